Source: an optimization exercise on an open RTL-to-GDS flow (aim: small area and a short achievable clock period). Production flows keep margins and buffers that such runs may drop.
At most, simulation tests tie the RTL to the original design; equivalence was not proved.
The runs stand in the order in which they began. Some may have run side by side, so a run need not build on the results above it, and the first need not be the original design.
Not every run is shown, and edits may drop behaviour that the tests do not exercise.
The RTL of runs 1, 3 and 4 was laid out without a check of its function.
Power and IR drop assume default switching activity.

==> design/flow/design.v <==
package enc_bridge_pkg;
    typedef logic [31:0] wb_word_t;
    typedef logic [1:0]  in_sym_t;
    typedef logic [5:0]  out_sym_t;
    typedef logic [5:0]  param_sel_t;
    typedef logic [9:0]  blocksize_t;
    typedef logic [9:0]  conf_p_t;
    typedef logic [11:0] conf_q_t;
    typedef struct packed {
        logic     cyc;
        logic     stb;
        logic     we;
        wb_word_t dat;
    } wb_req_t;
    typedef struct packed {
        logic     ack;
        wb_word_t dat;
    } wb_rsp_t;
    typedef struct packed {
        logic    eof;
        logic    bof;
        in_sym_t sym;
    } rx_entry_t;
    typedef struct packed {
        logic     eof;
        logic     bof;
        out_sym_t sym;
    } tx_entry_t;
    typedef struct packed {
        logic      valid;
        rx_entry_t entry;
    } enc_in_t;
    typedef struct packed {
        logic      valid;
        tx_entry_t entry;
    } enc_out_t;
    typedef struct packed {
        blocksize_t blocksize;
        conf_p_t    p;
        conf_q_t    q0;
        conf_q_t    q1;
        conf_q_t    q2;
        conf_q_t    q3;
    } block_conf_t;
    typedef enum logic {
        PHASE_IDLE,
        PHASE_ACK
    } bus_phase_t;
endpackage
`timescale 1ns/10ps
module sym_fifo
#(
    parameter int DATA_W = 8,
    parameter int ADDR_W = 8
)
(
    input  logic              clk,
    input  logic              rst,
    input  logic              i_wr,
    input  logic [DATA_W-1:0] i_wdata,
    input  logic              i_rd,
    output logic [DATA_W-1:0] o_rdata,
    output logic              o_empty,
    output logic              o_full
);
    logic [DATA_W-1:0] mem [0:(1 << ADDR_W)-1];
    logic [ADDR_W:0]   wr_ptr;
    logic [ADDR_W:0]   rd_ptr;
    logic              rd_en;
    logic              wr_en;
    assign o_empty = (wr_ptr == rd_ptr);
    assign o_full  = (wr_ptr[ADDR_W] != rd_ptr[ADDR_W]) &&
                     (wr_ptr[ADDR_W-1:0] == rd_ptr[ADDR_W-1:0]);
    assign rd_en = i_rd && !o_empty;
    assign wr_en = i_wr && (!o_full || rd_en);
    assign o_rdata = mem[rd_ptr[ADDR_W-1:0]];
    always_ff @(posedge clk)
    begin
        if (wr_en)
            mem[wr_ptr[ADDR_W-1:0]] <= i_wdata;
    end
    always_ff @(posedge clk)
    begin
        if (rst)
        begin
            wr_ptr <= '0;
            rd_ptr <= '0;
        end
        else
        begin
            if (wr_en)
                wr_ptr <= wr_ptr + 1'b1;
            if (rd_en)
                rd_ptr <= rd_ptr + 1'b1;
        end
    end
endmodule
`timescale 1ns/10ps
module block_conf_rom
(
    input  logic                        clk,
    input  logic                        rst,
    input  enc_bridge_pkg::param_sel_t  i_sel,
    output enc_bridge_pkg::block_conf_t o_conf
);
    enc_bridge_pkg::block_conf_t conf_d;
    function automatic enc_bridge_pkg::block_conf_t mk_conf(input int bs, input int p,
                                                            input int q0, input int q1,
                                                            input int q2, input int q3);
        mk_conf = {bs[9:0], p[9:0], q0[11:0], q1[11:0], q2[11:0], q3[11:0]};
    endfunction
    always_comb
    begin
        conf_d = '0;
        if (i_sel < 34)
        begin
            case (i_sel)
                6'd0:  conf_d = mk_conf(14, 9, 3, 11, 51, 19);
                6'd1:  conf_d = mk_conf(38, 17, 3, 23, 63, 11);
                6'd2:  conf_d = mk_conf(51, 23, 3, 23, 107, 107);
                6'd3:  conf_d = mk_conf(55, 23, 3, 43, 131, 115);
                6'd4:  conf_d = mk_conf(59, 23, 3, 11, 23, 219);
                6'd5:  conf_d = mk_conf(62, 23, 3, 35, 63, 63);
                6'd6:  conf_d = mk_conf(69, 25, 3, 7, 111, 103);
                6'd7:  conf_d = mk_conf(84, 23, 3, 7, 83, 71);
                6'd8:  conf_d = mk_conf(85, 23, 3, 55, 255, 215);
                6'd9:  conf_d = mk_conf(93, 25, 3, 31, 111, 107);
                6'd10: conf_d = mk_conf(96, 25, 3, 11, 103, 107);
                6'd11: conf_d = mk_conf(100, 23, 3, 35, 131, 127);
                6'd12: conf_d = mk_conf(108, 29, 3, 19, 123, 123);
                6'd13: conf_d = mk_conf(115, 29, 3, 23, 239, 239);
                6'd14: conf_d = mk_conf(123, 31, 3, 15, 7, 3);
                6'd15: conf_d = mk_conf(128, 31, 3, 7, 135, 131);
                6'd16: conf_d = mk_conf(130, 31, 3, 7, 11, 3);
                6'd17: conf_d = mk_conf(144, 31, 3, 3, 3, 3);
                6'd18: conf_d = mk_conf(170, 33, 3, 63, 523, 515);
                6'd19: conf_d = mk_conf(175, 37, 3, 11, 3, 11);
                6'd20: conf_d = mk_conf(188, 37, 3, 15, 167, 159);
                6'd21: conf_d = mk_conf(192, 37, 3, 7, 183, 123);
                6'd22: conf_d = mk_conf(194, 39, 3, 3, 319, 319);
                6'd23: conf_d = mk_conf(256, 45, 3, 7, 199, 183);
                6'd24: conf_d = mk_conf(264, 43, 3, 3, 27, 11);
                6'd25: conf_d = mk_conf(298, 49, 3, 15, 23, 3);
                6'd26: conf_d = mk_conf(307, 49, 3, 27, 3, 7);
                6'd27: conf_d = mk_conf(333, 49, 3, 23, 3, 23);
                6'd28: conf_d = mk_conf(355, 53, 3, 19, 239, 223);
                6'd29: conf_d = mk_conf(400, 53, 3, 43, 243, 219);
                6'd30: conf_d = mk_conf(438, 59, 3, 7, 247, 243);
                6'd31: conf_d = mk_conf(444, 59, 3, 35, 731, 715);
                6'd32: conf_d = mk_conf(539, 65, 3, 15, 31, 3);
                6'd33: conf_d = mk_conf(59, 23, 3, 11, 23, 219);
                default: conf_d = '0;
            endcase
        end
    end
    always_ff @(posedge clk)
    begin
        if (rst)
            o_conf <= '0;
        else
            o_conf <= conf_d;
    end
endmodule
`timescale 1ns/10ps
module enc_bridge_ctrl
(
    input  logic                    clk,
    input  logic                    rst,
    input  enc_bridge_pkg::wb_req_t i_req,
    input  logic                    i_rx_empty,
    input  logic                    i_tx_empty,
    input  logic                    i_tx_eof_in,
    output logic                    o_ack,
    output logic                    o_rx_push,
    output logic                    o_rx_pop,
    output logic                    o_tx_pop,
    output logic                    o_frame_ready
);
    enc_bridge_pkg::bus_phase_t phase;
    logic access;
    logic drain_start;
    logic drain_active;
    logic frame_ready;
    logic rden;
    assign access      = i_req.cyc && i_req.stb && (phase == enc_bridge_pkg::PHASE_IDLE);
    assign o_rx_push   = access && i_req.we && i_req.dat[15];
    assign drain_start = o_rx_push && i_req.dat[7];
    always_ff @(posedge clk)
    begin
        if (rst)
        begin
            phase <= enc_bridge_pkg::PHASE_IDLE;
        end
        else
        begin
            case (phase)
                enc_bridge_pkg::PHASE_IDLE:
                begin
                    if (access)
                    begin
                        phase <= enc_bridge_pkg::PHASE_ACK;
                    end
                end
                default:
                begin
                    phase <= enc_bridge_pkg::PHASE_IDLE;
                end
            endcase
        end
    end
    always_ff @(posedge clk)
    begin
        if (rst)
        begin
            drain_active <= 1'b0;
            frame_ready  <= 1'b0;
            rden         <= 1'b0;
        end
        else
        begin
            if (drain_start)
                drain_active <= 1'b1;
            else if (i_rx_empty)
                drain_active <= 1'b0;
            if (i_tx_eof_in)
                frame_ready <= 1'b1;
            else if (i_tx_empty)
                frame_ready <= 1'b0;
            if (access)
                rden <= i_req.dat[13];
        end
    end
    assign o_ack         = (phase == enc_bridge_pkg::PHASE_ACK);
    assign o_rx_pop      = drain_active && !i_rx_empty;
    assign o_tx_pop      = o_ack && rden;
    assign o_frame_ready = frame_ready;
endmodule
`timescale 1ns/10ps
module enc_bridge_top
(
    input  logic                        clk,
    input  logic                        rst,
    input  logic [34:0]                 i_req,
    output logic [32:0]                 o_rsp,
    input  logic [5:0]                  i_param_sel,
    output logic [4:0]                  o_enc_in,
    input  logic [8:0]                  i_enc_out,
    output logic [67:0]                 o_conf
);
    enc_bridge_pkg::wb_req_t     req;
    enc_bridge_pkg::wb_rsp_t     rsp;
    enc_bridge_pkg::enc_in_t     enc_in;
    enc_bridge_pkg::enc_out_t    enc_out;
    enc_bridge_pkg::block_conf_t conf;
    assign req      = i_req;
    assign enc_out  = i_enc_out;
    assign o_rsp    = rsp;
    assign o_enc_in = enc_in;
    assign o_conf   = conf;
    logic                      rx_push;
    logic                      rx_pop;
    logic                      rx_empty;
    logic                      tx_pop;
    logic                      tx_empty;
    logic                      tx_eof_in;
    logic                      ack;
    logic                      frame_ready;
    enc_bridge_pkg::rx_entry_t rx_wdata;
    enc_bridge_pkg::rx_entry_t rx_head;
    enc_bridge_pkg::tx_entry_t tx_head;
    assign rx_wdata.eof = req.dat[7];
    assign rx_wdata.bof = req.dat[6];
    assign rx_wdata.sym = req.dat[1:0];
    assign tx_eof_in = enc_out.valid && enc_out.entry.eof;
    enc_bridge_ctrl u_ctrl (
        .clk           (clk),
        .rst           (rst),
        .i_req         (req),
        .i_rx_empty    (rx_empty),
        .i_tx_empty    (tx_empty),
        .i_tx_eof_in   (tx_eof_in),
        .o_ack         (ack),
        .o_rx_push     (rx_push),
        .o_rx_pop      (rx_pop),
        .o_tx_pop      (tx_pop),
        .o_frame_ready (frame_ready)
    );
    sym_fifo #(.DATA_W(4), .ADDR_W(8)) u_rx_fifo (
        .clk     (clk),
        .rst     (rst),
        .i_wr    (rx_push),
        .i_wdata (rx_wdata),
        .i_rd    (rx_pop),
        .o_rdata (rx_head),
        .o_empty (rx_empty),
        .o_full  ()
    );
    sym_fifo #(.DATA_W(8), .ADDR_W(8)) u_tx_fifo (
        .clk     (clk),
        .rst     (rst),
        .i_wr    (enc_out.valid),
        .i_wdata (enc_out.entry),
        .i_rd    (tx_pop),
        .o_rdata (tx_head),
        .o_empty (tx_empty),
        .o_full  ()
    );
    block_conf_rom u_conf_rom (
        .clk    (clk),
        .rst    (rst),
        .i_sel  (i_param_sel),
        .o_conf (conf)
    );
    assign enc_in.valid = rx_pop;
    assign enc_in.entry = rx_pop ? rx_head : '0;
    assign rsp.ack = ack;
    assign rsp.dat = (enc_bridge_pkg::wb_word_t'(frame_ready) << 15) |
                       (enc_bridge_pkg::wb_word_t'(1'b1) << 14) |
                       enc_bridge_pkg::wb_word_t'(tx_head);
endmodule
==> design/flow/run.sh <==
#!/bin/bash
# synth_recipe.tcl (not shown) runs the flow's synth.tcl, then flattens the netlist and writes it again
# the make line also repeats each setting of config.mk as NAME=value (left out here)
make -C /OpenROAD-flow-scripts/flow DESIGN_CONFIG=/design/flow/config.mk WORK_HOME=/design/flow/orfs CLKGATE_MAP_FILE= SYNTH_SCRIPT=/design/flow/synth_recipe.tcl finish
==> design/flow/config.mk <==
export PLATFORM = sky130hd
export DESIGN_NAME = enc_bridge_top
export DESIGN_NICKNAME = enc_bridge_top
export VERILOG_FILES = /design/flow/design.v
export SDC_FILE = /design/flow/constraint.sdc
export NUM_CORES = 4
export LEC_CHECK = 0
export CAP_MARGIN = 20
export CORE_MARGIN = 2
export CORE_UTILIZATION = 40
export SETUP_SLACK_MARGIN = 0.2
export SLEW_MARGIN = 20
==> design/flow/constraint.sdc <==
create_clock -name core_clock -period 5.5 [get_ports {clk}]
set_input_delay 1.1000 -clock core_clock [delete_from_list [all_inputs] [get_ports {clk}]]
set_output_delay 1.1000 -clock core_clock [all_outputs]
set_load 0.01 [all_outputs]
==> summary.log, run 1 <==
qor: logic_synthesis.synthCells 6330
qor: clock_tree.clock_tree.buffer_depth 4
qor: timing.slew_violations 0
qor: global_route.globalRouteOverflowTotal 0
qor: power_and_ir_drop.peakVddDrop 0.335 mV
qor: route.drt_iter0_drc 6798
qor: route.postRouteAntennaNets 0
qor: logic_synthesis.yosys-top-cells-count edfxtp_1, mux4_2, nor2_1
qor: worst_hold_path.hold_path_class flip-flop to flip-flop
qor: timing.setup-tns-final 0 ns
qor: setup_path.crit_arrival 4.21 ns
qor: timing.final_min_period_over_clock_period 0.966
qor: logic_synthesis.ys_async_sr_fraction 0
qor: global_route.grt_pass1_wl 444000 um
qor: placed_design.gp_congestion 0.862
qor: global_route.grt_pass1_vias 63.9k
qor: clock_tree.worst_setup_hold_path_clk_slew 0.06 ns
qor: timing.max_slew_margin 0.254
qor: route.detail_route.first_pass.iterations 6
qor: timing.setup_viol 0
qor: layout.final_layout_size_suffix_gt1_frac 0.251
qor: logic_synthesis.post-synth-top-area-fraction 0.736
qor: placed_design.dp.cells 10.5k
qor: run.maxCapViolations 0
qor: logic_synthesis.synthesis.area_per_instance 19.8 um^2
qor: setup_path.criticalPathCategory flip-flop to output pin
qor: logic_synthesis.number_of_enable_flip_flop_cells_after_synthesis 3072
qor: global_route.grt_use_met3 0.0246
qor: route.dr_total_vias 63.3k
qor: logic_synthesis.synthFlopType edfxtp_1
qor: route.routed_wl 307000 um
qor: setup_path.critPathCaptureType output pin
qor: global_route.groute.layer.met1.usage 0.258
qor: floorplanning.chipHeight 564 um
qor: clock_tree.cts_buffers 334
qor: timing.setup_ws 0.190 ns
qor: setup_path.cp_max_fo 12
qor: logic_synthesis.post_synth_instance_area 0.125 mm^2
qor: floorplanning.start_util 0.402
qor: route.avgRoutedWirePerCell 27.4 um
qor: global_route.grt_start_max_net_pins 163
qor: layout.area_delta_synth_final 15.9%
qor: power_and_ir_drop.p_clk_frac 0.450
qor: floorplanning.num_io_pins 158
qor: route.drt_drc_violations_left 0
qor: worst_hold_path.hold_path_startpoint u_rx_fifo.wr_ptr[8]
qor: global_route.antenna_found_initial 7
qor: placed_design.cell_area_reported_after_detailed_placement 0.132 mm^2
qor: timing.fmax 188 MHz
qor: logic_synthesis.synthMostInstantiatedCell edfxtp_1
qor: timing.final_period_minus_worst_setup_slack 5.31 ns
qor: power_and_ir_drop.p_leak 44.4 nW
qor: global_route.groute.usage.overall 0.189
qor: timing.timing.final.hold_violations 0
qor: clock_tree.numClockSinks 3162
qor: power_and_ir_drop.fin_total_pwr 49.6 mW
qor: clock_tree.worst_skew_pair_latency 0.91 ns
qor: timing.slew_at_the_pin_closest_to_its_max_slew_limit 1.12 ns
qor: route.via_per_inst 5.64
qor: run_status.outcome complete, no violations
qor: placed_design.detailedPlace.worstSlack 0.517 ns
qor: global_route.grtUsageMet2 0.315
qor: power_and_ir_drop.comb_power_share 0.016
qor: layout.utilization 0.466
qor: logic_synthesis.synth.top_cells.by_area edfxtp_1, mux4_2, nor2_1, mux2i_1, dfxtp_1
qor: layout.finish.cell_count_without_fillers 11.2k
qor: clock_tree.tritoncts built
qor: timing.unrepaired_setup_endpoints_after_global_routing true
qor: layout.final_net_count 6876
qor: floorplanning.rows 205
qor: floorplanning.floorplan.die_area 0.318 mm^2
qor: logic_synthesis.yosysWarningCount 4
qor: placed_design.port_buffers 85
qor: logic_synthesis.synth_largest_area_cell edfxtp_1
qor: setup_path.reg2reg_from u_tx_fifo.wr_ptr[5]
qor: power_and_ir_drop.p_sw_frac 0.202
qor: power_and_ir_drop.internal-power 39.6 mW
qor: floorplanning.die_x 564 um
qor: layout.final_cell_area 0.145 mm^2
qor: setup_path.timing.critical_path.required 4.40 ns
qor: setup_path.setup.worst_path.start_class flip-flop
qor: logic_synthesis.yosys_register_bits 3162
qor: power_and_ir_drop.power.sequential.fraction 0.534
qor: logic_synthesis.netlist-cell-type-count 85
qor: logic_synthesis.seq_area_frac_synth 0.751
qor: power_and_ir_drop.sw_pwr 10.0 mW
qor: clock_tree.clk_root_buffer_cell clkbuf_16
qor: placed_design.hpwl 187000 um
qor: floorplanning.coreArea 0.312 mm^2
qor: timing.clock_skew 0.0874 ns
qor: global_route.top_usage_layer met2
qor: timing.hold_slack 0.543 ns
qor: clock_tree.clock_tree.htree_level_count 5
qor: power_and_ir_drop.power-per-cell-area 341 mW/mm^2
-- metal layers --
metal,share of wire,vias to the layer above
met3,0.065,477
met1,0.41,33550
met2,0.49,2466
li1,-,26836
met5,0,-
met4,0.031,0
-- state kept, by name, summed over array words and instances (netlist names), named ones only --
register,cells
u_ctrl.phase,1
u_tx_fifo.wr_ptr,9
u_ctrl.frame_ready,1
u_tx_fifo.mem,2048
u_ctrl.drain_active,1
u_tx_fifo.rd_ptr,9
u_rx_fifo.rd_ptr,9
u_rx_fifo.mem,1024
u_conf_rom.o_conf,34
u_ctrl.rden,1
u_rx_fifo.wr_ptr,9
-- critical path: stages (launching register included) --
cell and delay (ns):
dfxtp_4 0.37, buf_12 0.13, buf_6 0.15, bufbuf_16 0.32, mux4_2 0.51, a22oi_1 0.18
nand3_1 0.12, a21oi_2 0.27, a41o_2 0.27, a21oi_1 0.07, buf_4 0.17, and3_1 0.22
clkdlybuf4s50_1 0.51
-- layout by cell type, fill, tap and decap left out, drive strengths merged, types with 90 or more instances in the layout --
master     n
buf      439
clkbuf   416
dfxtp     90
mux4     738
a21oi    124
clkinv   144
nand2    205
edfxtp  3072
mux2i    191
nor2     652
-- final timing paths --
path / to / slack, ns / cells past startpoint
max reg2reg: u_tx_fifo.mem[23][1] / 1.73 / 6
min reg2reg: u_rx_fifo.wr_ptr[8] / 0.54 / 2
min: u_rx_fifo.wr_ptr[8] / 0.54 / 2
max: o_rsp[7] / 0.19 / 12
-- power groups by stage --
stage / Combinational, mW / Sequential [mW] / Clock, mW
floorplan: 0.239 / 27.0 / 0
global placement: 0.770 / 27.0 / 0
detailed placement: 0.802 / 27.0 / 0
CTS: 0.812 / 26.4 / 22.7
global route: 0.872 / 26.4 / 23.6
finish: 0.809 / 26.4 / 22.3
-- cell type report --
cell class	count	area, um^2
tap	4140	5180
clock inverter	205	2140
multi-input combinational	2748	29100
sequential	3162	94100
timing repair buffer	538	5870
clock buffer	401	8710
fill	25762	166000
inverter	22	95.1
antenna	3	7.51
-- what timing repair did --
| action | 4_1_cts | 5_1_grt |
|---|---|---|
| hold buffers | 0 | 0 |
| setup buffers | 38 | 15 |
| setup endpoints to repair | 12 | 12 |
| cloned | 19 | 8 |
| hold endpoints to repair | 0 | 0 |
| pin swaps | 6 | 15 |
| gates resized for setup | 146 | 74 |
-- cell families after synthesis --
group,Yosys count,synth area share
other cells,2,0.0000599
xor+xnor,51,0.00357
buf+inv,465,0.0229
simple gates,1133,0.0390
flops,3162,0.751
fa+ha+maj,18,0.00180
mux,948,0.152
compound gates,551,0.0304
==> run 2, diff against run 1 <==
==> design/flow/design.v (replaced) <==
package enc_bridge_pkg;
    typedef logic [31:0] wb_word_t;
    typedef logic [1:0]  in_sym_t;
    typedef logic [5:0]  out_sym_t;
    typedef logic [5:0]  param_sel_t;
    typedef logic [9:0]  blocksize_t;
    typedef logic [9:0]  conf_p_t;
    typedef logic [11:0] conf_q_t;
    typedef struct packed {
        logic     cyc;
        logic     stb;
        logic     we;
        wb_word_t dat;
    } wb_req_t;
    typedef struct packed {
        logic     ack;
        wb_word_t dat;
    } wb_rsp_t;
    typedef struct packed {
        logic    eof;
        logic    bof;
        in_sym_t sym;
    } rx_entry_t;
    typedef struct packed {
        logic     eof;
        logic     bof;
        out_sym_t sym;
    } tx_entry_t;
    typedef struct packed {
        logic      valid;
        rx_entry_t entry;
    } enc_in_t;
    typedef struct packed {
        logic      valid;
        tx_entry_t entry;
    } enc_out_t;
    typedef struct packed {
        blocksize_t blocksize;
        conf_p_t    p;
        conf_q_t    q0;
        conf_q_t    q1;
        conf_q_t    q2;
        conf_q_t    q3;
    } block_conf_t;
    typedef enum logic {
        PHASE_IDLE,
        PHASE_ACK
    } bus_phase_t;
endpackage
`timescale 1ns/10ps
module sym_mem
#(
    parameter int DATA_W = 8,
    parameter int ADDR_W = 8
)
(
    input  logic              clk,
    input  logic              i_wr,
    input  logic [ADDR_W-1:0] i_waddr,
    input  logic [DATA_W-1:0] i_wdata,
    input  logic [ADDR_W-1:0] i_raddr,
    output logic [DATA_W-1:0] o_rdata
);
    logic [DATA_W-1:0] mem [0:(1 << ADDR_W)-1];
    assign o_rdata = mem[i_raddr];
    always_ff @(posedge clk)
    begin
        if (i_wr)
            mem[i_waddr] <= i_wdata;
    end
endmodule
`timescale 1ns/10ps
module block_conf_rom
(
    input  logic                        clk,
    input  logic                        rst,
    input  enc_bridge_pkg::param_sel_t  i_sel,
    output enc_bridge_pkg::block_conf_t o_conf
);
    enc_bridge_pkg::block_conf_t conf_d;
    function automatic enc_bridge_pkg::block_conf_t mk_conf(input int bs, input int p,
                                                            input int q0, input int q1,
                                                            input int q2, input int q3);
        mk_conf = {bs[9:0], p[9:0], q0[11:0], q1[11:0], q2[11:0], q3[11:0]};
    endfunction
    always_comb
    begin
        conf_d = '0;
        if (i_sel < 34)
        begin
            case (i_sel)
                6'd0:  conf_d = mk_conf(14, 9, 3, 11, 51, 19);
                6'd1:  conf_d = mk_conf(38, 17, 3, 23, 63, 11);
                6'd2:  conf_d = mk_conf(51, 23, 3, 23, 107, 107);
                6'd3:  conf_d = mk_conf(55, 23, 3, 43, 131, 115);
                6'd4:  conf_d = mk_conf(59, 23, 3, 11, 23, 219);
                6'd5:  conf_d = mk_conf(62, 23, 3, 35, 63, 63);
                6'd6:  conf_d = mk_conf(69, 25, 3, 7, 111, 103);
                6'd7:  conf_d = mk_conf(84, 23, 3, 7, 83, 71);
                6'd8:  conf_d = mk_conf(85, 23, 3, 55, 255, 215);
                6'd9:  conf_d = mk_conf(93, 25, 3, 31, 111, 107);
                6'd10: conf_d = mk_conf(96, 25, 3, 11, 103, 107);
                6'd11: conf_d = mk_conf(100, 23, 3, 35, 131, 127);
                6'd12: conf_d = mk_conf(108, 29, 3, 19, 123, 123);
                6'd13: conf_d = mk_conf(115, 29, 3, 23, 239, 239);
                6'd14: conf_d = mk_conf(123, 31, 3, 15, 7, 3);
                6'd15: conf_d = mk_conf(128, 31, 3, 7, 135, 131);
                6'd16: conf_d = mk_conf(130, 31, 3, 7, 11, 3);
                6'd17: conf_d = mk_conf(144, 31, 3, 3, 3, 3);
                6'd18: conf_d = mk_conf(170, 33, 3, 63, 523, 515);
                6'd19: conf_d = mk_conf(175, 37, 3, 11, 3, 11);
                6'd20: conf_d = mk_conf(188, 37, 3, 15, 167, 159);
                6'd21: conf_d = mk_conf(192, 37, 3, 7, 183, 123);
                6'd22: conf_d = mk_conf(194, 39, 3, 3, 319, 319);
                6'd23: conf_d = mk_conf(256, 45, 3, 7, 199, 183);
                6'd24: conf_d = mk_conf(264, 43, 3, 3, 27, 11);
                6'd25: conf_d = mk_conf(298, 49, 3, 15, 23, 3);
                6'd26: conf_d = mk_conf(307, 49, 3, 27, 3, 7);
                6'd27: conf_d = mk_conf(333, 49, 3, 23, 3, 23);
                6'd28: conf_d = mk_conf(355, 53, 3, 19, 239, 223);
                6'd29: conf_d = mk_conf(400, 53, 3, 43, 243, 219);
                6'd30: conf_d = mk_conf(438, 59, 3, 7, 247, 243);
                6'd31: conf_d = mk_conf(444, 59, 3, 35, 731, 715);
                6'd32: conf_d = mk_conf(539, 65, 3, 15, 31, 3);
                6'd33: conf_d = mk_conf(59, 23, 3, 11, 23, 219);
                default: conf_d = '0;
            endcase
        end
    end
    always_ff @(posedge clk)
    begin
        if (rst)
            o_conf <= '0;
        else
            o_conf <= conf_d;
    end
endmodule
`timescale 1ns/10ps
module enc_bridge_ctrl
(
    input  logic                    clk,
    input  logic                    rst,
    input  enc_bridge_pkg::wb_req_t i_req,
    output logic                    o_ack,
    output logic                    o_rden,
    output logic                    o_access,
    output logic                    o_rx_push
);
    logic ack;
    logic rden;
    assign o_access  = i_req.cyc && i_req.stb && !ack;
    assign o_rx_push = o_access && i_req.we && i_req.dat[15];
    always_ff @(posedge clk)
    begin
        if (rst)
        begin
            ack  <= 1'b0;
            rden <= 1'b0;
        end
        else
        begin
            ack <= o_access;
            if (o_access)
                rden <= i_req.dat[13];
        end
    end
    assign o_ack  = ack;
    assign o_rden = rden;
endmodule
`timescale 1ns/10ps
module enc_bridge_top
(
    input  logic                        clk,
    input  logic                        rst,
    input  logic [34:0]                 i_req,
    output logic [32:0]                 o_rsp,
    input  logic [5:0]                  i_param_sel,
    output logic [4:0]                  o_enc_in,
    input  logic [8:0]                  i_enc_out,
    output logic [67:0]                 o_conf
);
    localparam int AW = 8;
    enc_bridge_pkg::wb_req_t     req;
    enc_bridge_pkg::enc_out_t    enc_out;
    enc_bridge_pkg::block_conf_t conf;
    assign req     = i_req;
    assign enc_out = i_enc_out;
    assign o_conf  = conf;
    logic access;
    logic rx_push;
    logic ack;
    logic rden;
    enc_bridge_ctrl u_ctrl (
        .clk       (clk),
        .rst       (rst),
        .i_req     (req),
        .o_ack     (ack),
        .o_rden    (rden),
        .o_access  (access),
        .o_rx_push (rx_push)
    );
    block_conf_rom u_conf_rom (
        .clk    (clk),
        .rst    (rst),
        .i_sel  (i_param_sel),
        .o_conf (conf)
    );
    enc_bridge_pkg::rx_entry_t rx_wdata;
    enc_bridge_pkg::rx_entry_t rx_rdata;
    enc_bridge_pkg::rx_entry_t rx_head;       
    enc_bridge_pkg::rx_entry_t rx_head_d;
    logic [AW-1:0]             rx_wp;
    logic [AW-1:0]             rx_rp1;        
    logic [AW:0]               rx_cnt;
    logic                      rx_empty, rx_one, rx_full;
    logic                      rx_wr, rx_pop, rx_pop_d, rx_last;
    logic                      drain_active, drain_d;
    logic [4:0]                enc_in_q;
    assign rx_wdata.eof = req.dat[7];
    assign rx_wdata.bof = req.dat[6];
    assign rx_wdata.sym = req.dat[1:0];
    assign rx_empty = (rx_cnt == '0);
    assign rx_one   = (rx_cnt == (AW+1)'(1));
    assign rx_full  = rx_cnt[AW];
    assign rx_pop  = drain_active && !rx_empty;
    assign rx_wr   = rx_push && (!rx_full || rx_pop);
    assign rx_last = rx_empty || (rx_one && rx_pop);
    assign drain_d  = (rx_push && req.dat[7]) || (drain_active && !rx_empty);
    assign rx_pop_d = drain_d && (!rx_last || rx_wr);
    always_comb
    begin
        if (rx_last)
            rx_head_d = rx_wdata;
        else if (rx_pop)
            rx_head_d = rx_rdata;
        else
            rx_head_d = rx_head;
    end
    sym_mem #(.DATA_W(4), .ADDR_W(AW)) u_rx_mem (
        .clk     (clk),
        .i_wr    (rx_wr),
        .i_waddr (rx_wp),
        .i_wdata (rx_wdata),
        .i_raddr (rx_rp1),
        .o_rdata (rx_rdata)
    );
    always_ff @(posedge clk)
    begin
        rx_head <= rx_head_d;
    end
    always_ff @(posedge clk)
    begin
        if (rst)
        begin
            rx_wp        <= '0;
            rx_rp1       <= AW'(1);
            rx_cnt       <= '0;
            drain_active <= 1'b0;
            enc_in_q     <= '0;
        end
        else
        begin
            if (rx_wr)
                rx_wp <= rx_wp + 1'b1;
            if (rx_pop)
                rx_rp1 <= rx_rp1 + 1'b1;
            if (rx_wr && !rx_pop)
                rx_cnt <= rx_cnt + 1'b1;
            else if (!rx_wr && rx_pop)
                rx_cnt <= rx_cnt - 1'b1;
            drain_active <= drain_d;
            enc_in_q     <= rx_pop_d ? {1'b1, rx_head_d} : 5'b0;
        end
    end
    assign o_enc_in = enc_in_q;
    enc_bridge_pkg::tx_entry_t tx_rdata;
    enc_bridge_pkg::tx_entry_t tx_head_q;
    logic [AW-1:0]             tx_wp;
    logic [AW-1:0]             tx_rp;
    logic [AW:0]               tx_cnt;
    logic                      tx_empty, tx_full;
    logic                      tx_wr, tx_pop;
    logic                      frame_ready;
    assign tx_empty = (tx_cnt == '0);
    assign tx_full  = tx_cnt[AW];
    assign tx_pop   = ack && rden && !tx_empty;
    assign tx_wr    = enc_out.valid && (!tx_full || tx_pop);
    sym_mem #(.DATA_W(8), .ADDR_W(AW)) u_tx_mem (
        .clk     (clk),
        .i_wr    (tx_wr),
        .i_waddr (tx_wp),
        .i_wdata (enc_out.entry),
        .i_raddr (tx_rp),
        .o_rdata (tx_rdata)
    );
    always_ff @(posedge clk)
    begin
        tx_head_q <= tx_empty ? enc_out.entry : tx_rdata;
    end
    always_ff @(posedge clk)
    begin
        if (rst)
        begin
            tx_wp       <= '0;
            tx_rp       <= '0;
            tx_cnt      <= '0;
            frame_ready <= 1'b0;
        end
        else
        begin
            if (tx_wr)
                tx_wp <= tx_wp + 1'b1;
            if (tx_pop)
                tx_rp <= tx_rp + 1'b1;
            if (tx_wr && !tx_pop)
                tx_cnt <= tx_cnt + 1'b1;
            else if (!tx_wr && tx_pop)
                tx_cnt <= tx_cnt - 1'b1;
            if (enc_out.valid && enc_out.entry.eof)
                frame_ready <= 1'b1;
            else if (tx_empty)
                frame_ready <= 1'b0;
        end
    end
    assign o_rsp = {ack, 16'b0, frame_ready, 1'b1, 6'b0, tx_head_q};
endmodule
==> run 2 against run 1 <==
Net effect:
- still clean
- clock skew shrank 0.0066 ns
- final cell count is essentially flat
- register-to-register slack lost 0.20 ns
- via count shrank 0.31%
- worst hold slack lost 0.038 ns
- sequential share of layout area grew 1.3 points
- combinational power grew 110%
- largest power group unchanged
- highest routed layer is now met5
==> summary.log, run 2 <==
qor: clock_tree.tritoncts built
qor: global_route.globalRouteOverflowTotal 0
qor: clock_tree.cts_hold_repair.buffers 0
qor: timing.final_period_minus_worst_setup_slack 3.97 ns
qor: placed_design.gp_congestion 0.858
qor: setup_path.criticalPathCategory flip-flop to flip-flop
qor: worst_hold_path.hold_path_class flip-flop to flip-flop
qor: setup_path.critPathCaptureType flip-flop
qor: timing.setup-tns-final 0 ns
qor: floorplanning.start_util 0.401
qor: timing.slew_violations 0
qor: layout.final_net_count 6873
qor: floorplanning.floorplan.die_area 0.320 mm^2
qor: layout.mostFrequentLayoutCell edfxtp_1
qor: floorplanning.coreArea 0.314 mm^2
qor: power_and_ir_drop.fin_total_pwr 50.9 mW
qor: floorplanning.num_io_pins 158
qor: logic_synthesis.netlist-cell-type-count 71
qor: route.routed_wl 300000 um
qor: route.drt_drc_violations_left 0
qor: clock_tree.clk_root_buffer_cell clkbuf_16
qor: clock_tree.cts_resized 0
qor: clock_tree.numClockSinks 3193
qor: layout.area_delta_synth_final 13.7%
qor: global_route.grtUsageMet2 0.302
qor: timing.timing.final.hold_violations 0
qor: route.drt_iter0_drc 6857
qor: logic_synthesis.synthCells 6496
qor: logic_synthesis.post_synth_instance_area 0.126 mm^2
qor: route.avgRoutedWirePerCell 26.7 um
qor: global_route.grt_pass1_vias 63.8k
qor: logic_synthesis.synth.top_cells.by_area edfxtp_1, mux4_2, nor2_1, dfxtp_1, mux2i_1
qor: timing.fmax 252 MHz
qor: layout.number_of_fill_cells_in_the_layout 26.2k
qor: global_route.grt_start_max_net_pins 155
qor: setup_path.setup.worst_path.start_class flip-flop
qor: layout.final_cell_mix edfxtp_1, mux4_2, nor2_1, clkbuf_16, buf_4
qor: timing.slew_at_the_pin_closest_to_its_max_slew_limit 1.14 ns
qor: global_route.grt_pass1_wl 437000 um
qor: clock_tree.clock_tree.buffer_depth 4
qor: layout.utilization 0.456
qor: clock_tree.clock_tree.htree_level_count 5
qor: power_and_ir_drop.peakVddDrop 0.268 mV
qor: clock_tree.worst_setup_hold_path_clk_slew 0.06 ns
qor: clock_tree.worst_skew_pair_latency 0.92 ns
qor: power_and_ir_drop.p_leak 43.9 nW
qor: run.maxCapViolations 0
qor: logic_synthesis.synthMostInstantiatedCell edfxtp_1
qor: global_route.grt_use_met3 0.0265
qor: logic_synthesis.ys_async_sr_fraction 0
qor: timing.unrepaired_setup_endpoints_after_global_routing false
qor: clock_tree.cts_buffers 338
qor: global_route.groute.layer.met1.usage 0.260
qor: route.via_per_inst 5.62
qor: logic_synthesis.synthFlopType edfxtp_1
qor: power_and_ir_drop.power-per-cell-area 355 mW/mm^2
qor: logic_synthesis.yosys-top-cells-count edfxtp_1, mux4_2, nor2_1
qor: logic_synthesis.number_of_enable_flip_flop_cells_after_synthesis 3072
qor: logic_synthesis.yosysWarningCount 5
qor: global_route.antenna_found_initial 8
qor: layout.largest_reg_flops 2048
qor: logic_synthesis.post-synth-top-area-fraction 0.731
qor: setup_path.cp_max_fo 39
qor: floorplanning.rows 206
qor: logic_synthesis.synthesis.area_per_instance 19.4 um^2
qor: route.detail_route.first_pass.iterations 5
qor: logic_synthesis.synth_largest_area_cell edfxtp_1
qor: floorplanning.die_x 565 um
qor: logic_synthesis.yosys_register_bits 3193
qor: setup_path.timing.critical_path.required 6.24 ns
qor: route.postRouteAntennaNets 0
qor: route.dr_total_vias 63.1k
qor: placed_design.hpwl 183000 um
qor: timing.final_min_period_over_clock_period 0.722
qor: global_route.top_usage_layer met2
qor: timing.clock_skew 0.0809 ns
qor: timing.setup_viol 0
qor: setup_path.crit_arrival 4.72 ns
qor: timing.max_slew_margin 0.239
qor: layout.final_layout_size_suffix_gt1_frac 0.227
qor: clock_tree.cts.repair_timing.setup_buffer_count 0
qor: placed_design.port_buffers 85
qor: layout.multi_input_comb_area 0.0291 mm^2
qor: global_route.groute.usage.overall 0.185
qor: logic_synthesis.seq_area_frac_synth 0.751
qor: floorplanning.chipHeight 565 um
qor: layout.seqCellArea 0.0947 mm^2
qor: run_status.outcome complete, no violations
==> run 2: layout make-up <==
type / instances / share of cell area
well taps: 4160 / 0.0363
flip-flops and latches: 3193 / 0.661
clock inverters: 210 / 0.0138
clock buffers: 405 / 0.0619
multi-input cells: 2868 / 0.203
inverters: 28 / 0.000733
repair buffers: 360 / 0.0235
diodes: 6 / 0.000105
==> run 2: final timing paths <==
| check | cells after the start | slack (ns) | start | endpoint |
|---|---|---|---|---|
| hold reg to reg | 2 | 0.51 | tx_cnt[4] | tx_cnt[4] |
| hold / removal | 2 | 0.51 | tx_cnt[4] | tx_cnt[4] |
| setup / recovery | 7 | 1.53 | flip-flop | enc_in_q[2] |
| setup reg to reg | 7 | 1.53 | flip-flop | enc_in_q[2] |
==> run 2: cells by family (layout without fill, tap and decap cells) <==
kind of cell | Yosys count | in the layout | share of synthesized area
adder cells (fa/ha/maj) | 32 | 32 | 0.00323
AO/OA/AOI/OAI | 623 | 623 | 0.0333
other | 2 | 52 | 0.0000596
flip-flops | 3193 | 3193 | 0.751
buffers and inverters | 479 | 1003 | 0.0201
XOR/XNOR | 43 | 43 | 0.00299
multiplexers | 1029 | 1029 | 0.153
AND/OR/NAND/NOR | 1095 | 1095 | 0.0367
==> run 2: critical path: stages, from the launching register on <==
cell	delay, ns
dfxtp_4	0.83
nand2_1	0.79
o221ai_1	0.43
nand3b_1	0.11
nor4bb_1	0.20
o21ai_0	0.72
a22o_1	0.34
a32o_1	0.33
==> run 2: layer usage <==
layer  vias to the layer above  routed length [um]
li1                      27008                   -
met1                     33373              127000
met2                      2317              146000
met3                       433               19500
met4                         2                7540
met5                         -                  49
==> run 2: through the flow <==
step / std cells / area [um^2] / hold WS, ns / worst slack, ns
final: 11230 / 143000 / 0.506 / 1.53
after global placement: 10607 / 132000 / 0.481 / 1.05
after global routing: 11227 / 143000 / 0.534 / 1.43
after floorplan: 6540 / 126000 / 0.458 / 1.86
after detailed placement: 10607 / 132000 / 0.491 / 1.21
after CTS: 11222 / 143000 / 0.501 / 1.55
==> run 2: where the power goes <==
group	leakage (nW)	switching, mW	internal [mW]	total, mW
clock	5.30	9.43	12.8	22.3
combinational	9.96	1.18	0.543	1.72
sequential	28.6	0.0986	26.8	26.9
total	43.9	10.7	40.2	50.9
==> run 3, diff against run 2 <==
--- a/design/flow/design.v
+++ b/design/flow/design.v
@@ -56,11 +56,27 @@
 (
-    input  logic              clk,
-    input  logic              i_wr,
-    input  logic [ADDR_W-1:0] i_waddr,
-    input  logic [DATA_W-1:0] i_wdata,
-    input  logic [ADDR_W-1:0] i_raddr,
-    output logic [DATA_W-1:0] o_rdata
+    input  logic                        clk,
+    input  logic                        i_wr,
+    input  logic [ADDR_W-1:0]           i_waddr,
+    input  logic [DATA_W-1:0]           i_wdata,
+    input  logic [(1 << (ADDR_W/2))-1:0] i_rsel_lo,
+    input  logic [(1 << (ADDR_W/2))-1:0] i_rsel_hi,
+    output logic [DATA_W-1:0]           o_rdata
 );
+    localparam int LO_W = ADDR_W / 2;
+    localparam int NG   = 1 << (ADDR_W - LO_W);
+    localparam int NL   = 1 << LO_W;
     logic [DATA_W-1:0] mem [0:(1 << ADDR_W)-1];
-    assign o_rdata = mem[i_raddr];
+    logic [DATA_W-1:0] grp [0:NG-1];
+    always_comb
+    begin
+        for (int g = 0; g < NG; g++)
+        begin
+            grp[g] = '0;
+            for (int i = 0; i < NL; i++)
+                grp[g] = grp[g] | (mem[g * NL + i] & {DATA_W{i_rsel_lo[i]}});
+        end
+        o_rdata = '0;
+        for (int g = 0; g < NG; g++)
+            o_rdata = o_rdata | (grp[g] & {DATA_W{i_rsel_hi[g]}});
+    end
     always_ff @(posedge clk)
@@ -212,3 +228,4 @@
     logic [AW-1:0]             rx_wp;
-    logic [AW-1:0]             rx_rp1;        
+    logic [15:0]               rx_r1_lo;      
+    logic [15:0]               rx_r1_hi;      
     logic [AW:0]               rx_cnt;
@@ -243,3 +260,4 @@
         .i_wdata (rx_wdata),
-        .i_raddr (rx_rp1),
+        .i_rsel_lo (rx_r1_lo),
+        .i_rsel_hi (rx_r1_hi),
         .o_rdata (rx_rdata)
@@ -255,3 +273,4 @@
             rx_wp        <= '0;
-            rx_rp1       <= AW'(1);
+            rx_r1_lo     <= 16'h0002;
+            rx_r1_hi     <= 16'h0001;
             rx_cnt       <= '0;
@@ -265,3 +284,7 @@
             if (rx_pop)
-                rx_rp1 <= rx_rp1 + 1'b1;
+            begin
+                rx_r1_lo <= {rx_r1_lo[14:0], rx_r1_lo[15]};
+                if (rx_r1_lo[15])
+                    rx_r1_hi <= {rx_r1_hi[14:0], rx_r1_hi[15]};
+            end
             if (rx_wr && !rx_pop)
@@ -278,3 +301,4 @@
     logic [AW-1:0]             tx_wp;
-    logic [AW-1:0]             tx_rp;
+    logic [15:0]               tx_r_lo;       
+    logic [15:0]               tx_r_hi;       
     logic [AW:0]               tx_cnt;
@@ -292,3 +316,4 @@
         .i_wdata (enc_out.entry),
-        .i_raddr (tx_rp),
+        .i_rsel_lo (tx_r_lo),
+        .i_rsel_hi (tx_r_hi),
         .o_rdata (tx_rdata)
@@ -304,3 +329,4 @@
             tx_wp       <= '0;
-            tx_rp       <= '0;
+            tx_r_lo     <= 16'h0001;
+            tx_r_hi     <= 16'h0001;
             tx_cnt      <= '0;
@@ -313,3 +339,7 @@
             if (tx_pop)
-                tx_rp <= tx_rp + 1'b1;
+            begin
+                tx_r_lo <= {tx_r_lo[14:0], tx_r_lo[15]};
+                if (tx_r_lo[15])
+                    tx_r_hi <= {tx_r_hi[14:0], tx_r_hi[15]};
+            end
             if (tx_wr && !tx_pop)
--- a/design/flow/config.mk
+++ b/design/flow/config.mk
@@ -10,3 +10,3 @@
 export CORE_UTILIZATION = 40
-export SETUP_SLACK_MARGIN = 0.2
+export SETUP_SLACK_MARGIN = 2.6
 export SLEW_MARGIN = 20
==> run 3 against run 2 <==
Net effect:
- still clean on timing, DRC and antenna
- first-iteration DRC count up 59%
- final cell count up 1.6%
- sequential power about the same
- worst setup slack improved by 0.98 ns
- maximum frequency increased by 33%
- via count rose by 14%
- sequential cell count up 32
- synthesized cell count up 8.0%
- clock skew rose by 0.018 ns
- combinational power up 5%
- power is 0.85% higher
- critical path type unchanged
- largest cell class unchanged
==> summary.log, run 3 <==
qor: run_status.outcome complete, no violations
qor: timing.timing.final.hold_violations 0
qor: timing.setup-tns-final 0 ns
qor: timing.slew_at_the_pin_closest_to_its_max_slew_limit 1.18 ns
qor: floorplanning.num_io_pins 158
qor: layout.final_net_count 7289
qor: clock_tree.tritoncts built
qor: power_and_ir_drop.power-per-cell-area 371 mW/mm^2
qor: timing.slew_violations 0
qor: floorplanning.chipHeight 550 um
qor: clock_tree.numClockSinks 3225
qor: global_route.groute.layer.met1.usage 0.342
qor: clock_tree.worst_skew_pair_latency 0.95 ns
qor: layout.seqCellArea 0.0954 mm^2
qor: power_and_ir_drop.comb_power_share 0.035
qor: timing.fmax 334 MHz
qor: logic_synthesis.post-synth-top-area-fraction 0.773
qor: power_and_ir_drop.peakVddDrop 0.282 mV
qor: setup_path.timing.critical_path.required 6.23 ns
qor: power_and_ir_drop.p_clk_frac 0.437
qor: global_route.grt_pass1_wl 524000 um
qor: route.routed_wl 376000 um
qor: setup_path.critPathCaptureType flip-flop
qor: route.drt_iter0_drc 10.9k
qor: route.detail_route.first_pass.iterations 6
qor: global_route.grt_start_max_net_pins 132
qor: layout.multi_input_comb_area 0.0231 mm^2
qor: power_and_ir_drop.fin_total_pwr 51.3 mW
qor: logic_synthesis.yosysWarningCount 7
qor: logic_synthesis.seq_area_frac_synth 0.798
qor: setup_path.crit_arrival 3.72 ns
qor: clock_tree.clock_tree.buffer_depth 4
qor: logic_synthesis.number_of_enable_flip_flop_cells_after_synthesis 3072
qor: floorplanning.start_util 0.402
qor: power_and_ir_drop.p_sw_frac 0.215
qor: floorplanning.coreArea 0.297 mm^2
qor: global_route.grt_pass1_vias 68.8k
qor: placed_design.gp_congestion 0.878
qor: route.via_per_inst 6.32
qor: global_route.antenna_found_initial 17
qor: power_and_ir_drop.internal-power 40.3 mW
qor: logic_synthesis.synthMostInstantiatedCell edfxtp_1
qor: timing.max_slew_margin 0.210
qor: placed_design.port_buffers 85
qor: timing.unrepaired_setup_endpoints_after_global_routing true
qor: power_and_ir_drop.sw_pwr 11.0 mW
qor: global_route.grtUsageMet2 0.369
qor: global_route.grt_use_met3 0.0503
qor: layout.mostFrequentLayoutCell edfxtp_1
qor: setup_path.cp_max_fo 65
qor: setup_path.slowest_stage nand4_1
qor: worst_hold_path.hold_path_class flip-flop to flip-flop
qor: logic_synthesis.synthFlopType edfxtp_1
qor: layout.final_cell_area 0.138 mm^2
qor: logic_synthesis.netlist-cell-type-count 61
qor: power_and_ir_drop.p_leak 42.6 nW
qor: power_and_ir_drop.power.sequential.fraction 0.528
qor: logic_synthesis.synth.top_cells.by_area edfxtp_1, a22o_1, a221oi_1, a22oi_1, dfxtp_1
qor: global_route.globalRouteOverflowTotal 0
qor: setup_path.setup.worst_path.start_class flip-flop
qor: global_route.groute.usage.overall 0.241
qor: floorplanning.floorplan.die_area 0.303 mm^2
qor: logic_synthesis.yosys_register_bits 3225
qor: clock_tree.clock_tree.htree_level_count 5
qor: timing.final_period_minus_worst_setup_slack 2.99 ns
qor: placed_design.cell_area_reported_after_detailed_placement 0.125 mm^2
qor: logic_synthesis.synthCells 7018
qor: clock_tree.clk_root_buffer_cell clkbuf_16
qor: logic_synthesis.synth_largest_area_cell edfxtp_1
qor: route.postRouteAntennaNets 0
qor: timing.final_min_period_over_clock_period 0.544
qor: timing.hold_slack 0.517 ns
qor: logic_synthesis.post_synth_instance_area 0.119 mm^2
qor: route.avgRoutedWirePerCell 32.9 um
qor: timing.clock_skew 0.0989 ns
qor: floorplanning.rows 200
qor: run.maxCapViolations 0
qor: setup_path.reg2reg_from tx_r_lo[12]
qor: worst_hold_path.hold_path_startpoint tx_cnt[8]
qor: layout.area_delta_synth_final 15.7%
qor: global_route.top_usage_layer met2
qor: clock_tree.worst_setup_hold_path_clk_slew 0.06 ns
qor: setup_path.critical_path.startpoint tx_r_lo[12]
qor: setup_path.path_cells buf_12, a22o_1, a221oi_1, nand4_1, a22oi_2, and4_2, a31oi_2
qor: layout.final_cell_mix edfxtp_1, a22o_1, a221oi_1, nor2_1, a22oi_1
qor: logic_synthesis.synthesis.area_per_instance 17.0 um^2
qor: logic_synthesis.ys_async_sr_fraction 0
qor: clock_tree.cts_buffers 331
qor: layout.final_layout_size_suffix_gt1_frac 0.141
qor: floorplanning.die_x 550 um
qor: setup_path.timing.critical_path.slowest_cell_delay 0.51 ns
qor: setup_path.criticalPathCategory flip-flop to flip-flop
qor: timing.setup_viol 0
qor: layout.number_of_fill_cells_in_the_layout 24.9k
qor: logic_synthesis.yosys-top-cells-count edfxtp_1, nor2_1, a22o_1
qor: layout.largest_reg_flops 2048
qor: route.dr_total_vias 72.1k
qor: route.drt_drc_violations_left 0
qor: placed_design.hpwl 212000 um
[run 3: layout make-up]
class                      count  share of cell area
sequential                  3225               0.691
multi-input combinational   3267               0.167
clock buffer                 419              0.0642
tap                         3939              0.0357
timing repair buffer         362              0.0275
clock inverter               181              0.0137
inverter                      21            0.000743
antenna                        1           0.0000181
[run 3: routing by layer]
metal / up-vias / share of wire
met1: 37377 / 0.39
met5: - / 0.00015
met4: 10 / 0.036
met2: 4825 / 0.45
met3: 634 / 0.12
li1: 29283 / -
[run 3: what timing repair did]
item / in CTS / in global routing
pin swaps: 43 / 30
setup endpoints to repair: 2502 / 541
resized for setup: 210 / 114
gates cloned: 2 / 0
setup buffers: 41 / 20
hold buffers: 0 / 0
[run 3: path summary, 6_finish.rpt]
kind / slack (ns) / endpoint / depth (start not counted)
setup / recovery: 2.51 / tx_head_q[1] / 7
hold / removal: 0.52 / tx_cnt[8] / 2
setup reg to reg: 2.51 / tx_head_q[1] / 7
hold reg to reg: 0.52 / tx_cnt[8] / 2
[run 3: kinds of logic (layout without fill, tap and decap cells)]
group / Yosys count / in the layout / synth area share
flip-flops: 3225 / 3225 / 0.798
AO/OA/AOI/OAI: 1893 / 1893 / 0.128
AND/OR/NAND/NOR: 1266 / 1266 / 0.0476
buffers and inverters: 570 / 983 / 0.0202
adder cells (fa/ha/maj): 29 / 29 / 0.00310
XOR/XNOR: 28 / 28 / 0.00205
multiplexers: 5 / 5 / 0.000419
other: 2 / 47 / 0.0000629
[run 3: through the flow]
stage,std cells,setup WS (ns),utilization
after floorplan,7062,2.41,-
after global placement,10750,0.494,0.422
after detailed placement,10750,0.412,0.422
after CTS,11393,2.35,0.463
after global routing,11415,2.44,0.465
final,11415,2.51,0.465
[run 3: worst max-delay path: cells and delay by family (launching register included)]
family,cells,cell delay [ns]
AO/OA/AOI/OAI,4,1.16
AND/OR/NAND/NOR,2,0.85
flip-flops,1,0.50
buffers and inverters,1,0.25
[run 3: power groups by stage]
stage / clock (mW) / combinational [mW] / sequential [mW]
floorplan: 0 / 0.686 / 27.6
global placement: 0 / 1.61 / 27.6
detailed placement: 0 / 1.63 / 27.6
CTS: 22.6 / 1.67 / 27.1
global route: 23.6 / 1.90 / 27.1
finish: 22.4 / 1.80 / 27.1
==> run 4, diff against run 3 <==
--- a/design/flow/design.v
+++ b/design/flow/design.v
@@ -53,3 +53,4 @@
     parameter int DATA_W = 8,
-    parameter int ADDR_W = 8
+    parameter int ADDR_W = 8,
+    parameter int LO_W   = 4
 )
@@ -60,7 +61,6 @@
     input  logic [DATA_W-1:0]           i_wdata,
-    input  logic [(1 << (ADDR_W/2))-1:0] i_rsel_lo,
-    input  logic [(1 << (ADDR_W/2))-1:0] i_rsel_hi,
+    input  logic [(1 << LO_W)-1:0]          i_rsel_lo,
+    input  logic [(1 << (ADDR_W-LO_W))-1:0] i_rsel_hi,
     output logic [DATA_W-1:0]           o_rdata
 );
-    localparam int LO_W = ADDR_W / 2;
     localparam int NG   = 1 << (ADDR_W - LO_W);
@@ -235,2 +235,5 @@
     logic [4:0]                enc_in_q;
+    logic [2:0]                rx_rdata_lo;   
+    logic                      rx_rdata_eof;
+    logic [AW:0]               rx_old;        
     assign rx_wdata.eof = req.dat[7];
@@ -255,11 +258,21 @@
     end
-    sym_mem #(.DATA_W(4), .ADDR_W(AW)) u_rx_mem (
-        .clk     (clk),
-        .i_wr    (rx_wr),
-        .i_waddr (rx_wp),
-        .i_wdata (rx_wdata),
+    sym_mem #(.DATA_W(3), .ADDR_W(AW)) u_rx_mem (
+        .clk       (clk),
+        .i_wr      (rx_wr),
+        .i_waddr   (rx_wp),
+        .i_wdata   (rx_wdata[2:0]),
         .i_rsel_lo (rx_r1_lo),
         .i_rsel_hi (rx_r1_hi),
-        .o_rdata (rx_rdata)
+        .o_rdata   (rx_rdata_lo)
+    );
+    sym_mem #(.DATA_W(1), .ADDR_W(AW-1)) u_rx_eof (
+        .clk       (clk),
+        .i_wr      (rx_wr),
+        .i_waddr   (rx_wp[AW-2:0]),
+        .i_wdata   (rx_wdata.eof),
+        .i_rsel_lo (rx_r1_lo),
+        .i_rsel_hi (rx_r1_hi[7:0] | rx_r1_hi[15:8]),
+        .o_rdata   (rx_rdata_eof)
     );
+    assign rx_rdata = {rx_rdata_eof && (rx_old[AW:1] == '0), rx_rdata_lo};
     always_ff @(posedge clk)
@@ -276,2 +289,3 @@
             rx_cnt       <= '0;
+            rx_old       <= '0;
             drain_active <= 1'b0;
@@ -293,2 +307,6 @@
                 rx_cnt <= rx_cnt - 1'b1;
+            if (!drain_active)
+                rx_old <= rx_cnt;
+            else if (rx_pop && (rx_old != '0))
+                rx_old <= rx_old - 1'b1;
             drain_active <= drain_d;
--- a/design/flow/config.mk
+++ b/design/flow/config.mk
@@ -10,3 +10,5 @@
 export CORE_UTILIZATION = 40
-export SETUP_SLACK_MARGIN = 2.6
+export CTS_CLUSTER_DIAMETER = 100
+export CTS_CLUSTER_SIZE = 30
+export SETUP_SLACK_MARGIN = 2.9
 export SLEW_MARGIN = 20
==> run 4 against run 3 <==
Net effect:
- still clean
- sequential share of layout area decreased by 1.4 points
- combinational power increased by 23%
- power decreased by 23%
- sequential power decreased by 4%
- critical endpoint is now tx_cnt[8]
- highest routed layer unchanged
==> summary.log, run 4 <==
qor: run_status.outcome complete, no violations
qor: setup_path.critPathCaptureType flip-flop
qor: timing.setup_ws 2.53 ns
qor: power_and_ir_drop.fin_total_pwr 39.7 mW
qor: setup_path.crit_arrival 3.73 ns
qor: logic_synthesis.post_synth_instance_area 0.116 mm^2
qor: worst_hold_path.hold_path_startpoint rx_old[5]
qor: clock_tree.worst_skew_pair_latency 0.94 ns
qor: setup_path.reg2reg_setup_slack 2.53 ns
qor: floorplanning.chipHeight 542 um
qor: logic_synthesis.seq_area_frac_synth 0.791
qor: setup_path.cp_max_fo 4
qor: power_and_ir_drop.peakVddDrop 0.309 mV
qor: power_and_ir_drop.p_sw_frac 0.221
qor: logic_synthesis.synthesis.area_per_instance 16.3 um^2
qor: route.drt_drc_violations_left 0
qor: global_route.grt_pass1_vias 66.8k
qor: timing.max_slew_margin 0.189
qor: worst_hold_path.hold_path_class flip-flop to flip-flop
qor: logic_synthesis.post-synth-top-area-fraction 0.763
qor: power_and_ir_drop.power-per-cell-area 293 mW/mm^2
qor: route.wl_met2 172000 um
qor: timing.clock_skew 0.124 ns
qor: timing.timing.final.hold_violations 0
qor: logic_synthesis.synth_compound_gate_area_share 0.125
qor: route.routed_wl 381000 um
qor: timing.setup_viol 0
qor: timing.slew_violations 0
qor: clock_tree.clk_root_buffer_cell clkbuf_16
qor: logic_synthesis.yosysWarningCount 9
qor: layout.mostFrequentLayoutCell edfxtp_1
qor: route.routedLengthMet1 150000 um
qor: global_route.globalRouteOverflowTotal 0
qor: floorplanning.coreArea 0.288 mm^2
qor: layout.area_delta_synth_final 17.0%
qor: layout.utilization 0.471
qor: route.postRouteAntennaNets 0
qor: logic_synthesis.synthCells 7106
qor: placed_design.hpwl 210000 um
qor: route.avgRoutedWirePerCell 33.7 um
qor: global_route.grt_start_max_net_pins 145
qor: setup_path.reg2reg_from tx_cnt[4]
qor: clock_tree.cts_hold_repair.buffers 0
qor: floorplanning.num_io_pins 158
qor: route.wl_met3 46600 um
qor: logic_synthesis.muxShareOfSynthArea 0.000691
qor: layout.final_layout_size_suffix_gt1_frac 0.223
qor: logic_synthesis.ys_async_sr_fraction 0
qor: setup_path.critical-path-top-delay-family compound AO/OA/AOI/OAI gates
qor: route.drt_iter0_drc 11.7k
qor: power_and_ir_drop.internal-power 30.9 mW
qor: placed_design.detailedPlace.worstSlack 1.02 ns
qor: route.dr_total_vias 71.9k
qor: timing.final_min_period_over_clock_period 0.539
qor: logic_synthesis.synth_comb_area_leader compound AO/OA/AOI/OAI gates
qor: logic_synthesis.yosys_register_bits 3106
qor: clock_tree.clock_tree.buffer_depth 4
qor: logic_synthesis.synthMostInstantiatedCell edfxtp_1
qor: placed_design.gp_congestion 0.900
qor: logic_synthesis.synthXorXnorAreaFrac 0.00242
qor: logic_synthesis.synth_simple_gate_area_frac 0.0567
qor: clock_tree.worst_setup_hold_path_clk_slew 0.12 ns
qor: floorplanning.die_x 542 um
qor: timing.fmax 337 MHz
qor: global_route.antenna_found_initial 17
qor: setup_path.timing.critical_path.slowest_cell_delay 0.38 ns
qor: logic_synthesis.number_of_enable_flip_flop_cells_after_synthesis 2944
qor: setup_path.count_of_cells_along_the_worst_register_to_register_path 14
qor: power_and_ir_drop.sw_pwr 8.78 mW
qor: timing.setup-tns-final 0 ns
qor: route.detail_route.first_pass.iterations 6
qor: setup_path.setup.worst_path.start_class flip-flop
qor: route.via_per_inst 6.37
qor: timing.slew_at_the_pin_closest_to_its_max_slew_limit 1.22 ns
qor: floorplanning.floorplan.die_area 0.294 mm^2
qor: timing.unrepaired_setup_endpoints_after_global_routing true
qor: setup_path.timing.critical_path.required 6.26 ns
qor: logic_synthesis.synth.top_cells.by_area edfxtp_1, a22oi_1, a221oi_1, a22o_1, dfxtp_1
qor: logic_synthesis.yosys.area_share.adder 0.00330
qor: layout.largest_reg_flops 2048
qor: global_route.groute.usage.overall 0.247
qor: setup_path.path_cells nor4_4, a31oi_4, clkinv_4, buf_12, ha_4, inv_8, fa_2, a21o_1, a211oi_2, o21ai_1, and3_1, o21bai_1, xor2_1, nor2_1
qor: logic_synthesis.netlist-cell-type-count 70
qor: worst_hold_path.min_to rx_old[5]
qor: route.highest-signal-layer met5
qor: clock_tree.clock_tree.htree_level_count 3
qor: logic_synthesis.yosys-top-cells-count edfxtp_1, nor2_1, a22oi_1
qor: floorplanning.rows 197
qor: setup_path.cp.buffers_inverters 3
qor: logic_synthesis.synth_largest_area_cell edfxtp_1
qor: power_and_ir_drop.power.sequential.fraction 0.655
qor: setup_path.critical_path.reg2reg.endpoint tx_cnt[8]
qor: layout.final_cell_mix edfxtp_1, a22oi_1, a22o_1, buf_4, a221oi_1
qor: setup_path.slowest_stage dfxtp_4
qor: placed_design.port_buffers 85
qor: power_and_ir_drop.p_clk_frac 0.289
qor: layout.number_of_fill_cells_in_the_layout 24.0k
qor: timing.final_period_minus_worst_setup_slack 2.97 ns
qor: floorplanning.start_util 0.402
qor: logic_synthesis.synthFlopType edfxtp_1
qor: worst_hold_path.worst_hold_path.num_cells 2
qor: run.maxCapViolations 0
qor: clock_tree.cts_buffers 122
qor: global_route.grt_pass1_wl 520000 um
qor: setup_path.criticalPathCategory flip-flop to flip-flop
qor: clock_tree.tritoncts built
qor: power_and_ir_drop.p_leak 40.7 nW
qor: layout.final_net_count 7518
qor: power_and_ir_drop.comb_power_share 0.056
qor: clock_tree.numClockSinks 3106
run 4: worst reg2reg max path: stages (launching register included):
cell	delay, ns
dfxtp_4	0.38
nor4_4	0.36
a31oi_4	0.17
clkinv_4	0.09
buf_12	0.10
ha_4	0.16
inv_8	0.04
fa_2	0.33
a21o_1	0.22
a211oi_2	0.26
o21ai_1	0.13
and3_1	0.16
o21bai_1	0.16
xor2_1	0.16
nor2_1	0.05
run 4: worst max-delay path by stage:
stage	start	to	cells after the start
after floorplan	i_enc_out[8]	tx_cnt[7]	10
after global placement	i_enc_out[8]	u_tx_mem.mem[181][1]	6
after detailed placement	i_enc_out[8]	u_tx_mem.mem[75][0]	5
after CTS	tx_cnt[6]	tx_cnt[8]	14
after global routing	tx_cnt[4]	tx_cnt[8]	14
final	tx_cnt[4]	tx_cnt[8]	14
run 4: routing by layer:
metal	track usage	vias to the layer above
met5	0	-
met4	0.0654	10
met3	0.0505	574
met2	0.381	4807
met1	0.355	37246
li1	-	29271
run 4: logic make-up (layout without fill, tap and decap cells):
group,count (synthesis),in the layout
mux,8,8
simple gates,1489,1489
buf+inv,571,932
xor+xnor,32,32
flops,3106,3106
compound gates,1868,1868
fa+ha+maj,30,30
other cells,2,49
run 4: what timing repair did:
action / 4_1_cts / 5_1_grt
endpoints found under the hold margin: 0 / 0
gates cloned: 10 / 13
resized for setup: 793 / 267
setup endpoints to repair: 3014 / 1014
setup buffers: 222 / 126
pin swaps: 139 / 153
run 4: area by class of cell:
class                   count  area (um^2)  share of cell area
flip-flops and latches   3106        91800               0.677
multi-input cells        3473        26700               0.197
repair buffers            707         8670              0.0639
well taps                3781         4730              0.0349
clock buffers             183         3300              0.0244
clock inverters            16          241             0.00178
inverters                  25          129            0.000950
repair inverters            1         8.76           0.0000646
diodes                      3         7.51           0.0000554
run 4: per-stage QoR:
stage | hold slack (ns) | std cells | area, um^2
5_1_grt | 0.511 | 11293 | 136000
3_3_place_gp | 0.454 | 10721 | 124000
4_1_cts | 0.494 | 11152 | 133000
6_report | 0.490 | 11295 | 136000
3_5_place_dp | 0.474 | 10721 | 124000
2_1_floorplan | 0.439 | 7150 | 118000
run 4: power groups by stage:
stage | clock, mW | combinational [mW] | sequential (mW)
after global placement | 0 | 1.67 | 26.6
after detailed placement | 0 | 1.70 | 26.6
final | 11.5 | 2.21 | 26.0
after floorplan | 0 | 0.778 | 26.6
after global routing | 12.3 | 2.33 | 26.0
after CTS | 11.5 | 1.98 | 26.0
==> run 5, diff against run 4 <==
--- a/design/flow/design.v
+++ b/design/flow/design.v
@@ -57,12 +57,13 @@
 (
-    input  logic                        clk,
-    input  logic                        i_wr,
-    input  logic [ADDR_W-1:0]           i_waddr,
-    input  logic [DATA_W-1:0]           i_wdata,
+    input  logic                            clk,
+    input  logic                            i_wr,
+    input  logic [ADDR_W-1:0]               i_waddr,
+    input  logic [DATA_W-1:0]               i_wdata,
     input  logic [(1 << LO_W)-1:0]          i_rsel_lo,
     input  logic [(1 << (ADDR_W-LO_W))-1:0] i_rsel_hi,
-    output logic [DATA_W-1:0]           o_rdata
+    output logic [4*DATA_W-1:0]             o_qdata
 );
-    localparam int NG   = 1 << (ADDR_W - LO_W);
-    localparam int NL   = 1 << LO_W;
+    localparam int NG = 1 << (ADDR_W - LO_W);
+    localparam int NL = 1 << LO_W;
+    localparam int GQ = NG / 4;
     logic [DATA_W-1:0] mem [0:(1 << ADDR_W)-1];
@@ -77,5 +78,7 @@
         end
-        o_rdata = '0;
-        for (int g = 0; g < NG; g++)
-            o_rdata = o_rdata | (grp[g] & {DATA_W{i_rsel_hi[g]}});
+        o_qdata = '0;
+        for (int q = 0; q < 4; q++)
+            for (int g = q * GQ; g < (q + 1) * GQ; g++)
+                o_qdata[q*DATA_W +: DATA_W] = o_qdata[q*DATA_W +: DATA_W] |
+                                              (grp[g] & {DATA_W{i_rsel_hi[g]}});
     end
@@ -228,6 +231,5 @@
     logic [AW-1:0]             rx_wp;
-    logic [15:0]               rx_r1_lo;      
-    logic [15:0]               rx_r1_hi;      
     logic [AW:0]               rx_cnt;
     logic                      rx_empty, rx_one, rx_full;
+    logic [AW:0]               rx_cnt_up, rx_cnt_dn;
     logic                      rx_wr, rx_pop, rx_pop_d, rx_last;
@@ -238,2 +240,10 @@
     logic [AW:0]               rx_old;        
+    logic [15:0]               rx_r1_lo_n;
+    logic [15:0]               rx_r1_hi_n;
+    logic [11:0]               rx_q_d, rx_q;   
+    logic [3:0]                rx_eq_d, rx_eq;
+    logic [3:0]                rx_qsel, rx_eqsel;
+    logic [7:0]                rx_r1_hi7_n;
+    logic                      rx_byp;        
+    enc_bridge_pkg::rx_entry_t rx_bypd;
     assign rx_wdata.eof = req.dat[7];
@@ -241,5 +251,10 @@
     assign rx_wdata.sym = req.dat[1:0];
-    assign rx_empty = (rx_cnt == '0);
-    assign rx_one   = (rx_cnt == (AW+1)'(1));
-    assign rx_full  = rx_cnt[AW];
+    logic rx_inc, rx_dec;
+    logic rx_two, rx_n255;
+    assign rx_two  = (rx_cnt == (AW+1)'(2));
+    assign rx_n255 = (rx_cnt == (AW+1)'(255));
+    assign rx_inc  = rx_wr && !rx_pop;
+    assign rx_dec  = rx_pop && !rx_wr;
+    assign rx_cnt_up = rx_cnt + 1'b1;
+    assign rx_cnt_dn = rx_cnt - 1'b1;
     assign rx_pop  = drain_active && !rx_empty;
@@ -258,2 +273,3 @@
     end
+    assign rx_r1_hi7_n = rx_r1_hi_n[7:0] | rx_r1_hi_n[15:8];
     sym_mem #(.DATA_W(3), .ADDR_W(AW)) u_rx_mem (
@@ -263,5 +279,5 @@
         .i_wdata   (rx_wdata[2:0]),
-        .i_rsel_lo (rx_r1_lo),
-        .i_rsel_hi (rx_r1_hi),
-        .o_rdata   (rx_rdata_lo)
+        .i_rsel_lo (rx_r1_lo_n),
+        .i_rsel_hi (rx_r1_hi_n),
+        .o_qdata   (rx_q_d)
     );
@@ -272,7 +288,24 @@
         .i_wdata   (rx_wdata.eof),
-        .i_rsel_lo (rx_r1_lo),
-        .i_rsel_hi (rx_r1_hi[7:0] | rx_r1_hi[15:8]),
-        .o_rdata   (rx_rdata_eof)
+        .i_rsel_lo (rx_r1_lo_n),
+        .i_rsel_hi (rx_r1_hi7_n),
+        .o_qdata   (rx_eq_d)
     );
-    assign rx_rdata = {rx_rdata_eof && (rx_old[AW:1] == '0), rx_rdata_lo};
+    always_ff @(posedge clk)
+    begin
+        rx_q    <= rx_q_d;
+        rx_eq   <= rx_eq_d;
+        rx_bypd <= rx_wdata;
+    end
+    always_comb
+    begin
+        rx_rdata_lo  = '0;
+        rx_rdata_eof = 1'b0;
+        for (int q = 0; q < 4; q++)
+        begin
+            rx_rdata_lo  = rx_rdata_lo | (rx_q[3*q +: 3] & {3{rx_qsel[q]}});
+            rx_rdata_eof = rx_rdata_eof | (rx_eq[q] & rx_eqsel[q]);
+        end
+    end
+    assign rx_rdata = rx_byp ? rx_bypd :
+                      {rx_rdata_eof && (rx_old[AW:1] == '0), rx_rdata_lo};
     always_ff @(posedge clk)
@@ -286,5 +319,11 @@
             rx_wp        <= '0;
-            rx_r1_lo     <= 16'h0002;
-            rx_r1_hi     <= 16'h0001;
+            rx_r1_lo_n   <= 16'h0002;
+            rx_r1_hi_n   <= 16'h0001;
+            rx_qsel      <= 4'b0001;
+            rx_eqsel     <= 4'b0001;
+            rx_byp       <= 1'b0;
             rx_cnt       <= '0;
+            rx_empty     <= 1'b1;
+            rx_one       <= 1'b0;
+            rx_full      <= 1'b0;
             rx_old       <= '0;
@@ -297,12 +336,21 @@
                 rx_wp <= rx_wp + 1'b1;
-            if (rx_pop)
+            if (rx_pop_d)
             begin
-                rx_r1_lo <= {rx_r1_lo[14:0], rx_r1_lo[15]};
-                if (rx_r1_lo[15])
-                    rx_r1_hi <= {rx_r1_hi[14:0], rx_r1_hi[15]};
+                rx_r1_lo_n <= {rx_r1_lo_n[14:0], rx_r1_lo_n[15]};
+                if (rx_r1_lo_n[15])
+                    rx_r1_hi_n <= {rx_r1_hi_n[14:0], rx_r1_hi_n[15]};
             end
-            if (rx_wr && !rx_pop)
-                rx_cnt <= rx_cnt + 1'b1;
-            else if (!rx_wr && rx_pop)
-                rx_cnt <= rx_cnt - 1'b1;
+            for (int q = 0; q < 4; q++)
+            begin
+                rx_qsel[q]  <= |rx_r1_hi_n[4*q +: 4];
+                rx_eqsel[q] <= |rx_r1_hi7_n[2*q +: 2];
+            end
+            rx_byp   <= rx_wr && ((rx_one && !rx_pop) || (rx_two && rx_pop));
+            if (rx_inc)
+                rx_cnt <= rx_cnt_up;
+            else if (rx_dec)
+                rx_cnt <= rx_cnt_dn;
+            rx_empty <= (rx_empty && !rx_inc) || (rx_one && rx_dec);
+            rx_one   <= (rx_one && !rx_inc && !rx_dec) || (rx_empty && rx_inc) || (rx_two && rx_dec);
+            rx_full  <= (rx_full && !rx_dec) || (rx_n255 && rx_inc);
             if (!drain_active)
@@ -319,4 +367,2 @@
     logic [AW-1:0]             tx_wp;
-    logic [15:0]               tx_r_lo;       
-    logic [15:0]               tx_r_hi;       
     logic [AW:0]               tx_cnt;
@@ -325,4 +371,18 @@
     logic                      frame_ready;
-    assign tx_empty = (tx_cnt == '0);
-    assign tx_full  = tx_cnt[AW];
+    logic [15:0]               tx_r_lo_n;     
+    logic [15:0]               tx_r_hi_n;     
+    logic                      tx_pop_d;
+    logic [31:0]               tx_q_d, tx_q;
+    logic [3:0]                tx_qsel;
+    logic                      tx_byp;
+    enc_bridge_pkg::tx_entry_t tx_bypd;
+    logic        tx_inc, tx_dec;
+    logic        tx_one, tx_n255;
+    logic [AW:0] tx_cnt_up, tx_cnt_dn;
+    assign tx_one    = (tx_cnt == (AW+1)'(1));
+    assign tx_n255   = (tx_cnt == (AW+1)'(255));
+    assign tx_cnt_up = tx_cnt + 1'b1;
+    assign tx_cnt_dn = tx_cnt - 1'b1;
+    assign tx_inc    = tx_wr && !tx_pop;
+    assign tx_dec    = tx_pop && !tx_wr;
     assign tx_pop   = ack && rden && !tx_empty;
@@ -334,6 +394,22 @@
         .i_wdata (enc_out.entry),
-        .i_rsel_lo (tx_r_lo),
-        .i_rsel_hi (tx_r_hi),
-        .o_rdata (tx_rdata)
+        .i_rsel_lo (tx_r_lo_n),
+        .i_rsel_hi (tx_r_hi_n),
+        .o_qdata (tx_q_d)
     );
+    assign tx_pop_d = access && req.dat[13] &&
+                      !((tx_empty && !tx_inc) || (tx_one && tx_dec));
+    always_ff @(posedge clk)
+    begin
+        tx_q    <= tx_q_d;
+        tx_bypd <= enc_out.entry;
+    end
+    always_comb
+    begin
+        tx_rdata = '0;
+        if (tx_byp)
+            tx_rdata = tx_bypd;
+        else
+            for (int q = 0; q < 4; q++)
+                tx_rdata = tx_rdata | (tx_q[8*q +: 8] & {8{tx_qsel[q]}});
+    end
     always_ff @(posedge clk)
@@ -347,5 +423,9 @@
             tx_wp       <= '0;
-            tx_r_lo     <= 16'h0001;
-            tx_r_hi     <= 16'h0001;
+            tx_r_lo_n   <= 16'h0001;
+            tx_r_hi_n   <= 16'h0001;
+            tx_qsel     <= 4'b0001;
+            tx_byp      <= 1'b0;
             tx_cnt      <= '0;
+            tx_empty    <= 1'b1;
+            tx_full     <= 1'b0;
             frame_ready <= 1'b0;
@@ -356,12 +436,17 @@
                 tx_wp <= tx_wp + 1'b1;
-            if (tx_pop)
+            if (tx_pop_d)
             begin
-                tx_r_lo <= {tx_r_lo[14:0], tx_r_lo[15]};
-                if (tx_r_lo[15])
-                    tx_r_hi <= {tx_r_hi[14:0], tx_r_hi[15]};
+                tx_r_lo_n <= {tx_r_lo_n[14:0], tx_r_lo_n[15]};
+                if (tx_r_lo_n[15])
+                    tx_r_hi_n <= {tx_r_hi_n[14:0], tx_r_hi_n[15]};
             end
-            if (tx_wr && !tx_pop)
-                tx_cnt <= tx_cnt + 1'b1;
-            else if (!tx_wr && tx_pop)
-                tx_cnt <= tx_cnt - 1'b1;
+            for (int q = 0; q < 4; q++)
+                tx_qsel[q] <= |tx_r_hi_n[4*q +: 4];
+            tx_byp  <= tx_wr && (tx_empty || (tx_one && tx_pop));
+            if (tx_inc)
+                tx_cnt <= tx_cnt_up;
+            else if (tx_dec)
+                tx_cnt <= tx_cnt_dn;
+            tx_empty <= (tx_empty && !tx_inc) || (tx_one && tx_dec);
+            tx_full  <= (tx_full && !tx_dec) || (tx_n255 && tx_inc);
             if (enc_out.valid && enc_out.entry.eof)
--- a/design/flow/config.mk
+++ b/design/flow/config.mk
@@ -9,6 +9,7 @@
 export CORE_MARGIN = 2
-export CORE_UTILIZATION = 40
-export CTS_CLUSTER_DIAMETER = 100
-export CTS_CLUSTER_SIZE = 30
+export CORE_UTILIZATION = 60
+export CTS_CLUSTER_DIAMETER = 80
+export CTS_CLUSTER_SIZE = 24
 export SETUP_SLACK_MARGIN = 2.9
 export SLEW_MARGIN = 20
+export TNS_END_PERCENT = 20
==> run 5 against run 4 <==
Net effect:
- maximum frequency grew 0.95%
- global-route usage up 8.4 points
- non-clock buffer count decreased by 320
- wire length is 11% lower
- sequential share of layout area is 4.3 points higher
- worst setup slack better by 0.028 ns
- power grew 2.5%
- critical path depth down 2
- utilization rose by 19 points
- sequential power is 2% higher
==> summary.log, run 5 <==
qor: route.drt_drc_violations_left 0
qor: setup_path.timing.critical_path.slowest_cell_delay 0.39 ns
qor: worst_hold_path.min_to tx_full
qor: clock_tree.numClockSinks 3185
qor: global_route.grt_start_max_net_pins 146
qor: setup_path.path_cells dlygate4sd2_1, nand3b_1, buf_8, a211oi_4, ha_4, inv_8, fa_2, a21oi_4, o2111ai_2, o211ai_1, mux2i_1, mux2_2
qor: floorplanning.start_util 0.602
qor: floorplanning.rows 163
qor: logic_synthesis.post-synth-top-area-fraction 0.747
qor: layout.seqCellArea 0.0933 mm^2
qor: route.drt_iter0_drc 8933
qor: worst_hold_path.worst_hold_path.num_cells 2
qor: setup_path.critical_path.reg2reg.endpoint rx_cnt[8]
qor: setup_path.slowest_stage fa_2
qor: global_route.grt_pass1_vias 66.6k
qor: setup_path.setup.worst_path.start_class primary input
qor: layout.mostFrequentLayoutCell edfxtp_1
qor: logic_synthesis.synthCells 7209
qor: power_and_ir_drop.peakVddDrop 0.345 mV
qor: layout.final_cell_mix edfxtp_1, nor2_1, a22oi_1, a22o_1, a221oi_1
qor: logic_synthesis.synthMostInstantiatedCell edfxtp_1
qor: logic_synthesis.yosysWarningCount 9
qor: global_route.grt_pass1_wl 477000 um
qor: floorplanning.floorplan.die_area 0.201 mm^2
qor: timing.fmax 340 MHz
qor: clock_tree.tritoncts built
qor: setup_path.timing.critical_path.required 6.23 ns
qor: clock_tree.clock_tree.buffer_depth 3
qor: setup_path.critical-path-top-delay-family compound AO/OA/AOI/OAI gates
qor: clock_tree.cts_buffers 154
qor: route.routed_wl 337000 um
qor: route.detail_route.first_pass.iterations 7
qor: route.postRouteAntennaNets 0
qor: logic_synthesis.yosys_register_bits 3185
qor: timing.final_min_period_over_clock_period 0.534
qor: run_status.outcome complete, no violations
qor: logic_synthesis.yosys-top-cells-count edfxtp_1, nor2_1, a22oi_1
qor: logic_synthesis.synthesis.area_per_instance 16.4 um^2
qor: layout.largest_reg_flops 2048
qor: route.dr_total_vias 69.4k
qor: logic_synthesis.synthFlopType edfxtp_1
qor: timing.slew_violations 0
qor: timing.clock_skew 0.0326 ns
qor: logic_synthesis.post_synth_instance_area 0.118 mm^2
qor: power_and_ir_drop.power-per-cell-area 314 mW/mm^2
qor: clock_tree.clock_tree.htree_level_count 4
qor: logic_synthesis.ys_async_sr_fraction 0
qor: floorplanning.die_x 448 um
qor: setup_path.criticalPathCategory primary input to flip-flop
qor: clock_tree.worst_skew_pair_latency 0.87 ns
qor: placed_design.hpwl 198000 um
qor: run.maxCapViolations 0
qor: global_route.globalRouteOverflowTotal 0
qor: logic_synthesis.netlist-cell-type-count 74
qor: setup_path.cp.buffers_inverters 3
qor: timing.final_period_minus_worst_setup_slack 2.94 ns
qor: setup_path.reg2reg_from u_ctrl.ack
qor: layout.final_layout_size_suffix_gt1_frac 0.122
qor: placed_design.port_buffers 85
qor: floorplanning.num_io_pins 158
qor: layout.multi_input_comb_area 0.0243 mm^2
qor: timing.setup_viol 0
qor: setup_path.critPathCaptureType flip-flop
qor: timing.setup-tns-final 0 ns
qor: floorplanning.chipHeight 448 um
qor: floorplanning.coreArea 0.197 mm^2
qor: clock_tree.worst_setup_hold_path_clk_slew 0.09 ns
qor: logic_synthesis.synth_largest_area_cell edfxtp_1
qor: setup_path.critical_path_cell_count 12
qor: worst_hold_path.hold_path_startpoint tx_full
qor: setup_path.count_of_cells_along_the_worst_register_to_register_path 11
qor: logic_synthesis.number_of_enable_flip_flop_cells_after_synthesis 2944
qor: setup_path.crit_arrival 3.67 ns
qor: global_route.groute.usage.overall 0.331
qor: timing.timing.final.hold_violations 0
qor: logic_synthesis.synth.top_cells.by_area edfxtp_1, dfxtp_1, a22o_1, a221oi_1, a22oi_1
qor: worst_hold_path.hold_path_class flip-flop to flip-flop
qor: layout.number_of_fill_cells_in_the_layout 13.8k
qor: power_and_ir_drop.p_leak 40.3 nW
qor: route.avgRoutedWirePerCell 33.8 um
qor: layout.utilization 0.658
qor: layout.area_delta_synth_final 9.40%
qor: placed_design.gp_congestion 0.904
qor: global_route.antenna_found_initial 5
qor: logic_synthesis.seq_area_frac_synth 0.787
qor: layout.final_net_count 7329
qor: timing.unrepaired_setup_endpoints_after_global_routing true
qor: timing.slew_at_the_pin_closest_to_its_max_slew_limit 1.19 ns
qor: route.via_per_inst 6.95
qor: setup_path.reg2reg_setup_slack 2.57 ns
qor: clock_tree.clk_root_buffer_cell clkbuf_16
qor: setup_path.cp_max_fo 5
qor: timing.max_slew_margin 0.209
==> run 5: cell types whose count changed in the layout (fill, tap and decap cells not counted), sizes merged, moves of 33 or more <==
| cell | change |
|---|---|
| nand2 | -144 |
| clkbuf | +33 |
| a21oi | -56 |
| dfxtp | +79 |
| a22oi | -117 |
| a22o | +83 |
| mux2i | +48 |
| nand3 | +75 |
| dlymetal6s2s | +57 |
| buf | -342 |
| a221oi | +78 |
==> run 5: layer usage <==
layer / GRT usage / up-vias / share of wire
met4: 0.114 / 2 / 0.039
met1: 0.458 / 35950 / 0.39
met3: 0.0437 / 528 / 0.087
li1: - / 29122 / -
met5: 0 / - / 0.000033
met2: 0.546 / 3805 / 0.49
==> run 5: cell type report <==
type,count,share of cell area
well taps,2640,0.0255
multi-input cells,3484,0.187
inverters,31,0.000976
clock buffers,235,0.0339
repair buffers,387,0.0300
flip-flops and latches,3185,0.721
clock inverters,20,0.00173
diodes,3,0.0000580
repair inverters,1,0.0000483
==> run 5: kinds of logic (layout without fill, tap and decap cells) <==
family,after synthesis,count (layout),share of synthesized area
AND/OR/NAND/NOR,1458,1458,0.0563
flip-flops,3185,3185,0.787
other,2,49,0.0000634
multiplexers,58,58,0.00492
XOR/XNOR,31,31,0.00229
adder cells (fa/ha/maj),33,33,0.00355
AO/OA/AOI/OAI,1858,1858,0.125
buffers and inverters,584,674,0.0209
==> run 5: worst max path at each step <==
stage                       startpoint              endpoint  slack [ns]
after CTS                   u_ctrl.ack             rx_cnt[8]        2.55
after global placement    i_enc_out[8]  u_tx_mem.mem[138][0]        0.74
after floorplan              i_req[33]             rx_cnt[8]        1.99
final                        i_req[34]             rx_cnt[8]        2.56
after detailed placement  i_enc_out[8]  u_tx_mem.mem[138][6]        0.68
after global routing        u_ctrl.ack             rx_cnt[8]        2.40
==> run 5: stage by stage <==
stage,instance area [um^2],cells,power (mW),setup WS [ns],hold slack (ns)
after floorplan,119000,7253,27.5,1.99,0.433
after global placement,123000,9678,28.1,0.738,0.472
after detailed placement,123000,9678,28.1,0.681,0.471
after CTS,129000,9959,40.8,2.55,0.491
after global routing,130000,9985,41.7,2.40,0.529
final,130000,9986,40.7,2.56,0.487
==> run 5: where the power goes <==
part,total (mW),switching (mW),internal [mW],leakage [nW]
combinational,1.10,0.821,0.281,9.66
clock,13.1,7.42,5.70,2.23
sequential,26.5,0.0557,26.4,28.4
total,40.7,8.29,32.4,40.3
==> run 5: worst reg2reg max path: stages (launching register included) <==
cell	delay [ns]
dfxtp_4	0.38
nand3b_1	0.24
buf_8	0.22
a211oi_4	0.30
ha_4	0.25
inv_8	0.06
fa_2	0.39
a21oi_4	0.16
o2111ai_2	0.14
o211ai_1	0.13
mux2i_1	0.22
mux2_2	0.34
==> run 5: what timing repair did <==
item,4_1_cts,5_1_grt
gates resized for setup,270,149
hold buffers,0,0
endpoints found under the setup margin,3113,2140
setup buffers,25,21
pin swaps,21,14
cloned,1,3
==> run 6, diff against run 5 <==
--- a/design/flow/design.v
+++ b/design/flow/design.v
@@ -231,5 +231,6 @@
     logic [AW-1:0]             rx_wp;
-    logic [AW:0]               rx_cnt;
+    logic [AW:0]               rx_cnt;        
+    logic [AW:0]               rx_cnt_q;      
+    logic                      rx_inc_q, rx_dec_q;
     logic                      rx_empty, rx_one, rx_full;
-    logic [AW:0]               rx_cnt_up, rx_cnt_dn;
     logic                      rx_wr, rx_pop, rx_pop_d, rx_last;
@@ -257,4 +258,4 @@
     assign rx_dec  = rx_pop && !rx_wr;
-    assign rx_cnt_up = rx_cnt + 1'b1;
-    assign rx_cnt_dn = rx_cnt - 1'b1;
+    assign rx_cnt = rx_inc_q ? rx_cnt_q + 1'b1 :
+                    rx_dec_q ? rx_cnt_q - 1'b1 : rx_cnt_q;
     assign rx_pop  = drain_active && !rx_empty;
@@ -324,3 +325,5 @@
             rx_byp       <= 1'b0;
-            rx_cnt       <= '0;
+            rx_cnt_q     <= '0;
+            rx_inc_q     <= 1'b0;
+            rx_dec_q     <= 1'b0;
             rx_empty     <= 1'b1;
@@ -348,6 +351,5 @@
             rx_byp   <= rx_wr && ((rx_one && !rx_pop) || (rx_two && rx_pop));
-            if (rx_inc)
-                rx_cnt <= rx_cnt_up;
-            else if (rx_dec)
-                rx_cnt <= rx_cnt_dn;
+            rx_cnt_q <= rx_cnt;
+            rx_inc_q <= rx_inc;
+            rx_dec_q <= rx_dec;
             rx_empty <= (rx_empty && !rx_inc) || (rx_one && rx_dec);
@@ -367,3 +369,5 @@
     logic [AW-1:0]             tx_wp;
-    logic [AW:0]               tx_cnt;
+    logic [AW:0]               tx_cnt;        
+    logic [AW:0]               tx_cnt_q;      
+    logic                      tx_inc_q, tx_dec_q;
     logic                      tx_empty, tx_full;
@@ -380,7 +384,6 @@
     logic        tx_one, tx_n255;
-    logic [AW:0] tx_cnt_up, tx_cnt_dn;
     assign tx_one    = (tx_cnt == (AW+1)'(1));
     assign tx_n255   = (tx_cnt == (AW+1)'(255));
-    assign tx_cnt_up = tx_cnt + 1'b1;
-    assign tx_cnt_dn = tx_cnt - 1'b1;
+    assign tx_cnt = tx_inc_q ? tx_cnt_q + 1'b1 :
+                    tx_dec_q ? tx_cnt_q - 1'b1 : tx_cnt_q;
     assign tx_inc    = tx_wr && !tx_pop;
@@ -427,3 +430,5 @@
             tx_byp      <= 1'b0;
-            tx_cnt      <= '0;
+            tx_cnt_q    <= '0;
+            tx_inc_q    <= 1'b0;
+            tx_dec_q    <= 1'b0;
             tx_empty    <= 1'b1;
@@ -445,6 +450,5 @@
             tx_byp  <= tx_wr && (tx_empty || (tx_one && tx_pop));
-            if (tx_inc)
-                tx_cnt <= tx_cnt_up;
-            else if (tx_dec)
-                tx_cnt <= tx_cnt_dn;
+            tx_cnt_q <= tx_cnt;
+            tx_inc_q <= tx_inc;
+            tx_dec_q <= tx_dec;
             tx_empty <= (tx_empty && !tx_inc) || (tx_one && tx_dec);
==> run 6 against run 5 <==
Net effect:
- critical path depth is 9 lower
- still clean
- worst setup slack better by 0.025 ns
- power is 0.85% lower
- critical endpoint is now u_tx_mem.mem[65][7]
- die area is 0.12% lower
- via count is 1.9% lower
- largest cell class unchanged
==> summary.log, run 6 <==
qor: floorplanning.start_util 0.605
qor: layout.mostFrequentLayoutCell edfxtp_1
qor: route.highest-signal-layer met4
qor: setup_path.setup.worst_path.start_class flip-flop
qor: global_route.grt_start_max_net_pins 145
qor: floorplanning.coreArea 0.195 mm^2
qor: clock_tree.tritoncts built
qor: layout.largest_reg_flops 2048
qor: clock_tree.cts_buffers 154
qor: timing.timing.final.hold_violations 0
qor: route.routed_wl 327000 um
qor: setup_path.critical_path.reg2reg.endpoint u_tx_mem.mem[65][7]
qor: global_route.groute.usage.overall 0.320
qor: power_and_ir_drop.power.sequential.fraction 0.656
qor: power_and_ir_drop.power-per-cell-area 313 mW/mm^2
qor: setup_path.worst_setup_path_endpoint u_tx_mem.mem[65][7]
qor: logic_synthesis.yosysWarningCount 9
qor: placed_design.port_buffers 85
qor: clock_tree.clock_tree.htree_level_count 4
qor: setup_path.timing.critical_path.required 5.99 ns
qor: setup_path.reg2reg_from tx_wp[4]
qor: timing.final_min_period_over_clock_period 0.530
qor: route.routedLengthMet1 131000 um
qor: floorplanning.num_io_pins 158
qor: floorplanning.chipHeight 448 um
qor: setup_path.cp.buffers_inverters 0
qor: timing.setup_viol 0
qor: setup_path.critical_path_cell_count 3
qor: setup_path.cp_max_fo 16
qor: setup_path.criticalPathCategory flip-flop to flip-flop
qor: power_and_ir_drop.comb_power_share 0.024
qor: logic_synthesis.synthCells 7219
qor: placed_design.hpwl 190000 um
qor: power_and_ir_drop.peakVddDrop 0.362 mV
qor: power_and_ir_drop.p_clk_frac 0.320
qor: floorplanning.rows 162
qor: setup_path.reg2reg_setup_slack 2.59 ns
qor: layout.final_cell_area 0.129 mm^2
qor: layout.finish.cell_count_without_fillers 9855
qor: clock_tree.numClockSinks 3189
qor: logic_synthesis.number_of_enable_flip_flop_cells_after_synthesis 2944
qor: setup_path.crit_arrival 3.40 ns
qor: setup_path.critical_path.startpoint tx_wp[4]
qor: logic_synthesis.synthesis.area_per_instance 16.4 um^2
qor: clock_tree.clock_tree.buffer_depth 3
qor: layout.number_of_fill_cells_in_the_layout 13.6k
qor: route.drt_iter0_drc 9223
qor: global_route.antenna_found_initial 2
qor: logic_synthesis.synthFlopType edfxtp_1
qor: run_status.outcome complete, no violations
qor: route.postRouteAntennaNets 0
qor: route.via_per_inst 6.91
qor: clock_tree.worst_skew_pair_latency 0.86 ns
qor: logic_synthesis.synth_largest_area_cell edfxtp_1
qor: setup_path.slowest_stage nor2_1
qor: logic_synthesis.netlist-cell-type-count 72
qor: logic_synthesis.yosys-top-cells-count edfxtp_1, nor2_1, a22oi_1
qor: setup_path.critPathCaptureType flip-flop
qor: timing.unrepaired_setup_endpoints_after_global_routing true
qor: layout.area_delta_synth_final 8.91%
qor: global_route.grt_pass1_wl 463000 um
qor: power_and_ir_drop.p_sw_frac 0.201
qor: route.wl_met2 158000 um
qor: logic_synthesis.synth.top_cells.by_area edfxtp_1, dfxtp_1, a22o_1, a221oi_1, a22oi_1
qor: setup_path.critical-path-top-delay-family simple AND/OR/NAND/NOR gates
qor: route.dr_total_vias 68.1k
qor: clock_tree.clk_root_buffer_cell clkbuf_16
qor: logic_synthesis.synthMostInstantiatedCell edfxtp_1
qor: power_and_ir_drop.internal-power 32.2 mW
qor: floorplanning.floorplan.die_area 0.201 mm^2
qor: timing.fmax 343 MHz
qor: clock_tree.worst_setup_hold_path_clk_slew 0.09 ns
qor: route.wl_met3 26900 um
qor: power_and_ir_drop.p_leak 39.2 nW
qor: logic_synthesis.yosys_register_bits 3189
qor: timing.setup-tns-final 0 ns
qor: layout.utilization 0.659
qor: power_and_ir_drop.sw_pwr 8.12 mW
qor: setup_path.path_cells nor2_1, nand2_1, nor2_1
qor: placed_design.dp.cells 9584
qor: logic_synthesis.post-synth-top-area-fraction 0.748
qor: timing.clock_skew 0.0322 ns
qor: timing.max_slew_margin 0.335
qor: logic_synthesis.post_synth_instance_area 0.118 mm^2
qor: setup_path.count_of_cells_along_the_worst_register_to_register_path 3
qor: layout.final_cell_mix edfxtp_1, a22oi_1, nor2_1, a22o_1, a221oi_1
qor: route.drt_drc_violations_left 0
qor: worst_hold_path.hold_path_startpoint u_ctrl.rden
qor: placed_design.cell_area_reported_after_detailed_placement 0.123 mm^2
qor: worst_hold_path.hold_path_class flip-flop to flip-flop
qor: layout.final_layout_size_suffix_gt1_frac 0.106
qor: layout.final_net_count 7224
qor: logic_synthesis.seq_area_frac_synth 0.789
qor: timing.final_period_minus_worst_setup_slack 2.91 ns
qor: route.detail_route.first_pass.iterations 6
qor: timing.slew_violations 0
qor: logic_synthesis.ys_async_sr_fraction 0
qor: setup_path.timing.critical_path.slowest_cell_delay 0.96 ns
qor: power_and_ir_drop.fin_total_pwr 40.4 mW
qor: run.maxCapViolations 0
qor: floorplanning.die_x 448 um
qor: route.avgRoutedWirePerCell 33.1 um
qor: timing.slew_at_the_pin_closest_to_its_max_slew_limit 0.998 ns
qor: global_route.globalRouteOverflowTotal 0
qor: placed_design.gp_congestion 0.882
qor: setup_path.crit_path_frequent_cell nor2_1
qor: global_route.grt_pass1_vias 65.2k
run 6: cell count changes after synthesis, moves of 12 or more:
cell and delta:
a221oi_1 +12, a22oi_1 -18, buf_1 -31, clkbuf_1 +38, mux2i_1 -24, nand2_1 +40, nand3_2 -17, nor2_1 -26
nor2b_1 +13, o21ai_0 +15
run 6: cell type report:
type                            count  area (um^2)  area share
Sequential cell                  3189        93400       0.725
Multi-Input combinational cell   3495        24400       0.190
Clock buffer                      212         4290      0.0333
Tap cell                         2624         3280      0.0255
Timing Repair Buffer              288         3090      0.0240
Clock inverter                     23          219     0.00170
Inverter                           23         86.3    0.000670
Antenna cell                        1         2.50   0.0000194
run 6: power by group through the flow:
stage / Combinational (mW) / Sequential (mW) / Clock [mW]
floorplan: 0.336 / 27.1 / 0
global placement: 0.918 / 27.1 / 0
detailed placement: 0.931 / 27.1 / 0
CTS: 0.949 / 26.5 / 13.0
global route: 1.02 / 26.5 / 13.8
finish: 0.957 / 26.5 / 12.9
run 6: what timing repair did:
item                                    in CTS  in global routing
setup buffers                               23                 12
endpoints found under the setup margin    3101               1970
gates resized for setup                    228                119
pin swaps                                   20                  7
hold buffers                                 0                  0
run 6: how the worst min path moves through the flow:
stage,cells past startpoint,to
after floorplan,1,tx_r_hi_n[0]
after detailed placement,2,u_ctrl.rden
final,2,u_ctrl.rden
after global placement,2,u_ctrl.rden
after CTS,2,u_ctrl.rden
after global routing,2,frame_ready
run 6: worst register-to-register path, stage by stage, from the launching register on:
cell,delay (ns)
dfxtp_1,0.37
nor2_1,0.48
nand2_1,0.72
nor2_1,0.98
run 6: logic make-up after synthesis:
kind of cell | after synthesis | share of synthesized area
XOR/XNOR | 31 | 0.00230
AO/OA/AOI/OAI | 1873 | 0.125
flip-flops | 3189 | 0.789
AND/OR/NAND/NOR | 1489 | 0.0573
adder cells (fa/ha/maj) | 21 | 0.00222
other | 2 | 0.0000635
buffers and inverters | 579 | 0.0208
multiplexers | 35 | 0.00299
run 6: through the flow:
step	hold slack, ns	setup WS [ns]
after global placement	0.456	0.856
after floorplan	0.433	2.79
after CTS	0.474	2.60
final	0.472	2.59
after global routing	0.498	2.54
after detailed placement	0.461	0.746
run 6: layer usage:
metal	up-vias	global-route usage
li1	28938	-
met1	35299	0.460
met2	3353	0.517
met3	467	0.0409
met4	0	0.0996
met5	-	0
==> run 7, diff against run 6 <==
--- a/design/flow/design.v
+++ b/design/flow/design.v
@@ -59,3 +59,4 @@
     input  logic                            i_wr,
-    input  logic [ADDR_W-1:0]               i_waddr,
+    input  logic [(1 << LO_W)-1:0]          i_wsel_lo_n,    
+    input  logic [(1 << (ADDR_W-LO_W))-1:0] i_wsel_hi,
     input  logic [DATA_W-1:0]               i_wdata,
@@ -70,2 +71,12 @@
     logic [DATA_W-1:0] grp [0:NG-1];
+    logic [NG-1:0]     wgrp_n;
+    logic [(1 << ADDR_W)-1:0] wrow;
+    for (genvar g = 0; g < NG; g++)
+    begin : g_wsel
+        assign wgrp_n[g] = ~(i_wr & i_wsel_hi[g]);
+        for (genvar i = 0; i < NL; i++)
+        begin : g_e
+            assign wrow[g * NL + i] = ~(wgrp_n[g] | i_wsel_lo_n[i]);
+        end
+    end
     always_comb
@@ -86,4 +97,6 @@
     begin
-        if (i_wr)
-            mem[i_waddr] <= i_wdata;
+        for (int g = 0; g < NG; g++)
+            for (int i = 0; i < NL; i++)
+                if (wrow[g * NL + i])
+                    mem[g * NL + i] <= i_wdata;
     end
@@ -163,2 +176,3 @@
     output logic                    o_ack,
+    output logic                    o_ack_out,
     output logic                    o_rden,
@@ -169,2 +183,3 @@
     logic rden;
+    logic ack_out;
     assign o_access  = i_req.cyc && i_req.stb && !ack;
@@ -175,3 +190,4 @@
         begin
-            ack  <= 1'b0;
+            ack     <= 1'b0;
+            ack_out <= 1'b0;
             rden <= 1'b0;
@@ -180,3 +196,4 @@
         begin
-            ack <= o_access;
+            ack     <= o_access;
+            ack_out <= i_req.cyc && i_req.stb && !ack_out;
             if (o_access)
@@ -185,3 +202,4 @@
     end
-    assign o_ack  = ack;
+    assign o_ack     = ack;
+    assign o_ack_out = ack_out;
     assign o_rden = rden;
@@ -210,2 +228,3 @@
     logic ack;
+    logic ack_out;
     logic rden;
@@ -216,2 +235,3 @@
         .o_ack     (ack),
+        .o_ack_out (ack_out),
         .o_rden    (rden),
@@ -230,3 +250,4 @@
     enc_bridge_pkg::rx_entry_t rx_head_d;
-    logic [AW-1:0]             rx_wp;
+    logic [15:0]               rx_w_lo_n;     
+    logic [15:0]               rx_w_hi;       
     logic [AW:0]               rx_cnt;        
@@ -278,3 +299,4 @@
         .i_wr      (rx_wr),
-        .i_waddr   (rx_wp),
+        .i_wsel_lo_n (rx_w_lo_n),
+        .i_wsel_hi (rx_w_hi),
         .i_wdata   (rx_wdata[2:0]),
@@ -287,3 +309,4 @@
         .i_wr      (rx_wr),
-        .i_waddr   (rx_wp[AW-2:0]),
+        .i_wsel_lo_n (rx_w_lo_n),
+        .i_wsel_hi (rx_w_hi[7:0] | rx_w_hi[15:8]),
         .i_wdata   (rx_wdata.eof),
@@ -319,3 +342,4 @@
         begin
-            rx_wp        <= '0;
+            rx_w_lo_n    <= 16'hfffe;
+            rx_w_hi      <= 16'h0001;
             rx_r1_lo_n   <= 16'h0002;
@@ -338,3 +362,7 @@
             if (rx_wr)
-                rx_wp <= rx_wp + 1'b1;
+            begin
+                rx_w_lo_n <= {rx_w_lo_n[14:0], rx_w_lo_n[15]};
+                if (!rx_w_lo_n[15])
+                    rx_w_hi <= {rx_w_hi[14:0], rx_w_hi[15]};
+            end
             if (rx_pop_d)
@@ -368,3 +396,4 @@
     enc_bridge_pkg::tx_entry_t tx_head_q;
-    logic [AW-1:0]             tx_wp;
+    logic [15:0]               tx_w_lo_n;     
+    logic [15:0]               tx_w_hi;       
     logic [AW:0]               tx_cnt;        
@@ -395,3 +424,4 @@
         .i_wr    (tx_wr),
-        .i_waddr (tx_wp),
+        .i_wsel_lo_n (tx_w_lo_n),
+        .i_wsel_hi (tx_w_hi),
         .i_wdata (enc_out.entry),
@@ -425,3 +455,4 @@
         begin
-            tx_wp       <= '0;
+            tx_w_lo_n   <= 16'hfffe;
+            tx_w_hi     <= 16'h0001;
             tx_r_lo_n   <= 16'h0001;
@@ -440,3 +471,7 @@
             if (tx_wr)
-                tx_wp <= tx_wp + 1'b1;
+            begin
+                tx_w_lo_n <= {tx_w_lo_n[14:0], tx_w_lo_n[15]};
+                if (!tx_w_lo_n[15])
+                    tx_w_hi <= {tx_w_hi[14:0], tx_w_hi[15]};
+            end
             if (tx_pop_d)
@@ -461,3 +496,3 @@
     end
-    assign o_rsp = {ack, 16'b0, frame_ready, 1'b1, 6'b0, tx_head_q};
+    assign o_rsp = {ack_out, 16'b0, frame_ready, 1'b1, 6'b0, tx_head_q};
 endmodule
==> run 7 against run 6 <==
Net effect:
- non-clock buffer count decreased by 13
- sequential power about the same
- maximum frequency decreased by 3.6%
- critical path type unchanged
- first-iteration DRC count increased by 23%
- sequential share of layout area increased by 0.34 points
- cell area increased by 0.57%
==> summary.log, run 7 <==
qor: setup_path.path_cells buf_4, a221oi_1, nand4_1, a22oi_1, nand3_1
qor: floorplanning.start_util 0.604
qor: timing.clock_skew 0.0325 ns
qor: floorplanning.coreArea 0.200 mm^2
qor: setup_path.cp_max_fo 49
qor: timing.fmax 331 MHz
qor: timing.final_period_minus_worst_setup_slack 3.02 ns
qor: route.highest-signal-layer met5
qor: setup_path.slowest_stage dfxtp_4
qor: power_and_ir_drop.p_leak 40.7 nW
qor: worst_hold_path.worst_hold_path.num_cells 1
qor: logic_synthesis.yosys_register_bits 3238
qor: route.drt_iter0_drc 11.4k
qor: clock_tree.clock_tree.buffer_depth 3
qor: placed_design.cell_area_reported_after_detailed_placement 0.124 mm^2
qor: layout.final_cell_area 0.130 mm^2
qor: logic_synthesis.synth.top_cells.by_area edfxtp_1, dfxtp_1, a22o_1, a221oi_1, a22oi_1
qor: logic_synthesis.yosys-top-cells-count edfxtp_1, a22oi_1, a22o_1
qor: route.avgRoutedWirePerCell 34.0 um
qor: logic_synthesis.number_of_enable_flip_flop_cells_after_synthesis 2944
qor: timing.slew_at_the_pin_closest_to_its_max_slew_limit 1.18 ns
qor: layout.final_net_count 7331
qor: floorplanning.chipHeight 452 um
qor: placed_design.port_buffers 85
qor: layout.final_cell_mix edfxtp_1, a22oi_1, a22o_1, a221oi_1, and2_1
qor: floorplanning.num_io_pins 158
qor: power_and_ir_drop.power-per-cell-area 315 mW/mm^2
qor: layout.mostFrequentLayoutCell edfxtp_1
qor: worst_hold_path.hold_path_class flip-flop to flip-flop
qor: logic_synthesis.synthesis.area_per_instance 16.4 um^2
qor: logic_synthesis.post_synth_instance_area 0.121 mm^2
qor: clock_tree.numClockSinks 3238
qor: route.drt_drc_violations_left 0
qor: timing.unrepaired_setup_endpoints_after_global_routing true
qor: placed_design.hpwl 197000 um
qor: logic_synthesis.synthFlopType edfxtp_1
qor: placed_design.gp_congestion 0.878
qor: setup_path.count_of_cells_along_the_worst_register_to_register_path 5
qor: logic_synthesis.post-synth-top-area-fraction 0.733
qor: floorplanning.die_x 452 um
qor: route.postRouteAntennaNets 0
qor: logic_synthesis.synthCells 7363
qor: floorplanning.rows 164
qor: global_route.groute.usage.overall 0.331
qor: route.wl_met2 156000 um
qor: route.dr_total_vias 70.5k
qor: run_status.outcome complete, no violations
qor: route.wl_met3 36100 um
qor: setup_path.crit_arrival 3.66 ns
qor: route.detail_route.first_pass.iterations 8
qor: setup_path.timing.critical_path.slowest_cell_delay 0.64 ns
qor: setup_path.setup.worst_path.start_class flip-flop
qor: setup_path.reg2reg_setup_slack 2.48 ns
qor: setup_path.critPathCaptureType flip-flop
qor: clock_tree.tritoncts built
qor: global_route.grt_start_max_net_pins 175
qor: clock_tree.clock_tree.htree_level_count 4
qor: timing.timing.final.hold_violations 0
qor: logic_synthesis.synthMostInstantiatedCell edfxtp_1
qor: placed_design.dp.cells 9731
qor: layout.largest_reg_flops 2048
qor: timing.hold_slack 0.429 ns
qor: timing.slew_violations 0
qor: layout.finish.cell_count_without_fillers 10.1k
qor: layout.final_layout_size_suffix_gt1_frac 0.0752
qor: timing.setup-tns-final 0 ns
qor: timing.final_min_period_over_clock_period 0.550
qor: logic_synthesis.synth_largest_area_cell edfxtp_1
qor: global_route.grt_pass1_wl 486000 um
qor: global_route.grt_pass1_vias 66.6k
qor: floorplanning.floorplan.die_area 0.205 mm^2
qor: clock_tree.cts_buffers 155
qor: setup_path.criticalPathCategory flip-flop to flip-flop
qor: timing.max_slew_margin 0.216
qor: layout.area_delta_synth_final 7.43%
qor: clock_tree.worst_setup_hold_path_clk_slew 0.10 ns
qor: logic_synthesis.netlist-cell-type-count 73
qor: setup_path.timing.critical_path.required 6.14 ns
qor: run.maxCapViolations 0
qor: route.routedLengthMet1 143000 um
qor: clock_tree.worst_skew_pair_latency 0.85 ns
qor: power_and_ir_drop.fin_total_pwr 40.8 mW
qor: route.routed_wl 342000 um
qor: timing.setup_viol 0
qor: logic_synthesis.ys_async_sr_fraction 0
qor: clock_tree.cts_hold_repair.buffers 0
qor: global_route.antenna_found_initial 37
qor: logic_synthesis.seq_area_frac_synth 0.782
qor: global_route.globalRouteOverflowTotal 0
qor: route.via_per_inst 7.02
qor: logic_synthesis.yosysWarningCount 12
qor: clock_tree.clk_root_buffer_cell clkbuf_16
qor: power_and_ir_drop.peakVddDrop 0.315 mV
## run 7: final cells by class
cell class | instances | area (um^2)
sequential | 3238 | 94400
fill | 14147 | 70100
multi-input combinational | 3540 | 24200
clock buffer | 252 | 4340
tap | 2656 | 3320
timing repair buffer | 275 | 2840
inverter | 56 | 233
clock inverter | 16 | 134
antenna | 18 | 45.0
## run 7: repair_timing
action                                  in CTS  in global routing
resized for setup                           24                131
hold endpoints to repair                     0                  0
pin swaps                                    7                  6
gates cloned                                 0                  0
endpoints found under the setup margin    2786               2450
setup buffers                               16                 18
## run 7: path summary, 6_finish.rpt
kind                  startpoint        endpoint
hold reg to reg   u_ctrl.ack_out  u_ctrl.ack_out
setup reg to reg    tx_r_lo_n[3]         tx_q[1]
hold / removal    u_ctrl.ack_out  u_ctrl.ack_out
setup / recovery    tx_r_lo_n[3]         tx_q[1]
## run 7: kinds of logic after synthesis
logic type,count (synthesis),share of synthesized area
AOI/OAI and AO/OA,1955,0.127
DFF,3238,0.782
muxes,38,0.00328
other,2,0.0000623
buffers and inverters,629,0.0217
adders and majority gates,14,0.00143
xor gates and xnor gates,19,0.00138
and+or+nand+nor,1468,0.0635
## run 7: through the flow
step	setup WS (ns)	utilization
final	2.48	0.649
after global routing	2.55	0.649
after CTS	2.38	0.646
after detailed placement	1.12	0.623
after global placement	1.14	0.623
after floorplan	2.84	-
## run 7: per-layer routing
| layer | vias up | global-route usage |
|---|---|---|
| li1 | 29299 | - |
| met1 | 36791 | 0.517 |
| met2 | 4033 | 0.498 |
| met3 | 412 | 0.0507 |
| met4 | 2 | 0.0748 |
| met5 | - | 0 |
## run 7: report_power, final
group	switching (mW)	total [mW]	internal, mW	leakage (nW)
registers	0.0320	26.8	26.8	28.9
logic	0.721	0.937	0.216	9.65
clock network	7.46	13.0	5.53	2.15
total	8.21	40.8	32.6	40.7
## run 7: worst max-delay path, delay by kind of cell, from the launching register on
kind / cells / cell delay (ns)
buf+inv: 1 / 0.41
compound gates: 2 / 1.13
simple gates: 2 / 0.58
flops: 1 / 0.64
==> run 8, diff against run 7 <==
==> design/flow/flow/run.sh (new file) <==
#!/bin/bash
# The standard layout (standard.sh), with the platform's delay cells kept
# out of the layout: port buffering and timing repair otherwise pick them as
# plain buffers on input and output paths, where they only add delay.
set -euo pipefail
cat >> config.mk <<'MK'
export DONT_USE_CELLS += sky130_fd_sc_hd__clkdlybuf4s15_1 sky130_fd_sc_hd__clkdlybuf4s15_2 sky130_fd_sc_hd__clkdlybuf4s18_1 sky130_fd_sc_hd__clkdlybuf4s18_2 sky130_fd_sc_hd__clkdlybuf4s25_1 sky130_fd_sc_hd__clkdlybuf4s25_2 sky130_fd_sc_hd__clkdlybuf4s50_1 sky130_fd_sc_hd__clkdlybuf4s50_2 sky130_fd_sc_hd__dlygate4sd1_1 sky130_fd_sc_hd__dlygate4sd2_1 sky130_fd_sc_hd__dlygate4sd3_1 sky130_fd_sc_hd__dlymetal6s2s_1 sky130_fd_sc_hd__dlymetal6s4s_1 sky130_fd_sc_hd__dlymetal6s6s_1
MK
bash standard.sh > standard_flow.log 2>&1
==> design/flow/standard.sh (new file) <==
#!/bin/bash
# synth_recipe.tcl (not shown) runs the flow's synth.tcl, then flattens the netlist and writes it again
# the make line also repeats each setting of config.mk as NAME=value (left out here)
make -C /OpenROAD-flow-scripts/flow DESIGN_CONFIG=/design/flow/config.mk WORK_HOME=/design/flow/orfs CLKGATE_MAP_FILE= SYNTH_SCRIPT=/design/flow/synth_recipe.tcl "${@:-finish}"
--- a/design/flow/config.mk
+++ b/design/flow/config.mk
@@ -15 +15,2 @@
 export TNS_END_PERCENT = 20
+export DONT_USE_CELLS += sky130_fd_sc_hd__clkdlybuf4s15_1 sky130_fd_sc_hd__clkdlybuf4s15_2 sky130_fd_sc_hd__clkdlybuf4s18_1 sky130_fd_sc_hd__clkdlybuf4s18_2 sky130_fd_sc_hd__clkdlybuf4s25_1 sky130_fd_sc_hd__clkdlybuf4s25_2 sky130_fd_sc_hd__clkdlybuf4s50_1 sky130_fd_sc_hd__clkdlybuf4s50_2 sky130_fd_sc_hd__dlygate4sd1_1 sky130_fd_sc_hd__dlygate4sd2_1 sky130_fd_sc_hd__dlygate4sd3_1 sky130_fd_sc_hd__dlymetal6s2s_1 sky130_fd_sc_hd__dlymetal6s4s_1 sky130_fd_sc_hd__dlymetal6s6s_1
removed: design/flow/run.sh
==> run 8 against run 7 <==
Net effect:
- still clean on timing, DRC and antenna
- cell area down 0.21%
- via count fell by 0.53%
- clock skew rose by 0.0089 ns
- register-to-register slack better by 0.09 ns
- worst setup slack gained 0.093 ns
- clock-buffer cell count increased by 10
- wire length grew 2.4%
- combinational power is 4.1% lower
- final cell count up 0.62%
- worst hold slack improved by 0.0060 ns
- largest power group unchanged
- highest routed layer unchanged
==> summary.log, run 8 <==
qor: run_status.outcome complete, no violations
qor: setup_path.crit_arrival 3.43 ns
qor: power_and_ir_drop.power.sequential.fraction 0.653
qor: layout.seqCellArea 0.0944 mm^2
qor: logic_synthesis.synth_simple_gate_area_frac 0.0637
qor: setup_path.critPathCaptureType flip-flop
qor: placed_design.hpwl 202000 um
qor: layout.final_layout_size_suffix_gt1_frac 0.0740
qor: setup_path.reg2reg_setup_slack 2.57 ns
qor: clock_tree.numClockSinks 3238
qor: floorplanning.coreArea 0.200 mm^2
qor: route.detail_route.first_pass.iterations 6
qor: power_and_ir_drop.sw_pwr 8.34 mW
qor: placed_design.port_buffers 85
qor: floorplanning.start_util 0.604
qor: timing.timing.final.hold_violations 0
qor: timing.slew_violations 0
qor: logic_synthesis.number_of_enable_flip_flop_cells_after_synthesis 2944
qor: power_and_ir_drop.p_clk_frac 0.325
qor: route.via_per_inst 6.94
qor: power_and_ir_drop.internal-power 32.8 mW
qor: global_route.groute.layer.met1.usage 0.457
qor: logic_synthesis.post_synth_instance_area 0.121 mm^2
qor: setup_path.criticalPathCategory flip-flop to flip-flop
qor: clock_tree.worst_skew_pair_latency 0.87 ns
qor: setup_path.worst_setup_path_endpoint u_tx_mem.mem[223][7]
qor: logic_synthesis.synthesis.area_per_instance 16.4 um^2
qor: clock_tree.cts_buffers 156
qor: logic_synthesis.seq_area_frac_synth 0.782
qor: setup_path.path_cells and3b_1, o21ai_4, buf_6, buf_1, nor2_2, buf_6, nand2_1, inv_1
qor: logic_synthesis.synthCells 7363
qor: clock_tree.clock_tree.htree_level_count 4
qor: route.drt_drc_violations_left 0
qor: floorplanning.num_io_pins 158
qor: timing.slew_at_the_pin_closest_to_its_max_slew_limit 1.18 ns
qor: global_route.top_usage_layer met2
qor: setup_path.timing.critical_path.slowest_cell_delay 0.47 ns
qor: setup_path.critical_path_cell_count 8
qor: timing.fmax 341 MHz
qor: clock_tree.clk_root_buffer_cell clkbuf_16
qor: setup_path.critical-path-top-delay-family buffers and inverters
qor: route.drt_iter0_drc 10.3k
qor: floorplanning.floorplan.die_area 0.205 mm^2
qor: timing.final_period_minus_worst_setup_slack 2.93 ns
qor: floorplanning.die_x 452 um
qor: layout.final_cell_mix edfxtp_1, a22oi_1, a22o_1, a221oi_1, and2_1
qor: logic_synthesis.yosys_register_bits 3238
qor: logic_synthesis.synth_comb_area_leader compound AO/OA/AOI/OAI gates
qor: timing.clock_skew 0.0414 ns
qor: global_route.grt_use_met3 0.0407
qor: layout.finish.cell_count_without_fillers 10.1k
qor: route.postRouteAntennaNets 0
qor: setup_path.cp_max_fo 12
qor: logic_synthesis.synth_compound_gate_area_share 0.127
qor: layout.final_net_count 7374
qor: power_and_ir_drop.peakVddDrop 0.367 mV
qor: layout.area_delta_synth_final 7.19%
qor: timing.setup_viol 0
qor: layout.largest_reg_flops 2048
qor: timing.unrepaired_setup_endpoints_after_global_routing true
qor: route.dr_total_vias 70.2k
qor: floorplanning.chipHeight 452 um
qor: setup_path.count_of_cells_along_the_worst_register_to_register_path 8
qor: logic_synthesis.netlist-cell-type-count 73
qor: global_route.grt_start_max_net_pins 172
qor: logic_synthesis.yosysWarningCount 12
qor: placed_design.gp_congestion 0.911
qor: timing.max_slew_margin 0.214
qor: clock_tree.worst_setup_hold_path_clk_slew 0.09 ns
qor: logic_synthesis.synth.top_cells.by_area edfxtp_1, dfxtp_1, a22o_1, a221oi_1, a22oi_1
qor: logic_synthesis.yosys-top-cells-count edfxtp_1, a22oi_1, a22o_1
qor: logic_synthesis.muxShareOfSynthArea 0.00328
qor: setup_path.slowest_stage inv_1
qor: logic_synthesis.synth_largest_area_cell edfxtp_1
qor: logic_synthesis.post-synth-top-area-fraction 0.733
qor: layout.number_of_fill_cells_in_the_layout 14.1k
qor: setup_path.crit_path_frequent_cell buf_6
qor: power_and_ir_drop.comb_power_share 0.022
qor: global_route.grt_pass1_wl 490000 um
qor: floorplanning.rows 164
qor: setup_path.cp.buffers_inverters 4
qor: logic_synthesis.ys_async_sr_fraction 0
qor: layout.utilization 0.647
qor: global_route.antenna_found_initial 23
qor: setup_path.setup.worst_path.start_class flip-flop
qor: placed_design.dp.cells 9746
qor: setup_path.critical_path.reg2reg.endpoint u_tx_mem.mem[223][7]
qor: timing.setup_ws 2.57 ns
qor: logic_synthesis.synthXorXnorAreaFrac 0.00138
qor: power_and_ir_drop.p_leak 40.5 nW
qor: global_route.globalRouteOverflowTotal 0
qor: logic_synthesis.yosys.area_share.adder 0.00143
qor: timing.setup-tns-final 0 ns
qor: global_route.groute.usage.overall 0.335
qor: clock_tree.clock_tree.buffer_depth 3
qor: power_and_ir_drop.p_sw_frac 0.203
qor: layout.multi_input_comb_area 0.0243 mm^2
qor: timing.final_min_period_over_clock_period 0.533
qor: setup_path.timing.critical_path.required 6.00 ns
qor: worst_hold_path.hold_path_class flip-flop to flip-flop
qor: placed_design.detailedPlace.worstSlack 0.942 ns
qor: power_and_ir_drop.power-per-cell-area 318 mW/mm^2
qor: route.avgRoutedWirePerCell 34.6 um
qor: run.maxCapViolations 0
qor: layout.mostFrequentLayoutCell edfxtp_1
qor: global_route.grt_pass1_vias 67.2k
qor: clock_tree.tritoncts built
qor: logic_synthesis.synthFlopType edfxtp_1
qor: setup_path.critical_path.startpoint tx_empty
qor: logic_synthesis.synthMostInstantiatedCell edfxtp_1
qor: setup_path.reg2reg_from tx_empty
qor: global_route.grtUsageMet2 0.548
qor: route.routed_wl 350000 um
-- run 8: what timing repair did --
action	4_1_cts	5_1_grt
hold endpoints to repair	0	0
setup buffers	29	30
pin swaps	10	13
hold buffers	0	0
endpoints found under the setup margin	3110	1821
gates resized for setup	33	87
-- run 8: area by class of cell --
type / count / share of cell area
multi-input cells: 3540 / 0.188
well taps: 2656 / 0.0257
flip-flops and latches: 3238 / 0.730
diodes: 22 / 0.000426
clock buffers: 262 / 0.0348
clock inverters: 22 / 0.00174
repair buffers: 317 / 0.0177
inverters: 56 / 0.00163
-- run 8: cell families (layout without fill, tap and decap cells) --
group	after synthesis	after routing
adders and majority gates	14	14
muxes	38	38
xor gates and xnor gates	19	19
and+or+nand+nor	1468	1468
AOI/OAI and AO/OA	1955	1955
buffers and inverters	629	657
DFF	3238	3238
other	2	68
-- run 8: power groups by stage --
stage | logic, mW | clock network, mW | registers (mW)
finish | 0.899 | 13.4 | 26.8
global route | 0.956 | 14.3 | 26.8
CTS | 0.869 | 13.4 | 26.8
detailed placement | 0.863 | 0 | 27.4
global placement | 0.848 | 0 | 27.4
floorplan | 0.317 | 0 | 27.4
-- run 8: worst min path at each step --
stage	start	endpoint	slack (ns)	cells past startpoint
3_5_place_dp	u_ctrl.ack_out	u_ctrl.ack_out	0.41	1
4_1_cts	u_ctrl.ack_out	u_ctrl.ack_out	0.43	1
6_report	u_ctrl.ack_out	u_ctrl.ack_out	0.43	1
3_3_place_gp	u_ctrl.ack_out	u_ctrl.ack_out	0.41	1
5_1_grt	u_ctrl.ack_out	u_ctrl.ack_out	0.44	1
2_1_floorplan	u_ctrl.ack_out	u_ctrl.ack_out	0.40	1
-- run 8: routing by layer --
| layer | share of wire | up-vias |
|---|---|---|
| li1 | - | 29428 |
| met1 | 0.38 | 36343 |
| met2 | 0.49 | 3852 |
| met3 | 0.083 | 539 |
| met4 | 0.043 | 2 |
| met5 | 0.000037 | - |
-- run 8: worst reg2reg max path, cell delays in order (launching register included) --
cell	delay, ns
dfxtp_2	0.41
and3b_1	0.34
o21ai_4	0.16
buf_6	0.21
buf_1	0.16
nor2_2	0.28
buf_6	0.29
nand2_1	0.24
inv_1	0.47
-- run 8: per-stage QoR --
stage | area [um^2] | power, mW | hold WS, ns
2_1_floorplan | 121000 | 27.7 | 0.396
3_3_place_gp | 123000 | 28.3 | 0.407
3_5_place_dp | 123000 | 28.3 | 0.410
4_1_cts | 129000 | 41.1 | 0.430
5_1_grt | 129000 | 42.1 | 0.439
6_report | 129000 | 41.1 | 0.435
==> run 9, diff against run 8 <==
--- a/design/flow/design.v
+++ b/design/flow/design.v
@@ -257,2 +257,3 @@
     logic                      rx_wr, rx_pop, rx_pop_d, rx_last;
+    logic                      rx_wok;        
     logic                      drain_active, drain_d;
@@ -282,3 +283,3 @@
     assign rx_pop  = drain_active && !rx_empty;
-    assign rx_wr   = rx_push && (!rx_full || rx_pop);
+    assign rx_wr   = rx_push && rx_wok;
     assign rx_last = rx_empty || (rx_one && rx_pop);
@@ -355,2 +356,3 @@
             rx_full      <= 1'b0;
+            rx_wok       <= 1'b1;
             rx_old       <= '0;
@@ -385,2 +387,3 @@
             rx_full  <= (rx_full && !rx_dec) || (rx_n255 && rx_inc);
+            rx_wok   <= !((rx_full && !rx_dec) || (rx_n255 && rx_inc)) || rx_pop_d;
             if (!drain_active)
@@ -403,2 +406,3 @@
     logic                      tx_wr, tx_pop;
+    logic                      tx_wok;        
     logic                      frame_ready;
@@ -420,3 +424,3 @@
     assign tx_pop   = ack && rden && !tx_empty;
-    assign tx_wr    = enc_out.valid && (!tx_full || tx_pop);
+    assign tx_wr    = enc_out.valid && tx_wok;
     sym_mem #(.DATA_W(8), .ADDR_W(AW)) u_tx_mem (
@@ -466,2 +470,3 @@
             tx_full     <= 1'b0;
+            tx_wok      <= 1'b1;
             frame_ready <= 1'b0;
@@ -490,2 +495,3 @@
             tx_full  <= (tx_full && !tx_dec) || (tx_n255 && tx_inc);
+            tx_wok   <= !((tx_full && !tx_dec) || (tx_n255 && tx_inc)) || tx_pop_d;
             if (enc_out.valid && enc_out.entry.eof)
==> design/flow/run.sh (new file) <==
#!/bin/bash
# synth_recipe.tcl (not shown) runs the flow's synth.tcl, then flattens the netlist and writes it again
# the make line also repeats each setting of config.mk as NAME=value (left out here)
make -C /OpenROAD-flow-scripts/flow DESIGN_CONFIG=/design/flow/config.mk WORK_HOME=/design/flow/orfs CLKGATE_MAP_FILE= SYNTH_SCRIPT=/design/flow/synth_recipe.tcl finish
==> design/flow/config.mk (replaced) <==
export PLATFORM = sky130hd
export DESIGN_NAME = enc_bridge_top
export DESIGN_NICKNAME = enc_bridge_top
export VERILOG_FILES = /design/flow/design.v
export SDC_FILE = /design/flow/constraint.sdc
export NUM_CORES = 4
export LEC_CHECK = 0
export CAP_MARGIN = 20
export CORE_MARGIN = 2
export CORE_UTILIZATION = 60
export CTS_CLUSTER_DIAMETER = 80
export CTS_CLUSTER_SIZE = 24
export SETUP_SLACK_MARGIN = 2.9
export SLEW_MARGIN = 20
export TNS_END_PERCENT = 20
removed: design/flow/flow/run.sh
removed: design/flow/standard.sh
==> run 9 against run 8 <==
Net effect:
- clock skew is 0.024 ns lower
- combinational power is 4.8% higher
- die area hardly changed
- power is 0.22% higher
- global-route usage is 0.067 points lower
- cell area is 0.80% higher
- largest cell class unchanged
- maximum frequency is 5.4% higher
- sequential cell count is 2 higher
- still clean on timing, DRC and antenna
- clock-buffer cell count stayed put
- utilization is 0.52 points higher
==> summary.log, run 9 <==
qor: route.routed_wl 350000 um
qor: placed_design.port_buffers 85
qor: timing.slew_violations 0
qor: setup_path.timing.critical_path.required 6.21 ns
qor: power_and_ir_drop.p_leak 41.9 nW
qor: layout.number_of_fill_cells_in_the_layout 14.0k
qor: clock_tree.worst_setup_hold_path_clk_slew 0.10 ns
qor: clock_tree.worst_skew_pair_latency 0.85 ns
qor: clock_tree.clk_root_buffer_cell clkbuf_16
qor: timing.setup_viol 0
qor: setup_path.slowest_stage a22oi_1
qor: global_route.antenna_found_initial 22
qor: setup_path.reg2reg_setup_slack 2.72 ns
qor: route.avgRoutedWirePerCell 34.8 um
qor: logic_synthesis.seq_area_frac_synth 0.783
qor: logic_synthesis.yosysWarningCount 12
qor: worst_hold_path.worst_hold_path.num_cells 1
qor: placed_design.hpwl 202000 um
qor: setup_path.setup.worst_path.start_class flip-flop
qor: route.via_per_inst 7.01
qor: clock_tree.cts_buffers 156
qor: setup_path.cp_max_fo 32
qor: power_and_ir_drop.power-per-cell-area 316 mW/mm^2
qor: global_route.globalRouteOverflowTotal 0
qor: timing.unrepaired_setup_endpoints_after_global_routing true
qor: placed_design.cell_area_reported_after_detailed_placement 0.124 mm^2
qor: global_route.grt_start_max_net_pins 155
qor: power_and_ir_drop.peakVddDrop 0.364 mV
qor: setup_path.reg2reg_from tx_r_lo_n[3]
qor: timing.fmax 360 MHz
qor: setup_path.critical_path.reg2reg.endpoint tx_q[29]
qor: clock_tree.numClockSinks 3240
qor: power_and_ir_drop.fin_total_pwr 41.2 mW
qor: route.drt_iter0_drc 9619
qor: layout.mostFrequentLayoutCell edfxtp_1
qor: timing.setup-tns-final 0 ns
qor: clock_tree.clock_tree.buffer_depth 3
qor: logic_synthesis.post-synth-top-area-fraction 0.733
qor: worst_hold_path.hold_path_class flip-flop to flip-flop
qor: logic_synthesis.synthFlopType edfxtp_1
qor: logic_synthesis.yosys-top-cells-count edfxtp_1, a22oi_1, a221oi_1, a22o_1, and2_1
qor: placed_design.gp_congestion 0.892
qor: global_route.grt_pass1_vias 67.1k
qor: logic_synthesis.ys_async_sr_fraction 0
qor: floorplanning.num_io_pins 158
qor: global_route.groute.usage.overall 0.334
qor: run_status.outcome complete, no violations
qor: timing.clock_skew 0.0176 ns
qor: clock_tree.cts_hold_repair.buffers 0
qor: logic_synthesis.netlist-cell-type-count 81
qor: worst_hold_path.hold_path_startpoint u_ctrl.ack_out
qor: floorplanning.die_x 452 um
qor: floorplanning.chipHeight 452 um
qor: clock_tree.tritoncts built
qor: layout.final_cell_mix edfxtp_1, a22oi_1, a22o_1, a221oi_1, and2_1
qor: setup_path.path_cells buf_4, a22o_1, a221oi_1, nand4_1, a22oi_1, nand3_1
qor: global_route.grt_pass1_wl 490000 um
qor: setup_path.critical_path.startpoint tx_r_lo_n[3]
qor: setup_path.crit_arrival 3.49 ns
qor: floorplanning.coreArea 0.200 mm^2
qor: timing.final_min_period_over_clock_period 0.506
qor: logic_synthesis.synthMostInstantiatedCell edfxtp_1
qor: layout.final_cell_area 0.130 mm^2
qor: route.postRouteAntennaNets 0
qor: logic_synthesis.synth_largest_area_cell edfxtp_1
qor: setup_path.timing.critical_path.slowest_cell_delay 0.58 ns
qor: floorplanning.start_util 0.604
qor: logic_synthesis.synthesis.area_per_instance 16.5 um^2
qor: timing.timing.final.hold_violations 0
qor: logic_synthesis.post_synth_instance_area 0.121 mm^2
qor: layout.final_net_count 7326
qor: route.drt_drc_violations_left 0
qor: logic_synthesis.synthCells 7324
qor: logic_synthesis.number_of_enable_flip_flop_cells_after_synthesis 2944
qor: route.dr_total_vias 70.4k
qor: timing.max_slew_margin 0.214
qor: setup_path.critPathCaptureType flip-flop
qor: floorplanning.floorplan.die_area 0.204 mm^2
qor: setup_path.count_of_cells_along_the_worst_register_to_register_path 6
qor: layout.area_delta_synth_final 8.09%
qor: run.maxCapViolations 0
qor: clock_tree.clock_tree.htree_level_count 4
qor: floorplanning.rows 164
qor: layout.largest_reg_flops 2048
qor: timing.final_period_minus_worst_setup_slack 2.78 ns
qor: setup_path.criticalPathCategory flip-flop to flip-flop
qor: timing.hold_slack 0.420 ns
qor: logic_synthesis.synth.top_cells.by_area edfxtp_1, dfxtp_1, a221oi_1, a22o_1, a22oi_1
qor: logic_synthesis.yosys_register_bits 3240
qor: layout.final_layout_size_suffix_gt1_frac 0.0942
qor: route.detail_route.first_pass.iterations 8
qor: timing.slew_at_the_pin_closest_to_its_max_slew_limit 1.18 ns
qor: worst_hold_path.min_to u_ctrl.ack_out
-- run 9: worst max-delay path by stage --
stage | end | slack (ns) | cells past startpoint
final | tx_q[29] | 2.72 | 6
after global routing | rx_q[9] | 2.73 | 6
after CTS | o_conf[65] | 2.63 | 1
after detailed placement | u_tx_mem.mem[37][4] | 1.12 | 6
after global placement | u_tx_mem.mem[37][7] | 1.16 | 6
after floorplan | rx_r1_hi_n[0] | 2.86 | 8
-- run 9: area by class of cell --
type | instances | area [um^2] | share of cell area
tap | 2656 | 3320 | 0.0255
clock inverter | 21 | 186 | 0.00143
timing repair buffer | 277 | 3230 | 0.0248
inverter | 58 | 218 | 0.00167
clock buffer | 262 | 4540 | 0.0349
antenna | 11 | 27.5 | 0.000211
multi-input combinational | 3528 | 24300 | 0.187
sequential | 3240 | 94400 | 0.725
-- run 9: kinds of logic after synthesis --
group                      after synthesis  share of synthesized area
AOI/OAI and AO/OA                     1973                      0.127
muxes                                   16                    0.00133
adders and majority gates               13                    0.00135
buffers and inverters                  601                     0.0208
xor gates and xnor gates                12                   0.000872
other                                    2                  0.0000623
and+or+nand+nor                       1467                     0.0659
DFF                                   3240                      0.783
-- run 9: through the flow --
stage | cells | utilization | worst slack [ns]
3_3_place_gp | 9702 | 0.623 | 1.16
2_1_floorplan | 7368 | - | 2.86
6_report | 10053 | 0.653 | 2.72
5_1_grt | 10044 | 0.652 | 2.73
4_1_cts | 10026 | 0.649 | 2.63
3_5_place_dp | 9703 | 0.623 | 1.12
-- run 9: routing by layer --
layer | global-route usage | part of all wire
met1 | 0.487 | 0.40
met2 | 0.526 | 0.47
met3 | 0.0543 | 0.10
met4 | 0.0986 | 0.030
met5 | 0 | 0.000066
-- run 9: report_power, final --
group	switching, mW	total (mW)	internal (mW)
sequential	0.0416	26.9	26.8
combinational	0.737	0.942	0.205
clock	7.60	13.4	5.79
-- run 9: critical path, delay by kind of cell (launching register included) --
| kind | cells | cell delay (ns) |
|---|---|---|
| AOI/OAI and AO/OA | 3 | 1.28 |
| DFF | 1 | 0.56 |
| and+or+nand+nor | 2 | 0.46 |
| buffers and inverters | 1 | 0.33 |
-- run 9: what timing repair did --
action / CTS / global route
pin swaps: 18 / 5
setup endpoints to repair: 3144 / 319
setup buffers: 40 / 10
cloned: 0 / 6
resized for setup: 103 / 101
==> run 10, diff against run 9 <==
--- a/design/flow/design.v
+++ b/design/flow/design.v
@@ -62,3 +62,3 @@
     input  logic [DATA_W-1:0]               i_wdata,
-    input  logic [(1 << LO_W)-1:0]          i_rsel_lo,
+    input  logic [4*(1 << LO_W)-1:0]        i_rsel_lo,      
     input  logic [(1 << (ADDR_W-LO_W))-1:0] i_rsel_hi,
@@ -87,3 +87,3 @@
             for (int i = 0; i < NL; i++)
-                grp[g] = grp[g] | (mem[g * NL + i] & {DATA_W{i_rsel_lo[i]}});
+                grp[g] = grp[g] | (mem[g * NL + i] & {DATA_W{i_rsel_lo[(g / GQ) * NL + i]}});
         end
@@ -303,3 +303,3 @@
         .i_wdata   (rx_wdata[2:0]),
-        .i_rsel_lo (rx_r1_lo_n),
+        .i_rsel_lo ({4{rx_r1_lo_n}}),
         .i_rsel_hi (rx_r1_hi_n),
@@ -313,3 +313,3 @@
         .i_wdata   (rx_wdata.eof),
-        .i_rsel_lo (rx_r1_lo_n),
+        .i_rsel_lo ({4{rx_r1_lo_n}}),
         .i_rsel_hi (rx_r1_hi7_n),
@@ -408,3 +408,4 @@
     logic                      frame_ready;
-    logic [15:0]               tx_r_lo_n;     
+    logic [15:0]               tx_r_lo_n [4];
+    logic [63:0]               tx_r_lo_sel;   
     logic [15:0]               tx_r_hi_n;     
@@ -431,3 +432,3 @@
         .i_wdata (enc_out.entry),
-        .i_rsel_lo (tx_r_lo_n),
+        .i_rsel_lo (tx_r_lo_sel),
         .i_rsel_hi (tx_r_hi_n),
@@ -435,2 +436,3 @@
     );
+    assign tx_r_lo_sel = {tx_r_lo_n[3], tx_r_lo_n[2], tx_r_lo_n[1], tx_r_lo_n[0]};
     assign tx_pop_d = access && req.dat[13] &&
@@ -461,3 +463,4 @@
             tx_w_hi     <= 16'h0001;
-            tx_r_lo_n   <= 16'h0001;
+            for (int k = 0; k < 4; k++)
+                tx_r_lo_n[k] <= 16'h0001;
             tx_r_hi_n   <= 16'h0001;
@@ -483,4 +486,5 @@
             begin
-                tx_r_lo_n <= {tx_r_lo_n[14:0], tx_r_lo_n[15]};
-                if (tx_r_lo_n[15])
+                for (int k = 0; k < 4; k++)
+                    tx_r_lo_n[k] <= {tx_r_lo_n[k][14:0], tx_r_lo_n[k][15]};
+                if (tx_r_lo_n[0][15])
                     tx_r_hi_n <= {tx_r_hi_n[14:0], tx_r_hi_n[15]};
==> design/flow/flow/run.sh (new file) <==
#!/bin/bash
# The standard layout (standard.sh), with the platform's delay cells kept
# out of the layout: port buffering and timing repair otherwise pick them as
# plain buffers on input and output paths, where they only add delay.
set -euo pipefail
cat >> config.mk <<'MK'
export DONT_USE_CELLS += sky130_fd_sc_hd__clkdlybuf4s15_1 sky130_fd_sc_hd__clkdlybuf4s15_2 sky130_fd_sc_hd__clkdlybuf4s18_1 sky130_fd_sc_hd__clkdlybuf4s18_2 sky130_fd_sc_hd__clkdlybuf4s25_1 sky130_fd_sc_hd__clkdlybuf4s25_2 sky130_fd_sc_hd__clkdlybuf4s50_1 sky130_fd_sc_hd__clkdlybuf4s50_2 sky130_fd_sc_hd__dlygate4sd1_1 sky130_fd_sc_hd__dlygate4sd2_1 sky130_fd_sc_hd__dlygate4sd3_1 sky130_fd_sc_hd__dlymetal6s2s_1 sky130_fd_sc_hd__dlymetal6s4s_1 sky130_fd_sc_hd__dlymetal6s6s_1
MK
bash standard.sh > standard_flow.log 2>&1
==> design/flow/standard.sh (new file) <==
#!/bin/bash
# synth_recipe.tcl (not shown) runs the flow's synth.tcl, then flattens the netlist and writes it again
# the make line also repeats each setting of config.mk as NAME=value (left out here)
make -C /OpenROAD-flow-scripts/flow DESIGN_CONFIG=/design/flow/config.mk WORK_HOME=/design/flow/orfs CLKGATE_MAP_FILE= SYNTH_SCRIPT=/design/flow/synth_recipe.tcl "${@:-finish}"
--- a/design/flow/config.mk
+++ b/design/flow/config.mk
@@ -15 +15,2 @@
 export TNS_END_PERCENT = 20
+export DONT_USE_CELLS += sky130_fd_sc_hd__clkdlybuf4s15_1 sky130_fd_sc_hd__clkdlybuf4s15_2 sky130_fd_sc_hd__clkdlybuf4s18_1 sky130_fd_sc_hd__clkdlybuf4s18_2 sky130_fd_sc_hd__clkdlybuf4s25_1 sky130_fd_sc_hd__clkdlybuf4s25_2 sky130_fd_sc_hd__clkdlybuf4s50_1 sky130_fd_sc_hd__clkdlybuf4s50_2 sky130_fd_sc_hd__dlygate4sd1_1 sky130_fd_sc_hd__dlygate4sd2_1 sky130_fd_sc_hd__dlygate4sd3_1 sky130_fd_sc_hd__dlymetal6s2s_1 sky130_fd_sc_hd__dlymetal6s4s_1 sky130_fd_sc_hd__dlymetal6s6s_1
removed: design/flow/run.sh
==> run 10 against run 9 <==
Net effect:
- sequential cell count up 48
- register-to-register slack better by 0.06 ns
- cell area increased by 0.47%
- non-clock buffer count increased by 51
- worst setup slack improved by 0.0055 ns
- critical path depth is 1 lower
- utilization is 0.62 points lower
- maximum frequency grew 0.20%
- wire length decreased by 1.4%
- critical endpoint is now u_tx_mem.mem[28][3]
- largest cell class unchanged
- synthesized cell count is 3.0% higher
- clock-buffer cell count grew 6
==> summary.log, run 10 <==
qor: logic_synthesis.synthMostInstantiatedCell edfxtp_1
qor: floorplanning.floorplan.die_area 0.208 mm^2
qor: setup_path.reg2reg_from tx_r_lo_n[3][6]
qor: power_and_ir_drop.p_leak 41.4 nW
qor: power_and_ir_drop.peakVddDrop 0.368 mV
qor: run_status.outcome complete, no violations
qor: setup_path.timing.critical_path.slowest_cell_delay 0.54 ns
qor: timing.final_period_minus_worst_setup_slack 2.78 ns
qor: logic_synthesis.synthXorXnorAreaFrac 0.00136
qor: timing.slew_violations 0
qor: timing.setup_ws 2.72 ns
qor: placed_design.detailedPlace.worstSlack 1.27 ns
qor: layout.final_net_count 7541
qor: timing.setup-tns-final 0 ns
qor: power_and_ir_drop.comb_power_share 0.022
qor: setup_path.cp_max_fo 19
qor: clock_tree.clock_tree.htree_level_count 4
qor: logic_synthesis.seq_area_frac_synth 0.779
qor: logic_synthesis.synth_simple_gate_area_frac 0.0674
qor: layout.largest_reg_flops 2048
qor: clock_tree.tritoncts built
qor: power_and_ir_drop.internal-power 33.3 mW
qor: timing.max_slew_margin 0.237
qor: run.maxCapViolations 0
qor: route.via_per_inst 6.95
qor: setup_path.path_cells buf_1, nand2_8, nor2_4, buf_6, and2_1
qor: floorplanning.num_io_pins 158
qor: clock_tree.worst_setup_hold_path_clk_slew 0.10 ns
qor: clock_tree.worst_skew_pair_latency 0.85 ns
qor: logic_synthesis.post-synth-top-area-fraction 0.722
qor: logic_synthesis.muxShareOfSynthArea 0.00189
qor: global_route.grt_pass1_wl 494000 um
qor: global_route.globalRouteOverflowTotal 0
qor: logic_synthesis.synth_comb_area_leader compound AO/OA/AOI/OAI gates
qor: power_and_ir_drop.p_clk_frac 0.327
qor: logic_synthesis.yosys-top-cells-count edfxtp_1, a22oi_1, a22o_1
qor: placed_design.port_buffers 85
qor: logic_synthesis.synth_largest_area_cell edfxtp_1
qor: floorplanning.coreArea 0.203 mm^2
qor: timing.clock_skew 0.0288 ns
qor: route.drt_drc_violations_left 0
qor: logic_synthesis.synth_compound_gate_area_share 0.128
qor: route.postRouteAntennaNets 0
qor: power_and_ir_drop.p_sw_frac 0.203
qor: logic_synthesis.post_synth_instance_area 0.122 mm^2
qor: timing.unrepaired_setup_endpoints_after_global_routing true
qor: setup_path.crit_arrival 3.26 ns
qor: logic_synthesis.synthesis.area_per_instance 16.2 um^2
qor: route.detail_route.first_pass.iterations 6
qor: worst_hold_path.worst_hold_path.num_cells 1
qor: clock_tree.clock_tree.buffer_depth 3
qor: timing.fmax 360 MHz
qor: logic_synthesis.ys_async_sr_fraction 0
qor: floorplanning.chipHeight 456 um
qor: global_route.grt_start_max_net_pins 149
qor: timing.hold_slack 0.462 ns
qor: timing.slew_at_the_pin_closest_to_its_max_slew_limit 1.14 ns
qor: layout.mostFrequentLayoutCell edfxtp_1
qor: power_and_ir_drop.power-per-cell-area 319 mW/mm^2
qor: power_and_ir_drop.power.sequential.fraction 0.652
qor: logic_synthesis.yosysWarningCount 13
qor: layout.final_cell_mix edfxtp_1, a22oi_1, a22o_1, a221oi_1, and2_1
qor: logic_synthesis.synthFlopType edfxtp_1
qor: logic_synthesis.yosys.area_share.adder 0.00133
qor: worst_hold_path.hold_path_startpoint u_ctrl.ack_out
qor: route.routed_wl 345000 um
qor: global_route.groute.usage.overall 0.327
qor: logic_synthesis.yosys_register_bits 3288
qor: setup_path.critical_path.startpoint i_enc_out[8]
qor: timing.timing.final.hold_violations 0
qor: power_and_ir_drop.sw_pwr 8.50 mW
qor: floorplanning.die_x 456 um
qor: global_route.antenna_found_initial 23
qor: floorplanning.rows 165
qor: route.avgRoutedWirePerCell 33.5 um
qor: setup_path.timing.critical_path.required 5.98 ns
qor: logic_synthesis.netlist-cell-type-count 76
qor: logic_synthesis.number_of_enable_flip_flop_cells_after_synthesis 2944
qor: floorplanning.start_util 0.604
qor: clock_tree.cts_buffers 158
qor: layout.final_layout_size_suffix_gt1_frac 0.0719
qor: setup_path.criticalPathCategory primary input to flip-flop
qor: logic_synthesis.synth.top_cells.by_area edfxtp_1, dfxtp_1, a22o_1, a221oi_1, a22oi_1
qor: timing.final_min_period_over_clock_period 0.505
qor: clock_tree.clk_root_buffer_cell clkbuf_16
qor: global_route.grt_pass1_vias 67.9k
qor: worst_hold_path.hold_path_class flip-flop to flip-flop
qor: placed_design.hpwl 210000 um
qor: route.dr_total_vias 71.5k
qor: setup_path.setup.worst_path.start_class primary input
qor: route.drt_iter0_drc 10.9k
qor: setup_path.slowest_stage and2_1
qor: logic_synthesis.synthCells 7541
qor: layout.area_delta_synth_final 6.96%
qor: layout.number_of_fill_cells_in_the_layout 14.4k
qor: placed_design.gp_congestion 0.899
qor: timing.setup_viol 0
qor: setup_path.count_of_cells_along_the_worst_register_to_register_path 6
qor: setup_path.critPathCaptureType flip-flop
qor: clock_tree.numClockSinks 3288
[run 10: changes by cell type after synthesis, sizes merged, moves of 15 or more]
cell / change
clkbuf: +82
o21bai: +32
a21oi: +47
nor2b: +15
dfxtp: +48
o21ai: -54
buf: -27
nand2: +77
[run 10: cells by family (layout without fill, tap and decap cells)]
group,count (synthesis),after routing
other cells,2,59
mux,23,23
flops,3288,3288
fa+ha+maj,13,13
buf+inv,649,668
simple gates,1542,1543
compound gates,2005,2005
xor+xnor,19,19
[run 10: critical path: cells and delay by family]
kind	cells	cell delay [ns]
buffers and inverters	2	0.77
and+or+nand+nor	3	1.34
[run 10: final cells by class]
type / instances / area [um^2] / share of cell area
clock buffer: 268 / 4570 / 0.0349
sequential: 3288 / 95300 / 0.728
multi-input combinational: 3649 / 25000 / 0.191
timing repair buffer: 328 / 2170 / 0.0165
clock inverter: 21 / 258 / 0.00197
tap: 2672 / 3340 / 0.0255
inverter: 51 / 195 / 0.00149
antenna: 13 / 32.5 / 0.000249
[run 10: metrics by stage]
stage | util | instances | instance area [um^2] | total power [mW]
after floorplan | - | 7585 | 123000 | 28.1
after global placement | 0.619 | 9941 | 125000 | 28.7
after detailed placement | 0.619 | 9941 | 125000 | 28.7
after CTS | 0.645 | 10271 | 131000 | 41.8
after global routing | 0.646 | 10280 | 131000 | 42.8
final | 0.646 | 10290 | 131000 | 41.8
[run 10: power groups by stage]
| stage | sequential (mW) | combinational [mW] | clock [mW] |
|---|---|---|---|
| finish | 27.2 | 0.912 | 13.7 |
| global placement | 27.8 | 0.868 | 0 |
| detailed placement | 27.8 | 0.888 | 0 |
| floorplan | 27.8 | 0.334 | 0 |
| global route | 27.2 | 0.970 | 14.6 |
| CTS | 27.2 | 0.897 | 13.7 |
[run 10: path summary, 6_finish.rpt]
check	end	slack, ns
setup / recovery	u_tx_mem.mem[28][3]	2.72
hold reg to reg	u_ctrl.ack_out	0.46
setup reg to reg	tx_q[31]	2.78
hold / removal	u_ctrl.ack_out	0.46
[run 10: metal layers]
layer  vias up  track usage  part of all wire
li1      29969            -                 -
met1     36959        0.487              0.41
met2      4030        0.512              0.47
met3       513       0.0437             0.092
met4         4       0.0952             0.030
met5         -            0          0.000078
[run 10: what timing repair did]
| item | in CTS | in global routing |
|---|---|---|
| pin swaps | 14 | 2 |
| hold buffers | 0 | 0 |
| endpoints found under the setup margin | 2951 | 1501 |
| gates cloned | 1 | 0 |
| resized for setup | 30 | 71 |
| setup buffers | 40 | 5 |
==> run 11, diff against run 10 <==
--- a/design/flow/flow/run.sh
+++ b/design/flow/flow/run.sh
@@ -1,5 +1,8 @@
 #!/bin/bash
-# The standard layout (standard.sh), with the platform's delay cells kept
-# out of the layout: port buffering and timing repair otherwise pick them as
-# plain buffers on input and output paths, where they only add delay.
+# The standard layout (standard.sh) with two changes to how cells are
+# picked: the platform's delay cells are kept out of the layout (port
+# buffering and timing repair otherwise use them as plain buffers on input
+# and output paths, where they only add delay), and timing repair may resize
+# a cell to one of another width (the platform only lets it pick cells of the
+# same width). Placement is legalised after each repair as usual.
 set -euo pipefail
@@ -8,2 +11,6 @@
 MK
-bash standard.sh > standard_flow.log 2>&1
+# The platform sets MATCH_CELL_FOOTPRINT in its config.mk; make's command line
+# outranks it
+sed 's/CLKGATE_MAP_FILE= /CLKGATE_MAP_FILE= MATCH_CELL_FOOTPRINT=0 /' standard.sh > standard_nofp.sh
+grep -q 'MATCH_CELL_FOOTPRINT=0' standard_nofp.sh
+bash standard_nofp.sh > standard_flow.log 2>&1
==> run 11 against run 10 <==
Net effect:
- still clean
- non-clock buffer count down 5
- via count rose by 0.19%
- maximum frequency up 0.38%
- first-iteration DRC count rose by 0.85%
- final cell count is essentially flat
- utilization barely moved
==> summary.log, run 11 <==
qor: clock_tree.clock_tree.buffer_depth 3
qor: placed_design.dp.cells 9957
qor: power_and_ir_drop.p_sw_frac 0.204
qor: logic_synthesis.netlist-cell-type-count 76
qor: floorplanning.chipHeight 456 um
qor: floorplanning.die_x 456 um
qor: setup_path.cp.buffers_inverters 2
qor: timing.max_slew_margin 0.300
qor: power_and_ir_drop.p_clk_frac 0.326
qor: logic_synthesis.synth.top_cells.by_area edfxtp_1, dfxtp_1, a22o_1, a221oi_1, a22oi_1
qor: power_and_ir_drop.sw_pwr 8.49 mW
qor: clock_tree.cts_hold_repair.buffers 0
qor: floorplanning.rows 165
qor: power_and_ir_drop.comb_power_share 0.022
qor: timing.setup-tns-final 0 ns
qor: global_route.globalRouteOverflowTotal 0
qor: route.drt_drc_violations_left 0
qor: setup_path.critical-path-top-delay-family simple AND/OR/NAND/NOR gates
qor: route.avgRoutedWirePerCell 33.5 um
qor: logic_synthesis.synthFlopType edfxtp_1
qor: logic_synthesis.post-synth-top-area-fraction 0.722
qor: logic_synthesis.yosysWarningCount 13
qor: placed_design.port_buffers 85
qor: layout.largest_reg_flops 2048
qor: clock_tree.clock_tree.htree_level_count 4
qor: floorplanning.floorplan.die_area 0.208 mm^2
qor: placed_design.hpwl 210000 um
qor: logic_synthesis.yosys-top-cells-count edfxtp_1, a22oi_1, a22o_1
qor: worst_hold_path.hold_path_class flip-flop to flip-flop
qor: layout.final_cell_mix edfxtp_1, a22oi_1, a22o_1, a221oi_1, and2_1
qor: placed_design.gp_congestion 0.910
qor: timing.clock_skew 0.0366 ns
qor: clock_tree.cts_buffers 159
qor: run.maxCapViolations 0
qor: floorplanning.num_io_pins 158
qor: setup_path.path_cells buf_1, nand2_8, nor2_4, buf_4, and2_1
qor: logic_synthesis.synthCells 7541
qor: timing.final_period_minus_worst_setup_slack 2.76 ns
qor: power_and_ir_drop.power.sequential.fraction 0.653
qor: layout.final_net_count 7536
qor: layout.final_layout_size_suffix_gt1_frac 0.0722
qor: logic_synthesis.ys_async_sr_fraction 0
qor: logic_synthesis.seq_area_frac_synth 0.779
qor: setup_path.timing.critical_path.slowest_cell_delay 0.52 ns
qor: logic_synthesis.yosys_register_bits 3288
qor: setup_path.cp_max_fo 20
qor: timing.setup_viol 0
qor: global_route.grt_pass1_vias 68.1k
qor: route.routed_wl 345000 um
qor: clock_tree.numClockSinks 3288
qor: run_status.outcome complete, no violations
qor: layout.area_delta_synth_final 6.88%
qor: route.drt_iter0_drc 11.0k
qor: timing.unrepaired_setup_endpoints_after_global_routing true
qor: logic_synthesis.synthMostInstantiatedCell edfxtp_1
qor: timing.slew_at_the_pin_closest_to_its_max_slew_limit 1.05 ns
qor: timing.fmax 362 MHz
qor: floorplanning.coreArea 0.203 mm^2
qor: clock_tree.worst_skew_pair_latency 0.86 ns
qor: route.dr_total_vias 71.6k
qor: timing.setup_ws 2.74 ns
qor: clock_tree.tritoncts built
qor: setup_path.setup.worst_path.start_class primary input
qor: logic_synthesis.number_of_enable_flip_flop_cells_after_synthesis 2944
qor: setup_path.critPathCaptureType flip-flop
qor: route.postRouteAntennaNets 0
qor: setup_path.timing.critical_path.required 5.99 ns
qor: layout.mostFrequentLayoutCell edfxtp_1
qor: route.via_per_inst 6.96
qor: timing.final_min_period_over_clock_period 0.503
qor: logic_synthesis.post_synth_instance_area 0.122 mm^2
qor: route.detail_route.first_pass.iterations 6
qor: layout.finish.cell_count_without_fillers 10.3k
qor: global_route.antenna_found_initial 21
qor: floorplanning.start_util 0.604
qor: global_route.groute.usage.overall 0.326
qor: logic_synthesis.synth_largest_area_cell edfxtp_1
qor: timing.timing.final.hold_violations 0
qor: placed_design.detailedPlace.worstSlack 1.21 ns
qor: power_and_ir_drop.internal-power 33.2 mW
qor: logic_synthesis.synthesis.area_per_instance 16.2 um^2
qor: global_route.grt_pass1_wl 493000 um
qor: setup_path.criticalPathCategory primary input to flip-flop
qor: power_and_ir_drop.peakVddDrop 0.354 mV
qor: global_route.grt_start_max_net_pins 142
qor: power_and_ir_drop.power-per-cell-area 319 mW/mm^2
qor: power_and_ir_drop.p_leak 41.3 nW
qor: setup_path.crit_arrival 3.25 ns
qor: setup_path.slowest_stage and2_1
qor: timing.slew_violations 0
qor: clock_tree.worst_setup_hold_path_clk_slew 0.09 ns
qor: clock_tree.clk_root_buffer_cell clkbuf_16
run 11: kinds of logic after synthesis:
family          after synthesis  synth area share
compound gates             2005             0.128
xor+xnor                     19           0.00136
fa+ha+maj                    13           0.00133
buf+inv                     649            0.0218
flops                      3288             0.779
mux                          23           0.00189
other cells                   2         0.0000614
simple gates               1542            0.0674
run 11: path summary, 6_finish.rpt:
kind | from | to | slack [ns] | depth (start not counted)
worst max-delay path | i_enc_out[8] | u_tx_mem.mem[209][3] | 2.74 | 5
worst min-delay path | u_ctrl.ack_out | u_ctrl.ack_out | 0.43 | 1
worst max register to register | tx_r_lo_n[1][12] | tx_q[10] | 2.76 | 6
worst min register to register | u_ctrl.ack_out | u_ctrl.ack_out | 0.43 | 1
run 11: power by group through the flow:
| stage | clock network, mW | logic (mW) | registers [mW] |
|---|---|---|---|
| after detailed placement | 0 | 0.890 | 27.8 |
| after global placement | 0 | 0.869 | 27.8 |
| after global routing | 14.5 | 0.964 | 27.2 |
| after CTS | 13.7 | 0.895 | 27.2 |
| final | 13.6 | 0.904 | 27.2 |
| after floorplan | 0 | 0.332 | 27.8 |
run 11: routing by layer:
| metal | global-route usage | wire [um] | up-vias |
|---|---|---|---|
| met2 | 0.515 | 163000 | 3965 |
| met5 | 0 | 29 | - |
| met4 | 0.0877 | 9010 | 4 |
| met1 | 0.482 | 141000 | 37239 |
| li1 | - | - | 29956 |
| met3 | 0.0485 | 31700 | 444 |
run 11: layout make-up:
cell class / instances / area (um^2)
timing repair buffer: 323 / 2090
sequential: 3288 / 95300
clock inverter: 19 / 179
inverter: 51 / 191
antenna: 16 / 40.0
tap: 2672 / 3340
clock buffer: 277 / 4650
multi-input combinational: 3648 / 25000
fill: 14475 / 71700
run 11: per-stage QoR:
stage / util / power, mW / hold WS [ns] / cell area (um^2)
after global routing: 0.646 / 42.7 / 0.446 / 131000
after CTS: 0.645 / 41.8 / 0.427 / 131000
after floorplan: - / 28.1 / 0.399 / 123000
after global placement: 0.619 / 28.7 / 0.406 / 125000
after detailed placement: 0.619 / 28.7 / 0.414 / 125000
final: 0.646 / 41.7 / 0.426 / 131000
run 11: what timing repair did:
| item | 4_1_cts | 5_1_grt |
|---|---|---|
| pin swaps | 8 | 1 |
| setup buffers | 24 | 0 |
| endpoints found under the setup margin | 3006 | 852 |
| resized for setup | 52 | 82 |
==> run 12, diff against run 11 <==
--- a/design/flow/design.v
+++ b/design/flow/design.v
@@ -62,3 +62,3 @@
     input  logic [DATA_W-1:0]               i_wdata,
-    input  logic [4*(1 << LO_W)-1:0]        i_rsel_lo,      
+    input  logic [(1 << LO_W)-1:0]          i_rsel_lo,
     input  logic [(1 << (ADDR_W-LO_W))-1:0] i_rsel_hi,
@@ -87,3 +87,3 @@
             for (int i = 0; i < NL; i++)
-                grp[g] = grp[g] | (mem[g * NL + i] & {DATA_W{i_rsel_lo[(g / GQ) * NL + i]}});
+                grp[g] = grp[g] | (mem[g * NL + i] & {DATA_W{i_rsel_lo[i]}});
         end
@@ -303,3 +303,3 @@
         .i_wdata   (rx_wdata[2:0]),
-        .i_rsel_lo ({4{rx_r1_lo_n}}),
+        .i_rsel_lo (rx_r1_lo_n),
         .i_rsel_hi (rx_r1_hi_n),
@@ -313,3 +313,3 @@
         .i_wdata   (rx_wdata.eof),
-        .i_rsel_lo ({4{rx_r1_lo_n}}),
+        .i_rsel_lo (rx_r1_lo_n),
         .i_rsel_hi (rx_r1_hi7_n),
@@ -408,4 +408,3 @@
     logic                      frame_ready;
-    logic [15:0]               tx_r_lo_n [4];
-    logic [63:0]               tx_r_lo_sel;   
+    logic [15:0]               tx_r_lo_n;     
     logic [15:0]               tx_r_hi_n;     
@@ -432,3 +431,3 @@
         .i_wdata (enc_out.entry),
-        .i_rsel_lo (tx_r_lo_sel),
+        .i_rsel_lo (tx_r_lo_n),
         .i_rsel_hi (tx_r_hi_n),
@@ -436,3 +435,2 @@
     );
-    assign tx_r_lo_sel = {tx_r_lo_n[3], tx_r_lo_n[2], tx_r_lo_n[1], tx_r_lo_n[0]};
     assign tx_pop_d = access && req.dat[13] &&
@@ -463,4 +461,3 @@
             tx_w_hi     <= 16'h0001;
-            for (int k = 0; k < 4; k++)
-                tx_r_lo_n[k] <= 16'h0001;
+            tx_r_lo_n   <= 16'h0001;
             tx_r_hi_n   <= 16'h0001;
@@ -486,5 +483,4 @@
             begin
-                for (int k = 0; k < 4; k++)
-                    tx_r_lo_n[k] <= {tx_r_lo_n[k][14:0], tx_r_lo_n[k][15]};
-                if (tx_r_lo_n[0][15])
+                tx_r_lo_n <= {tx_r_lo_n[14:0], tx_r_lo_n[15]};
+                if (tx_r_lo_n[15])
                     tx_r_hi_n <= {tx_r_hi_n[14:0], tx_r_hi_n[15]};
==> run 12 against run 11 <==
Net effect:
- largest cell class unchanged
- sequential power about the same
- power decreased by 1.5%
- die area decreased by 1.5%
- via count decreased by 1.5%
- utilization about the same
==> summary.log, run 12 <==
qor: route.postRouteAntennaNets 0
qor: logic_synthesis.synth.top_cells.by_area edfxtp_1, dfxtp_1, a221oi_1, a22o_1, a22oi_1
qor: timing.setup_ws 2.63 ns
qor: global_route.antenna_found_initial 30
qor: clock_tree.worst_setup_hold_path_clk_slew 0.09 ns
qor: power_and_ir_drop.peakVddDrop 0.323 mV
qor: global_route.grt_pass1_wl 487000 um
qor: logic_synthesis.post_synth_instance_area 0.121 mm^2
qor: logic_synthesis.ys_async_sr_fraction 0
qor: global_route.grt_start_max_net_pins 101
qor: floorplanning.rows 164
qor: setup_path.crit_arrival 3.58 ns
qor: route.drt_iter0_drc 10.9k
qor: timing.final_min_period_over_clock_period 0.521
qor: logic_synthesis.yosys-top-cells-count edfxtp_1, a22oi_1, a221oi_1, a22o_1, and2_1
qor: power_and_ir_drop.p_leak 40.7 nW
qor: global_route.grt_pass1_vias 67.0k
qor: placed_design.detailedPlace.worstSlack 0.981 ns
qor: layout.number_of_fill_cells_in_the_layout 14.1k
qor: worst_hold_path.worst_hold_path.num_cells 1
qor: route.detail_route.first_pass.iterations 6
qor: layout.utilization 0.645
qor: logic_synthesis.seq_area_frac_synth 0.783
qor: setup_path.critPathCaptureType flip-flop
qor: floorplanning.chipHeight 452 um
qor: setup_path.count_of_cells_along_the_worst_register_to_register_path 6
qor: floorplanning.start_util 0.604
qor: clock_tree.clock_tree.buffer_depth 3
qor: setup_path.setup.worst_path.start_class flip-flop
qor: logic_synthesis.yosys_register_bits 3240
qor: timing.setup_viol 0
qor: layout.seqCellArea 0.0944 mm^2
qor: timing.slew_violations 0
qor: logic_synthesis.synth_largest_area_cell edfxtp_1
qor: timing.final_period_minus_worst_setup_slack 2.87 ns
qor: run_status.outcome complete, no violations
qor: layout.largest_reg_flops 2048
qor: clock_tree.worst_skew_pair_latency 0.85 ns
qor: logic_synthesis.post-synth-top-area-fraction 0.733
qor: layout.final_net_count 7356
qor: route.via_per_inst 7.01
qor: worst_hold_path.hold_path_class flip-flop to flip-flop
qor: logic_synthesis.synthesis.area_per_instance 16.5 um^2
qor: route.avgRoutedWirePerCell 34.1 um
qor: layout.area_delta_synth_final 6.92%
qor: placed_design.dp.cells 9747
qor: floorplanning.coreArea 0.200 mm^2
qor: route.dr_total_vias 70.6k
qor: floorplanning.num_io_pins 158
qor: power_and_ir_drop.power-per-cell-area 319 mW/mm^2
qor: setup_path.cp_max_fo 38
qor: setup_path.criticalPathCategory flip-flop to flip-flop
qor: logic_synthesis.synthCells 7325
qor: run.maxCapViolations 0
qor: timing.slew_at_the_pin_closest_to_its_max_slew_limit 1.18 ns
qor: global_route.groute.usage.overall 0.331
qor: layout.final_cell_mix edfxtp_1, a22oi_1, a22o_1, a221oi_1, and2_1
qor: logic_synthesis.netlist-cell-type-count 80
qor: placed_design.port_buffers 85
qor: placed_design.hpwl 208000 um
qor: logic_synthesis.yosysWarningCount 12
qor: timing.clock_skew 0.0384 ns
qor: timing.fmax 349 MHz
qor: route.routed_wl 344000 um
qor: route.drt_drc_violations_left 0
qor: layout.multi_input_comb_area 0.0242 mm^2
qor: timing.unrepaired_setup_endpoints_after_global_routing true
qor: setup_path.timing.critical_path.required 6.21 ns
qor: timing.timing.final.hold_violations 0
qor: layout.final_layout_size_suffix_gt1_frac 0.0833
qor: clock_tree.numClockSinks 3240
qor: logic_synthesis.synthFlopType edfxtp_1
qor: clock_tree.clk_root_buffer_cell clkbuf_16
qor: floorplanning.die_x 452 um
qor: logic_synthesis.number_of_enable_flip_flop_cells_after_synthesis 2944
qor: timing.setup-tns-final 0 ns
qor: clock_tree.clock_tree.htree_level_count 4
qor: floorplanning.floorplan.die_area 0.204 mm^2
qor: layout.finish.cell_count_without_fillers 10.1k
qor: logic_synthesis.synthMostInstantiatedCell edfxtp_1
qor: clock_tree.cts_buffers 156
qor: clock_tree.tritoncts built
qor: placed_design.gp_congestion 0.897
qor: timing.max_slew_margin 0.216
qor: layout.mostFrequentLayoutCell edfxtp_1
qor: global_route.globalRouteOverflowTotal 0
## run 12: stage by stage
step	hold WS [ns]	total power [mW]	area, um^2
CTS	0.443	41.2	129000
global placement	0.407	28.3	124000
floorplan	0.399	27.7	121000
global route	0.458	42.0	129000
finish	0.431	41.1	129000
detailed placement	0.430	28.3	124000
## run 12: layer usage
layer | global-route usage | part of all wire | up-vias
met5 | 0 | 0.00016 | -
met4 | 0.0727 | 0.021 | 8
met3 | 0.0505 | 0.11 | 402
met2 | 0.501 | 0.46 | 4087
met1 | 0.513 | 0.42 | 36714
li1 | - | - | 29351
## run 12: final cells by class
class / count / area share
diodes: 9 / 0.000175
flip-flops and latches: 3240 / 0.733
clock buffers: 252 / 0.0351
inverters: 58 / 0.00177
clock inverters: 22 / 0.00151
multi-input cells: 3527 / 0.188
repair buffers: 308 / 0.0155
well taps: 2656 / 0.0258
## run 12: final timing paths
kind	startpoint	end	slack, ns
min reg2reg	u_ctrl.ack_out	u_ctrl.ack_out	0.43
max reg2reg	tx_r_lo_n[3]	tx_q[1]	2.63
max	tx_r_lo_n[3]	tx_q[1]	2.63
min	u_ctrl.ack_out	u_ctrl.ack_out	0.43
## run 12: report_power, final
group | total [mW] | switching (mW) | leakage, nW | internal, mW
clock | 13.4 | 7.57 | 2.27 | 5.78
sequential | 26.9 | 0.0392 | 28.9 | 26.8
combinational | 0.896 | 0.729 | 9.53 | 0.167
## run 12: worst max-delay path, stage by stage, from the launching register on
cell	delay (ns)
dfxtp_4	0.56
buf_4	0.42
a22o_1	0.27
a221oi_1	0.51
nand4_1	0.39
a22oi_1	0.39
nand3_1	0.14
## run 12: timing repair
item,CTS,global route
pin swaps,8,6
setup buffers,22,20
endpoints found under the setup margin,2610,1852
hold buffers,0,0
resized for setup,31,35
## run 12: kinds of logic (layout without fill, tap and decap cells)
kind of cell / count (synthesis) / count (layout) / synth area share
xor+xnor: 12 / 12 / 0.000872
other cells: 2 / 55 / 0.0000623
buf+inv: 602 / 640 / 0.0208
compound gates: 1973 / 1973 / 0.127
flops: 3240 / 3240 / 0.783
simple gates: 1467 / 1467 / 0.0659
fa+ha+maj: 13 / 13 / 0.00135
mux: 16 / 16 / 0.00133
==> run 13, diff against run 12 <==
--- a/design/flow/config.mk
+++ b/design/flow/config.mk
@@ -9,3 +9,3 @@
 export CORE_MARGIN = 2
-export CORE_UTILIZATION = 60
+export CORE_UTILIZATION = 70
 export CTS_CLUSTER_DIAMETER = 80
==> run 13 against run 12 <==
Net effect:
- first-iteration DRC count rose by 13%
- register-to-register slack better by 0.04 ns
- sequential cell count unchanged
- via count rose by 1.8%
- global-route usage grew 4.1 points
- critical path type unchanged
==> summary.log, run 13 <==
qor: worst_hold_path.worst_hold_path.num_cells 1
qor: logic_synthesis.yosys_register_bits 3240
qor: setup_path.criticalPathCategory flip-flop to flip-flop
qor: logic_synthesis.netlist-cell-type-count 80
qor: floorplanning.num_io_pins 158
qor: layout.area_delta_synth_final 6.44%
qor: logic_synthesis.post_synth_instance_area 0.121 mm^2
qor: global_route.antenna_found_initial 24
qor: logic_synthesis.synth_largest_area_cell edfxtp_1
qor: logic_synthesis.yosysWarningCount 12
qor: layout.multi_input_comb_area 0.0242 mm^2
qor: logic_synthesis.post-synth-top-area-fraction 0.733
qor: power_and_ir_drop.p_leak 40.4 nW
qor: route.postRouteAntennaNets 0
qor: placed_design.port_buffers 85
qor: power_and_ir_drop.sw_pwr 8.15 mW
qor: route.avgRoutedWirePerCell 34.1 um
qor: timing.setup_viol 0
qor: setup_path.cp_max_fo 30
qor: clock_tree.clk_root_buffer_cell clkbuf_16
qor: timing.max_slew_margin 0.210
qor: power_and_ir_drop.power-per-cell-area 318 mW/mm^2
qor: route.drt_iter0_drc 12.3k
qor: layout.final_layout_size_suffix_gt1_frac 0.0821
qor: logic_synthesis.synthCells 7325
qor: global_route.globalRouteOverflowTotal 0
qor: floorplanning.rows 152
qor: timing.final_min_period_over_clock_period 0.514
qor: route.via_per_inst 7.39
qor: setup_path.count_of_cells_along_the_worst_register_to_register_path 6
qor: global_route.groute.usage.overall 0.372
qor: logic_synthesis.synthesis.area_per_instance 16.5 um^2
qor: power_and_ir_drop.comb_power_share 0.021
qor: layout.final_net_count 7331
qor: clock_tree.worst_skew_pair_latency 0.85 ns
qor: timing.final_period_minus_worst_setup_slack 2.83 ns
qor: logic_synthesis.synth.top_cells.by_area edfxtp_1, dfxtp_1, a221oi_1, a22o_1, a22oi_1
qor: logic_synthesis.number_of_enable_flip_flop_cells_after_synthesis 2944
qor: floorplanning.coreArea 0.171 mm^2
qor: power_and_ir_drop.p_sw_frac 0.200
qor: global_route.grt_start_max_net_pins 139
qor: setup_path.critPathCaptureType flip-flop
qor: power_and_ir_drop.fin_total_pwr 40.8 mW
qor: floorplanning.start_util 0.703
qor: logic_synthesis.synthFlopType edfxtp_1
qor: route.drt_drc_violations_left 0
qor: worst_hold_path.hold_path_class flip-flop to flip-flop
qor: placed_design.gp_congestion 0.925
qor: timing.unrepaired_setup_endpoints_after_global_routing true
qor: timing.clock_skew 0.0368 ns
qor: timing.timing.final.hold_violations 0
qor: logic_synthesis.yosys-top-cells-count edfxtp_1, a22oi_1, a221oi_1, a22o_1, and2_1
qor: setup_path.timing.critical_path.required 6.11 ns
qor: global_route.grt_pass1_vias 66.6k
qor: clock_tree.cts_buffers 154
qor: power_and_ir_drop.power.sequential.fraction 0.659
qor: floorplanning.floorplan.die_area 0.176 mm^2
qor: placed_design.hpwl 198000 um
qor: placed_design.cell_area_reported_after_detailed_placement 0.123 mm^2
qor: clock_tree.clock_tree.htree_level_count 4
qor: clock_tree.numClockSinks 3240
qor: layout.seqCellArea 0.0944 mm^2
qor: layout.number_of_fill_cells_in_the_layout 10.3k
qor: power_and_ir_drop.peakVddDrop 0.362 mV
qor: clock_tree.tritoncts built
qor: setup_path.setup.worst_path.start_class flip-flop
qor: layout.largest_reg_flops 2048
qor: floorplanning.chipHeight 419 um
qor: setup_path.crit_arrival 3.44 ns
qor: clock_tree.clock_tree.buffer_depth 3
qor: route.routed_wl 331000 um
qor: logic_synthesis.ys_async_sr_fraction 0
qor: timing.slew_violations 0
qor: timing.slew_at_the_pin_closest_to_its_max_slew_limit 1.18 ns
qor: route.dr_total_vias 71.8k
qor: clock_tree.worst_setup_hold_path_clk_slew 0.09 ns
qor: global_route.grt_pass1_wl 467000 um
qor: timing.setup-tns-final 0 ns
qor: layout.mostFrequentLayoutCell edfxtp_1
qor: run.maxCapViolations 0
qor: power_and_ir_drop.internal-power 32.6 mW
qor: run_status.outcome complete, no violations
qor: floorplanning.die_x 419 um
qor: logic_synthesis.synthMostInstantiatedCell edfxtp_1
qor: timing.fmax 354 MHz
qor: logic_synthesis.seq_area_frac_synth 0.783
qor: layout.final_cell_mix edfxtp_1, a22oi_1, a22o_1, a221oi_1, and2_1
qor: layout.final_cell_area 0.128 mm^2
qor: power_and_ir_drop.p_clk_frac 0.320
qor: route.detail_route.first_pass.iterations 6
==> run 13: cell count changes in the layout (fill, tap and decap cells not counted), moves of 4 or more <==
cell	before	now
inv_1	54	45
buf_4	58	48
nor2_2	3	7
diode_2	9	14
clkbuf_1	83	105
clkinvlp_4	4	11
and2_1	488	480
buf_2	70	53
buf_8	12	7
buf_6	27	32
clkbuf_16	167	163
and2_2	7	13
==> run 13: final timing paths <==
path                       start              to  slack [ns]
setup / recovery   rx_r1_lo_n[9]         rx_q[3]        2.67
hold reg to reg   u_ctrl.ack_out  u_ctrl.ack_out        0.42
setup reg to reg   rx_r1_lo_n[9]         rx_q[3]        2.67
hold / removal    u_ctrl.ack_out  u_ctrl.ack_out        0.42
==> run 13: critical path, cell delays in order, from the launching register on <==
cell      delay [ns]
dfxtp_2         0.53
buf_4           0.42
a22o_1          0.29
a221oi_1        0.31
nand4_1         0.38
a22oi_1         0.38
nand3_1         0.27
==> run 13: repair_timing <==
item                                    in CTS  in global routing
setup buffers                               22                  9
resized for setup                           25                 66
hold buffers                                 0                  0
cloned                                       0                  0
endpoints found under the setup margin    2709               1377
pin swaps                                    7                  3
==> run 13: through the flow <==
stage | hold WS [ns] | utilization | std cells | setup WS (ns)
final | 0.422 | 0.749 | 9717 | 2.67
after global routing | 0.435 | 0.749 | 9709 | 2.71
after CTS | 0.425 | 0.747 | 9694 | 2.67
after detailed placement | 0.412 | 0.719 | 9389 | 0.942
after global placement | 0.406 | 0.719 | 9389 | 0.980
after floorplan | 0.399 | - | 7369 | 2.83
==> run 13: area by class of cell <==
class	instances	area share
diodes	14	0.000273
well taps	2310	0.0225
inverters	58	0.00199
clock buffers	268	0.0349
flip-flops and latches	3240	0.736
multi-input cells	3527	0.189
repair buffers	285	0.0146
clock inverters	15	0.000985
==> run 13: logic make-up (layout without fill, tap and decap cells) <==
group / count (synthesis) / after routing / share of synthesized area
other cells: 2 / 60 / 0.0000623
simple gates: 1467 / 1467 / 0.0659
flops: 3240 / 3240 / 0.783
xor+xnor: 12 / 12 / 0.000872
compound gates: 1973 / 1973 / 0.127
fa+ha+maj: 13 / 13 / 0.00135
mux: 16 / 16 / 0.00133
buf+inv: 602 / 626 / 0.0208
==> run 13: power groups by stage <==
| stage | sequential (mW) | combinational, mW | clock (mW) |
|---|---|---|---|
| after floorplan | 27.4 | 0.315 | 0 |
| after global placement | 27.4 | 0.815 | 0 |
| after detailed placement | 27.4 | 0.836 | 0 |
| after CTS | 26.9 | 0.838 | 13.0 |
| after global routing | 26.9 | 0.923 | 13.8 |
| final | 26.9 | 0.871 | 13.0 |
==> run 13: per-layer routing <==
metal  wire length (um)  global-route usage
met5                 79                   0
met4               9090              0.0996
met3              51700               0.102
met2             147000               0.543
met1             123000               0.562
==> run 14, diff against run 13 <==
==> design/flow/run.sh (new file) <==
#!/bin/bash
# synth_recipe.tcl (not shown) runs the flow's synth.tcl, then flattens the netlist and writes it again
# the make line also repeats each setting of config.mk as NAME=value (left out here)
make -C /OpenROAD-flow-scripts/flow DESIGN_CONFIG=/design/flow/config.mk WORK_HOME=/design/flow/orfs CLKGATE_MAP_FILE= SYNTH_SCRIPT=/design/flow/synth_recipe.tcl finish
==> design/flow/config.mk (replaced) <==
export PLATFORM = sky130hd
export DESIGN_NAME = enc_bridge_top
export DESIGN_NICKNAME = enc_bridge_top
export VERILOG_FILES = /design/flow/design.v
export SDC_FILE = /design/flow/constraint.sdc
export NUM_CORES = 4
export LEC_CHECK = 0
export CAP_MARGIN = 20
export CORE_MARGIN = 2
export CORE_UTILIZATION = 70
export CTS_CLUSTER_DIAMETER = 80
export CTS_CLUSTER_SIZE = 24
export SETUP_SLACK_MARGIN = 2.9
export SLEW_MARGIN = 20
export TNS_END_PERCENT = 20
removed: design/flow/flow/run.sh
removed: design/flow/standard.sh
==> run 14 against run 13 <==
Net effect:
- maximum frequency shrank 1.9%
- sequential power is essentially flat
- sequential share of layout area shrank 0.68 points
- clock-buffer cell count shrank 17
- critical endpoint is now tx_q[20]
- first-iteration DRC count grew 6.8%
- power is essentially flat
- still clean
- global-route usage is essentially flat
- worst hold slack is essentially flat
==> summary.log, run 14 <==
qor: layout.largest_reg_flops 2048
qor: run.maxCapViolations 0
qor: route.drt_iter0_drc 13.1k
qor: layout.area_delta_synth_final 7.43%
qor: clock_tree.clk_root_buffer_cell clkbuf_16
qor: floorplanning.chipHeight 419 um
qor: logic_synthesis.synthFlopType edfxtp_1
qor: timing.max_slew_margin 0.148
qor: worst_hold_path.hold_path_class flip-flop to flip-flop
qor: clock_tree.numClockSinks 3240
qor: setup_path.critPathCaptureType flip-flop
qor: timing.final_period_minus_worst_setup_slack 2.88 ns
qor: setup_path.path_cells buf_4, a22o_1, a221oi_1, nand4_1, a22oi_1, nand3_1
qor: logic_synthesis.number_of_enable_flip_flop_cells_after_synthesis 2944
qor: placed_design.dp.cells 9374
qor: setup_path.criticalPathCategory flip-flop to flip-flop
qor: logic_synthesis.post-synth-top-area-fraction 0.733
qor: route.via_per_inst 7.39
qor: logic_synthesis.ys_async_sr_fraction 0
qor: logic_synthesis.yosys-top-cells-count edfxtp_1, a22oi_1, a221oi_1, a22o_1, and2_1
qor: logic_synthesis.synth_comb_area_leader compound AO/OA/AOI/OAI gates
qor: layout.utilization 0.756
qor: setup_path.reg2reg_from tx_r_lo_n[7]
qor: timing.slew_at_the_pin_closest_to_its_max_slew_limit 1.28 ns
qor: setup_path.worst_setup_path_endpoint tx_q[20]
qor: timing.hold_slack 0.421 ns
qor: route.avgRoutedWirePerCell 34.0 um
qor: placed_design.port_buffers 85
qor: logic_synthesis.synth_largest_area_cell edfxtp_1
qor: setup_path.slowest_stage dfxtp_4
qor: timing.setup_viol 0
qor: power_and_ir_drop.peakVddDrop 0.385 mV
qor: global_route.groute.usage.overall 0.372
qor: global_route.antenna_found_initial 22
qor: route.routed_wl 330000 um
qor: clock_tree.worst_setup_hold_path_clk_slew 0.09 ns
qor: power_and_ir_drop.power-per-cell-area 315 mW/mm^2
qor: global_route.grt_pass1_vias 67.2k
qor: clock_tree.tritoncts built
qor: route.detail_route.first_pass.iterations 6
qor: logic_synthesis.synthesis.area_per_instance 16.5 um^2
qor: worst_hold_path.worst_hold_path.num_cells 1
qor: layout.final_net_count 7332
qor: setup_path.crit_arrival 3.53 ns
qor: setup_path.critical_path.startpoint tx_r_lo_n[7]
qor: timing.clock_skew 0.0239 ns
qor: power_and_ir_drop.p_leak 41.1 nW
qor: route.postRouteAntennaNets 0
qor: floorplanning.coreArea 0.171 mm^2
qor: route.drt_drc_violations_left 0
qor: logic_synthesis.seq_area_frac_synth 0.783
qor: setup_path.timing.critical_path.slowest_cell_delay 0.58 ns
qor: global_route.grt_start_max_net_pins 137
qor: logic_synthesis.yosysWarningCount 12
qor: floorplanning.rows 152
qor: timing.slew_violations 0
qor: layout.number_of_fill_cells_in_the_layout 10.1k
qor: global_route.grt_use_met3 0.0967
qor: timing.fmax 347 MHz
qor: logic_synthesis.synthXorXnorAreaFrac 0.000872
qor: logic_synthesis.synthMostInstantiatedCell edfxtp_1
qor: clock_tree.clock_tree.buffer_depth 3
qor: global_route.top_usage_layer met1
qor: logic_synthesis.netlist-cell-type-count 81
qor: layout.mostFrequentLayoutCell edfxtp_1
qor: timing.unrepaired_setup_endpoints_after_global_routing true
qor: floorplanning.num_io_pins 158
qor: clock_tree.clock_tree.htree_level_count 4
qor: global_route.globalRouteOverflowTotal 0
qor: setup_path.setup.worst_path.start_class flip-flop
qor: logic_synthesis.yosys.area_share.adder 0.00135
qor: setup_path.reg2reg_setup_slack 2.62 ns
qor: logic_synthesis.yosys_register_bits 3240
qor: run_status.outcome complete, no violations
qor: timing.setup-tns-final 0 ns
qor: placed_design.gp_congestion 0.916
qor: setup_path.timing.critical_path.required 6.15 ns
qor: logic_synthesis.synth_simple_gate_area_frac 0.0659
qor: layout.final_cell_mix edfxtp_1, a22oi_1, a22o_1, a221oi_1, and2_1
qor: clock_tree.cts_hold_repair.buffers 0
qor: layout.finish.cell_count_without_fillers 9700
qor: logic_synthesis.post_synth_instance_area 0.121 mm^2
qor: setup_path.cp_max_fo 36
qor: floorplanning.start_util 0.703
qor: setup_path.critical_path.reg2reg.endpoint tx_q[20]
qor: logic_synthesis.synth_compound_gate_area_share 0.127
qor: timing.timing.final.hold_violations 0
qor: power_and_ir_drop.fin_total_pwr 40.8 mW
qor: route.dr_total_vias 71.7k
qor: global_route.grtUsageMet2 0.540
qor: placed_design.hpwl 198000 um
qor: global_route.groute.layer.met1.usage 0.570
qor: timing.final_min_period_over_clock_period 0.524
qor: layout.final_layout_size_suffix_gt1_frac 0.0889
qor: floorplanning.floorplan.die_area 0.176 mm^2
qor: logic_synthesis.muxShareOfSynthArea 0.00133
qor: logic_synthesis.synth.top_cells.by_area edfxtp_1, dfxtp_1, a221oi_1, a22o_1, a22oi_1
qor: setup_path.count_of_cells_along_the_worst_register_to_register_path 6
qor: clock_tree.worst_skew_pair_latency 0.85 ns
qor: clock_tree.cts_buffers 154
qor: global_route.grt_pass1_wl 468000 um
qor: floorplanning.die_x 419 um
qor: logic_synthesis.synthCells 7324
==> run 14: layer usage <==
layer / vias to the layer above / part of all wire
li1: 29314 / -
met1: 36420 / 0.38
met2: 5383 / 0.45
met3: 547 / 0.14
met4: 7 / 0.027
met5: - / 0.00060
==> run 14: worst min-delay path by stage <==
| stage | end | from | slack, ns |
|---|---|---|---|
| 4_1_cts | u_ctrl.ack_out | u_ctrl.ack_out | 0.43 |
| 5_1_grt | u_ctrl.ack_out | u_ctrl.ack_out | 0.43 |
| 6_report | u_ctrl.ack_out | u_ctrl.ack_out | 0.42 |
| 2_1_floorplan | u_ctrl.ack_out | u_ctrl.ack_out | 0.40 |
| 3_3_place_gp | u_ctrl.ack_out | u_ctrl.ack_out | 0.41 |
| 3_5_place_dp | u_ctrl.ack_out | u_ctrl.ack_out | 0.41 |
==> run 14: final cells by class <==
| class | count | area [um^2] | area share |
|---|---|---|---|
| antenna | 13 | 32.5 | 0.000251 |
| clock buffer | 251 | 4430 | 0.0342 |
| clock inverter | 15 | 150 | 0.00116 |
| inverter | 58 | 218 | 0.00168 |
| multi-input combinational | 3527 | 24200 | 0.187 |
| sequential | 3240 | 94400 | 0.729 |
| tap | 2310 | 2890 | 0.0223 |
| timing repair buffer | 286 | 3130 | 0.0241 |
==> run 14: cell families (layout without fill, tap and decap cells) <==
group	count (synthesis)	count (layout)
xor gates and xnor gates	12	12
buffers and inverters	601	610
and+or+nand+nor	1467	1467
AOI/OAI and AO/OA	1973	1973
adders and majority gates	13	13
muxes	16	16
DFF	3240	3240
other	2	59
==> run 14: repair_timing <==
item,in CTS,in global routing
gates resized for setup,34,46
setup buffers,37,6
cloned,0,0
endpoints found under the hold margin,0,0
endpoints found under the setup margin,3098,1876
pin swaps,19,3
==> run 14: power breakdown <==
group	switching, mW	internal, mW
clock network	7.35	5.65
registers	0.0413	26.8
logic	0.706	0.210
total	8.10	32.7
==> run 14: critical path, delay by kind of cell (launching register included) <==
family                 cells  cell delay (ns)
AO/OA/AOI/OAI              3             1.11
flip-flops                 1             0.58
AND/OR/NAND/NOR            2             0.62
buffers and inverters      1             0.34
==> run 14: through the flow <==
step / area (um^2) / worst slack, ns
2_1_floorplan: 121000 / 2.86
3_3_place_gp: 124000 / 0.911
3_5_place_dp: 124000 / 0.820
4_1_cts: 129000 / 2.59
5_1_grt: 129000 / 2.59
6_report: 129000 / 2.62
==> run 15, diff against run 14 <==
--- a/design/flow/config.mk
+++ b/design/flow/config.mk
@@ -9,3 +9,3 @@
 export CORE_MARGIN = 2
-export CORE_UTILIZATION = 70
+export CORE_UTILIZATION = 60
 export CTS_CLUSTER_DIAMETER = 80
@@ -14,2 +14,2 @@
 export SLEW_MARGIN = 20
-export TNS_END_PERCENT = 20
+export TNS_END_PERCENT = 100
==> run 15 against run 14 <==
Net effect:
- still clean on timing, DRC and antenna
- die area rose by 17%
- clock-buffer cell count rose by 1
- power rose by 1.2%
- maximum frequency rose by 8.2%
- worst hold slack improved by 0.0019 ns
- worst setup slack improved by 0.22 ns
- non-clock buffer count rose by 24
- wire length rose by 4.8%
- register-to-register slack improved by 0.22 ns
- global-route usage fell by 3.9 points
- via count fell by 1.7%
- combinational power barely moved
- largest cell class unchanged
==> summary.log, run 15 <==
qor: layout.area_delta_synth_final 8.48%
qor: route.postRouteAntennaNets 0
qor: global_route.grt_start_max_net_pins 189
qor: timing.fmax 375 MHz
qor: timing.timing.final.hold_violations 0
qor: route.detail_route.first_pass.iterations 6
qor: clock_tree.clock_tree.buffer_depth 3
qor: power_and_ir_drop.power-per-cell-area 315 mW/mm^2
qor: clock_tree.tritoncts built
qor: clock_tree.cts_buffers 157
qor: route.drt_iter0_drc 10.0k
qor: layout.final_cell_area 0.131 mm^2
qor: setup_path.count_of_cells_along_the_worst_register_to_register_path 6
qor: global_route.globalRouteOverflowTotal 0
qor: setup_path.criticalPathCategory flip-flop to flip-flop
qor: placed_design.cell_area_reported_after_detailed_placement 0.124 mm^2
qor: logic_synthesis.synthesis.area_per_instance 16.5 um^2
qor: setup_path.timing.critical_path.slowest_cell_delay 0.57 ns
qor: route.via_per_inst 6.99
qor: setup_path.reg2reg_from tx_r_lo_n[2]
qor: logic_synthesis.synthFlopType edfxtp_1
qor: worst_hold_path.hold_path_startpoint u_ctrl.ack_out
qor: power_and_ir_drop.fin_total_pwr 41.3 mW
qor: floorplanning.start_util 0.604
qor: setup_path.reg2reg_setup_slack 2.83 ns
qor: run_status.outcome complete, no violations
qor: floorplanning.rows 164
qor: route.routed_wl 346000 um
qor: logic_synthesis.netlist-cell-type-count 81
qor: layout.mostFrequentLayoutCell edfxtp_1
qor: clock_tree.cts_hold_repair.buffers 0
qor: setup_path.critical_path.reg2reg.endpoint tx_q[0]
qor: setup_path.path_cells buf_4, a22o_1, a221oi_1, nand4_1, a22oi_1, nand3_1
qor: timing.max_slew_margin 0.247
qor: route.dr_total_vias 70.5k
qor: layout.largest_reg_flops 2048
qor: logic_synthesis.synth.top_cells.by_area edfxtp_1, dfxtp_1, a221oi_1, a22o_1, a22oi_1
qor: logic_synthesis.post-synth-top-area-fraction 0.733
qor: logic_synthesis.seq_area_frac_synth 0.783
qor: global_route.grt_pass1_vias 66.7k
qor: worst_hold_path.min_to u_ctrl.ack_out
qor: floorplanning.chipHeight 452 um
qor: worst_hold_path.hold_path_class flip-flop to flip-flop
qor: setup_path.crit_arrival 3.33 ns
qor: clock_tree.numClockSinks 3240
qor: timing.clock_skew 0.0311 ns
qor: placed_design.gp_congestion 0.891
qor: timing.setup_viol 0
qor: setup_path.cp_max_fo 33
qor: layout.final_cell_mix edfxtp_1, a22oi_1, a22o_1, a221oi_1, and2_1
qor: setup_path.slowest_stage dfxtp_4
qor: run.maxCapViolations 0
qor: route.drt_drc_violations_left 0
qor: timing.unrepaired_setup_endpoints_after_global_routing true
qor: logic_synthesis.yosysWarningCount 12
qor: route.avgRoutedWirePerCell 34.3 um
qor: power_and_ir_drop.p_leak 41.6 nW
qor: placed_design.dp.cells 9713
qor: logic_synthesis.post_synth_instance_area 0.121 mm^2
qor: logic_synthesis.number_of_enable_flip_flop_cells_after_synthesis 2944
qor: logic_synthesis.synthCells 7324
qor: timing.setup-tns-final 0 ns
qor: floorplanning.floorplan.die_area 0.204 mm^2
qor: timing.final_min_period_over_clock_period 0.485
qor: layout.finish.cell_count_without_fillers 10.1k
qor: setup_path.critical_path.startpoint tx_r_lo_n[2]
qor: timing.hold_slack 0.423 ns
qor: clock_tree.clock_tree.htree_level_count 4
qor: logic_synthesis.synthMostInstantiatedCell edfxtp_1
qor: clock_tree.worst_skew_pair_latency 0.86 ns
qor: layout.final_net_count 7360
qor: logic_synthesis.synth_largest_area_cell edfxtp_1
qor: global_route.groute.usage.overall 0.333
qor: floorplanning.coreArea 0.200 mm^2
qor: clock_tree.worst_setup_hold_path_clk_slew 0.09 ns
qor: timing.slew_at_the_pin_closest_to_its_max_slew_limit 1.13 ns
qor: layout.final_layout_size_suffix_gt1_frac 0.110
qor: clock_tree.clk_root_buffer_cell clkbuf_16
qor: power_and_ir_drop.peakVddDrop 0.341 mV
qor: global_route.grt_pass1_wl 487000 um
qor: placed_design.hpwl 201000 um
qor: setup_path.timing.critical_path.required 6.17 ns
qor: logic_synthesis.yosys_register_bits 3240
qor: worst_hold_path.worst_hold_path.num_cells 1
qor: setup_path.critPathCaptureType flip-flop
qor: floorplanning.die_x 452 um
qor: timing.final_period_minus_worst_setup_slack 2.67 ns
qor: floorplanning.num_io_pins 158
qor: setup_path.setup.worst_path.start_class flip-flop
qor: timing.slew_violations 0
qor: logic_synthesis.ys_async_sr_fraction 0
qor: placed_design.port_buffers 85
qor: global_route.antenna_found_initial 16
qor: logic_synthesis.yosys-top-cells-count edfxtp_1, a22oi_1, a221oi_1, a22o_1, and2_1
==> run 15: changes by cell type in the layout (fill, tap and decap cells not counted), sizes merged, moves of 2 or more <==
cell / delta
buf: +48
clkbuf: -4
clkdlybuf4s15: +6
clkdlybuf4s50: -52
clkinv: +4
clkinvlp: +2
dlygate4sd2: +28
inv: +3
==> run 15: timing repair <==
item                        CTS  global route
cloned                        0             4
gates resized for setup     306            50
pin swaps                    30             8
setup buffers                67             8
setup endpoints to repair  3075          1014
==> run 15: how the worst max path moves through the flow <==
stage,to,slack [ns],cells after the start
3_3_place_gp,u_tx_mem.mem[83][7],1.03,5
4_1_cts,o_conf[1],2.81,2
5_1_grt,rx_wok,2.84,8
2_1_floorplan,u_rx_eof.mem[100],2.90,7
3_5_place_dp,u_tx_mem.mem[83][5],1.07,5
6_report,tx_q[0],2.83,6
==> run 15: area by class of cell <==
type,instances,area (um^2)
clock buffers,252,4550
well taps,2656,3320
multi-input cells,3528,24500
fillers,13876,68900
clock inverters,25,236
repair buffers,310,3440
flip-flops and latches,3240,94400
diodes,13,32.5
inverters,58,226
==> run 15: stage by stage <==
| step | worst slack, ns | utilization |
|---|---|---|
| final | 2.83 | 0.655 |
| after global routing | 2.84 | 0.655 |
| after CTS | 2.81 | 0.653 |
| after global placement | 1.03 | 0.623 |
| after floorplan | 2.90 | - |
| after detailed placement | 1.07 | 0.623 |
==> run 15: power breakdown <==
part / internal, mW / switching, mW / leakage, nW / total [mW]
clock network: 5.87 / 7.59 / 2.31 / 13.5
logic: 0.203 / 0.710 / 10.4 / 0.913
registers: 26.8 / 0.0502 / 28.9 / 26.9
==> run 15: kinds of logic (layout without fill, tap and decap cells) <==
family,count (synthesis),in the layout,share of synthesized area
AO/OA/AOI/OAI,1973,1973,0.127
XOR/XNOR,12,12,0.000872
adder cells (fa/ha/maj),13,13,0.00135
buffers and inverters,601,645,0.0208
flip-flops,3240,3240,0.783
multiplexers,16,16,0.00133
other,2,59,0.0000623
AND/OR/NAND/NOR,1467,1468,0.0659
==> run 15: critical path, delay by kind of cell (launching register included) <==
| kind | cells | cell delay, ns |
|---|---|---|
| compound gates | 3 | 1.02 |
| buf+inv | 1 | 0.44 |
| flops | 1 | 0.57 |
| simple gates | 2 | 0.46 |
==> run 15: routing by layer <==
| layer | global-route usage | part of all wire |
|---|---|---|
| met4 | 0.106 | 0.034 |
| met1 | 0.485 | 0.40 |
| met3 | 0.0503 | 0.095 |
| met2 | 0.523 | 0.47 |
| met5 | 0 | 0.000046 |

-- separate check: timing with driven ports --
Ports are ideal in the flow. The routed layouts listed here were re-timed in OpenROAD.
Step 1 assumes that a clkbuf_16 drives the clock port and a buf_2 every other input.
Step 2 moves the port delays by t, midway between the first and last clock arrival at a register: inputs arrive t later, outputs are due t later. That takes back most of the time a late clock gives input paths.
a / b / c = ideal / step 1 / step 2; a / b = the first two.
| run | t, ns | setup WS [ns] | hold WS [ns] | worst data-port slew with drivers (ns) |
|---|---|---|---|---|
| run 1 | 0.980 | 0.190 / 0.090 / 0.706 | 0.543 / 0.480 / 0.543 | 0.07 |
| run 2 | 0.973 | 1.528 / 1.528 / 1.190 | 0.506 / 0.506 / 0.506 | 0.19 |
| run 3 | 0.982 | 2.506 / 2.506 / 1.669 | 0.517 / 0.517 / 0.517 | 0.07 |
| run 4 | 0.986 | 2.533 / 2.533 / 1.591 | 0.490 / 0.490 / 0.490 | 0.13 |
| run 5 | 0.940 | 2.561 / 2.536 / 1.686 | 0.487 / 0.487 / 0.487 | 0.07 |
| run 6 | 0.929 | 2.586 / 2.586 / 1.862 | 0.472 / 0.472 / 0.472 | 0.05 |
| run 7 | 0.929 | 2.477 / 2.477 / 1.576 | 0.429 / 0.429 / 0.429 | 0.27 |
| run 8 | 0.940 | 2.570 / 2.570 / 1.820 | 0.435 / 0.435 / 0.435 | 0.04 |
| run 9 | 0.947 | 2.719 / 2.719 / 1.931 | 0.420 / 0.420 / 0.420 | 0.09 |
| run 10 | 0.930 | 2.724 / 2.776 / 1.856 | 0.462 / 0.462 / 0.462 | 0.04 |
| run 11 | 0.935 | 2.735 / 2.762 / 1.867 | 0.426 / 0.426 / 0.426 | 0.03 |
| run 12 | 0.926 | 2.632 / 2.632 / 1.916 | 0.431 / 0.431 / 0.431 | 0.09 |
| run 13 | 0.926 | 2.671 / 2.671 / 1.838 | 0.422 / 0.422 / 0.422 | 0.04 |
| run 14 | 0.921 | 2.616 / 2.604 / 1.882 | 0.421 / 0.421 / 0.421 | 0.04 |
| run 15 | 0.931 | 2.835 / 2.835 / 2.004 | 0.423 / 0.423 / 0.423 | 0.15 |
After both steps setup and hold are still met in every run listed. The setup slack of run 4, which loses most, moves by 0.000 ns with the drivers and by -0.942 ns with both steps.
